This is an optimization exercise on Yosys and OpenROAD, whose aim is small area, a short achievable clock period and few clock cycles per item, not a production implementation. Only simulation tests tie the RTL to the original design; equivalence was not proved. Runs are listed by start time; runs that overlapped did not see each other's results, and the first one shown may already differ from the original design. Some runs may be left out. An edit can pass the tests and still lose a function that they never use. Power and IR drop assume default switching activity.

[design/flow/config.mk]
export PLATFORM = sky130hd
export DESIGN_NAME = rational_multiply_divide_unit
export DESIGN_NICKNAME = rational_multiply_divide_unit
export VERILOG_FILES = /design/flow/design.v
export SDC_FILE = /design/flow/constraint.sdc
export NUM_CORES = 4
export LEC_CHECK = 0
export CAP_MARGIN = 40
export CORE_MARGIN = 2
export CORE_UTILIZATION = 40
export SLEW_MARGIN = 40
[design/flow/constraint.sdc]
create_clock -name core_clock -period 6.0 [get_ports {clock}]
set_input_delay 1.2000 -clock core_clock [delete_from_list [all_inputs] [get_ports {clock}]]
set_output_delay 1.2000 -clock core_clock [all_outputs]
set_load 0.01 [all_outputs]
[design/flow/design.v]
`default_nettype none
package rmdu_pkg;
   localparam int VW    = 32;
   localparam int CNT_W = $clog2(VW);
   localparam logic [VW-1:0] POS_MAX = {1'b0, {(VW-1){1'b1}}};
   localparam logic [VW-1:0] NEG_MAX = {1'b1, {(VW-1){1'b0}}};
   localparam logic [1:0] OP_NORM = 2'd0;
   localparam logic [1:0] OP_MUL  = 2'd1;
   localparam logic [1:0] OP_DIV  = 2'd2;
   localparam logic [1:0] ST_OK       = 2'd0;
   localparam logic [1:0] ST_ZERO_DEN = 2'd1;
   localparam logic [1:0] ST_DIV_ZERO = 2'd2;
   localparam logic [1:0] ST_OVERFLOW = 2'd3;
   typedef struct packed {
      logic          start;
      logic          mul;
      logic [VW-1:0] a;
      logic [VW-1:0] b;
   } arith_cmd_type;
   typedef struct packed {
      logic          done;
      logic [VW-1:0] hi;
      logic [VW-1:0] lo;
   } arith_rsp_type;
endpackage
`default_nettype wire
`default_nettype none
import rmdu_pkg::*;
module rmdu_arith
(
   input  wire logic          clock,
   input  wire logic          reset,
   input  rmdu_pkg::arith_cmd_type cmd,
   output rmdu_pkg::arith_rsp_type rsp
);
   logic             run_ff, run_in;
   logic             done_ff, done_in;
   logic             mul_ff, mul_in;
   logic [CNT_W-1:0] cnt_ff, cnt_in;
   logic [VW:0]      hi_ff, hi_in;
   logic [VW-1:0]    lo_ff, lo_in;
   logic [VW-1:0]    b_ff, b_in;
   logic [VW:0]      sum;
   logic [VW:0]      trial;
   logic             ge;
   always_comb begin
      run_in  = run_ff;
      done_in = 1'b0;
      mul_in  = mul_ff;
      cnt_in  = cnt_ff;
      hi_in   = hi_ff;
      lo_in   = lo_ff;
      b_in    = b_ff;
      sum     = hi_ff + (lo_ff[0] ? {1'b0, b_ff} : '0);
      trial   = {hi_ff[VW-1:0], lo_ff[VW-1]};
      ge      = trial >= {1'b0, b_ff};
      if (cmd.start) begin
         run_in = 1'b1;
         mul_in = cmd.mul;
         cnt_in = '0;
         hi_in  = '0;
         lo_in  = cmd.a;
         b_in   = cmd.b;
      end else if (run_ff) begin
         if (mul_ff) begin
            hi_in = {1'b0, sum[VW:1]};
            lo_in = {sum[0], lo_ff[VW-1:1]};
         end else begin
            hi_in = ge ? (trial - {1'b0, b_ff}) : trial;
            lo_in = {lo_ff[VW-2:0], ge};
         end
         cnt_in = cnt_ff + 1'b1;
         if (cnt_ff == CNT_W'(VW-1)) begin
            run_in  = 1'b0;
            done_in = 1'b1;
         end
      end
   end
   always_ff @(posedge clock) begin
      if (reset) begin
         run_ff  <= 1'b0;
         done_ff <= 1'b0;
      end else begin
         run_ff  <= run_in;
         done_ff <= done_in;
      end
      mul_ff <= mul_in;
      cnt_ff <= cnt_in;
      hi_ff  <= hi_in;
      lo_ff  <= lo_in;
      b_ff   <= b_in;
   end
   assign rsp.done = done_ff;
   assign rsp.hi   = hi_ff[VW-1:0];
   assign rsp.lo   = lo_ff;
endmodule
`default_nettype wire
`default_nettype none
import rmdu_pkg::*;
module rational_multiply_divide_unit
(
   input  wire logic        clock,
   input  wire logic        reset,
   input  wire logic        start,
   output logic             busy,
   input  wire logic [1:0]  req_operation,
   input  wire logic [31:0] req_first_num,
   input  wire logic [31:0] req_first_den,
   input  wire logic [31:0] req_second_num,
   input  wire logic [31:0] req_second_den,
   output logic             rsp_valid,
   output logic [31:0]      rsp_result_num,
   output logic [30:0]      rsp_result_den,
   output logic [1:0]       rsp_status
);
   typedef enum logic [3:0] {
      S_IDLE, S_CHECK, S_RED, S_GCD, S_GCDW, S_DIVN, S_DIVD, S_RCHK,
      S_NEXT, S_MULN, S_MULNW, S_MULDW
   } state_type;
   typedef enum logic [1:0] {P_FIRST, P_SECOND, P_PROD} phase_type;
   state_type     state_ff, state_in;
   phase_type     phase_ff, phase_in;
   logic          busy_ff, busy_in;
   logic          valid_ff, valid_in;
   logic [31:0]   rnum_ff, rnum_in;
   logic [30:0]   rden_ff, rden_in;
   logic [1:0]    status_ff, status_in;
   logic [1:0]    op_ff, op_in;
   logic [VW-1:0] an_ff, an_in, ad_ff, ad_in, bn_ff, bn_in, bd_ff, bd_in;
   logic          aneg_ff, aneg_in, bneg_ff, bneg_in;
   logic [VW-1:0] xn_ff, xn_in, xd_ff, xd_in;
   logic          xneg_ff, xneg_in;
   logic [VW-1:0] ga_ff, ga_in, gb_ff, gb_in;
   rmdu_pkg::arith_cmd_type cmd_ff, cmd_in;
   rmdu_pkg::arith_rsp_type arsp;
   logic [VW-1:0] f1n, f1d, f2n, f2d;
   logic [VW-1:0] m1n, m1d, m2n, m2d;
   logic [VW-1:0] nlim;
   logic [2*VW-1:0] prod;
   logic          pneg;
   logic          is_md;
   rmdu_arith u_arith (
      .clock (clock),
      .reset (reset),
      .cmd   (cmd_ff),
      .rsp   (arsp)
   );
   assign f1n  = req_first_num[VW-1:0];
   assign f1d  = req_first_den[VW-1:0];
   assign f2n  = req_second_num[VW-1:0];
   assign f2d  = req_second_den[VW-1:0];
   assign m1n  = f1n[VW-1] ? (~f1n + 1'b1) : f1n;
   assign m1d  = f1d[VW-1] ? (~f1d + 1'b1) : f1d;
   assign m2n  = f2n[VW-1] ? (~f2n + 1'b1) : f2n;
   assign m2d  = f2d[VW-1] ? (~f2d + 1'b1) : f2d;
   assign nlim = xneg_ff ? NEG_MAX : POS_MAX;
   assign prod = {arsp.hi, arsp.lo};
   assign pneg = aneg_ff ^ bneg_ff;
   assign is_md = (op_ff == OP_MUL) || (op_ff == OP_DIV);
   always_comb begin
      state_in  = state_ff;
      phase_in  = phase_ff;
      busy_in   = busy_ff;
      valid_in  = 1'b0;
      rnum_in   = rnum_ff;
      rden_in   = rden_ff;
      status_in = status_ff;
      op_in     = op_ff;
      an_in     = an_ff;
      ad_in     = ad_ff;
      aneg_in   = aneg_ff;
      bn_in     = bn_ff;
      bd_in     = bd_ff;
      bneg_in   = bneg_ff;
      xn_in     = xn_ff;
      xd_in     = xd_ff;
      xneg_in   = xneg_ff;
      ga_in     = ga_ff;
      gb_in     = gb_ff;
      cmd_in    = '0;
      case (state_ff)
         S_IDLE: begin
            if (start) begin
               busy_in  = 1'b1;
               op_in    = req_operation;
               an_in    = m1n;
               ad_in    = m1d;
               aneg_in  = f1n[VW-1] ^ f1d[VW-1];
               bn_in    = m2n;
               bd_in    = m2d;
               bneg_in  = f2n[VW-1] ^ f2d[VW-1];
               state_in = S_CHECK;
            end
         end
         S_CHECK: begin
            if (ad_ff == '0 || (is_md && bd_ff == '0)) begin
               status_in = ST_ZERO_DEN;
               state_in  = S_IDLE;
            end else begin
               xn_in    = an_ff;
               xd_in    = ad_ff;
               xneg_in  = aneg_ff;
               phase_in = P_FIRST;
               state_in = S_RED;
            end
         end
         S_RED: begin
            if (xn_ff == '0) begin
               xd_in    = VW'(1);
               xneg_in  = 1'b0;
               state_in = S_NEXT;
            end else begin
               ga_in    = xn_ff;
               gb_in    = xd_ff;
               state_in = S_GCD;
            end
         end
         S_GCD: begin
            cmd_in.start = 1'b1;
            if (gb_ff == '0) begin
               cmd_in.a = xn_ff;
               cmd_in.b = ga_ff;
               state_in = S_DIVN;
            end else begin
               cmd_in.a = ga_ff;
               cmd_in.b = gb_ff;
               state_in = S_GCDW;
            end
         end
         S_GCDW: begin
            if (arsp.done) begin
               ga_in    = gb_ff;
               gb_in    = arsp.hi;
               state_in = S_GCD;
            end
         end
         S_DIVN: begin
            if (arsp.done) begin
               xn_in        = arsp.lo;
               cmd_in.start = 1'b1;
               cmd_in.a     = xd_ff;
               cmd_in.b     = ga_ff;
               state_in     = S_DIVD;
            end
         end
         S_DIVD: begin
            if (arsp.done) begin
               xd_in    = arsp.lo;
               state_in = S_RCHK;
            end
         end
         S_RCHK: begin
            if (xd_ff > POS_MAX || xn_ff > nlim) begin
               status_in = ST_OVERFLOW;
               state_in  = S_IDLE;
            end else begin
               state_in = S_NEXT;
            end
         end
         S_NEXT: begin
            case (phase_ff)
               P_FIRST: begin
                  an_in   = xn_ff;
                  ad_in   = xd_ff;
                  aneg_in = xneg_ff;
                  if (!is_md) begin
                     status_in = ST_OK;
                     state_in  = S_IDLE;
                  end else begin
                     xn_in    = bn_ff;
                     xd_in    = bd_ff;
                     xneg_in  = bneg_ff;
                     phase_in = P_SECOND;
                     state_in = S_RED;
                  end
               end
               P_SECOND: begin
                  bneg_in = xneg_ff;
                  if (op_ff == OP_MUL) begin
                     bn_in    = xn_ff;
                     bd_in    = xd_ff;
                     state_in = S_MULN;
                  end else if (xn_ff == '0) begin
                     status_in = ST_DIV_ZERO;
                     state_in  = S_IDLE;
                  end else if (xn_ff > POS_MAX) begin
                     status_in = ST_OVERFLOW;
                     state_in  = S_IDLE;
                  end else begin
                     bn_in    = xd_ff;
                     bd_in    = xn_ff;
                     state_in = S_MULN;
                  end
               end
               default: begin
                  status_in = ST_OK;
                  state_in  = S_IDLE;
               end
            endcase
         end
         S_MULN: begin
            cmd_in.start = 1'b1;
            cmd_in.mul   = 1'b1;
            cmd_in.a     = an_ff;
            cmd_in.b     = bn_ff;
            state_in     = S_MULNW;
         end
         S_MULNW: begin
            if (arsp.done) begin
               if (prod > {{VW{1'b0}}, (pneg ? NEG_MAX : POS_MAX)}) begin
                  status_in = ST_OVERFLOW;
                  state_in  = S_IDLE;
               end else begin
                  xn_in        = arsp.lo;
                  cmd_in.start = 1'b1;
                  cmd_in.mul   = 1'b1;
                  cmd_in.a     = ad_ff;
                  cmd_in.b     = bd_ff;
                  state_in     = S_MULDW;
               end
            end
         end
         S_MULDW: begin
            if (arsp.done) begin
               if (prod > {{VW{1'b0}}, POS_MAX}) begin
                  status_in = ST_OVERFLOW;
                  state_in  = S_IDLE;
               end else begin
                  xd_in    = arsp.lo;
                  xneg_in  = pneg;
                  phase_in = P_PROD;
                  state_in = S_RED;
               end
            end
         end
         default: begin
            state_in = S_IDLE;
         end
      endcase
      if (state_ff != S_IDLE && state_in == S_IDLE) begin
         busy_in  = 1'b0;
         valid_in = 1'b1;
         if (status_in == ST_OK) begin
            rnum_in = 32'(xneg_ff ? (~xn_ff + 1'b1) : xn_ff);
            rden_in = 31'(xd_ff);
         end else begin
            rnum_in = '0;
            rden_in = '0;
         end
      end
   end
   always_ff @(posedge clock) begin
      if (reset) begin
         state_ff  <= S_IDLE;
         phase_ff  <= P_FIRST;
         busy_ff   <= 1'b0;
         valid_ff  <= 1'b0;
         cmd_ff    <= '0;
      end else begin
         state_ff  <= state_in;
         phase_ff  <= phase_in;
         busy_ff   <= busy_in;
         valid_ff  <= valid_in;
         cmd_ff    <= cmd_in;
      end
      rnum_ff   <= rnum_in;
      rden_ff   <= rden_in;
      status_ff <= status_in;
      op_ff     <= op_in;
      an_ff     <= an_in;
      ad_ff     <= ad_in;
      aneg_ff   <= aneg_in;
      bn_ff     <= bn_in;
      bd_ff     <= bd_in;
      bneg_ff   <= bneg_in;
      xn_ff     <= xn_in;
      xd_ff     <= xd_in;
      xneg_ff   <= xneg_in;
      ga_ff     <= ga_in;
      gb_ff     <= gb_in;
   end
   assign busy           = busy_ff;
   assign rsp_valid      = valid_ff;
   assign rsp_result_num = rnum_ff;
   assign rsp_result_den = rden_ff;
   assign rsp_status     = status_ff;
endmodule
`default_nettype wire
[design/flow/run.sh]
#!/bin/bash
# synth_recipe.tcl (not shown) runs the flow's synth.tcl, then flattens the netlist and writes it again
# the make line also repeats each setting of config.mk as NAME=value (left out here)
make -C /OpenROAD-flow-scripts/flow DESIGN_CONFIG=/design/flow/config.mk WORK_HOME=/design/flow/orfs CLKGATE_MAP_FILE= SYNTH_SCRIPT=/design/flow/synth_recipe.tcl finish
==> results of run 1 <==
-- logic make-up after synthesis --
logic type | share of synthesized area
compound gates | 0.179
fa+ha+maj | 0.0498
simple gates | 0.152
mux | 0.0679
buf+inv | 0.0405
flops | 0.452
xor+xnor | 0.0582
-- area by class of cell --
cell class                      count  area (um^2)  area share
Timing Repair Buffer              259         2530      0.0705
Clock buffer                       83         1530      0.0427
Inverter                          111          417      0.0116
Tap cell                         1040         1300      0.0363
Multi-Input combinational cell   2366        15900       0.443
Clock inverter                     17          179     0.00499
Sequential cell                   505        14000       0.391
Antenna cell                        1         2.50   0.0000698
-- registers in the layout, indices dropped and copies added (netlist names), 2 cells and up --
| name | count |
|---|---|
| ad_ff | 32 |
| an_ff | 32 |
| bd_ff | 32 |
| bn_ff | 32 |
| cmd_ff | 66 |
| ga_ff | 32 |
| gb_ff | 32 |
| op_ff | 2 |
| phase_ff | 2 |
| rden_ff | 31 |
| rnum_ff | 32 |
| state_ff | 4 |
| status_ff | 2 |
| u_arith.b_ff | 32 |
| u_arith.cnt_ff | 5 |
| u_arith.hi_ff | 33 |
| u_arith.lo_ff | 32 |
| xd_ff | 32 |
| xn_ff | 32 |
-- worst max-delay path, cell delays in order (launching register included) --
cell and delay (ns):
edfxtp_1 0.56, inv_1 0.53, ha_1 0.32, or3b_2 0.55, nor3_2 0.18, buf_4 0.21, nand4_1 0.34, a21oi_1 0.32
or2_2 0.18, nand2_4 0.06, or3_1 0.44, nor4_4 0.36, buf_12 0.28
-- placed cells by master, fill, tap and decap left out, drive strengths merged, types with 37 or more instances in the layout --
cell type,count
edfxtp,389
clkbuf,83
xor2,113
or4,37
a21oi,252
ha,120
and2,42
nor2,247
dfxtp,116
inv,112
o31ai,45
a222oi,95
nor4,50
mux2i,102
clkdlybuf4s50,198
nand3,37
buf,61
nand2,382
xnor2,92
o21ai,210
mux2,96
-- synth_stat cells, types with 14 or more instances --
cell type and number:
nand2b_1 31, o31ai_1 44, a21o_1 30, a211oi_1 30, a21oi_1 251, buf_1 20
a222oi_1 95, nand2_1 382, nor2b_1 28, o22ai_1 15, or3_1 25, nand3_1 37
o21ai_0 208, mux2i_1 102, o41ai_1 18, a22oi_1 32, edfxtp_1 389, nor4_1 49
mux2_2 96, xnor2_1 92, a211o_1 15, nand4_1 30, dfxtp_1 116, nor2_1 247
nor3_1 34, inv_1 110, ha_1 120, or4_1 35, and2_1 42, or2_2 14
clkbuf_1 176, xor2_1 112
-- final timing paths --
path | endpoint | slack [ns] | startpoint
setup / recovery | rnum_ff[7]$_SDFFCE_PP0P_ | 1.18 | xn_ff[0]$_DFFE_PP_
hold / removal | u_arith.b_ff[22]$_DFFE_PP_ | 0.40 | cmd_ff[22]$_SDFF_PP0_
setup reg to reg | rnum_ff[7]$_SDFFCE_PP0P_ | 1.18 | xn_ff[0]$_DFFE_PP_
hold reg to reg | u_arith.b_ff[22]$_DFFE_PP_ | 0.40 | cmd_ff[22]$_SDFF_PP0_
-- layer usage --
metal  global-route usage  routed length, um  vias to the layer above
met5                    0                 34                        -
met4               0.0908               3910                        4
met3               0.0586              11600                      184
met2                0.411              48100                     1473
met1                0.373              46100                    12600
li1                     -                  -                    12100
-- power by group --
group          internal (mW)  leakage (nW)  total [mW]  switching [mW]
Sequential              4.18          4.52        4.63           0.450
Combinational          0.785          7.56        1.85            1.07
Clock                   1.88         0.833        3.34            1.46
==> impl_metrics.json, run 1 <==
{
  "synth.top_cell.area_share": 0.377,
  "fmax_mhz": 207,
  "boundaryPins": 200,
  "fin_ws_ns": 1.18,
  "worstRegToRegCells": 12,
  "ys_ff_latch": 505,
  "vias": 26400,
  "power_leakage_nw": 12.9,
  "synth_top_cell_by_area": "edfxtp_1",
  "ant_nets": 0,
  "die_width_um": 282,
  "firstDrtPassIters": 10,
  "routed_via_density": 6.02,
  "whs_path_depth": 0,
  "post_cts_resized": 0,
  "synth_warnings": 2,
  "synth.cell_area_mm2": 0.0310,
  "yosysSeqAreaShare": 0.452,
  "htreeDepth": 2,
  "nets": 3552,
  "hold_viol": 0,
  "clockBufferDepth": 3,
  "grt_pass1_wl_um": 160000,
  "crit_fanout": 54,
  "syn_to_final_growth_pct": 15.7,
  "peakVddDrop_mv": 0.200,
  "clock_sinks": 505,
  "synth_ff_type": "edfxtp_1",
  "fin_area_mm2": 0.0358,
  "remaining_drc_errors": 0,
  "post_cts_buffers": 0,
  "final_core_util": 0.465,
  "core_area_mm2": 0.0771,
  "cts_buffers": 54,
  "overflow": 0,
  "clockRootBuffer": "clkbuf_16",
  "min_period_ns": 4.82,
  "finalSetupViolations": 0,
  "drt_iter0_drc": 3971,
  "cts_tree": "done",
  "drive_gt1_frac": 0.0895,
  "status": "timing/DRC/antenna clean",
  "finalNonFillerCells": 4382,
  "dp_cells": 4281,
  "synthArstFlopShare": 0,
  "synth.distinct_cells": 84,
  "endpoint_kind": "register",
  "cp.required_ns": 6.27,
  "grt_max_degree": 194,
  "place.gp.congestion": 0.906,
  "wl_um": 110000,
  "antenna_found_initial": 6,
  "place_ws_ns": 0.888,
  "avgRoutedWirePerCell_um": 25.0,
  "rsz0062_at_grt": "no",
  "worstSetupPathType": "reg -> reg",
  "fill_cells": 7392,
  "syn_nets": 3449,
  "grt_pass1_vias": 24400,
  "dieArea_mm2": 0.0797,
  "critPathLaunchType": "register",
  "die_h_um": 282,
  "holdWs_ns": 0.400,
  "insertion_delay_ns": 0.62,
  "min_period_over_period": 0.803,
  "cts_hold_buf": 0,
  "post_synth_inst_count": 3194,
  "place_area_mm2": 0.0341,
  "power.total_mw": 9.82,
  "clkTransAtPathRegs_ns": 0.06,
  "avgSynthCellArea_um2": 9.70,
  "clock_skew_ns": 0.0342,
  "portBuffers": 199,
  "min_path_type": "reg -> reg",
  "fp-row-count": 102,
  "synth_edf_count": 389,
  "dp.final_hpwl_um": 78400,
  "initial_core_util": 0.402,
  "grt_usage": 0.268,
  "power_density_mw_per_mm2": 274,
  "tns_ns": 0,
  "tightestPinTransition_ns": 1.03,
  "slew_headroom": 0.308,
  "cp.arrival_ns": 5.09,
  "synth.top_cells.by_area": "edfxtp_1 38%, dfxtp_1 7.5%, ha_1 4.8%",
  "maxCapViolCount": 0,
  "maxSlewViolCount": 0
}
Testbench counts, summed over its fixed seeds: cycles 3,376,785, items 4,800.
==> inputs of run 2 (changes only) <==
==> design/flow/design.v (replaced) <==
`default_nettype none
package rmdu_pkg;
   localparam int VW    = 32;
   localparam int CNT_W = $clog2(VW);
   localparam logic [VW-1:0] POS_MAX = {1'b0, {(VW-1){1'b1}}};
   localparam logic [VW-1:0] NEG_MAX = {1'b1, {(VW-1){1'b0}}};
   localparam logic [1:0] OP_NORM = 2'd0;
   localparam logic [1:0] OP_MUL  = 2'd1;
   localparam logic [1:0] OP_DIV  = 2'd2;
   localparam logic [1:0] ST_OK       = 2'd0;
   localparam logic [1:0] ST_ZERO_DEN = 2'd1;
   localparam logic [1:0] ST_DIV_ZERO = 2'd2;
   localparam logic [1:0] ST_OVERFLOW = 2'd3;
   typedef struct packed {
      logic          start;
      logic          mul;
      logic [VW-1:0] a;
      logic [VW-1:0] b;
   } arith_cmd_type;
   typedef struct packed {
      logic          done;
      logic [VW-1:0] hi;
      logic [VW-1:0] lo;
   } arith_rsp_type;
endpackage
`default_nettype wire
`default_nettype none
import rmdu_pkg::*;
module rational_multiply_divide_unit
(
   input  wire logic        clock,
   input  wire logic        reset,
   input  wire logic        start,
   output logic             busy,
   input  wire logic [1:0]  req_operation,
   input  wire logic [31:0] req_first_num,
   input  wire logic [31:0] req_first_den,
   input  wire logic [31:0] req_second_num,
   input  wire logic [31:0] req_second_den,
   output logic             rsp_valid,
   output logic [31:0]      rsp_result_num,
   output logic [30:0]      rsp_result_den,
   output logic [1:0]       rsp_status
);
   typedef enum logic [2:0] {S_IDLE, S_LOAD, S_GCD, S_MUL, S_FIN} state_type;
   typedef enum logic [1:0] {P_FIRST, P_SECOND, P_PROD} phase_type;
   state_type   state_ff, state_in;
   phase_type   phase_ff, phase_in;
   logic        busy_ff, busy_in;
   logic        valid_ff, valid_in;
   logic [31:0] rnum_ff, rnum_in;
   logic [30:0] rden_ff, rden_in;
   logic [1:0]  status_ff, status_in;
   logic        md_ff, md_in;        
   logic        dv_ff, dv_in;        
   logic [31:0] f1n_ff, f1n_in, f1d_ff, f1d_in;
   logic [31:0] f2n_ff, f2n_in, f2d_ff, f2d_in;
   logic        aneg_ff, aneg_in, xneg_ff, xneg_in;
   logic [31:0] x_ff, x_in, y_ff, y_in;
   logic [31:0] m00_ff, m00_in, m01_ff, m01_in, m10_ff, m10_in, m11_ff, m11_in;
   logic        ov0_ff, ov0_in, ov1_ff, ov1_in;
   logic [32:0] s0, s1, dxy, dyx;
   logic [31:0] absn, absd, pn, pd;
   logic        cneg;
   logic        x_zero, y_zero, xy_eq, x_gt;
   logic        ovf_a, ovf_f1, pneg, povf;
   function automatic logic ovf(input logic [31:0] n, input logic [31:0] d, input logic neg);
      ovf = d[31] | (n[31] & (~neg | (n[30:0] != '0)));
   endfunction
   assign s0     = {1'b0, m00_ff} + {1'b0, m01_ff};
   assign s1     = {1'b0, m10_ff} + {1'b0, m11_ff};
   assign dxy    = {1'b0, x_ff} - {1'b0, y_ff};
   assign dyx    = {1'b0, y_ff} - {1'b0, x_ff};
   assign x_zero = x_ff == '0;
   assign y_zero = y_ff == '0;
   assign xy_eq  = x_ff == y_ff;
   assign x_gt   = ~dxy[32];
   assign cneg   = (state_ff == S_FIN) ? xneg_ff : f1n_ff[31];
   assign absn   = cneg ? (~f1n_ff + 1'b1) : f1n_ff;
   assign absd   = f1d_ff[31] ? (~f1d_ff + 1'b1) : f1d_ff;
   assign ovf_a  = ovf(f2n_ff, f2d_ff, aneg_ff);
   assign ovf_f1 = ovf(f1n_ff, f1d_ff, xneg_ff);
   assign pneg   = aneg_ff ^ xneg_ff;
   assign pn     = dv_ff ? m11_ff : m01_ff;
   assign pd     = dv_ff ? m01_ff : m11_ff;
   assign povf   = ov0_ff | ov1_ff | pd[31] | (pn[31] & (~pneg | (pn[30:0] != '0)));
   logic       done;
   logic [1:0] st;
   always_comb begin
      state_in  = state_ff;
      phase_in  = phase_ff;
      busy_in   = busy_ff;
      valid_in  = 1'b0;
      rnum_in   = rnum_ff;
      rden_in   = rden_ff;
      status_in = status_ff;
      md_in     = md_ff;
      dv_in     = dv_ff;
      f1n_in    = f1n_ff;
      f1d_in    = f1d_ff;
      f2n_in    = f2n_ff;
      f2d_in    = f2d_ff;
      aneg_in   = aneg_ff;
      xneg_in   = xneg_ff;
      x_in      = x_ff;
      y_in      = y_ff;
      m00_in    = m00_ff;
      m01_in    = m01_ff;
      m10_in    = m10_ff;
      m11_in    = m11_ff;
      ov0_in    = ov0_ff;
      ov1_in    = ov1_ff;
      done      = 1'b0;
      st        = ST_OK;
      case (state_ff)
         S_IDLE: begin
            if (start) begin
               busy_in  = 1'b1;
               md_in    = (req_operation == OP_MUL) || (req_operation == OP_DIV);
               dv_in    = req_operation == OP_DIV;
               f1n_in   = req_first_num;
               f1d_in   = req_first_den;
               f2n_in   = req_second_num;
               f2d_in   = req_second_den;
               state_in = S_LOAD;
            end
         end
         S_LOAD: begin
            if (f1d_ff == '0 || (md_ff && f2d_ff == '0)) begin
               done = 1'b1;
               st   = ST_ZERO_DEN;
            end else begin
               x_in     = absn;
               y_in     = absd;
               m00_in   = 32'd1;
               m01_in   = '0;
               m10_in   = '0;
               m11_in   = 32'd1;
               xneg_in  = f1n_ff[31] ^ f1d_ff[31];
               f1n_in   = f2n_ff;
               f1d_in   = f2d_ff;
               phase_in = P_FIRST;
               state_in = S_GCD;
            end
         end
         S_GCD: begin
            if (phase_ff == P_SECOND && ovf_a) begin
               done = 1'b1;
               st   = ST_OVERFLOW;
            end else if (x_zero) begin
               x_in    = 32'd1;
               y_in    = 32'd1;
               m00_in  = '0;
               m01_in  = '0;
               m10_in  = 32'd1;
               m11_in  = '0;
               xneg_in = 1'b0;
            end else if (xy_eq) begin
               f1n_in = s0[31:0];
               f1d_in = s1[31:0];
               case (phase_ff)
                  P_FIRST: begin
                     f2n_in  = s0[31:0];
                     f2d_in  = s1[31:0];
                     if (md_ff) begin
                        aneg_in  = xneg_ff;
                        x_in     = absn;
                        y_in     = absd;
                        m00_in   = 32'd1;
                        m01_in   = '0;
                        m10_in   = '0;
                        m11_in   = 32'd1;
                        xneg_in  = f1n_ff[31] ^ f1d_ff[31];
                        phase_in = P_SECOND;
                     end else begin
                        state_in = S_FIN;
                     end
                  end
                  P_SECOND: begin
                     x_in     = s0[31:0];
                     y_in     = s1[31:0];
                     m00_in   = dv_ff ? f2d_ff : f2n_ff;
                     m10_in   = dv_ff ? f2n_ff : f2d_ff;
                     m01_in   = '0;
                     m11_in   = '0;
                     ov0_in   = 1'b0;
                     ov1_in   = 1'b0;
                     state_in = S_MUL;
                  end
                  default: begin
                     state_in = S_FIN;
                  end
               endcase
            end else if (!x_ff[0] && !y_ff[0]) begin
               if (x_ff[1:0] == 2'b00 && y_ff[1:0] == 2'b00) begin
                  x_in = x_ff >> 2;
                  y_in = y_ff >> 2;
               end else begin
                  x_in = x_ff >> 1;
                  y_in = y_ff >> 1;
               end
            end else if (!x_ff[0]) begin
               if (!x_ff[1]) begin
                  x_in   = x_ff >> 2;
                  m00_in = m00_ff << 2;
                  m10_in = m10_ff << 2;
               end else begin
                  x_in   = x_ff >> 1;
                  m00_in = m00_ff << 1;
                  m10_in = m10_ff << 1;
               end
            end else if (!y_ff[0]) begin
               if (!y_ff[1]) begin
                  y_in   = y_ff >> 2;
                  m01_in = m01_ff << 2;
                  m11_in = m11_ff << 2;
               end else begin
                  y_in   = y_ff >> 1;
                  m01_in = m01_ff << 1;
                  m11_in = m11_ff << 1;
               end
            end else if (x_gt) begin
               m01_in = s0[31:0];
               m11_in = s1[31:0];
               if (x_ff[1] == y_ff[1]) begin
                  x_in   = dxy[31:0] >> 2;
                  m00_in = m00_ff << 2;
                  m10_in = m10_ff << 2;
               end else begin
                  x_in   = dxy[31:0] >> 1;
                  m00_in = m00_ff << 1;
                  m10_in = m10_ff << 1;
               end
            end else begin
               m00_in = s0[31:0];
               m10_in = s1[31:0];
               if (x_ff[1] == y_ff[1]) begin
                  y_in   = dyx[31:0] >> 2;
                  m01_in = m01_ff << 2;
                  m11_in = m11_ff << 2;
               end else begin
                  y_in   = dyx[31:0] >> 1;
                  m01_in = m01_ff << 1;
                  m11_in = m11_ff << 1;
               end
            end
         end
         S_MUL: begin
            if (ovf_f1) begin
               done = 1'b1;
               st   = ST_OVERFLOW;
            end else if (dv_ff && f1n_ff == '0) begin
               done = 1'b1;
               st   = ST_DIV_ZERO;
            end else if (dv_ff && f1n_ff[31]) begin
               done = 1'b1;
               st   = ST_OVERFLOW;
            end else if (povf) begin
               done = 1'b1;
               st   = ST_OVERFLOW;
            end else if (x_zero && y_zero) begin
               x_in     = pn;
               y_in     = pd;
               m00_in   = 32'd1;
               m01_in   = '0;
               m10_in   = '0;
               m11_in   = 32'd1;
               xneg_in  = pneg;
               phase_in = P_PROD;
               state_in = S_GCD;
            end else begin
               x_in   = x_ff >> 1;
               y_in   = y_ff >> 1;
               m00_in = m00_ff << 1;
               m10_in = m10_ff << 1;
               if (x_ff[0]) m01_in = s0[31:0];
               if (y_ff[0]) m11_in = s1[31:0];
               ov0_in = ov0_ff | (x_ff[0] & s0[32]) | (m00_ff[31] & (x_ff[31:1] != '0));
               ov1_in = ov1_ff | (y_ff[0] & s1[32]) | (m10_ff[31] & (y_ff[31:1] != '0));
            end
         end
         S_FIN: begin
            done = 1'b1;
            st   = ovf_f1 ? ST_OVERFLOW : ST_OK;
         end
         default: begin
            state_in = S_IDLE;
         end
      endcase
      if (done) begin
         state_in  = S_IDLE;
         busy_in   = 1'b0;
         valid_in  = 1'b1;
         status_in = st;
         if (st == ST_OK) begin
            rnum_in = absn;
            rden_in = f1d_ff[30:0];
         end else begin
            rnum_in = '0;
            rden_in = '0;
         end
      end
   end
   always_ff @(posedge clock) begin
      if (reset) begin
         state_ff <= S_IDLE;
         busy_ff  <= 1'b0;
         valid_ff <= 1'b0;
      end else begin
         state_ff <= state_in;
         busy_ff  <= busy_in;
         valid_ff <= valid_in;
      end
      phase_ff  <= phase_in;
      rnum_ff   <= rnum_in;
      rden_ff   <= rden_in;
      status_ff <= status_in;
      md_ff     <= md_in;
      dv_ff     <= dv_in;
      f1n_ff    <= f1n_in;
      f1d_ff    <= f1d_in;
      f2n_ff    <= f2n_in;
      f2d_ff    <= f2d_in;
      aneg_ff   <= aneg_in;
      xneg_ff   <= xneg_in;
      x_ff      <= x_in;
      y_ff      <= y_in;
      m00_ff    <= m00_in;
      m01_ff    <= m01_in;
      m10_ff    <= m10_in;
      m11_ff    <= m11_in;
      ov0_ff    <= ov0_in;
      ov1_ff    <= ov1_in;
   end
   assign busy           = busy_ff;
   assign rsp_valid      = valid_ff;
   assign rsp_result_num = rnum_ff;
   assign rsp_result_den = rden_ff;
   assign rsp_status     = status_ff;
endmodule
`default_nettype wire
==> impl_metrics.json, run 2 <==
{
  "synth_compound_area_frac": 0.267,
  "crit_slowest_cell": "edfxtp_1",
  "rr_endpoint": "y_ff[15]$_DFFE_PP_",
  "syn_nets": 4522,
  "tns_ns": 0,
  "drive_gt1_frac": 0.102,
  "crit_path_start": "m01_ff[21]$_DFFE_PP_",
  "tightestPinTransition_ns": 1.05,
  "synth-xor-area-share": 0.0411,
  "met2_length_um": 81900,
  "fp-row-count": 109,
  "maxCapViolCount": 0,
  "synth_top_cell_by_area": "edfxtp_1",
  "fmax_mhz": 202,
  "synth_ff_type": "edfxtp_1",
  "firstDrtPassIters": 8,
  "slew_headroom": 0.292,
  "maxSlewViolCount": 0,
  "synth_warnings": 1,
  "portBuffers": 199,
  "crit_chain": "nor4_1, nand4_1, o22ai_1, a21oi_1, nor4_1, buf_4, a31oi_1, or2_2, nor2b_2, nor2b_2, buf_4",
  "post_cts_buffers": 0,
  "regToRegStartpoint": "m01_ff[21]$_DFFE_PP_",
  "boundaryPins": 200,
  "synthMuxAreaShare": 0.102,
  "ys_ff_latch": 398,
  "cts_hold_buf": 0,
  "avgSynthCellArea_um2": 8.42,
  "clockBufferDepth": 3,
  "cp.depth": 11,
  "routed_via_density": 6.92,
  "drt_iter0_drc": 7187,
  "endpoint_kind": "register",
  "wl_um": 197000,
  "place.gp.congestion": 1.04,
  "synthTopCellsByCount": "489 x nand2_1, 454 x o21ai_0, 393 x edfxtp_1",
  "synth_fa_ha_area_frac": 0.0484,
  "reg2reg_slack_ns": 1.06,
  "rsz0062_at_grt": "no",
  "synth.most_common_cell": "nand2_1",
  "synth_edf_count": 393,
  "post_cts_resized": 0,
  "place_ws_ns": 1.29,
  "post_synth_inst_count": 4253,
  "crit_fanout": 24,
  "synth.cell_area_mm2": 0.0358,
  "top_layer": "met5",
  "die_width_um": 303,
  "nets": 4600,
  "path_buf_inv": 2,
  "antenna_found_initial": 14,
  "insertion_delay_ns": 0.65,
  "grt_pass1_wl_um": 270000,
  "cts_tree": "done",
  "mostFrequentLayoutCells": "486 x nand2_1, 453 x o21ai_0, 393 x edfxtp_1",
  "status": "timing/DRC/antenna clean",
  "power_density_mw_per_mm2": 414,
  "fin_ws_ns": 1.06,
  "yosysSeqAreaShare": 0.332,
  "cp.arrival_ns": 5.20,
  "synth.top_cell.area_share": 0.330,
  "wl_met1_um": 75900,
  "wl_met3_um": 25900,
  "hold_viol": 0,
  "whs_path_depth": 1,
  "htreeDepth": 2,
  "vias": 38400,
  "synthSimpleGateAreaFrac": 0.164,
  "slowest_delay_ns": 0.72,
  "grt_usage": 0.414,
  "min_period_ns": 4.94,
  "avgRoutedWirePerCell_um": 35.6,
  "grt_pass1_vias": 34500,
  "final_common_cell": "nand2_1",
  "critPathLaunchType": "register",
  "remaining_drc_errors": 0,
  "syn_to_final_growth_pct": 15.6,
  "worstSetupPathType": "reg -> reg",
  "grt_max_degree": 127,
  "core_area_mm2": 0.0885,
  "cp.required_ns": 6.26,
  "synth.top_cells.by_area": "edfxtp_1 33%, mux2i_1 6.9%, o21ai_0 6.3%",
  "synth.distinct_cells": 94,
  "worstRegToRegCells": 11,
  "power_leakage_nw": 15.8,
  "synth_comb_area_leader": "compound AO/OA/AOI/OAI gates",
  "hp-start": "busy_ff$_SDFFE_PP0P_",
  "dieArea_mm2": 0.0919,
  "min_period_over_period": 0.823,
  "peakVddDrop_mv": 0.232,
  "clkTransAtPathRegs_ns": 0.07,
  "finalSetupViolations": 0,
  "worstHoldEndpoint": "busy_ff$_SDFFE_PP0P_",
  "synthArstFlopShare": 0,
  "clock_skew_ns": 0.0481,
  "clock_sinks": 398,
  "clockRootBuffer": "clkbuf_16",
  "die_h_um": 303,
  "overflow": 0,
  "cts_buffers": 49,
  "ant_nets": 0,
  "dp.final_hpwl_um": 149000,
  "initial_core_util": 0.405,
  "min_path_type": "reg -> reg",
  "cpLargestDelayFamily": "simple AND/OR/NAND/NOR gates"
}
run 2: cell families (layout without fill, tap and decap cells):
group	Yosys count	after routing
buffers and inverters	419	537
AND/OR/NAND/NOR	1266	1266
adder cells (fa/ha/maj)	136	136
other	0	6
AO/OA/AOI/OAI	1515	1515
multiplexers	351	351
flip-flops	398	398
XOR/XNOR	168	168
run 2: final cells by class:
cell class	instances	area (um^2)
fill	8546	47100
multi-input combinational	3436	22700
sequential	398	11900
timing repair buffer	341	3180
tap	1165	1460
clock buffer	54	1240
clock inverter	37	435
inverter	105	394
antenna	6	15.0
run 2: routing by layer:
layer / track usage / vias to the layer above
li1: - / 16200
met1: 0.551 / 18600
met2: 0.594 / 2922
met3: 0.121 / 596
met4: 0.238 / 18
met5: 0.00569 / -
run 2: how the worst max path moves through the flow:
stage | end | slack [ns]
6_report | y_ff[15]$_DFFE_PP_ | 1.06
5_1_grt | y_ff[15]$_DFFE_PP_ | 0.99
4_1_cts | y_ff[16]$_DFFE_PP_ | 1.24
3_5_place_dp | y_ff[25]$_DFFE_PP_ | 1.29
3_3_place_gp | y_ff[24]$_DFFE_PP_ | 1.43
2_1_floorplan | f1d_ff[0]$_DFFE_PP_ | 0.72
run 2: metrics by stage:
| stage | hold slack (ns) | util | cell area, um^2 | total power, mW | instances |
|---|---|---|---|---|---|
| after CTS | 0.548 | 0.467 | 41300 | 16.6 | 5535 |
| after detailed placement | 0.534 | 0.448 | 39600 | 13.3 | 5444 |
| after global routing | 0.543 | 0.467 | 41400 | 17.4 | 5536 |
| after floorplan | 0.509 | - | 35800 | 9.24 | 4253 |
| final | 0.537 | 0.468 | 41400 | 17.1 | 5542 |
| after global placement | 0.531 | 0.444 | 39300 | 13.3 | 5442 |
run 2: power by group:
group | total, mW | leakage (nW) | internal, mW | switching (mW)
Combinational | 9.32 | 11.2 | 2.93 | 6.39
Sequential | 4.55 | 3.80 | 3.68 | 0.863
Clock | 3.26 | 0.817 | 1.86 | 1.41
Testbench counts for the RTL of run 2, summed over its fixed seeds: cycles 213,419, items 4,800.
==> inputs of run 3 (changes only) <==
==> design/flow/design.v (replaced) <==
`default_nettype none
package rmdu_pkg;
   localparam int VW    = 32;
   localparam int CNT_W = $clog2(VW);
   localparam logic [VW-1:0] POS_MAX = {1'b0, {(VW-1){1'b1}}};
   localparam logic [VW-1:0] NEG_MAX = {1'b1, {(VW-1){1'b0}}};
   localparam logic [1:0] OP_NORM = 2'd0;
   localparam logic [1:0] OP_MUL  = 2'd1;
   localparam logic [1:0] OP_DIV  = 2'd2;
   localparam logic [1:0] ST_OK       = 2'd0;
   localparam logic [1:0] ST_ZERO_DEN = 2'd1;
   localparam logic [1:0] ST_DIV_ZERO = 2'd2;
   localparam logic [1:0] ST_OVERFLOW = 2'd3;
   typedef struct packed {
      logic          start;
      logic          mul;
      logic [VW-1:0] a;
      logic [VW-1:0] b;
   } arith_cmd_type;
   typedef struct packed {
      logic          done;
      logic [VW-1:0] hi;
      logic [VW-1:0] lo;
   } arith_rsp_type;
endpackage
`default_nettype wire
`default_nettype none
import rmdu_pkg::*;
module rational_multiply_divide_unit
(
   input  wire logic        clock,
   input  wire logic        reset,
   input  wire logic        start,
   output logic             busy,
   input  wire logic [1:0]  req_operation,
   input  wire logic [31:0] req_first_num,
   input  wire logic [31:0] req_first_den,
   input  wire logic [31:0] req_second_num,
   input  wire logic [31:0] req_second_den,
   output logic             rsp_valid,
   output logic [31:0]      rsp_result_num,
   output logic [30:0]      rsp_result_den,
   output logic [1:0]       rsp_status
);
   localparam int SH = 3;    
   typedef enum logic [2:0] {S_IDLE, S_LOAD, S_GCD, S_MUL, S_FIN} state_type;
   typedef enum logic [1:0] {P_FIRST, P_SECOND, P_PROD} phase_type;
   typedef enum logic [2:0] {X_HOLD, X_SHIFT, X_ABS, X_SUM, X_PROD} x_op_type;
   typedef enum logic [2:0] {M_HOLD, M_SHIFT, M_SUM, M_INIT, M_A, M_REQ, M_MACC} m_op_type;
   typedef enum logic [2:0] {F_HOLD, F_REQ, F_MOVE, F_SUM, F_FIN, F_CLR} f_op_type;
   state_type   state_ff, state_in;
   phase_type   phase_ff, phase_in;
   logic        busy_ff, busy_in;
   logic        valid_ff, valid_in;
   logic [1:0]  status_ff, status_in;
   logic        md_ff, md_in;        
   logic        dv_ff, dv_in;        
   logic        aneg_ff, aneg_in, xneg_ff, xneg_in;
   logic        ov0_ff, ov0_in, ov1_ff, ov1_in;
   logic        mf_ff, mf_in;        
   logic [31:0] f1n_ff, f1d_ff;
   logic [31:0] x_ff, y_ff;
   logic [31:0] m00_ff, m01_ff, m10_ff, m11_ff;
   x_op_type    x_op, y_op;
   m_op_type    m0_op, m1_op;
   f_op_type    f_op;
   logic        sel_dx, sel_dy;
   logic [1:0]  k0, k1;
   logic        done;
   logic [1:0]  st;
   logic [32:0] s0, s1, dxy, dyx;
   logic [31:0] absn, absd, pn, pd, xsh, ysh;
   logic [31:0] m00_sh, m10_sh, m01_sh, m11_sh;
   logic        cneg, nz;
   logic        x_zero, y_zero, xy_eq, x_gt;
   logic        ovf_a, ovf_b, ovf_r, pneg, povf;
   logic [1:0]  k_x, k_y, k_xy, k_d;
   function automatic logic [1:0] ctz(input logic [SH-1:0] v);
      ctz = 2'(SH);
      for (int i = SH - 1; i >= 1; i--)
         if (v[i]) ctz = 2'(i);
   endfunction
   function automatic logic ovf(input logic [31:0] n, input logic [31:0] d, input logic neg);
      ovf = d[31] | (n[31] & (~neg | (n[30:0] != '0)));
   endfunction
   function automatic logic [31:0] shr(input logic [31:0] v, input logic [1:0] k);
      case (k)
         2'd1:    shr = v >> 1;
         2'd2:    shr = v >> 2;
         default: shr = v >> 3;
      endcase
   endfunction
   function automatic logic [31:0] shl(input logic [31:0] v, input logic [1:0] k);
      case (k)
         2'd1:    shl = v << 1;
         2'd2:    shl = v << 2;
         default: shl = v << 3;
      endcase
   endfunction
   assign s0     = {1'b0, m00_ff} + {1'b0, m01_ff};
   assign s1     = {1'b0, m10_ff} + {1'b0, m11_ff};
   assign dxy    = {1'b0, x_ff} - {1'b0, y_ff};
   assign dyx    = {1'b0, y_ff} - {1'b0, x_ff};
   assign x_zero = x_ff == '0;
   assign y_zero = y_ff == '0;
   assign xy_eq  = x_ff == y_ff;
   assign x_gt   = ~dxy[32];
   assign k_x    = ctz(x_ff[SH-1:0]);
   assign k_y    = ctz(y_ff[SH-1:0]);
   assign k_xy   = ctz(x_ff[SH-1:0] | y_ff[SH-1:0]);
   assign k_d    = ctz(x_ff[SH-1:0] - y_ff[SH-1:0]);
   assign cneg   = (state_ff == S_FIN) ? xneg_ff : f1n_ff[31];
   assign absn   = cneg ? (~f1n_ff + 1'b1) : f1n_ff;
   assign absd   = f1d_ff[31] ? (~f1d_ff + 1'b1) : f1d_ff;
   assign pneg   = aneg_ff ^ xneg_ff;
   assign pn     = dv_ff ? m11_ff : m01_ff;
   assign pd     = dv_ff ? m01_ff : m11_ff;
   assign nz     = (state_ff == S_MUL) ? (pn != '0) : (f1n_ff != '0);
   assign ovf_a  = ovf(f1n_ff, f1d_ff, aneg_ff);
   assign ovf_b  = ovf(x_ff, y_ff, xneg_ff);
   assign ovf_r  = ovf(f1n_ff, f1d_ff, xneg_ff);
   assign povf   = ov0_ff | ov1_ff | pd[31] | (pn[31] & (~pneg | (pn[30:0] != '0)));
   always_comb begin
      state_in  = state_ff;
      phase_in  = phase_ff;
      busy_in   = busy_ff;
      valid_in  = 1'b0;
      status_in = status_ff;
      md_in     = md_ff;
      dv_in     = dv_ff;
      aneg_in   = aneg_ff;
      xneg_in   = xneg_ff;
      ov0_in    = ov0_ff;
      ov1_in    = ov1_ff;
      mf_in     = 1'b0;
      x_op      = X_HOLD;
      y_op      = X_HOLD;
      m0_op     = M_HOLD;
      m1_op     = M_HOLD;
      f_op      = F_HOLD;
      sel_dx    = x_ff[0] && (state_ff == S_GCD);
      sel_dy    = y_ff[0] && (state_ff == S_GCD);
      k0        = 2'd1;
      k1        = 2'd1;
      done      = 1'b0;
      st        = ST_OK;
      if (state_ff == S_GCD) begin
         if (!x_ff[0] && !y_ff[0]) begin
            k0 = k_xy;
            k1 = k_xy;
         end else begin
            k0 = x_ff[0] ? k_d : k_x;
            k1 = y_ff[0] ? k_d : k_y;
         end
      end
      case (state_ff)
         S_IDLE: begin
            if (start) begin
               busy_in  = 1'b1;
               md_in    = (req_operation == OP_MUL) || (req_operation == OP_DIV);
               dv_in    = req_operation == OP_DIV;
               f_op     = F_REQ;
               m0_op    = M_REQ;
               state_in = S_LOAD;
            end
         end
         S_LOAD: begin
            if (f1d_ff == '0 || (md_ff && m10_ff == '0)) begin
               done = 1'b1;
               st   = ST_ZERO_DEN;
            end else begin
               x_op     = X_ABS;
               y_op     = X_ABS;
               m0_op    = M_INIT;
               m1_op    = M_INIT;
               f_op     = F_MOVE;
               xneg_in  = f1n_ff[31] ^ f1d_ff[31];
               phase_in = P_FIRST;
               state_in = S_GCD;
            end
         end
         S_GCD: begin
            if (phase_ff == P_SECOND && ovf_a) begin
               done = 1'b1;
               st   = ST_OVERFLOW;
            end else if (xy_eq || x_zero) begin
               case (phase_ff)
                  P_FIRST: begin
                     f_op = F_SUM;
                     if (md_ff) begin
                        aneg_in  = xneg_ff;
                        x_op     = X_ABS;
                        y_op     = X_ABS;
                        m0_op    = M_INIT;
                        m1_op    = M_INIT;
                        xneg_in  = f1n_ff[31] ^ f1d_ff[31];
                        phase_in = P_SECOND;
                     end else begin
                        state_in = S_FIN;
                     end
                  end
                  P_SECOND: begin
                     x_op     = X_SUM;
                     y_op     = X_SUM;
                     m0_op    = M_A;
                     m1_op    = M_INIT;
                     ov0_in   = 1'b0;
                     ov1_in   = 1'b0;
                     mf_in    = 1'b1;
                     state_in = S_MUL;
                  end
                  default: begin
                     f_op     = F_SUM;
                     state_in = S_FIN;
                  end
               endcase
            end else if (!x_ff[0] && !y_ff[0]) begin
               x_op = X_SHIFT;
               y_op = X_SHIFT;
            end else if (!x_ff[0]) begin
               x_op  = X_SHIFT;
               m0_op = M_SHIFT;
            end else if (!y_ff[0]) begin
               y_op  = X_SHIFT;
               m1_op = M_SHIFT;
            end else if (x_gt) begin
               x_op  = X_SHIFT;
               m0_op = M_SHIFT;
               m1_op = M_SUM;
            end else begin
               y_op  = X_SHIFT;
               m1_op = M_SHIFT;
               m0_op = M_SUM;
            end
         end
         S_MUL: begin
            if (mf_ff && ovf_b) begin
               done = 1'b1;
               st   = ST_OVERFLOW;
            end else if (mf_ff && dv_ff && x_zero) begin
               done = 1'b1;
               st   = ST_DIV_ZERO;
            end else if (mf_ff && dv_ff && x_ff[31]) begin
               done = 1'b1;
               st   = ST_OVERFLOW;
            end else if (povf) begin
               done = 1'b1;
               st   = ST_OVERFLOW;
            end else if (x_zero && y_zero) begin
               x_op     = X_PROD;
               y_op     = X_PROD;
               m0_op    = M_INIT;
               m1_op    = M_INIT;
               xneg_in  = pneg;
               phase_in = P_PROD;
               state_in = S_GCD;
            end else begin
               x_op   = X_SHIFT;
               y_op   = X_SHIFT;
               m0_op  = M_SHIFT;
               m1_op  = M_MACC;
               ov0_in = ov0_ff | (x_ff[0] & s0[32]) | (m00_ff[31] & (x_ff[31:1] != '0));
               ov1_in = ov1_ff | (y_ff[0] & s1[32]) | (m10_ff[31] & (y_ff[31:1] != '0));
            end
         end
         S_FIN: begin
            done = 1'b1;
            st   = ovf_r ? ST_OVERFLOW : ST_OK;
         end
         default: begin
            state_in = S_IDLE;
         end
      endcase
      if (done) begin
         state_in  = S_IDLE;
         busy_in   = 1'b0;
         valid_in  = 1'b1;
         status_in = st;
         f_op      = (st == ST_OK) ? F_FIN : F_CLR;
      end
   end
   assign xsh    = shr(sel_dx ? dxy[31:0] : x_ff, k0);
   assign ysh    = shr(sel_dy ? dyx[31:0] : y_ff, k1);
   assign m00_sh = shl(m00_ff, k0);
   assign m10_sh = shl(m10_ff, k0);
   assign m01_sh = shl(m01_ff, k1);
   assign m11_sh = shl(m11_ff, k1);
   always_ff @(posedge clock) begin
      if (reset) begin
         state_ff <= S_IDLE;
         busy_ff  <= 1'b0;
         valid_ff <= 1'b0;
      end else begin
         state_ff <= state_in;
         busy_ff  <= busy_in;
         valid_ff <= valid_in;
      end
      phase_ff  <= phase_in;
      status_ff <= status_in;
      md_ff     <= md_in;
      dv_ff     <= dv_in;
      aneg_ff   <= aneg_in;
      xneg_ff   <= xneg_in;
      ov0_ff    <= ov0_in;
      ov1_ff    <= ov1_in;
      mf_ff     <= mf_in;
      case (x_op)
         X_SHIFT: x_ff <= xsh;
         X_ABS:   x_ff <= absn;
         X_SUM:   x_ff <= s0[31:0];
         X_PROD:  x_ff <= pn;
         default: ;
      endcase
      case (y_op)
         X_SHIFT: y_ff <= ysh;
         X_ABS:   y_ff <= absd;
         X_SUM:   y_ff <= s1[31:0];
         X_PROD:  y_ff <= pd;
         default: ;
      endcase
      case (m0_op)
         M_SHIFT: begin m00_ff <= m00_sh;             m10_ff <= m10_sh; end
         M_SUM:   begin m00_ff <= s0[31:0];           m10_ff <= s1[31:0]; end
         M_INIT:  begin m00_ff <= {31'd0, nz};        m10_ff <= '0; end
         M_A:     begin m00_ff <= dv_ff ? f1d_ff : f1n_ff;
                        m10_ff <= dv_ff ? f1n_ff : f1d_ff; end
         M_REQ:   begin m00_ff <= req_second_num;     m10_ff <= req_second_den; end
         default: ;
      endcase
      case (m1_op)
         M_SHIFT: begin m01_ff <= m01_sh;             m11_ff <= m11_sh; end
         M_SUM:   begin m01_ff <= s0[31:0];           m11_ff <= s1[31:0]; end
         M_INIT:  begin m01_ff <= '0;                 m11_ff <= {31'd0, ~mf_in}; end
         M_MACC:  begin
            if (x_ff[0]) m01_ff <= s0[31:0];
            if (y_ff[0]) m11_ff <= s1[31:0];
         end
         default: ;
      endcase
      case (f_op)
         F_REQ:   begin f1n_ff <= req_first_num;      f1d_ff <= req_first_den; end
         F_MOVE:  begin f1n_ff <= m00_ff;             f1d_ff <= m10_ff; end
         F_SUM:   begin f1n_ff <= s0[31:0];           f1d_ff <= s1[31:0]; end
         F_FIN:   begin f1n_ff <= absn; end
         F_CLR:   begin f1n_ff <= '0;                 f1d_ff <= '0; end
         default: ;
      endcase
   end
   assign busy           = busy_ff;
   assign rsp_valid      = valid_ff;
   assign rsp_result_num = f1n_ff;
   assign rsp_result_den = f1d_ff[30:0];
   assign rsp_status     = status_ff;
endmodule
`default_nettype wire
==> impl_metrics.json, run 3 <==
{
  "dieArea_mm2": 0.0712,
  "avgSynthCellArea_um2": 8.49,
  "mostFrequentLayoutCells": "341 x o21ai_0, 266 x edfxtp_1, 245 x a21oi_1",
  "endpoint_kind": "register",
  "synth_warnings": 1,
  "worstRegToRegCells": 10,
  "vias": 31200,
  "dp.final_hpwl_um": 116000,
  "htreeDepth": 2,
  "cts_hold_buf": 0,
  "tightestPinTransition_ns": 1.04,
  "regToRegStartpoint": "dv_ff$_DFFE_PP_",
  "synth.top_cell.area_share": 0.289,
  "dp_cells": 4159,
  "synth.top_cells.by_area": "edfxtp_1 29%, o21ai_0 6.2%, ha_1 6.2%",
  "clock_skew_ns": 0.0347,
  "slowest_delay_ns": 0.93,
  "worstSetupPathType": "reg -> reg",
  "status": "failed layout checks",
  "crit_path_start": "dv_ff$_DFFE_PP_",
  "antenna_found_initial": 5,
  "synth.most_common_cell": "o21ai_0",
  "rsz0062_at_grt": "no",
  "synth_ff_type": "edfxtp_1",
  "cp.required_ns": 6.30,
  "post_cts_resized": 0,
  "firstDrtPassIters": 10,
  "finalSetupViolations": 1,
  "synth.cell_area_mm2": 0.0276,
  "drive_gt1_frac": 0.0990,
  "min_period_over_period": 1.02,
  "post_synth_inst_count": 3253,
  "yosysSeqAreaShare": 0.293,
  "hold_viol": 0,
  "check.faults": "negative setup slack",
  "ys_ff_latch": 272,
  "place_area_mm2": 0.0306,
  "cts_buffers": 37,
  "fin_ws_ns": -0.103,
  "clockBufferDepth": 3,
  "overflow": 0,
  "clkTransAtPathRegs_ns": 0.06,
  "crit_chain": "nor4_1, nand4_1, a222oi_1, a21oi_1, a2111oi_4, buf_4, nor2_4, buf_4, a2111oi_1, a21oi_1",
  "boundaryPins": 200,
  "remaining_drc_errors": 0,
  "synthTopCellsByCount": "343 x o21ai_0, 266 x edfxtp_1, 247 x a21oi_1",
  "hp-start": "busy_ff$_SDFFE_PP0P_",
  "finalNonFillerCells": 4228,
  "final_common_cell": "o21ai_0",
  "fmax_mhz": 164,
  "synth.distinct_cells": 91,
  "crit_slowest_cell": "a2111oi_1",
  "syn_to_final_growth_pct": 15.3,
  "initial_core_util": 0.404,
  "drt_iter0_drc": 5437,
  "crit_fanout": 32,
  "cts_tree": "done",
  "fin_area_mm2": 0.0319,
  "avgRoutedWirePerCell_um": 36.9,
  "place.gp.congestion": 1.04,
  "min_period_ns": 6.10,
  "clock_sinks": 272,
  "clockRootBuffer": "clkbuf_16",
  "slew_headroom": 0.299,
  "min_path_type": "reg -> reg",
  "grt_pass1_wl_um": 219000,
  "synth_top_cell_by_area": "edfxtp_1",
  "grt_usage": 0.426,
  "post_cts_buffers": 0,
  "routed_via_density": 7.38,
  "fill_cells": 6727,
  "whs_path_depth": 2,
  "fp-row-count": 96,
  "portBuffers": 199,
  "synthArstFlopShare": 0,
  "die_width_um": 267,
  "maxCapViolCount": 0,
  "ant_nets": 0,
  "cp.arrival_ns": 6.40,
  "grt_max_degree": 70,
  "maxSlewViolCount": 0,
  "core_area_mm2": 0.0685,
  "grt_pass1_vias": 29400,
  "syn_nets": 3527,
  "nets": 3592,
  "critPathLaunchType": "register",
  "wl_um": 156000,
  "die_h_um": 267,
  "synth_edf_count": 266,
  "insertion_delay_ns": 0.59
}
-- run 3: final timing paths --
path	to	slack [ns]
max	x_ff[1]$_DFFE_PP_	-0.10
min reg2reg	busy_ff$_SDFFE_PP0P_	0.49
min	busy_ff$_SDFFE_PP0P_	0.49
max reg2reg	x_ff[1]$_DFFE_PP_	-0.10
-- run 3: layout make-up --
| cell class | count | area, um^2 | share of cell area |
|---|---|---|---|
| timing repair buffer | 309 | 2860 | 0.0897 |
| clock inverter | 21 | 245 | 0.00770 |
| multi-input combinational | 2549 | 18000 | 0.565 |
| clock buffer | 42 | 976 | 0.0306 |
| inverter | 149 | 561 | 0.0176 |
| sequential | 272 | 8110 | 0.254 |
| tap | 882 | 1100 | 0.0346 |
| antenna | 4 | 10.0 | 0.000314 |
-- run 3: cells by family after synthesis --
| family | count (synthesis) | share of synthesized area |
|---|---|---|
| AO/OA/AOI/OAI | 1333 | 0.334 |
| AND/OR/NAND/NOR | 767 | 0.133 |
| buffers and inverters | 432 | 0.0663 |
| flip-flops | 272 | 0.293 |
| XOR/XNOR | 163 | 0.0517 |
| multiplexers | 145 | 0.0557 |
| adder cells (fa/ha/maj) | 141 | 0.0649 |
-- run 3: stage by stage --
| step | hold slack [ns] | TNS [ns] | setup slack, ns | util |
|---|---|---|---|---|
| final | 0.487 | -0.103 | -0.103 | 0.465 |
| after CTS | 0.489 | 0 | 0.498 | 0.464 |
| after floorplan | 0.505 | 0 | 0.850 | - |
| after global placement | 0.456 | 0 | 0.247 | 0.445 |
| after detailed placement | 0.470 | 0 | 0.529 | 0.446 |
| after global routing | 0.516 | 0 | 0.0666 | 0.465 |
-- run 3: critical path: cells and delay by family, from the launching register on --
kind,cells,cell delay (ns)
buf+inv,2,0.83
flops,1,0.72
compound gates,5,2.85
simple gates,3,1.36
-- run 3: per-layer routing --
layer / global-route usage / part of all wire / up-vias
met4: 0.275 / 0.081 / 0
met1: 0.537 / 0.37 / 15000
met3: 0.112 / 0.13 / 600
li1: - / - / 12900
met5: 0 / 0 / -
met2: 0.645 / 0.42 / 2700
Testbench counts for the RTL of run 3, summed over its fixed seeds: cycles 191,680, items 4,800.
Power of run 3 is not shown: default switching activity piles up to over one toggle a cycle in this logic, so the estimate is an artifact.
==> inputs of run 4 (changes only) <==
--- a/design/flow/design.v
+++ b/design/flow/design.v
@@ -58,6 +58,11 @@
    logic        aneg_ff, aneg_in, xneg_ff, xneg_in;
    logic        ov0_ff, ov0_in, ov1_ff, ov1_in;
    logic        mf_ff, mf_in;        
+   logic        zd_ff, zd_in;        
+   logic        z_ff, z_in;          
+   logic        sov_ff, sov_in;      
+   logic        pov_ff, pov_in;      
+   logic        mz_ff, mz_in;        
    logic [31:0] f1n_ff, f1d_ff;
    logic [31:0] x_ff, y_ff;
    logic [31:0] m00_ff, m01_ff, m10_ff, m11_ff;
@@ -72,8 +77,8 @@
    logic [31:0] absn, absd, pn, pd, xsh, ysh;
    logic [31:0] m00_sh, m10_sh, m01_sh, m11_sh;
    logic        cneg, nz;
-   logic        x_zero, y_zero, xy_eq, x_gt;
-   logic        ovf_a, ovf_b, ovf_r, pneg, povf;
+   logic        xy_eq, x_gt;
+   logic        pneg;
    logic [1:0]  k_x, k_y, k_xy, k_d;
    function automatic logic [1:0] ctz(input logic [SH-1:0] v);
       ctz = 2'(SH);
@@ -101,8 +106,6 @@
    assign s1     = {1'b0, m10_ff} + {1'b0, m11_ff};
    assign dxy    = {1'b0, x_ff} - {1'b0, y_ff};
    assign dyx    = {1'b0, y_ff} - {1'b0, x_ff};
-   assign x_zero = x_ff == '0;
-   assign y_zero = y_ff == '0;
    assign xy_eq  = x_ff == y_ff;
    assign x_gt   = ~dxy[32];
    assign k_x    = ctz(x_ff[SH-1:0]);
@@ -116,10 +119,6 @@
    assign pn     = dv_ff ? m11_ff : m01_ff;
    assign pd     = dv_ff ? m01_ff : m11_ff;
    assign nz     = (state_ff == S_MUL) ? (pn != '0) : (f1n_ff != '0);
-   assign ovf_a  = ovf(f1n_ff, f1d_ff, aneg_ff);
-   assign ovf_b  = ovf(x_ff, y_ff, xneg_ff);
-   assign ovf_r  = ovf(f1n_ff, f1d_ff, xneg_ff);
-   assign povf   = ov0_ff | ov1_ff | pd[31] | (pn[31] & (~pneg | (pn[30:0] != '0)));
    always_comb begin
       state_in  = state_ff;
       phase_in  = phase_ff;
@@ -133,6 +132,11 @@
       ov0_in    = ov0_ff;
       ov1_in    = ov1_ff;
       mf_in     = 1'b0;
+      zd_in     = zd_ff;
+      z_in      = z_ff;
+      sov_in    = sov_ff;
+      pov_in    = pov_ff;
+      mz_in     = 1'b0;
       x_op      = X_HOLD;
       y_op      = X_HOLD;
       m0_op     = M_HOLD;
@@ -159,13 +163,17 @@
                busy_in  = 1'b1;
                md_in    = (req_operation == OP_MUL) || (req_operation == OP_DIV);
                dv_in    = req_operation == OP_DIV;
+               zd_in    = (req_first_den == '0) ||
+                          (((req_operation == OP_MUL) || (req_operation == OP_DIV)) &&
+                           (req_second_den == '0));
                f_op     = F_REQ;
                m0_op    = M_REQ;
                state_in = S_LOAD;
             end
          end
          S_LOAD: begin
-            if (f1d_ff == '0 || (md_ff && m10_ff == '0)) begin
+            z_in = ~nz;
+            if (zd_ff) begin
                done = 1'b1;
                st   = ST_ZERO_DEN;
             end else begin
@@ -180,10 +188,11 @@
             end
          end
          S_GCD: begin
-            if (phase_ff == P_SECOND && ovf_a) begin
+            if ((phase_ff == P_SECOND && sov_ff) || (phase_ff == P_PROD && pov_ff)) begin
                done = 1'b1;
                st   = ST_OVERFLOW;
-            end else if (xy_eq || x_zero) begin
+            end else if (xy_eq || z_ff) begin
+               sov_in = ovf(s0[31:0], s1[31:0], xneg_ff);
                case (phase_ff)
                   P_FIRST: begin
                      f_op = F_SUM;
@@ -194,6 +203,7 @@
                         m0_op    = M_INIT;
                         m1_op    = M_INIT;
                         xneg_in  = f1n_ff[31] ^ f1d_ff[31];
+                        z_in     = ~nz;
                         phase_in = P_SECOND;
                      end else begin
                         state_in = S_FIN;
@@ -234,19 +244,22 @@
             end
          end
          S_MUL: begin
-            if (mf_ff && ovf_b) begin
+            mz_in = (x_ff[31:1] == '0) && (y_ff[31:1] == '0);
+            if (mf_ff && sov_ff) begin
                done = 1'b1;
                st   = ST_OVERFLOW;
-            end else if (mf_ff && dv_ff && x_zero) begin
+            end else if (mf_ff && dv_ff && z_ff) begin
                done = 1'b1;
                st   = ST_DIV_ZERO;
             end else if (mf_ff && dv_ff && x_ff[31]) begin
                done = 1'b1;
                st   = ST_OVERFLOW;
-            end else if (povf) begin
+            end else if (ov0_ff || ov1_ff) begin
                done = 1'b1;
                st   = ST_OVERFLOW;
-            end else if (x_zero && y_zero) begin
+            end else if (mz_ff) begin
+               pov_in   = pd[31] | (pn[31] & (~pneg | (pn[30:0] != '0)));
+               z_in     = ~nz;
                x_op     = X_PROD;
                y_op     = X_PROD;
                m0_op    = M_INIT;
@@ -265,7 +278,7 @@
          end
          S_FIN: begin
             done = 1'b1;
-            st   = ovf_r ? ST_OVERFLOW : ST_OK;
+            st   = sov_ff ? ST_OVERFLOW : ST_OK;
          end
          default: begin
             state_in = S_IDLE;
@@ -304,6 +317,11 @@
       ov0_ff    <= ov0_in;
       ov1_ff    <= ov1_in;
       mf_ff     <= mf_in;
+      zd_ff     <= zd_in;
+      z_ff      <= z_in;
+      sov_ff    <= sov_in;
+      pov_ff    <= pov_in;
+      mz_ff     <= mz_in;
       case (x_op)
          X_SHIFT: x_ff <= xsh;
          X_ABS:   x_ff <= absn;
--- a/design/flow/config.mk
+++ b/design/flow/config.mk
@@ -8,4 +8,5 @@
 export CAP_MARGIN = 40
 export CORE_MARGIN = 2
 export CORE_UTILIZATION = 40
+export SETUP_SLACK_MARGIN = 2
 export SLEW_MARGIN = 40
==> impl_metrics.json, run 4 <==
{
  "clkTransAtPathRegs_ns": 0.06,
  "rsz0062_at_grt": "yes",
  "synth_ff_type": "edfxtp_1",
  "grt_usage": 0.380,
  "grt_pass1_wl_um": 206000,
  "endpoint_kind": "register",
  "fin_ws_ns": 1.90,
  "dieArea_mm2": 0.0728,
  "cts_buffers": 36,
  "grt_pass1_vias": 28600,
  "power_leakage_nw": 12.4,
  "worstSetupPathType": "reg -> reg",
  "fin_area_mm2": 0.0333,
  "clock_sinks": 277,
  "peakVddDrop_mv": 0.371,
  "crit_chain": "ha_2, and4_1, a21oi_1, a21oi_1, or3_1, a311oi_2, buf_4, or4_1, or4_1, nor4_4, o21bai_1",
  "power_density_mw_per_mm2": 474,
  "finalNonFillerCells": 4503,
  "cts_tree": "done",
  "avgSynthCellArea_um2": 8.19,
  "syn_nets": 3722,
  "portBuffers": 199,
  "nets": 3812,
  "status": "timing/DRC/antenna clean",
  "cp.arrival_ns": 4.42,
  "synth_warnings": 1,
  "synth.most_common_cell": "o21ai_0",
  "power.total_mw": 15.8,
  "maxSlewViolCount": 0,
  "cp.required_ns": 6.31,
  "place_ws_ns": 1.27,
  "slew_headroom": 0.354,
  "vias": 31800,
  "firstDrtPassIters": 12,
  "cts_hold_buf": 0,
  "avgRoutedWirePerCell_um": 32.5,
  "htreeDepth": 2,
  "dp.final_hpwl_um": 105000,
  "antenna_found_initial": 1,
  "fmax_mhz": 244,
  "clockRootBuffer": "clkbuf_16",
  "synth.cell_area_mm2": 0.0283,
  "yosysSeqAreaShare": 0.292,
  "place_area_mm2": 0.0310,
  "synth.top_cells.by_area": "edfxtp_1 29%, o21ai_0 6.2%, ha_1 6.1%",
  "grt_max_degree": 128,
  "synth_edf_count": 270,
  "ant_nets": 0,
  "final_common_cell": "o21ai_0",
  "synth.distinct_cells": 86,
  "syn_to_final_growth_pct": 18.0,
  "synth_top_cell_by_area": "edfxtp_1",
  "synthArstFlopShare": 0,
  "tns_ns": 0,
  "die_width_um": 270,
  "critPathLaunchType": "register",
  "insertion_delay_ns": 0.58,
  "hold_viol": 0,
  "synthTopCellsByCount": "348 x o21ai_0, 334 x a21oi_1, 312 x nand2_1",
  "drt_iter0_drc": 5736,
  "maxCapViolCount": 0,
  "boundaryPins": 200,
  "path_buf_inv": 1,
  "crit_fanout": 9,
  "holdWs_ns": 0.498,
  "drive_gt1_frac": 0.112,
  "core_area_mm2": 0.0700,
  "fp-row-count": 97,
  "crit_slowest_cell": "or4_1",
  "remaining_drc_errors": 0,
  "dp_cells": 4370,
  "initial_core_util": 0.403,
  "tightestPinTransition_ns": 0.970,
  "overflow": 0,
  "post_synth_inst_count": 3448,
  "finalSetupViolations": 0,
  "mostFrequentLayoutCells": "333 x o21ai_0, 324 x a21oi_1, 308 x nand2_1",
  "synth.top_cell.area_share": 0.287,
  "min_period_ns": 4.10,
  "die_h_um": 270,
  "cpLargestDelayFamily": "simple AND/OR/NAND/NOR gates",
  "final_core_util": 0.476,
  "min_path_type": "reg -> reg",
  "routed_via_density": 7.07,
  "clock_skew_ns": 0.0196,
  "place.gp.congestion": 1.01,
  "ys_ff_latch": 277,
  "slowest_delay_ns": 0.57,
  "clockBufferDepth": 3,
  "wl_um": 146000,
  "min_period_over_period": 0.684
}
[run 4: cell count changes after synthesis, sizes merged, moves of 17 or more]
cell	change
nand2	+105
a21o	+35
a22oi	+31
a21oi	+90
a221oi	+37
mux2i	+21
and2	+17
a221o	-18
mux2	-28
o22ai	-19
a222oi	-32
nor2	-20
[run 4: timing repair]
action                                  CTS  global route
pin swaps                                 9            10
endpoints found under the setup margin  450           430
cloned                                    4             2
setup buffers                            32            29
gates resized for setup                  72            61
[run 4: per-layer routing]
layer | vias to the layer above | track usage | share of wire
met5 | - | 0.0112 | 0.00087
met4 | 6 | 0.218 | 0.073
met3 | 565 | 0.115 | 0.14
met2 | 2678 | 0.562 | 0.42
met1 | 15100 | 0.490 | 0.37
li1 | 13500 | - | -
[run 4: worst paths after layout]
check / start / to / slack, ns / cells after the start
max: m01_ff[6]$_DFFE_PP_ / sov_ff$_DFFE_PP_ / 1.90 / 11
max reg2reg: m01_ff[6]$_DFFE_PP_ / sov_ff$_DFFE_PP_ / 1.90 / 11
min reg2reg: busy_ff$_SDFFE_PP0P_ / busy_ff$_SDFFE_PP0P_ / 0.50 / 2
min: busy_ff$_SDFFE_PP0P_ / busy_ff$_SDFFE_PP0P_ / 0.50 / 2
[run 4: cell families (layout without fill, tap and decap cells)]
logic type | count (synthesis) | after routing | share of synthesized area
multiplexers | 138 | 138 | 0.0508
buffers and inverters | 445 | 556 | 0.0658
flip-flops | 277 | 277 | 0.292
other | 0 | 2 | 0
AND/OR/NAND/NOR | 914 | 916 | 0.155
XOR/XNOR | 156 | 156 | 0.0484
AO/OA/AOI/OAI | 1377 | 1377 | 0.325
adder cells (fa/ha/maj) | 141 | 141 | 0.0635
[run 4: area by class of cell]
cell class              instances  area [um^2]
clock inverters                21          199
well taps                     940         1180
inverters                     148          558
flip-flops and latches        277         8250
diodes                          2         5.00
clock buffers                  40          937
multi-input cells            2728        18900
fillers                      6949        36700
repair buffers                347         3280
[run 4: worst min-delay path: stages (launching register included)]
cell and delay [ns]:
dfxtp_1 0.34, nor2_1 0.05, nor2_1 0.07
[run 4: power breakdown]
group          leakage (nW)  internal, mW  switching [mW]
logic                  9.19          3.26            6.25
clock network         0.554          1.29           0.950
registers              2.64          2.89            1.15
Testbench counts for the RTL of run 4, summed over its fixed seeds: cycles 192,573, items 4,800.
==> inputs of run 5 (changes only) <==
--- a/design/flow/design.v
+++ b/design/flow/design.v
@@ -43,11 +43,11 @@
    output logic [1:0]       rsp_status
 );
    localparam int SH = 3;    
-   typedef enum logic [2:0] {S_IDLE, S_LOAD, S_GCD, S_MUL, S_FIN} state_type;
+   typedef enum logic [2:0] {S_IDLE, S_GCD, S_MUL, S_FIN} state_type;
    typedef enum logic [1:0] {P_FIRST, P_SECOND, P_PROD} phase_type;
    typedef enum logic [2:0] {X_HOLD, X_SHIFT, X_ABS, X_SUM, X_PROD} x_op_type;
-   typedef enum logic [2:0] {M_HOLD, M_SHIFT, M_SUM, M_INIT, M_A, M_REQ, M_MACC} m_op_type;
-   typedef enum logic [2:0] {F_HOLD, F_REQ, F_MOVE, F_SUM, F_FIN, F_CLR} f_op_type;
+   typedef enum logic [2:0] {M_HOLD, M_SHIFT, M_SUM, M_INIT, M_A, M_MACC} m_op_type;
+   typedef enum logic [2:0] {F_HOLD, F_REQ, F_SUM, F_NEG} f_op_type;
    state_type   state_ff, state_in;
    phase_type   phase_ff, phase_in;
    logic        busy_ff, busy_in;
@@ -74,7 +74,7 @@
    logic        done;
    logic [1:0]  st;
    logic [32:0] s0, s1, dxy, dyx;
-   logic [31:0] absn, absd, pn, pd, xsh, ysh;
+   logic [31:0] srcn, srcd, absn, absd, pn, pd, xsh, ysh;
    logic [31:0] m00_sh, m10_sh, m01_sh, m11_sh;
    logic        cneg, nz;
    logic        xy_eq, x_gt;
@@ -112,13 +112,15 @@
    assign k_y    = ctz(y_ff[SH-1:0]);
    assign k_xy   = ctz(x_ff[SH-1:0] | y_ff[SH-1:0]);
    assign k_d    = ctz(x_ff[SH-1:0] - y_ff[SH-1:0]);
-   assign cneg   = (state_ff == S_FIN) ? xneg_ff : f1n_ff[31];
-   assign absn   = cneg ? (~f1n_ff + 1'b1) : f1n_ff;
-   assign absd   = f1d_ff[31] ? (~f1d_ff + 1'b1) : f1d_ff;
+   assign cneg   = (state_ff == S_FIN) || srcn[31];
+   assign srcn   = (state_ff == S_IDLE) ? req_first_num : f1n_ff;
+   assign srcd   = (state_ff == S_IDLE) ? req_first_den : f1d_ff;
+   assign absn   = cneg ? (~srcn + 1'b1) : srcn;
+   assign absd   = srcd[31] ? (~srcd + 1'b1) : srcd;
    assign pneg   = aneg_ff ^ xneg_ff;
-   assign pn     = dv_ff ? m11_ff : m01_ff;
-   assign pd     = dv_ff ? m01_ff : m11_ff;
-   assign nz     = (state_ff == S_MUL) ? (pn != '0) : (f1n_ff != '0);
+   assign pn     = m01_ff;
+   assign pd     = m11_ff;
+   assign nz     = (state_ff == S_MUL) ? (pn != '0) : (srcn != '0);
    always_comb begin
       state_in  = state_ff;
       phase_in  = phase_ff;
@@ -167,28 +169,21 @@
                           (((req_operation == OP_MUL) || (req_operation == OP_DIV)) &&
                            (req_second_den == '0));
                f_op     = F_REQ;
-               m0_op    = M_REQ;
-               state_in = S_LOAD;
-            end
-         end
-         S_LOAD: begin
-            z_in = ~nz;
-            if (zd_ff) begin
-               done = 1'b1;
-               st   = ST_ZERO_DEN;
-            end else begin
+               z_in     = ~nz;
                x_op     = X_ABS;
                y_op     = X_ABS;
                m0_op    = M_INIT;
                m1_op    = M_INIT;
-               f_op     = F_MOVE;
-               xneg_in  = f1n_ff[31] ^ f1d_ff[31];
+               xneg_in  = req_first_num[31] ^ req_first_den[31];
                phase_in = P_FIRST;
                state_in = S_GCD;
             end
          end
          S_GCD: begin
-            if ((phase_ff == P_SECOND && sov_ff) || (phase_ff == P_PROD && pov_ff)) begin
+            if (phase_ff == P_FIRST && zd_ff) begin
+               done = 1'b1;
+               st   = ST_ZERO_DEN;
+            end else if ((phase_ff == P_SECOND && sov_ff) || (phase_ff == P_PROD && pov_ff)) begin
                done = 1'b1;
                st   = ST_OVERFLOW;
             end else if (xy_eq || z_ff) begin
@@ -205,8 +200,11 @@
                         xneg_in  = f1n_ff[31] ^ f1d_ff[31];
                         z_in     = ~nz;
                         phase_in = P_SECOND;
-                     end else begin
+                     end else if (xneg_ff) begin
                         state_in = S_FIN;
+                     end else begin
+                        done = 1'b1;
+                        st   = ovf(s0[31:0], s1[31:0], 1'b0) ? ST_OVERFLOW : ST_OK;
                      end
                   end
                   P_SECOND: begin
@@ -220,8 +218,13 @@
                      state_in = S_MUL;
                   end
                   default: begin
-                     f_op     = F_SUM;
-                     state_in = S_FIN;
+                     f_op = F_SUM;
+                     if (xneg_ff) begin
+                        state_in = S_FIN;
+                     end else begin
+                        done = 1'b1;
+                        st   = ST_OK;
+                     end
                   end
                endcase
             end else if (!x_ff[0] && !y_ff[0]) begin
@@ -251,7 +254,7 @@
             end else if (mf_ff && dv_ff && z_ff) begin
                done = 1'b1;
                st   = ST_DIV_ZERO;
-            end else if (mf_ff && dv_ff && x_ff[31]) begin
+            end else if (mf_ff && dv_ff && y_ff[31]) begin
                done = 1'b1;
                st   = ST_OVERFLOW;
             end else if (ov0_ff || ov1_ff) begin
@@ -277,6 +280,7 @@
             end
          end
          S_FIN: begin
+            f_op = F_NEG;
             done = 1'b1;
             st   = sov_ff ? ST_OVERFLOW : ST_OK;
          end
@@ -289,7 +293,6 @@
          busy_in   = 1'b0;
          valid_in  = 1'b1;
          status_in = st;
-         f_op      = (st == ST_OK) ? F_FIN : F_CLR;
       end
    end
    assign xsh    = shr(sel_dx ? dxy[31:0] : x_ff, k0);
@@ -325,14 +328,14 @@
       case (x_op)
          X_SHIFT: x_ff <= xsh;
          X_ABS:   x_ff <= absn;
-         X_SUM:   x_ff <= s0[31:0];
+         X_SUM:   x_ff <= dv_ff ? s1[31:0] : s0[31:0];
          X_PROD:  x_ff <= pn;
          default: ;
       endcase
       case (y_op)
          X_SHIFT: y_ff <= ysh;
          X_ABS:   y_ff <= absd;
-         X_SUM:   y_ff <= s1[31:0];
+         X_SUM:   y_ff <= dv_ff ? s0[31:0] : s1[31:0];
          X_PROD:  y_ff <= pd;
          default: ;
       endcase
@@ -340,9 +343,7 @@
          M_SHIFT: begin m00_ff <= m00_sh;             m10_ff <= m10_sh; end
          M_SUM:   begin m00_ff <= s0[31:0];           m10_ff <= s1[31:0]; end
          M_INIT:  begin m00_ff <= {31'd0, nz};        m10_ff <= '0; end
-         M_A:     begin m00_ff <= dv_ff ? f1d_ff : f1n_ff;
-                        m10_ff <= dv_ff ? f1n_ff : f1d_ff; end
-         M_REQ:   begin m00_ff <= req_second_num;     m10_ff <= req_second_den; end
+         M_A:     begin m00_ff <= f1n_ff;             m10_ff <= f1d_ff; end
          default: ;
       endcase
       case (m1_op)
@@ -356,18 +357,16 @@
          default: ;
       endcase
       case (f_op)
-         F_REQ:   begin f1n_ff <= req_first_num;      f1d_ff <= req_first_den; end
-         F_MOVE:  begin f1n_ff <= m00_ff;             f1d_ff <= m10_ff; end
+         F_REQ:   begin f1n_ff <= req_second_num;     f1d_ff <= req_second_den; end
          F_SUM:   begin f1n_ff <= s0[31:0];           f1d_ff <= s1[31:0]; end
-         F_FIN:   begin f1n_ff <= absn; end
-         F_CLR:   begin f1n_ff <= '0;                 f1d_ff <= '0; end
+         F_NEG:   f1n_ff <= absn;
          default: ;
       endcase
    end
    assign busy           = busy_ff;
    assign rsp_valid      = valid_ff;
-   assign rsp_result_num = f1n_ff;
-   assign rsp_result_den = f1d_ff[30:0];
+   assign rsp_result_num = (status_ff == ST_OK) ? f1n_ff : '0;
+   assign rsp_result_den = (status_ff == ST_OK) ? f1d_ff[30:0] : '0;
    assign rsp_status     = status_ff;
 endmodule
 `default_nettype wire
==> impl_metrics.json, run 5 <==
{
  "synth_fa_ha_area_frac": 0.0672,
  "crit_chain": "ha_1, a211oi_2, o211ai_1, and4_4, a2111o_1, nand3_1, o21ai_0, xor2_2, mux2i_1, o21ai_0, a21o_1",
  "clock_sinks": 276,
  "die_width_um": 270,
  "place.gp.congestion": 1.02,
  "initial_core_util": 0.404,
  "mostFrequentLayoutCells": "286 x o21ai_0, 277 x nand2_1, 270 x edfxtp_1",
  "crit_fanout": 7,
  "core_area_mm2": 0.0701,
  "die_h_um": 270,
  "maxCapViolCount": 0,
  "fmax_mhz": 244,
  "synth.top_cell.area_share": 0.286,
  "dieArea_mm2": 0.0730,
  "slew_headroom": 0.370,
  "tightestPinTransition_ns": 0.935,
  "whs_path_depth": 2,
  "final_common_cell": "o21ai_0",
  "synthTopCellsByCount": "298 x o21ai_0, 284 x nand2_1, 270 x edfxtp_1",
  "min_path_type": "reg -> reg",
  "drt_iter0_drc": 5157,
  "crit_slowest_cell": "o21ai_0",
  "antenna_found_initial": 10,
  "syn_to_final_growth_pct": 22.4,
  "grt_usage": 0.366,
  "place_area_mm2": 0.0314,
  "synthMuxAreaShare": 0.0379,
  "synth.distinct_cells": 102,
  "insertion_delay_ns": 0.58,
  "grt_pass1_wl_um": 201000,
  "firstDrtPassIters": 8,
  "dp.final_hpwl_um": 105000,
  "synth.cell_area_mm2": 0.0284,
  "post_synth_inst_count": 3414,
  "avgSynthCellArea_um2": 8.31,
  "finalSetupViolations": 0,
  "htreeDepth": 2,
  "min_period_over_period": 0.682,
  "status": "timing/DRC/antenna clean",
  "fin_area_mm2": 0.0347,
  "drive_gt1_frac": 0.141,
  "worstSetupPathType": "reg -> reg",
  "cts_buffers": 35,
  "ys_ff_latch": 276,
  "synth_ff_type": "edfxtp_1",
  "clockBufferDepth": 3,
  "fill_cells": 6877,
  "maxSlewViolCount": 0,
  "synth-xor-area-share": 0.0476,
  "synth.top_cells.by_area": "edfxtp_1 29%, ha_1 6.4%, a221o_1 5.4%",
  "min_period_ns": 4.09,
  "synth_compound_area_frac": 0.327,
  "grt_pass1_vias": 28300,
  "holdWs_ns": 0.491,
  "cp.required_ns": 6.42,
  "fp-row-count": 97,
  "endpoint_kind": "register",
  "wl_um": 142000,
  "clkTransAtPathRegs_ns": 0.06,
  "routed_via_density": 7.00,
  "avgRoutedWirePerCell_um": 31.2,
  "hold_viol": 0,
  "ant_nets": 0,
  "slowest_delay_ns": 0.57,
  "synthSimpleGateAreaFrac": 0.171,
  "remaining_drc_errors": 0,
  "rsz0062_at_grt": "yes",
  "overflow": 0,
  "nets": 3865,
  "syn_nets": 3697,
  "cts_tree": "done",
  "clock_skew_ns": 0.0176,
  "synth_comb_area_leader": "compound AO/OA/AOI/OAI gates",
  "synth_edf_count": 270,
  "tns_ns": 0,
  "boundaryPins": 200,
  "synth_warnings": 1,
  "clockRootBuffer": "clkbuf_16",
  "vias": 31800,
  "critPathLaunchType": "register",
  "portBuffers": 199,
  "synthArstFlopShare": 0,
  "synth.most_common_cell": "o21ai_0",
  "worstRegToRegCells": 11,
  "cp.arrival_ns": 4.51,
  "yosysSeqAreaShare": 0.290,
  "grt_max_degree": 71,
  "cp_common_cell": "o21ai_0",
  "synth_top_cell_by_area": "edfxtp_1"
}
==> run 5: cell count changes after synthesis, sizes merged, moves of 48 or more <==
cell    previous run  this run
a221o             93       152
o21ai            368       311
o211ai            14        62
and2              26        91
a222oi            70         2
o221ai            10        64
a21oi            337       209
==> run 5: metal layers <==
layer  wire length, um  global-route usage  up-vias
met2             56900               0.512     2518
met5                56                   0        -
met3             19300              0.0903      448
met4              9280               0.190        8
li1                  -                   -    13500
met1             56600               0.516    15400
==> run 5: worst max-delay path, delay by kind of cell, from the launching register on <==
family                   cells  cell delay, ns
multiplexers                 1            0.14
flip-flops                   1            0.54
AO/OA/AOI/OAI                6            1.99
AND/OR/NAND/NOR              2            0.40
adder cells (fa/ha/maj)      1            0.37
XOR/XNOR                     1            0.48
==> run 5: final cells by class <==
cell class | count | area [um^2] | area share
inverter | 169 | 646 | 0.0186
sequential | 276 | 8230 | 0.237
multi-input combinational | 2716 | 19900 | 0.574
antenna | 6 | 15.0 | 0.000433
tap | 940 | 1180 | 0.0339
timing repair buffer | 384 | 3640 | 0.105
clock buffer | 44 | 972 | 0.0280
clock inverter | 14 | 98.8 | 0.00285
==> run 5: path summary, 6_finish.rpt <==
kind                                             end                  from  slack, ns
worst max-delay path              x_ff[19]$_DFFE_PP_   m01_ff[1]$_DFFE_PP_       1.91
worst min-delay path            busy_ff$_SDFFE_PP0P_  busy_ff$_SDFFE_PP0P_       0.49
worst max register to register    x_ff[19]$_DFFE_PP_   m01_ff[1]$_DFFE_PP_       1.91
worst min register to register  busy_ff$_SDFFE_PP0P_  busy_ff$_SDFFE_PP0P_       0.49
==> run 5: cells by family after synthesis <==
| logic type | Yosys count |
|---|---|
| AO/OA/AOI/OAI | 1314 |
| AND/OR/NAND/NOR | 990 |
| buffers and inverters | 426 |
| flip-flops | 276 |
| XOR/XNOR | 154 |
| adder cells (fa/ha/maj) | 150 |
| multiplexers | 104 |
==> run 5: timing repair <==
item | in CTS | in global routing
gates cloned | 2 | 5
setup buffers | 45 | 65
gates resized for setup | 114 | 148
pin swaps | 21 | 45
setup endpoints to repair | 516 | 324
hold buffers | 0 | 0
==> run 5: stage by stage <==
step           setup slack [ns]   util  cells
2_1_floorplan              1.91      -   3414
3_3_place_gp              0.960  0.446   4367
3_5_place_dp              0.998  0.447   4368
4_1_cts                    1.96  0.476   4473
5_1_grt                    1.84  0.495   4544
6_report                   1.91  0.495   4549
Testbench counts for the RTL of run 5, summed over its fixed seeds: cycles 186,645, items 4,800.
Power of run 5 is left out: the tool's default activity adds up to more than one toggle a clock period on the data nets, which glitch-free logic cannot reach.
==> inputs of run 6 (changes only) <==
--- a/design/flow/design.v
+++ b/design/flow/design.v
@@ -45,7 +45,7 @@
    localparam int SH = 3;    
    typedef enum logic [2:0] {S_IDLE, S_GCD, S_MUL, S_FIN} state_type;
    typedef enum logic [1:0] {P_FIRST, P_SECOND, P_PROD} phase_type;
-   typedef enum logic [2:0] {X_HOLD, X_SHIFT, X_ABS, X_SUM, X_PROD} x_op_type;
+   typedef enum logic [1:0] {X_HOLD, X_SHIFT, X_ABS, X_SUM} x_op_type;
    typedef enum logic [2:0] {M_HOLD, M_SHIFT, M_SUM, M_INIT, M_A, M_MACC} m_op_type;
    typedef enum logic [2:0] {F_HOLD, F_REQ, F_SUM, F_NEG} f_op_type;
    state_type   state_ff, state_in;
@@ -76,7 +76,7 @@
    logic [32:0] s0, s1, dxy, dyx;
    logic [31:0] srcn, srcd, absn, absd, pn, pd, xsh, ysh;
    logic [31:0] m00_sh, m10_sh, m01_sh, m11_sh;
-   logic        cneg, nz;
+   logic        cneg, nz, sw;
    logic        xy_eq, x_gt;
    logic        pneg;
    logic [1:0]  k_x, k_y, k_xy, k_d;
@@ -118,9 +118,10 @@
    assign absn   = cneg ? (~srcn + 1'b1) : srcn;
    assign absd   = srcd[31] ? (~srcd + 1'b1) : srcd;
    assign pneg   = aneg_ff ^ xneg_ff;
+   assign sw     = dv_ff && (state_ff != S_MUL);    
    assign pn     = m01_ff;
    assign pd     = m11_ff;
-   assign nz     = (state_ff == S_MUL) ? (pn != '0) : (srcn != '0);
+   assign nz     = (state_ff == S_MUL) ? (mz_ff && (pn != '0)) : (srcn != '0);
    always_comb begin
       state_in  = state_ff;
       phase_in  = phase_ff;
@@ -263,8 +264,8 @@
             end else if (mz_ff) begin
                pov_in   = pd[31] | (pn[31] & (~pneg | (pn[30:0] != '0)));
                z_in     = ~nz;
-               x_op     = X_PROD;
-               y_op     = X_PROD;
+               x_op     = X_SUM;
+               y_op     = X_SUM;
                m0_op    = M_INIT;
                m1_op    = M_INIT;
                xneg_in  = pneg;
@@ -273,7 +274,7 @@
             end else begin
                x_op   = X_SHIFT;
                y_op   = X_SHIFT;
-               m0_op  = M_SHIFT;
+               m0_op  = mz_in ? M_INIT : M_SHIFT;
                m1_op  = M_MACC;
                ov0_in = ov0_ff | (x_ff[0] & s0[32]) | (m00_ff[31] & (x_ff[31:1] != '0));
                ov1_in = ov1_ff | (y_ff[0] & s1[32]) | (m10_ff[31] & (y_ff[31:1] != '0));
@@ -328,15 +329,13 @@
       case (x_op)
          X_SHIFT: x_ff <= xsh;
          X_ABS:   x_ff <= absn;
-         X_SUM:   x_ff <= dv_ff ? s1[31:0] : s0[31:0];
-         X_PROD:  x_ff <= pn;
+         X_SUM:   x_ff <= sw ? s1[31:0] : s0[31:0];
          default: ;
       endcase
       case (y_op)
          X_SHIFT: y_ff <= ysh;
          X_ABS:   y_ff <= absd;
-         X_SUM:   y_ff <= dv_ff ? s0[31:0] : s1[31:0];
-         X_PROD:  y_ff <= pd;
+         X_SUM:   y_ff <= sw ? s0[31:0] : s1[31:0];
          default: ;
       endcase
       case (m0_op)
==> design/flow/flow/run.sh (new file) <==
#!/bin/bash
# The standard layout (standard.sh: the standard flow's own synthesis and ORFS flow, unchanged) with one
# difference: the port buffers that global placement inserts are sky130_fd_sc_hd__buf_1
# instead of the resizer's default choice. Every port still gets its own buffer.
set -euo pipefail
export BUFFER_PORTS_ARGS="-buffer_cell sky130_fd_sc_hd__buf_1"
bash standard.sh > flow.log 2>&1
==> design/flow/standard.sh (new file) <==
#!/bin/bash
# synth_recipe.tcl (not shown) runs the flow's synth.tcl, then flattens the netlist and writes it again
# the make line also repeats each setting of config.mk as NAME=value (left out here)
make -C /OpenROAD-flow-scripts/flow DESIGN_CONFIG=/design/flow/config.mk WORK_HOME=/design/flow/orfs CLKGATE_MAP_FILE= SYNTH_SCRIPT=/design/flow/synth_recipe.tcl "${@:-finish}"
removed: design/flow/run.sh
==> impl_metrics.json, run 6 <==
{
  "syn_to_final_growth_pct": 16.3,
  "insertion_delay_ns": 0.61,
  "avgRoutedWirePerCell_um": 27.8,
  "synth.top_cells.by_area": "edfxtp_1 29%, o21ai_0 6.7%, ha_1 6.5%",
  "min_path_type": "reg -> reg",
  "grt_usage": 0.335,
  "portBuffers": 199,
  "tns_ns": 0,
  "reg2reg_slack_ns": 1.94,
  "hp-start": "busy_ff$_SDFFE_PP0P_",
  "synthTopCellsByCount": "374 x o21ai_0, 296 x nand2_1, 270 x edfxtp_1",
  "routed_via_density": 6.70,
  "clockBufferDepth": 3,
  "maxSlewViolCount": 0,
  "hold_viol": 0,
  "die_h_um": 268,
  "cp.required_ns": 6.44,
  "die_width_um": 268,
  "ys_ff_latch": 276,
  "yosysSeqAreaShare": 0.295,
  "syn_nets": 3698,
  "boundaryPins": 200,
  "vias": 30200,
  "synth.most_common_cell": "o21ai_0",
  "cts_buffers": 31,
  "tightestPinTransition_ns": 0.850,
  "nets": 3837,
  "ant_nets": 0,
  "drive_gt1_frac": 0.120,
  "clockRootBuffer": "clkbuf_16",
  "clock_skew_ns": 0.0129,
  "crit_fanout": 15,
  "dieArea_mm2": 0.0719,
  "critPathLaunchType": "register",
  "slew_headroom": 0.429,
  "overflow": 0,
  "fp-row-count": 96,
  "finalSetupViolations": 0,
  "dp.final_hpwl_um": 92100,
  "synth.cell_area_mm2": 0.0279,
  "regToRegStartpoint": "state_ff[1]$_SDFFE_PP0P_",
  "clkTransAtPathRegs_ns": 0.06,
  "cp.arrival_ns": 4.50,
  "htreeDepth": 1,
  "grt_pass1_wl_um": 182000,
  "firstDrtPassIters": 8,
  "grt_pass1_vias": 27100,
  "clock_sinks": 276,
  "initial_core_util": 0.405,
  "maxCapViolCount": 0,
  "grt_max_degree": 82,
  "status": "timing/DRC/antenna clean",
  "avgSynthCellArea_um2": 8.17,
  "synth_ff_type": "edfxtp_1",
  "min_period_over_period": 0.677,
  "synth.distinct_cells": 88,
  "mostFrequentLayoutCells": "366 x o21ai_0, 293 x nand2_1, 270 x edfxtp_1",
  "min_period_ns": 4.06,
  "place.gp.congestion": 1.01,
  "endpoint_kind": "register",
  "worstSetupPathType": "reg -> reg",
  "fmax_mhz": 246,
  "synthArstFlopShare": 0,
  "remaining_drc_errors": 0,
  "synth.top_cell.area_share": 0.291,
  "post_synth_inst_count": 3415,
  "rsz0062_at_grt": "yes",
  "wl_um": 125000,
  "drt_iter0_drc": 3984,
  "worstHoldEndpoint": "busy_ff$_SDFFE_PP0P_",
  "core_area_mm2": 0.0688,
  "final_common_cell": "o21ai_0",
  "worstRegToRegCells": 10,
  "synth_warnings": 1,
  "cts_tree": "done",
  "synth_top_cell_by_area": "edfxtp_1",
  "whs_path_depth": 2,
  "antenna_found_initial": 1,
  "rr_endpoint": "x_ff[15]$_DFFE_PP_",
  "synth_edf_count": 270
}
## run 6: changes by cell type in the layout (fill, tap and decap cells not counted), sizes merged, moves of 42 or more
cell / delta
o221ai: -52
buf: +166
o21ai: +99
a22oi: +99
o22ai: -42
clkdlybuf4s50: -197
a221o: -69
o2111ai: +56
## run 6: per-stage QoR
step / instance area (um^2) / std cells / utilization / hold slack, ns / setup WS, ns
global placement: 29700 / 4363 / 0.432 / 0.460 / 1.19
CTS: 31600 / 4470 / 0.460 / 0.487 / 2.00
global route: 32400 / 4506 / 0.471 / 0.521 / 1.93
detailed placement: 29800 / 4366 / 0.434 / 0.472 / 1.11
floorplan: 28100 / 3415 / - / 0.469 / 1.70
finish: 32400 / 4508 / 0.471 / 0.479 / 1.94
## run 6: layout make-up
class | instances | area [um^2]
inverters | 169 | 648
fillers | 6722 | 36400
clock inverters | 11 | 75.1
well taps | 931 | 1160
repair buffers | 349 | 2080
flip-flops and latches | 276 | 8230
multi-input cells | 2727 | 19400
clock buffers | 43 | 861
diodes | 2 | 5.00
## run 6: kinds of logic after synthesis
logic type,count (synthesis),share of synthesized area
simple gates,946,0.163
fa+ha+maj,150,0.0683
mux,107,0.0396
flops,276,0.295
compound gates,1356,0.325
buf+inv,418,0.0575
xor+xnor,162,0.0508
## run 6: worst max-delay path by stage
stage	from	endpoint	slack [ns]	cells after the start
final	state_ff[1]$_SDFFE_PP0P_	x_ff[15]$_DFFE_PP_	1.94	10
after floorplan	x_ff[0]$_DFFE_PP_	m00_ff[0]$_DFFE_PP_	1.70	13
after detailed placement	x_ff[23]$_DFFE_PP_	m11_ff[9]$_DFFE_PP_	1.11	15
after CTS	x_ff[23]$_DFFE_PP_	x_ff[17]$_DFFE_PP_	2.00	13
after global routing	state_ff[1]$_SDFFE_PP0P_	y_ff[30]$_DFFE_PP_	1.93	14
after global placement	x_ff[23]$_DFFE_PP_	m11_ff[17]$_DFFE_PP_	1.19	15
## run 6: layer usage
| layer | wire (um) | global-route usage | vias up |
|---|---|---|---|
| met3 | 12900 | 0.0574 | 369 |
| met2 | 54400 | 0.508 | 1915 |
| met1 | 50600 | 0.459 | 14500 |
| met4 | 7670 | 0.169 | 0 |
| li1 | - | - | 13400 |
| met5 | 0 | 0 | - |
## run 6: timing repair
item	CTS	global route
endpoints found under the setup margin	497	407
pin swaps	17	28
gates resized for setup	96	96
gates cloned	5	1
hold endpoints to repair	0	0
setup buffers	45	33
hold buffers	0	0
## run 6: critical path, stage by stage (launching register included)
cell and delay [ns]:
dfxtp_2 0.44, inv_2 0.10, ha_4 0.24, buf_6 0.20, or4_1 0.56, a222oi_1 0.47, nand2_1 0.22, o41a_1 0.42
xnor2_1 0.70, mux2i_1 0.29, o21ai_1 0.25
Testbench counts for the RTL of run 6, summed over its fixed seeds: cycles 186,645, items 4,800.
Power of run 6 is left out for the same reason.
==> inputs of run 7 (changes only) <==
--- a/design/flow/design.v
+++ b/design/flow/design.v
@@ -88,6 +88,16 @@
    function automatic logic ovf(input logic [31:0] n, input logic [31:0] d, input logic neg);
       ovf = d[31] | (n[31] & (~neg | (n[30:0] != '0)));
    endfunction
+   function automatic logic too_long(input logic [31:0] m, input logic [31:0] x);
+      too_long = ((|m[31:31]) & (|x[31:1])) |
+                 ((|m[31:27]) & (|x[31:5])) |
+                 ((|m[31:23]) & (|x[31:9])) |
+                 ((|m[31:19]) & (|x[31:13])) |
+                 ((|m[31:15]) & (|x[31:17])) |
+                 ((|m[31:11]) & (|x[31:21])) |
+                 ((|m[31:7]) & (|x[31:25])) |
+                 ((|m[31:3]) & (|x[31:29]));
+   endfunction
    function automatic logic [31:0] shr(input logic [31:0] v, input logic [1:0] k);
       case (k)
          2'd1:    shr = v >> 1;
@@ -276,8 +286,8 @@
                y_op   = X_SHIFT;
                m0_op  = mz_in ? M_INIT : M_SHIFT;
                m1_op  = M_MACC;
-               ov0_in = ov0_ff | (x_ff[0] & s0[32]) | (m00_ff[31] & (x_ff[31:1] != '0));
-               ov1_in = ov1_ff | (y_ff[0] & s1[32]) | (m10_ff[31] & (y_ff[31:1] != '0));
+               ov0_in = ov0_ff | (x_ff[0] & s0[32]) | too_long(m00_ff, x_ff);
+               ov1_in = ov1_ff | (y_ff[0] & s1[32]) | too_long(m10_ff, y_ff);
             end
          end
          S_FIN: begin
==> impl_metrics.json, run 7 <==
{
  "remaining_drc_errors": 0,
  "tns_ns": 0,
  "htreeDepth": 2,
  "hold_viol": 0,
  "syn_to_final_growth_pct": 17.4,
  "yosysSeqAreaShare": 0.298,
  "fill_cells": 6683,
  "dieArea_mm2": 0.0710,
  "portBuffers": 199,
  "maxCapViolCount": 0,
  "min_path_type": "reg -> reg",
  "grt_pass1_wl_um": 187000,
  "ys_ff_latch": 276,
  "fmax_mhz": 241,
  "cts_buffers": 35,
  "wl_um": 131000,
  "dp.final_hpwl_um": 96700,
  "drive_gt1_frac": 0.141,
  "die_h_um": 267,
  "syn_nets": 3603,
  "clock_skew_ns": 0.0239,
  "synth_warnings": 1,
  "slew_headroom": 0.303,
  "met1_usage": 0.472,
  "cp.required_ns": 6.43,
  "place.gp.congestion": 1.04,
  "synth.top_cell.area_share": 0.294,
  "grt_use_met2": 0.510,
  "min_period_ns": 4.15,
  "critPathLaunchType": "register",
  "tightestPinTransition_ns": 1.04,
  "routed_via_density": 6.85,
  "crit_fanout": 30,
  "synth.top_cells.by_area": "edfxtp_1 29%, o21ai_0 6.8%, ha_1 6.6%",
  "synth_edf_count": 270,
  "die_width_um": 267,
  "synth.distinct_cells": 94,
  "status": "timing/DRC/antenna clean",
  "overflow": 0,
  "final_common_cell": "o21ai_0",
  "core_area_mm2": 0.0685,
  "synth.cell_area_mm2": 0.0276,
  "mostFrequentLayoutCells": "360 x o21ai_0, 333 x nand2_1, 270 x edfxtp_1",
  "grt.busiest_layer": "met2",
  "finalSetupViolations": 0,
  "avgRoutedWirePerCell_um": 29.9,
  "grt_max_degree": 66,
  "synth.most_common_cell": "o21ai_0",
  "grt_pass1_vias": 27000,
  "insertion_delay_ns": 0.57,
  "firstDrtPassIters": 9,
  "synthArstFlopShare": 0,
  "grt_usage": 0.351,
  "nets": 3768,
  "synth_top_cell_by_area": "edfxtp_1",
  "cp.arrival_ns": 4.58,
  "grt_use_met3": 0.0966,
  "synthTopCellsByCount": "373 x o21ai_0, 343 x nand2_1, 270 x edfxtp_1",
  "clkTransAtPathRegs_ns": 0.06,
  "clockBufferDepth": 3,
  "fp-row-count": 96,
  "maxSlewViolCount": 0,
  "antenna_found_initial": 10,
  "rsz0062_at_grt": "yes",
  "cts_tree": "done",
  "min_period_over_period": 0.692,
  "drt_iter0_drc": 4352,
  "vias": 30100,
  "clock_sinks": 276,
  "avgSynthCellArea_um2": 8.30,
  "ant_nets": 0,
  "boundaryPins": 200,
  "post_synth_inst_count": 3321,
  "initial_core_util": 0.403,
  "worstSetupPathType": "reg -> reg",
  "synth_ff_type": "edfxtp_1",
  "endpoint_kind": "register",
  "clockRootBuffer": "clkbuf_16"
}
## run 7: cell count changes after synthesis, sizes merged, moves of 18 or more
cell | before | now
o211ai | 36 | 54
o22ai | 20 | 51
a221o | 83 | 134
inv | 168 | 126
a22oi | 148 | 77
nand2 | 296 | 344
o2111ai | 62 | 6
clkbuf | 206 | 170
buf | 43 | 71
## run 7: layout make-up
type / count / area (um^2) / share of cell area
inverter: 129 / 500 / 0.0155
clock buffer: 49 / 971 / 0.0300
timing repair buffer: 368 / 2260 / 0.0699
clock inverter: 13 / 165 / 0.00510
multi-input combinational: 2676 / 19100 / 0.591
antenna: 3 / 7.51 / 0.000232
tap: 882 / 1100 / 0.0341
sequential: 276 / 8230 / 0.254
## run 7: repair_timing
item                                    CTS  global route
setup buffers                            31            51
endpoints found under the setup margin  514           431
pin swaps                                14            39
hold buffers                              0             0
resized for setup                        69           154
cloned                                    1             2
## run 7: metal layers
layer	wire [um]	share of wire
met1	51800	0.39
met5	57	0.00043
met4	9090	0.069
met3	16400	0.12
met2	54000	0.41
## run 7: critical path, stage by stage, from the launching register on
cell and delay [ns]:
dfxtp_2 0.35, inv_1 0.14, ha_4 0.24, buf_6 0.34, mux2i_1 0.59, and2_1 0.63
a31oi_1 0.11, xnor2_1 0.74, nor2_1 0.09, a211oi_1 0.60, a211o_1 0.18
## run 7: cell families after synthesis
family                   after synthesis  share of synthesized area
AND/OR/NAND/NOR                      975                      0.169
AO/OA/AOI/OAI                       1274                      0.314
flip-flops                           276                      0.298
buffers and inverters                370                     0.0556
multiplexers                         100                     0.0376
adder cells (fa/ha/maj)              149                     0.0687
XOR/XNOR                             177                     0.0562
## run 7: stage by stage
step | worst slack, ns | std cells | hold slack (ns) | cell area, um^2 | util
3_5_place_dp | 1.27 | 4246 | 0.458 | 29400 | 0.430
5_1_grt | 1.92 | 4393 | 0.505 | 32300 | 0.472
2_1_floorplan | 2.01 | 3321 | 0.455 | 27800 | -
3_3_place_gp | 1.24 | 4244 | 0.458 | 29300 | 0.428
6_report | 1.85 | 4396 | 0.489 | 32400 | 0.473
4_1_cts | 1.92 | 4340 | 0.487 | 31200 | 0.455
## run 7: worst paths after layout
| check | cells past startpoint | slack (ns) | end | startpoint |
|---|---|---|---|---|
| setup / recovery | 10 | 1.85 | x_ff[14]$_DFFE_PP_ | state_ff[0]$_SDFFE_PP0P_ |
| hold reg to reg | 2 | 0.49 | state_ff[0]$_SDFFE_PP0P_ | state_ff[0]$_SDFFE_PP0P_ |
| setup reg to reg | 10 | 1.85 | x_ff[14]$_DFFE_PP_ | state_ff[0]$_SDFFE_PP0P_ |
| hold / removal | 2 | 0.49 | state_ff[0]$_SDFFE_PP0P_ | state_ff[0]$_SDFFE_PP0P_ |
Testbench counts for the RTL of run 7, summed over its fixed seeds: cycles 171,724, items 4,800.
Power of run 7 is left out for the same reason.
==> inputs of run 8 (changes only) <==
==> design/flow/run.sh (new file) <==
#!/bin/bash
# synth_recipe.tcl (not shown) runs the flow's synth.tcl, then flattens the netlist and writes it again
# the make line also repeats each setting of config.mk as NAME=value (left out here)
make -C /OpenROAD-flow-scripts/flow DESIGN_CONFIG=/design/flow/config.mk WORK_HOME=/design/flow/orfs CLKGATE_MAP_FILE= SYNTH_SCRIPT=/design/flow/synth_recipe.tcl finish
removed: design/flow/flow/run.sh
removed: design/flow/standard.sh
==> impl_metrics.json, run 8 <==
{
  "rsz0062_at_grt": "yes",
  "endpoint_kind": "register",
  "boundaryPins": 200,
  "cts_buffers": 36,
  "grt.busiest_layer": "met2",
  "synth_top_cell_by_area": "edfxtp_1",
  "cp.arrival_ns": 4.47,
  "htreeDepth": 2,
  "routed_via_density": 6.91,
  "min_period_ns": 4.11,
  "cts_hold_buf": 0,
  "drive_gt1_frac": 0.134,
  "grt_use_met2": 0.515,
  "ant_nets": 0,
  "maxCapViolCount": 0,
  "min_path_type": "reg -> reg",
  "fp-row-count": 96,
  "grt_pass1_wl_um": 188000,
  "finalSetupViolations": 0,
  "worstHoldEndpoint": "busy_ff$_SDFFE_PP0P_",
  "drt_iter0_drc": 4925,
  "met1_usage": 0.487,
  "grt_use_met3": 0.0883,
  "regToRegStartpoint": "m11_ff[2]$_DFFE_PP_",
  "remaining_drc_errors": 0,
  "synthTopCellsByCount": "373 x o21ai_0, 343 x nand2_1, 270 x edfxtp_1",
  "synth.cell_area_mm2": 0.0276,
  "clock_sinks": 276,
  "tns_ns": 0,
  "maxSlewViolCount": 0,
  "fin_ws_ns": 1.89,
  "overflow": 0,
  "synthArstFlopShare": 0,
  "die_width_um": 267,
  "ys_ff_latch": 276,
  "min_period_over_period": 0.686,
  "synth.top_cells.by_area": "edfxtp_1 29%, o21ai_0 6.8%, ha_1 6.6%",
  "yosysSeqAreaShare": 0.298,
  "grt_max_degree": 79,
  "fmax_mhz": 243,
  "post_synth_inst_count": 3321,
  "die_h_um": 267,
  "wl_um": 133000,
  "insertion_delay_ns": 0.59,
  "slew_headroom": 0.359,
  "clkTransAtPathRegs_ns": 0.06,
  "holdWs_ns": 0.484,
  "synth_warnings": 1,
  "core_area_mm2": 0.0685,
  "place_ws_ns": 1.26,
  "synth.top_cell.area_share": 0.294,
  "reg2reg_slack_ns": 1.89,
  "rr_endpoint": "status_ff[1]$_DFFE_PP_",
  "grt_usage": 0.356,
  "firstDrtPassIters": 7,
  "hold_viol": 0,
  "worstRegToRegCells": 12,
  "avgSynthCellArea_um2": 8.30,
  "synth.distinct_cells": 94,
  "syn_to_final_growth_pct": 21.6,
  "syn_nets": 3603,
  "whs_path_depth": 2,
  "dp.final_hpwl_um": 97900,
  "clockBufferDepth": 3,
  "vias": 30300,
  "nets": 3759,
  "clock_skew_ns": 0.0325,
  "worstSetupPathType": "reg -> reg",
  "tightestPinTransition_ns": 0.953,
  "final_common_cell": "o21ai_0",
  "hp-start": "busy_ff$_SDFFE_PP0P_",
  "dieArea_mm2": 0.0710,
  "cp.required_ns": 6.36,
  "initial_core_util": 0.403,
  "antenna_found_initial": 6,
  "crit_fanout": 8,
  "avgRoutedWirePerCell_um": 30.3,
  "cts_tree": "done",
  "synth_edf_count": 270,
  "mostFrequentLayoutCells": "360 x o21ai_0, 336 x nand2_1, 270 x edfxtp_1",
  "grt_pass1_vias": 27100,
  "synth_ff_type": "edfxtp_1",
  "critPathLaunchType": "register",
  "portBuffers": 199,
  "status": "timing/DRC/antenna clean",
  "clockRootBuffer": "clkbuf_16",
  "place.gp.congestion": 1.05,
  "synth.most_common_cell": "o21ai_0"
}
## run 8: cell counts after synthesis
Identical to the previous run, type by type.
## run 8: area by class of cell
| type | count | area (um^2) |
|---|---|---|
| Clock buffer | 49 | 1010 |
| Antenna cell | 5 | 12.5 |
| Inverter | 129 | 493 |
| Clock inverter | 12 | 140 |
| Sequential cell | 276 | 8230 |
| Tap cell | 882 | 1100 |
| Timing Repair Buffer | 358 | 3560 |
| Multi-Input combinational cell | 2676 | 19000 |
| Fill cell | 6577 | 34900 |
## run 8: repair_timing
item                                    in CTS  in global routing
setup buffers                               29                 36
endpoints found under the setup margin     464                408
pin swaps                                   13                 20
gates resized for setup                     78                114
gates cloned                                 1                  2
## run 8: critical path, stage by stage (launching register included)
cell and delay (ns):
edfxtp_1 0.49, ha_1 0.38, a21oi_1 0.21, a211oi_1 0.14
o311ai_1 0.61, a31oi_1 0.29, o2111ai_1 0.42, nand3b_1 0.19
a21boi_1 0.20, xnor2_1 0.14, buf_4 0.24, o21ai_0 0.17
a221oi_1 0.40
## run 8: kinds of logic after synthesis
| group | synth area share |
|---|---|
| compound gates | 0.314 |
| fa+ha+maj | 0.0687 |
| flops | 0.298 |
| xor+xnor | 0.0562 |
| simple gates | 0.169 |
| mux | 0.0376 |
| buf+inv | 0.0556 |
## run 8: worst max-delay path by stage
stage                                         from                      to  slack, ns  cells after the start
after floorplan           state_ff[0]$_SDFFE_PP0P_      y_ff[28]$_DFFE_PP_       2.01                     21
after global placement            req_first_num[0]      x_ff[17]$_DFFE_PP_       1.28                     10
after detailed placement          req_first_num[0]      x_ff[17]$_DFFE_PP_       1.26                     10
after CTS                        x_ff[5]$_DFFE_PP_      x_ff[29]$_DFFE_PP_       1.87                     12
after global routing           m11_ff[2]$_DFFE_PP_  status_ff[1]$_DFFE_PP_       1.83                     12
final                          m11_ff[2]$_DFFE_PP_  status_ff[1]$_DFFE_PP_       1.89                     12
## run 8: routing by layer
| metal | wire length, um | part of all wire |
|---|---|---|
| met3 | 16900 | 0.13 |
| met5 | 104 | 0.00078 |
| met1 | 52900 | 0.40 |
| met2 | 54100 | 0.41 |
| met4 | 8950 | 0.067 |
## run 8: through the flow
stage / cell area [um^2] / util / std cells
2_1_floorplan: 27800 / - / 3321
3_3_place_gp: 30700 / 0.448 / 4252
3_5_place_dp: 30800 / 0.450 / 4253
4_1_cts: 32700 / 0.477 / 4344
5_1_grt: 33500 / 0.490 / 4383
6_report: 33500 / 0.490 / 4387
Power of run 8 is left out for the same reason.
==> inputs of run 9 (changes only) <==
==> design/flow/flow/run.sh (new file) <==
#!/bin/bash
# The standard layout (standard.sh: the standard flow's own synthesis and ORFS flow, unchanged) with one
# difference: the port buffers that global placement inserts are sky130_fd_sc_hd__buf_1
# instead of the resizer's default choice. Every port still gets its own buffer.
set -euo pipefail
export BUFFER_PORTS_ARGS="-buffer_cell sky130_fd_sc_hd__buf_1"
bash standard.sh > flow.log 2>&1
==> design/flow/standard.sh (new file) <==
#!/bin/bash
# synth_recipe.tcl (not shown) runs the flow's synth.tcl, then flattens the netlist and writes it again
# the make line also repeats each setting of config.mk as NAME=value (left out here)
make -C /OpenROAD-flow-scripts/flow DESIGN_CONFIG=/design/flow/config.mk WORK_HOME=/design/flow/orfs CLKGATE_MAP_FILE= SYNTH_SCRIPT=/design/flow/synth_recipe.tcl "${@:-finish}"
--- a/design/flow/config.mk
+++ b/design/flow/config.mk
@@ -8,5 +8,5 @@
 export CAP_MARGIN = 40
 export CORE_MARGIN = 2
 export CORE_UTILIZATION = 40
-export SETUP_SLACK_MARGIN = 2
+export SETUP_SLACK_MARGIN = 2.2
 export SLEW_MARGIN = 40
removed: design/flow/run.sh
==> impl_metrics.json, run 9 <==
{
  "status": "timing/DRC/antenna clean",
  "clockRootBuffer": "clkbuf_16",
  "yosysSeqAreaShare": 0.298,
  "rsz0062_at_grt": "yes",
  "hold_viol": 0,
  "regToRegStartpoint": "m00_ff[0]$_DFFE_PP_",
  "crit_path_start": "m00_ff[0]$_DFFE_PP_",
  "crit_fanout": 6,
  "clock_skew_ns": 0.0244,
  "synthTopCellsByCount": "373 x o21ai_0, 343 x nand2_1, 270 x edfxtp_1",
  "nets": 3845,
  "synth.most_common_cell": "o21ai_0",
  "ys_ff_latch": 276,
  "regArea_mm2": 0.00823,
  "fmax_mhz": 258,
  "wl_um": 137000,
  "multiInputGateArea_mm2": 0.0195,
  "place.gp.congestion": 1.07,
  "grt_max_degree": 77,
  "fin_ws_ns": 2.13,
  "place_ws_ns": 1.27,
  "insertion_delay_ns": 0.61,
  "reg2reg_slack_ns": 2.13,
  "syn_nets": 3603,
  "rr_endpoint": "sov_ff$_DFFE_PP_",
  "grt_pass1_wl_um": 188000,
  "synthArstFlopShare": 0,
  "wl_met1_um": 52200,
  "fill_cells": 6531,
  "overflow": 0,
  "ant_nets": 0,
  "tns_ns": 0,
  "cp.arrival_ns": 4.20,
  "cp.required_ns": 6.33,
  "clockBufferDepth": 3,
  "die_h_um": 267,
  "syn_to_final_growth_pct": 22.8,
  "min_period_ns": 3.87,
  "slew_headroom": 0.394,
  "wl_met3_um": 18900,
  "maxSlewViolCount": 0,
  "drive_gt1_frac": 0.176,
  "boundaryPins": 200,
  "grt_usage": 0.354,
  "final_common_cell": "o21ai_0",
  "min_period_over_period": 0.645,
  "vias": 30900,
  "synth_warnings": 1,
  "dieArea_mm2": 0.0710,
  "synth_edf_count": 270,
  "synth.distinct_cells": 94,
  "firstDrtPassIters": 9,
  "worstSetupPathType": "reg -> reg",
  "min_path_type": "reg -> reg",
  "synth.top_cell.area_share": 0.294,
  "whs_path_depth": 2,
  "endpoint_kind": "register",
  "mostFrequentLayoutCells": "344 x o21ai_0, 335 x nand2_1, 270 x edfxtp_1",
  "cts_buffers": 38,
  "tightestPinTransition_ns": 0.900,
  "avgRoutedWirePerCell_um": 30.6,
  "core_area_mm2": 0.0685,
  "synth.top_cells.by_area": "edfxtp_1 29%, o21ai_0 6.8%, ha_1 6.6%",
  "finalSetupViolations": 0,
  "cts_tree": "done",
  "portBuffers": 199,
  "initial_core_util": 0.403,
  "post_synth_inst_count": 3321,
  "clkTransAtPathRegs_ns": 0.07,
  "fp-row-count": 96,
  "dp.final_hpwl_um": 96300,
  "synth.cell_area_mm2": 0.0276,
  "worstHoldEndpoint": "state_ff[0]$_SDFFE_PP0P_",
  "die_width_um": 267,
  "maxCapViolCount": 0,
  "top_layer": "met5",
  "htreeDepth": 2,
  "worstRegToRegCells": 13,
  "grt_pass1_vias": 27100,
  "synth_top_cell_by_area": "edfxtp_1",
  "routed_via_density": 6.90,
  "hp-start": "state_ff[0]$_SDFFE_PP0P_",
  "remaining_drc_errors": 0,
  "synth_ff_type": "edfxtp_1",
  "drt_iter0_drc": 4692,
  "avgSynthCellArea_um2": 8.30,
  "antenna_found_initial": 5,
  "met2_length_um": 55300,
  "clock_sinks": 276,
  "critPathLaunchType": "register"
}
run 9: changes by cell type in the layout (fill, tap and decap cells not counted), sizes merged, moves of 4 or more:
cell,previous run,this run
buf,157,426
clkbuf,51,55
clkdlybuf4s50,199,0
clkinv,9,21
diode,5,1
run 9: how the worst max path moves through the flow:
stage / slack [ns] / cells after the start / end
finish: 2.13 / 13 / sov_ff$_DFFE_PP_
global route: 2.06 / 14 / sov_ff$_DFFE_PP_
CTS: 2.20 / 10 / sov_ff$_DFFE_PP_
detailed placement: 1.27 / 12 / m10_ff[27]$_DFFE_PP_
global placement: 1.04 / 10 / y_ff[19]$_DFFE_PP_
floorplan: 2.03 / 12 / m00_ff[0]$_DFFE_PP_
run 9: worst max-delay path: stages, from the launching register on:
cell and delay, ns:
edfxtp_1 0.42, ha_2 0.23, fa_2 0.41, a211oi_2 0.24, buf_4 0.15, o211ai_1 0.18, nand3_1 0.18, a21oi_1 0.15
nor2_2 0.22, nor3_1 0.08, a211o_2 0.38, or4_4 0.55, nor3_4 0.28, a21oi_2 0.12
run 9: routing by layer:
layer | vias up | track usage
li1 | 13200 | -
met1 | 14600 | 0.475
met2 | 2435 | 0.511
met3 | 583 | 0.103
met4 | 10 | 0.188
met5 | - | 0
run 9: timing repair:
item                       4_1_cts  5_1_grt
setup endpoints to repair      515      423
setup buffers                   62       63
pin swaps                       34       76
hold buffers                     0        0
gates cloned                     3       23
gates resized for setup        136      207
run 9: per-stage QoR:
stage                     utilization  hold slack, ns  area, um^2  std cells
after global routing            0.495           0.507       33900       4472
after detailed placement        0.432           0.483       29600       4253
after CTS                       0.467           0.492       32000       4385
after floorplan                     -           0.461       27800       3321
final                           0.495           0.488       33900       4473
after global placement          0.429           0.469       29400       4250
run 9: kinds of logic after synthesis:
| group | count (synthesis) | synth area share |
|---|---|---|
| AO/OA/AOI/OAI | 1274 | 0.314 |
| adder cells (fa/ha/maj) | 149 | 0.0687 |
| flip-flops | 276 | 0.298 |
| buffers and inverters | 370 | 0.0556 |
| multiplexers | 100 | 0.0376 |
| XOR/XNOR | 177 | 0.0562 |
| AND/OR/NAND/NOR | 975 | 0.169 |
run 9: layout make-up:
class / count / area share
Clock inverter: 27 / 0.00754
Clock buffer: 40 / 0.0283
Sequential cell: 276 / 0.243
Antenna cell: 1 / 0.0000739
Multi-Input combinational cell: 2677 / 0.575
Timing Repair Buffer: 441 / 0.0986
Tap cell: 882 / 0.0326
Inverter: 129 / 0.0147
Power of run 9 is left out for the same reason.
==> inputs of run 10 (changes only) <==
==> design/flow/run.sh (new file) <==
#!/bin/bash
# synth_recipe.tcl (not shown) runs the flow's synth.tcl, then flattens the netlist and writes it again
# the make line also repeats each setting of config.mk as NAME=value (left out here)
make -C /OpenROAD-flow-scripts/flow DESIGN_CONFIG=/design/flow/config.mk WORK_HOME=/design/flow/orfs CLKGATE_MAP_FILE= SYNTH_SCRIPT=/design/flow/synth_recipe.tcl finish
removed: design/flow/flow/run.sh
removed: design/flow/standard.sh
==> impl_metrics.json, run 10 <==
{
  "status": "timing/DRC/antenna clean",
  "grt_usage": 0.360,
  "hp-start": "busy_ff$_SDFFE_PP0P_",
  "place.gp.congestion": 1.02,
  "synth_edf_count": 270,
  "slew_headroom": 0.372,
  "fin_ws_ns": 2.03,
  "rsz0062_at_grt": "yes",
  "synthTopCellsByCount": "373 x o21ai_0, 343 x nand2_1, 270 x edfxtp_1",
  "synth.cell_area_mm2": 0.0276,
  "fmax_mhz": 252,
  "cts_hold_buf": 0,
  "tightestPinTransition_ns": 0.936,
  "ant_nets": 0,
  "boundaryPins": 200,
  "initial_core_util": 0.403,
  "place_ws_ns": 1.12,
  "post_synth_inst_count": 3321,
  "grt_max_degree": 66,
  "crit_fanout": 8,
  "maxCapViolCount": 0,
  "fp-row-count": 96,
  "synth_top_cell_by_area": "edfxtp_1",
  "cts_tree": "done",
  "min_period_over_period": 0.661,
  "critPathLaunchType": "register",
  "clockRootBuffer": "clkbuf_16",
  "maxSlewViolCount": 0,
  "remaining_drc_errors": 0,
  "ys_ff_latch": 276,
  "syn_nets": 3603,
  "worstSetupPathType": "reg -> reg",
  "synthArstFlopShare": 0,
  "routed_via_density": 6.88,
  "mostFrequentLayoutCells": "348 x o21ai_0, 316 x nand2_1, 270 x edfxtp_1",
  "yosysSeqAreaShare": 0.298,
  "synth_warnings": 1,
  "synth.top_cells.by_area": "edfxtp_1 29%, o21ai_0 6.8%, ha_1 6.6%",
  "slowest_delay_ns": 0.58,
  "regToRegStartpoint": "x_ff[0]$_DFFE_PP_",
  "firstDrtPassIters": 7,
  "grt_pass1_vias": 27300,
  "nets": 3869,
  "dp_cells": 4248,
  "core_area_mm2": 0.0685,
  "min_period_ns": 3.97,
  "overflow": 0,
  "htreeDepth": 2,
  "final_core_util": 0.521,
  "crit_slowest_cell": "o41ai_4",
  "syn_to_final_growth_pct": 29.5,
  "portBuffers": 199,
  "drt_iter0_drc": 5033,
  "grt_pass1_wl_um": 190000,
  "cp.arrival_ns": 4.40,
  "endpoint_kind": "register",
  "antenna_found_initial": 3,
  "dp.final_hpwl_um": 97000,
  "die_h_um": 267,
  "clock_sinks": 276,
  "avgRoutedWirePerCell_um": 30.8,
  "cts_buffers": 35,
  "finalSetupViolations": 0,
  "crit_chain": "inv_4, ha_4, inv_1, fa_2, nand2b_1, a211oi_2, o21bai_2, a211oi_4, o41ai_4, o221ai_4, nand2b_4, nor4_4, buf_6, clkbuf_16, a221o_1",
  "wl_um": 138000,
  "clockBufferDepth": 3,
  "synth_ff_type": "edfxtp_1",
  "clock_skew_ns": 0.0373,
  "synth.distinct_cells": 94,
  "min_path_type": "reg -> reg",
  "synth.top_cell.area_share": 0.294,
  "cp.required_ns": 6.43,
  "dieArea_mm2": 0.0710,
  "hold_viol": 0,
  "finalNonFillerCells": 4498,
  "die_width_um": 267,
  "tns_ns": 0,
  "crit_path_start": "x_ff[0]$_DFFE_PP_",
  "final_common_cell": "o21ai_0",
  "insertion_delay_ns": 0.58,
  "vias": 30900,
  "synth.most_common_cell": "o21ai_0",
  "avgSynthCellArea_um2": 8.30,
  "drive_gt1_frac": 0.198,
  "clkTransAtPathRegs_ns": 0.07
}
[run 10: cell types whose count changed in the layout (fill, tap and decap cells not counted), sizes merged, moves of 2 or more]
cell           before  now
clkdlybuf4s50       0  197
buf               426  257
clkbuf             55   49
clkinv             21   16
bufbuf              0    2
diode               1    3
dlymetal6s2s        0    2
nor2              226  224
[run 10: layout make-up]
| class | instances | area [um^2] |
|---|---|---|
| antenna | 3 | 7.51 |
| clock buffer | 40 | 937 |
| clock inverter | 23 | 218 |
| fill | 6260 | 32800 |
| inverter | 129 | 494 |
| multi-input combinational | 2678 | 20000 |
| sequential | 276 | 8230 |
| tap | 882 | 1100 |
| timing repair buffer | 467 | 4700 |
[run 10: through the flow]
stage | hold WS [ns] | instance area, um^2
global placement | 0.466 | 30600
finish | 0.477 | 35700
global route | 0.523 | 35700
floorplan | 0.461 | 27800
detailed placement | 0.477 | 30800
CTS | 0.490 | 33400
[run 10: logic make-up (layout without fill, tap and decap cells)]
kind of cell,after synthesis,in the layout,share of synthesized area
multiplexers,100,100,0.0376
flip-flops,276,276,0.298
other,0,3,0
AO/OA/AOI/OAI,1274,1277,0.314
XOR/XNOR,177,177,0.0562
adder cells (fa/ha/maj),149,149,0.0687
buffers and inverters,370,659,0.0556
AND/OR/NAND/NOR,975,975,0.169
[run 10: what timing repair did]
item	in CTS	in global routing
setup buffers	55	111
pin swaps	28	79
gates cloned	6	12
resized for setup	179	239
endpoints found under the setup margin	516	472
[run 10: worst max-delay path, delay by kind of cell, from the launching register on]
| kind | cells | cell delay, ns |
|---|---|---|
| buffers and inverters | 4 | 0.70 |
| adders and majority gates | 2 | 0.52 |
| AOI/OAI and AO/OA | 6 | 1.40 |
| DFF | 1 | 0.49 |
| and+or+nand+nor | 3 | 0.70 |
[run 10: path summary, 6_finish.rpt]
kind / end / slack, ns / cells past startpoint
worst max-delay path: m00_ff[4]$_DFFE_PP_ / 2.03 / 15
worst min-delay path: busy_ff$_SDFFE_PP0P_ / 0.48 / 2
worst max register to register: m00_ff[4]$_DFFE_PP_ / 2.03 / 15
worst min register to register: busy_ff$_SDFFE_PP0P_ / 0.48 / 2
[run 10: layer usage]
layer | global-route usage | part of all wire
met2 | 0.507 | 0.40
met4 | 0.217 | 0.081
met5 | 0 | 0.000094
met3 | 0.109 | 0.14
met1 | 0.481 | 0.38
Power of run 10 is left out for the same reason.
==> inputs of run 11 (changes only) <==
--- a/design/flow/design.v
+++ b/design/flow/design.v
@@ -43,11 +43,11 @@
    output logic [1:0]       rsp_status
 );
    localparam int SH = 3;    
-   typedef enum logic [2:0] {S_IDLE, S_GCD, S_MUL, S_FIN} state_type;
+   typedef enum logic [1:0] {S_IDLE, S_GCD, S_MUL} state_type;
    typedef enum logic [1:0] {P_FIRST, P_SECOND, P_PROD} phase_type;
    typedef enum logic [1:0] {X_HOLD, X_SHIFT, X_ABS, X_SUM} x_op_type;
    typedef enum logic [2:0] {M_HOLD, M_SHIFT, M_SUM, M_INIT, M_A, M_MACC} m_op_type;
-   typedef enum logic [2:0] {F_HOLD, F_REQ, F_SUM, F_NEG} f_op_type;
+   typedef enum logic [1:0] {F_HOLD, F_REQ, F_SUM} f_op_type;
    state_type   state_ff, state_in;
    phase_type   phase_ff, phase_in;
    logic        busy_ff, busy_in;
@@ -76,7 +76,7 @@
    logic [32:0] s0, s1, dxy, dyx;
    logic [31:0] srcn, srcd, absn, absd, pn, pd, xsh, ysh;
    logic [31:0] m00_sh, m10_sh, m01_sh, m11_sh;
-   logic        cneg, nz, sw;
+   logic        cneg, nz, sw, negf;
    logic        xy_eq, x_gt;
    logic        pneg;
    logic [1:0]  k_x, k_y, k_xy, k_d;
@@ -86,7 +86,7 @@
          if (v[i]) ctz = 2'(i);
    endfunction
    function automatic logic ovf(input logic [31:0] n, input logic [31:0] d, input logic neg);
-      ovf = d[31] | (n[31] & (~neg | (n[30:0] != '0)));
+      ovf = d[31] | (n[31] & ~neg);
    endfunction
    function automatic logic too_long(input logic [31:0] m, input logic [31:0] x);
       too_long = ((|m[31:31]) & (|x[31:1])) |
@@ -122,7 +122,7 @@
    assign k_y    = ctz(y_ff[SH-1:0]);
    assign k_xy   = ctz(x_ff[SH-1:0] | y_ff[SH-1:0]);
    assign k_d    = ctz(x_ff[SH-1:0] - y_ff[SH-1:0]);
-   assign cneg   = (state_ff == S_FIN) || srcn[31];
+   assign cneg   = srcn[31];
    assign srcn   = (state_ff == S_IDLE) ? req_first_num : f1n_ff;
    assign srcd   = (state_ff == S_IDLE) ? req_first_den : f1d_ff;
    assign absn   = cneg ? (~srcn + 1'b1) : srcn;
@@ -131,6 +131,9 @@
    assign sw     = dv_ff && (state_ff != S_MUL);    
    assign pn     = m01_ff;
    assign pd     = m11_ff;
+   assign negf   = (state_ff == S_IDLE) ? (!((req_operation == OP_MUL) || (req_operation == OP_DIV)) &&
+                                           (req_first_num[31] ^ req_first_den[31])) :
+                   (state_ff == S_MUL) && pneg;
    assign nz     = (state_ff == S_MUL) ? (mz_ff && (pn != '0)) : (srcn != '0);
    always_comb begin
       state_in  = state_ff;
@@ -211,11 +214,9 @@
                         xneg_in  = f1n_ff[31] ^ f1d_ff[31];
                         z_in     = ~nz;
                         phase_in = P_SECOND;
-                     end else if (xneg_ff) begin
-                        state_in = S_FIN;
                      end else begin
                         done = 1'b1;
-                        st   = ovf(s0[31:0], s1[31:0], 1'b0) ? ST_OVERFLOW : ST_OK;
+                        st   = ovf(s0[31:0], s1[31:0], xneg_ff) ? ST_OVERFLOW : ST_OK;
                      end
                   end
                   P_SECOND: begin
@@ -230,12 +231,8 @@
                   end
                   default: begin
                      f_op = F_SUM;
-                     if (xneg_ff) begin
-                        state_in = S_FIN;
-                     end else begin
-                        done = 1'b1;
-                        st   = ST_OK;
-                     end
+                     done = 1'b1;
+                     st   = ST_OK;
                   end
                endcase
             end else if (!x_ff[0] && !y_ff[0]) begin
@@ -290,11 +287,6 @@
                ov1_in = ov1_ff | (y_ff[0] & s1[32]) | too_long(m10_ff, y_ff);
             end
          end
-         S_FIN: begin
-            f_op = F_NEG;
-            done = 1'b1;
-            st   = sov_ff ? ST_OVERFLOW : ST_OK;
-         end
          default: begin
             state_in = S_IDLE;
          end
@@ -351,7 +343,7 @@
       case (m0_op)
          M_SHIFT: begin m00_ff <= m00_sh;             m10_ff <= m10_sh; end
          M_SUM:   begin m00_ff <= s0[31:0];           m10_ff <= s1[31:0]; end
-         M_INIT:  begin m00_ff <= {31'd0, nz};        m10_ff <= '0; end
+         M_INIT:  begin m00_ff <= {{31{nz & negf}}, nz}; m10_ff <= '0; end
          M_A:     begin m00_ff <= f1n_ff;             m10_ff <= f1d_ff; end
          default: ;
       endcase
@@ -368,7 +360,6 @@
       case (f_op)
          F_REQ:   begin f1n_ff <= req_second_num;     f1d_ff <= req_second_den; end
          F_SUM:   begin f1n_ff <= s0[31:0];           f1d_ff <= s1[31:0]; end
-         F_NEG:   f1n_ff <= absn;
          default: ;
       endcase
    end
==> design/flow/flow/run.sh (new file) <==
#!/bin/bash
# The standard layout (standard.sh: the standard flow's own synthesis and ORFS flow, unchanged) with one
# difference: the port buffers that global placement inserts are sky130_fd_sc_hd__buf_1
# instead of the resizer's default choice. Every port still gets its own buffer.
set -euo pipefail
export BUFFER_PORTS_ARGS="-buffer_cell sky130_fd_sc_hd__buf_1"
bash standard.sh > flow.log 2>&1
==> design/flow/standard.sh (new file) <==
#!/bin/bash
# synth_recipe.tcl (not shown) runs the flow's synth.tcl, then flattens the netlist and writes it again
# the make line also repeats each setting of config.mk as NAME=value (left out here)
make -C /OpenROAD-flow-scripts/flow DESIGN_CONFIG=/design/flow/config.mk WORK_HOME=/design/flow/orfs CLKGATE_MAP_FILE= SYNTH_SCRIPT=/design/flow/synth_recipe.tcl "${@:-finish}"
removed: design/flow/run.sh
==> impl_metrics.json, run 11 <==
{
  "cp.required_ns": 6.29,
  "synthArstFlopShare": 0,
  "whs_path_depth": 2,
  "die_width_um": 269,
  "slowest_delay_ns": 0.48,
  "remaining_drc_errors": 0,
  "mostFrequentLayoutCells": "270 x edfxtp_1, 269 x o21ai_0, 265 x nand2_1",
  "syn_to_final_growth_pct": 19.5,
  "regToRegStartpoint": "x_ff[0]$_DFFE_PP_",
  "clockBufferDepth": 3,
  "rr_endpoint": "x_ff[29]$_DFFE_PP_",
  "post_synth_inst_count": 3344,
  "crit_chain": "clkinv_4, ha_4, fa_2, or3b_4, a21oi_4, buf_6, o21ai_4, a311oi_1, buf_4, o21ai_2, mux2i_1, nor4_2, buf_4, nor2_1, or4_1",
  "fin_area_mm2": 0.0336,
  "worstRegToRegCells": 15,
  "tns_ns": 0,
  "synth_warnings": 1,
  "dp.final_hpwl_um": 94700,
  "synthTopCellsByCount": "292 x o21ai_0, 271 x nand2_1, 270 x edfxtp_1",
  "num_antenna_cells": 0,
  "portBuffers": 199,
  "insertion_delay_ns": 0.58,
  "synth.cell_area_mm2": 0.0281,
  "min_period_ns": 3.91,
  "cts_tree": "done",
  "ys_ff_latch": 276,
  "maxCapViolCount": 0,
  "ant_nets": 0,
  "regArea_mm2": 0.00824,
  "synth.most_common_cell": "o21ai_0",
  "drive_gt1_frac": 0.157,
  "antenna_found_initial": 5,
  "htreeDepth": 2,
  "clock_sinks": 276,
  "rsz0062_at_grt": "yes",
  "grt_pass1_wl_um": 189000,
  "worstHoldEndpoint": "state_ff[0]$_SDFFE_PP0P_",
  "slew_headroom": 0.387,
  "reg2reg_slack_ns": 2.09,
  "endpoint_kind": "register",
  "crit_slowest_cell": "edfxtp_1",
  "synth_top_cell_by_area": "edfxtp_1",
  "clock_skew_ns": 0.0301,
  "cts_hold_buf": 0,
  "grt_usage": 0.342,
  "synth.top_cell.area_share": 0.288,
  "cp_common_cell": "buf_4",
  "dieArea_mm2": 0.0725,
  "synth.top_cells.by_area": "edfxtp_1 29%, ha_1 6.3%, a221o_1 5.3%",
  "overflow": 0,
  "min_period_over_period": 0.651,
  "critPathLaunchType": "register",
  "finalSetupViolations": 0,
  "boundaryPins": 200,
  "status": "timing/DRC/antenna clean",
  "firstDrtPassIters": 7,
  "tightestPinTransition_ns": 0.913,
  "nets": 3818,
  "synth.distinct_cells": 102,
  "wl_um": 133000,
  "avgRoutedWirePerCell_um": 29.4,
  "fill_cells": 6726,
  "fp-row-count": 97,
  "fmax_mhz": 256,
  "syn_nets": 3623,
  "core_area_mm2": 0.0698,
  "multiInputGateArea_mm2": 0.0198,
  "crit_fanout": 5,
  "vias": 30700,
  "clockRootBuffer": "clkbuf_16",
  "cp.arrival_ns": 4.20,
  "hp-start": "state_ff[0]$_SDFFE_PP0P_",
  "routed_via_density": 6.81,
  "worstSetupPathType": "reg -> reg",
  "place_area_mm2": 0.0300,
  "grt_pass1_vias": 27800,
  "synth_edf_count": 270,
  "final_common_cell": "edfxtp_1",
  "grt_max_degree": 90,
  "min_path_type": "reg -> reg",
  "clkTransAtPathRegs_ns": 0.07,
  "maxSlewViolCount": 0,
  "drt_iter0_drc": 4408,
  "avgSynthCellArea_um2": 8.41,
  "cts_buffers": 35,
  "hold_viol": 0,
  "die_h_um": 269,
  "place.gp.congestion": 1.07,
  "initial_core_util": 0.403,
  "synth_ff_type": "edfxtp_1",
  "yosysSeqAreaShare": 0.293
}
==> run 11: cell types whose count changed in the layout (fill, tap and decap cells not counted), sizes merged, moves of 21 or more <==
| cell | change |
|---|---|
| clkdlybuf4s50 | -197 |
| buf | +137 |
| o21ai | -97 |
| nand2 | -72 |
| a22oi | -61 |
| mux2 | +31 |
| o2111ai | +31 |
| inv | +30 |
| o211ai | +26 |
| xnor2 | -25 |
| mux2i | +21 |
| nor3 | +21 |
==> run 11: worst max-delay path, delay by kind of cell (launching register included) <==
family / cells / cell delay (ns)
and+or+nand+nor: 4 / 1.20
buffers and inverters: 4 / 0.63
AOI/OAI and AO/OA: 4 / 0.63
adders and majority gates: 2 / 0.53
DFF: 1 / 0.48
muxes: 1 / 0.16
==> run 11: kinds of logic after synthesis <==
group,after synthesis,share of synthesized area
fa+ha+maj,146,0.0660
simple gates,1004,0.178
compound gates,1226,0.306
mux,152,0.0567
flops,276,0.293
buf+inv,398,0.0566
xor+xnor,142,0.0442
==> run 11: metrics by stage <==
step | worst slack, ns | utilization | std cells | hold WS, ns
final | 2.09 | 0.481 | 4504 | 0.501
after global routing | 2.04 | 0.481 | 4504 | 0.522
after CTS | 2.12 | 0.460 | 4428 | 0.486
after detailed placement | 1.35 | 0.431 | 4317 | 0.477
after global placement | 1.33 | 0.428 | 4312 | 0.473
after floorplan | 1.81 | - | 3344 | 0.455
==> run 11: area by class of cell <==
type | instances | area share
Clock buffer | 41 | 0.0280
Clock inverter | 21 | 0.00503
Multi-Input combinational cell | 2672 | 0.588
Inverter | 157 | 0.0180
Sequential cell | 276 | 0.245
Tap cell | 940 | 0.0350
Timing Repair Buffer | 397 | 0.0806
==> run 11: repair_timing <==
item,4_1_cts,5_1_grt
setup buffers,48,71
gates resized for setup,109,171
cloned,1,3
pin swaps,24,47
setup endpoints to repair,468,380
==> run 11: worst max-delay path by stage <==
stage                                        start              endpoint  slack [ns]  depth (start not counted)
after floorplan           state_ff[1]$_SDFFE_PP0P_    y_ff[28]$_DFFE_PP_        1.81                         21
after global placement          x_ff[17]$_DFFE_PP_  m01_ff[11]$_DFFE_PP_        1.33                         12
after detailed placement          req_first_den[0]    y_ff[28]$_DFFE_PP_        1.35                         12
after CTS                 state_ff[0]$_SDFFE_PP0P_    y_ff[28]$_DFFE_PP_        2.12                         15
after global routing             x_ff[0]$_DFFE_PP_    x_ff[29]$_DFFE_PP_        2.04                         15
final                            x_ff[0]$_DFFE_PP_    x_ff[29]$_DFFE_PP_        2.09                         15
==> run 11: routing by layer <==
| layer | GRT usage | vias to the layer above | share of wire |
|---|---|---|---|
| li1 | - | 13300 | - |
| met5 | 0 | - | 0.00026 |
| met2 | 0.509 | 2175 | 0.42 |
| met3 | 0.0629 | 414 | 0.12 |
| met4 | 0.180 | 6 | 0.067 |
| met1 | 0.470 | 14700 | 0.39 |
Testbench counts for the RTL of run 11, summed over its fixed seeds: cycles 170,481, items 4,800.
Power of run 11 is left out for the same reason.
==> inputs of run 12 (changes only) <==
--- a/design/flow/config.mk
+++ b/design/flow/config.mk
@@ -7,6 +7,7 @@
 export LEC_CHECK = 0
 export CAP_MARGIN = 40
 export CORE_MARGIN = 2
-export CORE_UTILIZATION = 40
+export CORE_UTILIZATION = 55
+export CTS_BUF_LIST = sky130_fd_sc_hd__clkbuf_8
 export SETUP_SLACK_MARGIN = 2.2
 export SLEW_MARGIN = 40
==> impl_metrics.json, run 12 <==
{
  "hp-start": "busy_ff$_SDFFE_PP0P_",
  "avgRoutedWirePerCell_um": 31.8,
  "place.gp.congestion": 1.10,
  "cts_tree": "done",
  "tns_ns": 0,
  "synth_ff_type": "edfxtp_1",
  "antenna_found_initial": 13,
  "maxSlewViolCount": 0,
  "synthTopCellsByCount": "292 x o21ai_0, 271 x nand2_1, 270 x edfxtp_1",
  "htreeDepth": 2,
  "worstHoldEndpoint": "busy_ff$_SDFFE_PP0P_",
  "synthArstFlopShare": 0,
  "core_area_mm2": 0.0503,
  "whs_path_depth": 2,
  "cts_hold_buf": 0,
  "maxCapViolCount": 0,
  "synth_top_cell_by_area": "edfxtp_1",
  "clkTransAtPathRegs_ns": 0.06,
  "synthMuxAreaShare": 0.0567,
  "fill_cells": 4180,
  "syn_nets": 3623,
  "min_period_over_period": 0.681,
  "rsz0062_at_grt": "yes",
  "slew_headroom": 0.323,
  "synth_comb_area_leader": "compound AO/OA/AOI/OAI gates",
  "synth.top_cells.by_area": "edfxtp_1 29%, ha_1 6.3%, a221o_1 5.3%",
  "synthSimpleGateAreaFrac": 0.178,
  "final_common_cell": "o21ai_0",
  "synth_fa_ha_area_frac": 0.0660,
  "cts_buffers": 50,
  "insertion_delay_ns": 0.68,
  "wl_um": 136000,
  "grt_pass1_wl_um": 192000,
  "drive_gt1_frac": 0.160,
  "vias": 32200,
  "worstRegToRegCells": 16,
  "drt_iter0_drc": 5564,
  "crit_chain": "inv_4, ha_4, buf_12, buf_12, mux2i_4, ha_4, or4b_4, a222oi_1, buf_4, nand4_4, o31ai_4, xor2_2, o2111ai_1, o31ai_1, a32oi_1, o221ai_1",
  "post_synth_inst_count": 3344,
  "slowest_delay_ns": 0.47,
  "synth_warnings": 1,
  "finalSetupViolations": 0,
  "ys_ff_latch": 276,
  "firstDrtPassIters": 12,
  "yosysSeqAreaShare": 0.293,
  "min_period_ns": 4.08,
  "mostFrequentLayoutCells": "272 x o21ai_0, 270 x edfxtp_1, 265 x nand2_1",
  "dieArea_mm2": 0.0530,
  "die_h_um": 230,
  "status": "timing/DRC/antenna clean",
  "grt_pass1_vias": 29300,
  "fmax_mhz": 245,
  "rr_endpoint": "y_ff[28]$_DFFE_PP_",
  "endpoint_kind": "register",
  "fp-row-count": 82,
  "syn_to_final_growth_pct": 17.7,
  "routed_via_density": 7.56,
  "clock_skew_ns": 0.0222,
  "initial_core_util": 0.560,
  "reg2reg_slack_ns": 1.92,
  "boundaryPins": 200,
  "crit_fanout": 6,
  "place_ws_ns": 1.16,
  "synth-xor-area-share": 0.0442,
  "portBuffers": 199,
  "synth_edf_count": 270,
  "synth.cell_area_mm2": 0.0281,
  "dp_cells": 4046,
  "critPathLaunchType": "register",
  "clockBufferDepth": 3,
  "grt_usage": 0.481,
  "final_core_util": 0.659,
  "min_path_type": "reg -> reg",
  "dp.final_hpwl_um": 96200,
  "cp.arrival_ns": 4.47,
  "ant_nets": 0,
  "nets": 3827,
  "synth.distinct_cells": 102,
  "synth_compound_area_frac": 0.306,
  "avgSynthCellArea_um2": 8.41,
  "die_width_um": 230,
  "regToRegStartpoint": "state_ff[0]$_SDFFE_PP0P_",
  "synth.most_common_cell": "o21ai_0",
  "hold_viol": 0,
  "clock_sinks": 276,
  "crit_slowest_cell": "or4b_4",
  "fin_ws_ns": 1.92,
  "finalNonFillerCells": 4260,
  "cp.required_ns": 6.38,
  "overflow": 0,
  "grt_max_degree": 71,
  "clockRootBuffer": "clkbuf_8",
  "tightestPinTransition_ns": 1.01,
  "worstSetupPathType": "reg -> reg",
  "synth.top_cell.area_share": 0.288,
  "remaining_drc_errors": 0
}
## run 12: layout make-up
class                      count  area [um^2]  area share
antenna                        7         17.5    0.000529
clock buffer                  53          729      0.0220
clock inverter                32          125     0.00378
inverter                     157          599      0.0181
multi-input combinational   2674        19900       0.600
sequential                   276         8240       0.249
tap                          672          841      0.0254
timing repair buffer         389         2690      0.0813
## run 12: metal layers
layer / global-route usage / wire, um / vias up
li1: - / - / 13400
met1: 0.580 / 45700 / 15000
met2: 0.711 / 55200 / 2964
met3: 0.178 / 21300 / 840
met4: 0.330 / 13200 / 16
met5: 0.00460 / 299 / -
## run 12: worst max-delay path, delay by kind of cell, from the launching register on
family / cells / cell delay [ns]
compound gates: 6 / 1.36
simple gates: 2 / 0.62
buf+inv: 4 / 0.52
flops: 1 / 0.36
fa+ha+maj: 2 / 0.43
mux: 1 / 0.32
xor+xnor: 1 / 0.15
## run 12: what timing repair did
action	4_1_cts	5_1_grt
setup buffers	41	71
pin swaps	26	47
cloned	4	5
endpoints found under the setup margin	501	459
gates resized for setup	119	155
## run 12: how the worst max path moves through the flow
stage               slack, ns            endpoint                      from
floorplan                1.81  y_ff[28]$_DFFE_PP_  state_ff[1]$_SDFFE_PP0P_
global placement         1.12  y_ff[28]$_DFFE_PP_          req_first_den[0]
detailed placement       1.16  y_ff[28]$_DFFE_PP_          req_first_den[0]
CTS                      1.98  x_ff[29]$_DFFE_PP_      m00_ff[10]$_DFFE_PP_
global route             1.93  y_ff[28]$_DFFE_PP_  state_ff[1]$_SDFFE_PP0P_
finish                   1.92  y_ff[28]$_DFFE_PP_  state_ff[0]$_SDFFE_PP0P_
## run 12: cell families (layout without fill, tap and decap cells)
kind of cell,after synthesis,after routing
buffers and inverters,398,631
flip-flops,276,276
multiplexers,152,153
AO/OA/AOI/OAI,1226,1228
adder cells (fa/ha/maj),146,146
AND/OR/NAND/NOR,1004,1005
other,0,7
XOR/XNOR,142,142
## run 12: through the flow
step | instance area (um^2) | hold slack, ns
floorplan | 28300 | 0.455
global placement | 29500 | 0.465
detailed placement | 29700 | 0.496
CTS | 31600 | 0.505
global route | 33100 | 0.532
finish | 33100 | 0.518
Power of run 12 is left out for the same reason.

==> afterwards: timing with drivers on the ports <==
Ports are ideal in the flow. The routed layouts listed here were re-timed in OpenROAD.
Step 1 (the two cells are an assumption about what drives the block):
set clk [get_ports {clock}]
set_driving_cell -lib_cell sky130_fd_sc_hd__clkbuf_16 $clk
set_driving_cell -lib_cell sky130_fd_sc_hd__buf_2 [delete_from_list [all_inputs] $clk]
Step 2 adds t to the input delays and takes it off the output delays; t is the mean of the earliest and latest rising clock arrival at the registers after step 1. Input paths then give back, and output paths get back, about the clock's delay inside the block.
Slacks: ideal / step 1 / step 2; pairs: ideal / step 1.
run	t (ns)	slack for setup (ns)	hold WS [ns]	slew at the worst register clock pin (ns)	worst data-port slew with drivers (ns)
run 1	0.673	1.180 / 1.180 / 0.921	0.400 / 0.400 / 0.400	0.07 / 0.07	0.08
run 2	0.696	1.060 / 1.060 / 1.060	0.537 / 0.537 / 0.537	0.07 / 0.07	0.11
run 3	0.641	-0.103 / -0.103 / -0.103	0.487 / 0.487 / 0.487	0.07 / 0.07	0.09
run 4	0.635	1.896 / 1.896 / 1.758	0.498 / 0.498 / 0.498	0.07 / 0.07	0.07
run 5	0.633	1.905 / 1.905 / 1.378	0.491 / 0.491 / 0.491	0.07 / 0.07	0.08
run 6	0.663	1.940 / 1.940 / 1.601	0.479 / 0.479 / 0.479	0.07 / 0.07	0.06
run 7	0.627	1.847 / 1.847 / 1.598	0.489 / 0.489 / 0.489	0.06 / 0.06	0.06
run 8	0.643	1.886 / 1.886 / 1.431	0.484 / 0.484 / 0.484	0.07 / 0.07	0.09
run 9	0.659	2.131 / 2.131 / 1.699	0.488 / 0.488 / 0.488	0.07 / 0.07	0.06
run 10	0.628	2.033 / 2.033 / 1.565	0.477 / 0.477 / 0.477	0.07 / 0.07	0.10
run 11	0.619	2.091 / 2.091 / 1.792	0.501 / 0.501 / 0.501	0.08 / 0.08	0.07
run 12	0.732	1.915 / 1.915 / 1.544	0.518 / 0.518 / 0.518	0.07 / 0.07	0.12
For run 5, which loses most, drivers alone change the setup slack by 0.000 ns; drivers and shift together by -0.527 ns.
